This is an optimization exercise on Yosys and OpenROAD, whose aim is small area, a short achievable clock period and few clock cycles per item, not a production implementation. At most, simulation tests tie the RTL to the original design; equivalence was not proved. The runs stand in the order in which they began. Some may have run side by side, so a run need not build on the results above it, and the first need not be the original design. The series may have gaps, and a smaller design here may also do less where the tests do not look. For runs 2 to 4 and 16 to 18, only the layout was checked, not whether the RTL still works.

==> design.v <==
package e2cd_pkg;
	localparam int STAGES = 13;
	localparam int SECS_W  = 48;
	localparam int YEAR_W  = 24;
	localparam int MONTH_W = 4;
	localparam int DOM_W   = 5;
	localparam int WDAY_W  = 3;
	localparam longint unsigned SECS_PER_DAY    = 64'd86400;
	localparam longint unsigned SHIFT_TO_MARCH0 = 64'd719468;
	localparam longint unsigned DAYS_PER_ERA    = 64'd146097;
	localparam longint unsigned DAYS_PER_4Y     = 64'd1460;
	localparam longint unsigned DAYS_PER_CENT   = 64'd36524;
	localparam longint unsigned DAYS_PER_YEAR   = 64'd365;
	localparam longint unsigned BIAS_DAY_UNIT = DAYS_PER_ERA * 64'd7;
	localparam longint unsigned BIAS_SEC_UNIT = BIAS_DAY_UNIT * SECS_PER_DAY;
	localparam longint unsigned BIAS_UNITS    =
		((64'd1 << (SECS_W - 1)) + BIAS_SEC_UNIT - 64'd1) / BIAS_SEC_UNIT;
	localparam longint unsigned BIAS_DAYS     = BIAS_UNITS * BIAS_DAY_UNIT;
	localparam logic [SECS_W:0] SEC_BIAS      = (SECS_W + 1)'(BIAS_DAYS * SECS_PER_DAY);
	localparam logic [YEAR_W-1:0] YEAR_BIAS   = YEAR_W'(BIAS_UNITS * 64'd7 * 64'd400);
	localparam int               SHR_DAY  = 7;
	localparam longint unsigned  DIV_DAY  = SECS_PER_DAY >> SHR_DAY;
	localparam int T_W    = SECS_W + 1 - SHR_DAY;
	localparam int TL_W   = 21;
	localparam int TH_W   = T_W - TL_W;
	localparam int REM_W  = 10;
	localparam int QH_W   = 12;
	localparam int V_W    = REM_W + TL_W;
	localparam int  MH_SH = TH_W + 10;
	localparam int  MH_W  = 22;
	localparam logic [MH_W-1:0] MH_MUL =
		MH_W'(((64'd1 << MH_SH) + DIV_DAY - 64'd1) / DIV_DAY);
	localparam int  PH_W  = TH_W + MH_W;
	localparam int  ML_SH = V_W + 10;
	localparam int  ML_W  = 32;
	localparam logic [ML_W-1:0] ML_MUL =
		ML_W'(((64'd1 << ML_SH) + DIV_DAY - 64'd1) / DIV_DAY);
	localparam int  PL_W  = V_W + ML_W;
	localparam int  DAYS_W = 32;
	localparam int  ERA_SH = DAYS_W + 18;
	localparam int  ERA_MW = 33;
	localparam logic [ERA_MW-1:0] ERA_MUL =
		ERA_MW'(((64'd1 << ERA_SH) + DAYS_PER_ERA - 64'd1) / DAYS_PER_ERA);
	localparam int  PE_W   = DAYS_W + ERA_MW;
	localparam int  ERA_W  = 15;
	localparam int  DOE_W  = 18;
	localparam int  A_SH  = DOE_W + 11;
	localparam int  A_MW  = 19;
	localparam logic [A_MW-1:0] A_MUL =
		A_MW'(((64'd1 << A_SH) + DAYS_PER_4Y - 64'd1) / DAYS_PER_4Y);
	localparam int  PA_W  = DOE_W + A_MW;
	localparam int  Y_SH  = DOE_W + 9;
	localparam int  Y_MW  = 19;
	localparam logic [Y_MW-1:0] Y_MUL =
		Y_MW'(((64'd1 << Y_SH) + DAYS_PER_YEAR - 64'd1) / DAYS_PER_YEAR);
	localparam int  PY_W  = DOE_W + Y_MW;
	localparam int  YOE_W = 9;
	localparam int  DOY_W = 9;
	localparam int  MP_W  = 4;
	localparam logic [12*DOY_W-1:0] MONTH_START = {
		9'd337, 9'd306, 9'd275, 9'd245, 9'd214, 9'd184,
		9'd153, 9'd122, 9'd92, 9'd61, 9'd31, 9'd0
	};
	localparam logic [MP_W-1:0] MP_JAN = 4'd10;
endpackage
import e2cd_pkg::*;
module epoch_seconds_to_civil_date_top (
	input  logic                                clk,
	input  logic                                arst_n,
	input  logic                                in_valid,
	output logic                                in_ready,
	input  logic signed [e2cd_pkg::SECS_W-1:0]  unix_seconds,
	output logic                                out_valid,
	input  logic                                out_ready,
	output logic signed [e2cd_pkg::YEAR_W-1:0]  year,
	output logic [e2cd_pkg::MONTH_W-1:0]        month,
	output logic [e2cd_pkg::DOM_W-1:0]          day_of_month,
	output logic [e2cd_pkg::WDAY_W-1:0]         weekday
);
	logic [STAGES-1:0] vld_q;
	logic [STAGES-1:0] en;
	always_comb begin
		en[STAGES-1] = !vld_q[STAGES-1] || out_ready;
		for (int i = STAGES - 2; i >= 0; i--) begin
			en[i] = !vld_q[i] || en[i+1];
		end
	end
	always_ff @(posedge clk or negedge arst_n) begin
		if (!arst_n) begin
			vld_q <= '0;
		end else begin
			if (en[0]) begin
				vld_q[0] <= in_valid;
			end
			for (int i = 1; i < STAGES; i++) begin
				if (en[i]) begin
					vld_q[i] <= vld_q[i-1];
				end
			end
		end
	end
	assign in_ready  = en[0];
	assign out_valid = vld_q[STAGES-1];
	logic [SECS_W:0] sec_b;
	logic [T_W-1:0]  t_s1;
	assign sec_b = {unix_seconds[SECS_W-1], unix_seconds} + SEC_BIAS;
	always_ff @(posedge clk) begin
		if (en[0]) begin
			t_s1 <= sec_b[SECS_W:SHR_DAY];
		end
	end
	logic [TH_W-1:0] th_s2;
	logic [TL_W-1:0] tl_s2;
	logic [PH_W-1:0] prodh_s2;
	always_ff @(posedge clk) begin
		if (en[1]) begin
			th_s2    <= t_s1[T_W-1:TL_W];
			tl_s2    <= t_s1[TL_W-1:0];
			prodh_s2 <= PH_W'(t_s1[T_W-1:TL_W]) * PH_W'(MH_MUL);
		end
	end
	logic [QH_W-1:0] qh;
	logic [TH_W-1:0] rh;
	logic [QH_W-1:0] qh_s3;
	logic [V_W-1:0]  v_s3;
	assign qh = prodh_s2[PH_W-1:MH_SH];
	assign rh = th_s2 - TH_W'(qh) * TH_W'(DIV_DAY);
	always_ff @(posedge clk) begin
		if (en[2]) begin
			qh_s3 <= qh;
			v_s3  <= {rh[REM_W-1:0], tl_s2};
		end
	end
	logic [QH_W-1:0] qh_s4;
	logic [PL_W-1:0] prodl_s4;
	always_ff @(posedge clk) begin
		if (en[3]) begin
			qh_s4    <= qh_s3;
			prodl_s4 <= PL_W'(v_s3) * PL_W'(ML_MUL);
		end
	end
	logic [DAYS_W-1:0] days_b;
	logic [DAYS_W-1:0] z_s5;
	logic [6:0]        wsum_s5;
	assign days_b = {qh_s4[DAYS_W-TL_W-1:0], prodl_s4[ML_SH +: TL_W]};
	logic [32:0] xp;
	logic [6:0]  wsum;
	always_comb begin
		xp   = {1'b0, days_b};
		wsum = '0;
		for (int i = 0; i < 11; i++) begin
			wsum = wsum + 7'(xp[3*i +: 3]);
		end
	end
	always_ff @(posedge clk) begin
		if (en[4]) begin
			z_s5    <= days_b + DAYS_W'(SHIFT_TO_MARCH0);
			wsum_s5 <= wsum;
		end
	end
	logic [DAYS_W-1:0] z_s6;
	logic [PE_W-1:0]   prode_s6;
	logic [WDAY_W-1:0] wd_s6;
	logic [3:0]        ws2;
	logic [3:0]        ws3;
	logic [2:0]        wr;
	logic [WDAY_W-1:0] wd;
	always_comb begin
		ws2 = 4'(wsum_s5[2:0]) + 4'(wsum_s5[5:3]) + 4'(wsum_s5[6]);
		ws3 = 4'(ws2[2:0]) + 4'(ws2[3]);
		wr  = (ws3 >= 4'd7) ? 3'(ws3 - 4'd7) : ws3[2:0];
		wd  = (wr >= 3'd3) ? 3'(wr - 3'd3) : 3'(wr + 3'd4);
	end
	always_ff @(posedge clk) begin
		if (en[5]) begin
			z_s6     <= z_s5;
			prode_s6 <= PE_W'(z_s5) * PE_W'(ERA_MUL);
			wd_s6    <= wd;
		end
	end
	logic [ERA_W-1:0]  era;
	logic [DAYS_W-1:0] doe_full;
	logic [ERA_W-1:0]  era_s7;
	logic [DOE_W-1:0]  doe_s7;
	logic [WDAY_W-1:0] wd_s7;
	assign era      = prode_s6[PE_W-1:ERA_SH];
	assign doe_full = z_s6 - DAYS_W'(era) * DAYS_W'(DAYS_PER_ERA);
	always_ff @(posedge clk) begin
		if (en[6]) begin
			era_s7 <= era;
			doe_s7 <= doe_full[DOE_W-1:0];
			wd_s7  <= wd_s6;
		end
	end
	logic [ERA_W-1:0]  era_s8;
	logic [DOE_W-1:0]  doe_s8;
	logic [PA_W-1:0]   pa_s8;
	logic [2:0]        cent_s8;
	logic              last_s8;
	logic [WDAY_W-1:0] wd_s8;
	logic [2:0]        cent;
	always_comb begin
		cent = '0;
		for (int k = 1; k <= 4; k++) begin
			cent = cent + 3'(doe_s7 >= DOE_W'(DAYS_PER_CENT * 64'(k)));
		end
	end
	always_ff @(posedge clk) begin
		if (en[7]) begin
			era_s8  <= era_s7;
			doe_s8  <= doe_s7;
			pa_s8   <= PA_W'(doe_s7) * PA_W'(A_MUL);
			cent_s8 <= cent;
			last_s8 <= (doe_s7 == DOE_W'(DAYS_PER_ERA - 64'd1));
			wd_s8   <= wd_s7;
		end
	end
	logic [ERA_W-1:0]  era_s9;
	logic [DOE_W-1:0]  doe_s9;
	logic [DOE_W-1:0]  n_s9;
	logic [WDAY_W-1:0] wd_s9;
	always_ff @(posedge clk) begin
		if (en[8]) begin
			era_s9 <= era_s8;
			doe_s9 <= doe_s8;
			n_s9   <= doe_s8 - DOE_W'(pa_s8[PA_W-1:A_SH]) + DOE_W'(cent_s8)
				- DOE_W'(last_s8);
			wd_s9  <= wd_s8;
		end
	end
	logic [ERA_W-1:0]  era_s10;
	logic [DOE_W-1:0]  doe_s10;
	logic [PY_W-1:0]   py_s10;
	logic [WDAY_W-1:0] wd_s10;
	always_ff @(posedge clk) begin
		if (en[9]) begin
			era_s10 <= era_s9;
			doe_s10 <= doe_s9;
			py_s10  <= PY_W'(n_s9) * PY_W'(Y_MUL);
			wd_s10  <= wd_s9;
		end
	end
	logic [YOE_W-1:0]  yoe;
	logic [1:0]        ycent;
	logic [DOE_W-1:0]  ystart;
	logic [DOE_W-1:0]  doy_full;
	logic [ERA_W-1:0]  era_s11;
	logic [YOE_W-1:0]  yoe_s11;
	logic [DOY_W-1:0]  doy_s11;
	logic [WDAY_W-1:0] wd_s11;
	assign yoe      = py_s10[Y_SH +: YOE_W];
	assign ycent    = 2'(yoe >= 9'd100) + 2'(yoe >= 9'd200) + 2'(yoe >= 9'd300);
	assign ystart   = DOE_W'(yoe) * DOE_W'(DAYS_PER_YEAR) + DOE_W'(yoe[YOE_W-1:2])
		- DOE_W'(ycent);
	assign doy_full = doe_s10 - ystart;
	always_ff @(posedge clk) begin
		if (en[10]) begin
			era_s11 <= era_s10;
			yoe_s11 <= yoe;
			doy_s11 <= doy_full[DOY_W-1:0];
			wd_s11  <= wd_s10;
		end
	end
	logic [MP_W-1:0]        mp;
	logic [YEAR_W-1:0]      ybase_s12;
	logic [MP_W-1:0]        mp_s12;
	logic [DOY_W-1:0]       doy_s12;
	logic [WDAY_W-1:0]      wd_s12;
	always_comb begin
		mp = '0;
		for (int k = 1; k < 12; k++) begin
			mp = mp + MP_W'(doy_s11 >= MONTH_START[DOY_W*k +: DOY_W]);
		end
	end
	always_ff @(posedge clk) begin
		if (en[11]) begin
			ybase_s12 <= YEAR_W'(yoe_s11) + YEAR_W'(era_s11) * YEAR_W'(400) - YEAR_BIAS;
			mp_s12    <= mp;
			doy_s12   <= doy_s11;
			wd_s12    <= wd_s11;
		end
	end
	logic              jan_feb;
	logic [DOY_W-1:0]  dom_full;
	logic [YEAR_W-1:0] year_s13;
	logic [MONTH_W-1:0] month_s13;
	logic [DOM_W-1:0]  dom_s13;
	logic [WDAY_W-1:0] wd_s13;
	assign jan_feb  = (mp_s12 >= MP_JAN);
	logic [DOY_W-1:0]  mstart;
	always_comb begin
		mstart = '0;
		for (int k = 0; k < 12; k++) begin
			if (mp_s12 == MP_W'(k)) begin
				mstart = MONTH_START[DOY_W*k +: DOY_W];
			end
		end
	end
	assign dom_full = doy_s12 - mstart + 9'd1;
	always_ff @(posedge clk) begin
		if (en[12]) begin
			year_s13  <= ybase_s12 + YEAR_W'(jan_feb);
			month_s13 <= jan_feb ? MONTH_W'(mp_s12 - MP_JAN + 4'd1)
				: MONTH_W'(mp_s12 + 4'd3);
			dom_s13   <= dom_full[DOM_W-1:0];
			wd_s13    <= wd_s12;
		end
	end
	assign year         = year_s13;
	assign month        = month_s13;
	assign day_of_month = dom_s13;
	assign weekday      = wd_s13;
endmodule
==> run.sh <==
#!/bin/bash
# synth_recipe.tcl (not shown) runs the flow's synth.tcl, then flattens the netlist and writes it again
# the make line also repeats each setting of config.mk as NAME=value (left out here)
make -C /OpenROAD-flow-scripts/flow DESIGN_CONFIG=/design/flow/config.mk WORK_HOME=/design/flow/orfs CLKGATE_MAP_FILE= SYNTH_SCRIPT=/design/flow/synth_recipe.tcl finish
==> config.mk <==
export PLATFORM = sky130hd
export DESIGN_NAME = epoch_seconds_to_civil_date_top
export DESIGN_NICKNAME = epoch_seconds_to_civil_date_top
export VERILOG_FILES = /design/flow/design.v
export SDC_FILE = /design/flow/constraint.sdc
export NUM_CORES = 4
export LEC_CHECK = 0
export CAP_MARGIN = 20
export CORE_MARGIN = 2
export CORE_UTILIZATION = 35
export SLEW_MARGIN = 20
==> constraint.sdc <==
create_clock -name core_clock -period 8.5 [get_ports {clk}]
set_input_delay 1.7000 -clock core_clock [delete_from_list [all_inputs] [get_ports {clk}]]
set_output_delay 1.7000 -clock core_clock [all_outputs]
set_load 0.01 [all_outputs]
==> flow_metrics.py, run 1 <==
metrics = {
    "route": {
        "num_vias": 45700,
        "postRouteAntennaNets": 0,
        "avgViaCountPerCell": 4.68,
        "wl_um": 169000,
        "drt_iter0_markers": 2222,
        "first_pass_iters": 5,
        "drt-wirelength-per-cell_um": 17.3,
        "route.detailed.drc": 0,
    },
    "clock_tree": {
        "postCtsHoldBufs": 0,
        "cts.repair.resized": 0,
        "h-tree-depth": 2,
        "clk_pin_slew_worst_paths_ps": 80,
        "cts_buffers": 56,
        "ctsLongestPathBuffers": 3,
        "clock-sinks": 519,
        "worstSkewPairLatency_ps": 670,
        "cts-root-buf": "clkbuf_16",
        "cts_setup_buffers": 0,
        "tritoncts": "done",
    },
    "logic_synthesis": {
        "ys_seq_elements": 519,
        "yosysTopAreaCell": "fa_1",
        "synthCells": 6686,
        "synth_edf_count": 506,
        "ys_seq_area_share_pct": 20.5,
        "yosysTopAreaCellShare_pct": 31.0,
        "syn_area_per_cell_um2": 11.3,
        "async_flop_share_pct": 2.50,
        "ys_types": 74,
        "ys_warn_count": 1,
        "dominantRegCellSynth": "edfxtp_1",
        "synth.area.top_cells": "fa_1 (31%), ha_1 (27%), edfxtp_1 (20%)",
        "syn_area_um2": 75600,
    },
    "critical_path": {
        "cp_max_fo": 7,
        "slowest_delay_ps": 720,
        "path_class": "flip-flop to flip-flop",
        "crit_arrival_ps": 8560,
        "path_depth": 24,
        "crit_path_top_delay_cell": "a21oi_1",
        "cp-start-kind": "flip-flop",
        "crit_end": "prode_s6[64]$_DFFE_PP_",
        "reg2reg_slack_ps": 310,
        "startpoint": "z_s5[22]$_DFFE_PP_",
        "end_kind": "flip-flop",
        "worst-path-buf-inv": 6,
        "path_cells": "fa_1 > inv_1 > fa_1 > inv_1 > fa_1 > inv_1 > fa_1 > inv_1 > fa_1 > fa_1 > fa_1 > inv_1 > fa_1 > inv_1 > ha_1 > nand4_1 > nor4_1 > o2111ai_1 > a21oi_1 > a2111oi_4 > o211ai_2 > a211o_1 > and2_1 > o211ai_2",
        "r2r_start": "z_s5[22]$_DFFE_PP_",
        "crit_required_ps": 8870,
        "crit_top_cell": "fa_1",
        "critPathTopFamily": "adder cells",
        "r2r_cells": 24,
        "r2r_end": "prode_s6[64]$_DFFE_PP_",
    },
    "sta": {
        "rsz0062_at_grt": "no",
        "finalMaxSlewViolations": 0,
        "setup_viol": 0,
        "finClkSkew_ps": 32.7,
        "fmax_mhz": 122,
        "fin_crit_sh_pct": 96.3,
        "hold_ws_ps": 392,
        "tightest_slew_ps": 1060,
        "layout_min_cycle_time_ps": 8190,
        "finalSetupTns_ps": 0,
        "slew_headroom_pct": 29.5,
        "finalHoldViolCount": 0,
    },
    "placement": {
        "gp_congestion": 0.956,
        "port_buffers": 82,
        "hpwl_um": 149000,
    },
    "global_routing": {
        "grt-ovfl-total": 0,
        "grt_max_degree": 49,
        "antenna_found_initial": 3,
        "track_usage_pct": 16.0,
        "grt_pass1_vias": 50100,
        "grt_first_pass_wirelength_um": 275000,
    },
    "floorplanning": {
        "io_pins": 90,
        "initial_core_util_pct": 35.2,
        "design.core.area_um2": 215000,
        "fp.dieH_um": 469,
        "die_x_um": 469,
        "rows": 170,
        "die_area_um2": 220000,
    },
    "worst_hold_path": {
        "holdPathStages": 0,
        "hp-class": "flip-flop to flip-flop",
    },
    "status": {
        "status": "finished clean",
    },
    "job": {
        "drv_cap": 0,
    },
    "layout": {
        "area_growth_pct": 8.82,
        "drive_gt1_share_pct": 2.76,
        "finish.utilization_pct": 38.3,
        "fin_nets": 9721,
    },
}
==> synthesized netlist by cell type, types with 5 or more instances <==
| master | n |
|---|---|
| edfxtp_1 | 506 |
| nor2_1 | 137 |
| o31ai_1 | 6 |
| a41oi_1 | 5 |
| clkbuf_1 | 13 |
| o21bai_1 | 23 |
| and3_1 | 28 |
| o21a_1 | 29 |
| nand2b_1 | 32 |
| and4_1 | 6 |
| a211o_1 | 10 |
| or3_1 | 20 |
| ha_1 | 1627 |
| a221oi_1 | 5 |
| o211ai_1 | 20 |
| nor2b_1 | 18 |
| nor4_1 | 12 |
| xor2_1 | 76 |
| nand3_1 | 71 |
| o21ai_0 | 105 |
| nand2_1 | 126 |
| and2_1 | 10 |
| dfrtp_1 | 13 |
| or2_2 | 16 |
| a21oi_1 | 157 |
| nand4_1 | 39 |
| a2111oi_0 | 7 |
| a21boi_0 | 9 |
| a21o_1 | 51 |
| nand3b_1 | 6 |
| nor3_1 | 48 |
| a31oi_1 | 14 |
| a211oi_1 | 33 |
| fa_1 | 1169 |
| xnor2_1 | 207 |
| o31a_1 | 7 |
| inv_1 | 1953 |
==> worst min-delay path by stage <==
stage	endpoint	slack, ps	start
after floorplan	doe_s10[0]$_DFFE_PP_	400	doe_s9[0]$_DFFE_PP_
after global routing	qh_s4[6]$_DFFE_PP_	400	qh_s3[6]$_DFFE_PP_
after CTS	qh_s4[6]$_DFFE_PP_	390	qh_s3[6]$_DFFE_PP_
final	qh_s4[6]$_DFFE_PP_	390	qh_s3[6]$_DFFE_PP_
after detailed placement	era_s10[0]$_DFFE_PP_	400	era_s9[0]$_DFFE_PP_
after global placement	era_s11[7]$_DFFE_PP_	400	era_s10[7]$_DFFE_PP_
==> layout by cell type (no fill, tap or decap), drive strengths merged, types with 62 or more instances in the layout <==
master / n
xor2: 76
edfxtp: 506
a21oi: 157
o21ai: 107
ha: 1627
clkdlybuf4s50: 81
inv: 1956
buf: 62
xnor2: 207
clkbuf: 68
nand2: 126
nand3: 72
fa: 1169
nor2: 137
==> final cells by class <==
cell class / instances / area, µm²
diodes: 1 / 2.50
inverters: 1953 / 7330
clock inverters: 37 / 397
multi-input cells: 4200 / 52700
flip-flops and latches: 519 / 15500
well taps: 2838 / 3550
repair buffers: 143 / 1290
clock buffers: 68 / 1460
fillers: 20800 / 132000
==> state kept, by name (all words and copies together) (netlist names), 18 cells and up <==
| signal | count |
|---|---|
| v_s3 | 31 |
| z_s6 | 18 |
| prodl_s4 | 21 |
| ybase_s12 | 24 |
| year_s13 | 24 |
| n_s9 | 18 |
| z_s5 | 32 |
| t_s1 | 42 |
| tl_s2 | 21 |
| doe_s8 | 18 |
| doe_s7 | 18 |
==> per-layer routing <==
layer | vias up | track usage (%) | routed length (µm)
li1 | 21700 | - | -
met1 | 23100 | 20.8 | 74400
met2 | 714 | 28.5 | 84400
met3 | 189 | 1.87 | 6150
met4 | 2 | 3.53 | 3940
met5 | - | 0 | 11
==> through the flow <==
stage	cells	area (µm²)	setup slack [ps]
after CTS	9757	82200	280
after global placement	9652	80400	321
after floorplan	6686	75600	963
after detailed placement	9652	80400	287
final	9759	82300	313
after global routing	9758	82300	25.2
==> logic make-up (layout without fill, tap and decap cells) <==
group	after synthesis	in the layout	synth area share, %
AND/OR/NAND/NOR	585	585	3.87
multiplexers	6	6	0.0828
adder cells (fa/ha/maj)	2796	2796	57.9
AO/OA/AOI/OAI	530	530	4.59
flip-flops	519	519	20.5
buffers and inverters	1967	2201	9.77
XOR/XNOR	283	283	3.28
other	0	1	0
Testbench counts, summed over its fixed seeds: cycles 32,104, items 32,000.
Power of run 1 is left out: the tool's default activity adds up to more than one toggle a clock period on the data nets, which glitch-free logic cannot reach.
--- run 2: outline of the changes from run 1 ---
design.v: 313 -> 2582 lines; modules unchanged: 0
  epoch_seconds_to_civil_date_top: edited, 247 -> 2574 lines, shown in part
  code outside the modules changed too, not shown
==> module epoch_seconds_to_civil_date_top, changes in run 2, first 69 of 2783 lines <==
@@ -11,237 +11,2564 @@
 	output logic [e2cd_pkg::DOM_W-1:0]          day_of_month,
 	output logic [e2cd_pkg::WDAY_W-1:0]         weekday
 );
-	logic [STAGES-1:0] vld_q;
-	logic [STAGES-1:0] en;
-	always_comb begin
-		en[STAGES-1] = !vld_q[STAGES-1] || out_ready;
-		for (int i = STAGES - 2; i >= 0; i--) begin
-			en[i] = !vld_q[i] || en[i+1];
+	localparam int NV = 5;    
+	logic          adv;
+	logic [NV-1:0] vld_q;
+	logic          ov_q;
+	logic [35:0]   out_q;
+	assign adv = !ov_q || out_ready;
+	assign in_ready = adv;
+	logic [40:0] s_0;
+	always_ff @(posedge clk) begin
+		if (adv) begin
+			s_0 <= unix_seconds[47:7];
 		end
 	end
-	always_ff @(posedge clk or negedge arst_n) begin
-		if (!arst_n) begin
-			vld_q <= '0;
-		end else begin
-			if (en[0]) begin
-				vld_q[0] <= in_valid;
-			end
-			for (int i = 1; i < STAGES; i++) begin
-				if (en[i]) begin
-					vld_q[i] <= vld_q[i-1];
-				end
-			end
-		end
-	end
-	assign in_ready  = en[0];
-	assign out_valid = vld_q[STAGES-1];
-	logic [SECS_W:0] sec_b;
-	logic [T_W-1:0]  t_s1;
-	assign sec_b = {unix_seconds[SECS_W-1], unix_seconds} + SEC_BIAS;
-	always_ff @(posedge clk) begin
-		if (en[0]) begin
-			t_s1 <= sec_b[SECS_W:SHR_DAY];
-		end
-	end
-	logic [TH_W-1:0] th_s2;
-	logic [TL_W-1:0] tl_s2;
-	logic [PH_W-1:0] prodh_s2;
-	always_ff @(posedge clk) begin
-		if (en[1]) begin
-			th_s2    <= t_s1[T_W-1:TL_W];
-			tl_s2    <= t_s1[TL_W-1:0];
-			prodh_s2 <= PH_W'(t_s1[T_W-1:TL_W]) * PH_W'(MH_MUL);
-		end
-	end
-	logic [QH_W-1:0] qh;
-	logic [TH_W-1:0] rh;
-	logic [QH_W-1:0] qh_s3;
-	logic [V_W-1:0]  v_s3;
-	assign qh = prodh_s2[PH_W-1:MH_SH];
-	assign rh = th_s2 - TH_W'(qh) * TH_W'(DIV_DAY);
-	always_ff @(posedge clk) begin
-		if (en[2]) begin
-			qh_s3 <= qh;
-			v_s3  <= {rh[REM_W-1:0], tl_s2};
-		end
-	end
--- a/config.mk
+++ b/config.mk
@@ -7,5 +7,6 @@
 export LEC_CHECK = 0
 export CAP_MARGIN = 20
 export CORE_MARGIN = 2
-export CORE_UTILIZATION = 35
+export CORE_UTILIZATION = 55
+export SETUP_SLACK_MARGIN = 3.0
 export SLEW_MARGIN = 20
==> flow_metrics.py, run 2 <==
metrics = {
    "route": {
        "drt-wirelength-per-cell_um": 17.8,
        "first_pass_iters": 5,
        "route.detailed.drc": 0,
        "drt_iter0_markers": 942,
        "postRouteAntennaNets": 0,
        "num_vias": 18900,
        "avgViaCountPerCell": 5.33,
        "wl_um": 63200,
    },
    "layout": {
        "fin_nets": 3670,
        "largest_reg_flops": 41,
        "final_cell_mix": "inv_1 (734), fa_1 (413), ha_1 (336)",
        "reg_top3": "s_0 x41, out_q x33",
        "diodes": 0,
        "area_growth_pct": 14.0,
        "top_register": "s_0",
        "drive_gt1_share_pct": 9.48,
        "mostFrequentLayoutCell": "inv_1",
    },
    "sta": {
        "fmax_mhz": 184,
        "tightest_slew_ps": 921,
        "rsz0062_at_grt": "yes",
        "slew_headroom_pct": 37.8,
        "finalSetupTns_ps": 0,
        "layout_min_cycle_time_ps": 5430,
        "fin_crit_sh_pct": 63.9,
        "finalHoldViolCount": 0,
        "setup_viol": 0,
        "finClkSkew_ps": 29.5,
        "finalMaxSlewViolations": 0,
    },
    "job": {
        "drv_cap": 0,
    },
    "placement": {
        "gp_congestion": 0.892,
        "hpwl_um": 50300,
        "port_buffers": 79,
    },
    "critical_path": {
        "r2r_end": "n_3[16]$_DFFE_PP_",
        "critPathTopFamily": "adder cells",
        "path_cells": "inv_1 > fa_1 > inv_2 > fa_2 > fa_1 > inv_1 > fa_1 > inv_2 > ha_4 > and3_4 > nand3_4 > or4_4 > or3_4 > o22ai_4 > o2111ai_4 > a21boi_2 > o21ai_2 > a211oi_2",
        "cp_max_fo": 4,
        "crit_path_top_delay_cell": "or4_4",
        "cp-start-kind": "flip-flop",
        "crit_arrival_ps": 5840,
        "slowest_delay_ps": 580,
        "crit_top_cell": "fa_1",
        "reg2reg_slack_ps": 3070,
        "crit_required_ps": 8910,
        "end_kind": "flip-flop",
        "crit_end": "n_3[16]$_DFFE_PP_",
        "startpoint": "r_2[16]$_DFFE_PP_",
        "r2r_cells": 18,
        "r2r_start": "r_2[16]$_DFFE_PP_",
        "worst-path-buf-inv": 4,
        "path_depth": 18,
        "path_class": "flip-flop to flip-flop",
    },
    "floorplanning": {
        "design.core.area_um2": 51200,
        "rows": 83,
        "io_pins": 90,
        "die_area_um2": 53500,
        "die_x_um": 231,
        "initial_core_util_pct": 55.5,
        "fp.dieH_um": 231,
    },
    "global_routing": {
        "grt_pass1_vias": 20100,
        "track_usage_pct": 24.4,
        "grt-ovfl-total": 0,
        "antenna_found_initial": 0,
        "grt_max_degree": 75,
        "grt_first_pass_wirelength_um": 103000,
    },
    "clock_tree": {
        "h-tree-depth": 1,
        "ctsLongestPathBuffers": 3,
        "postCtsHoldBufs": 0,
        "cts-root-buf": "clkbuf_16",
        "clk_pin_slew_worst_paths_ps": 60,
        "cts_buffers": 30,
        "worstSkewPairLatency_ps": 580,
        "clock-sinks": 241,
        "tritoncts": "done",
    },
    "logic_synthesis": {
        "syn_area_um2": 28400,
        "synth_edf_count": 235,
        "ys_types": 77,
        "synth.most_common_cell": "inv_1",
        "synthCells": 2627,
        "syn_area_per_cell_um2": 10.8,
        "yosysTopAreaCellShare_pct": 29.6,
        "ys_seq_area_share_pct": 25.4,
        "ys_warn_count": 2,
        "synth.area.top_cells": "fa_1 (30%), edfxtp_1 (25%), ha_1 (15%)",
        "synthTopCellsByCount": "inv_1 (755), fa_1 (420), ha_1 (352)",
        "async_flop_share_pct": 2.49,
        "yosysTopAreaCell": "fa_1",
        "ys_seq_elements": 241,
        "dominantRegCellSynth": "edfxtp_1",
    },
    "status": {
        "status": "finished clean",
    },
    "worst_hold_path": {
        "hp-class": "flip-flop to flip-flop",
    },
}
## run 2: worst min-delay path by stage
| stage | startpoint | cells after the start | to |
|---|---|---|---|
| after floorplan | q0_2[0]$_DFFE_PP_ | 0 | q0_3[0]$_DFFE_PP_ |
| after global placement | q0_2[1]$_DFFE_PP_ | 0 | q0_3[1]$_DFFE_PP_ |
| after detailed placement | q0_2[1]$_DFFE_PP_ | 0 | q0_3[1]$_DFFE_PP_ |
| after CTS | s_0[15]$_DFFE_PP_ | 0 | ulo_1[15]$_DFFE_PP_ |
| after global routing | q0_2[6]$_DFFE_PP_ | 0 | q0_3[6]$_DFFE_PP_ |
| final | s_0[15]$_DFFE_PP_ | 0 | ulo_1[15]$_DFFE_PP_ |
## run 2: layout make-up
cell class / count / area, µm²
Inverter: 755 / 2880
Clock inverter: 19 / 224
Clock buffer: 36 / 773
Fill cell: 4119 / 18800
Sequential cell: 241 / 7210
Timing Repair Buffer: 199 / 1730
Multi-Input combinational cell: 1619 / 18700
Tap cell: 680 / 851
## run 2: kinds of logic after synthesis
kind of cell / synth area share (%)
compound gates: 9.68
xor+xnor: 4.01
fa+ha+maj: 45.1
buf+inv: 10.2
flops: 25.4
mux: 0.233
other cells: 0.0132
simple gates: 5.42
## run 2: repair_timing
action | CTS | global route
cloned | 0 | 0
gates resized for setup | 27 | 72
setup buffers | 66 | 47
endpoints found under the setup margin | 40 | 39
pin swaps | 4 | 34
## run 2: metrics by stage
step                setup slack, ps  hold slack (ps)  cell area, µm²  instances  util (%)
finish                         3070              400           32400       3549      63.3
floorplan                      3190              400           28400       2629         -
detailed placement             2190              405           30100       3381      58.7
global placement               2290              401           30100       3381      58.7
global route                   2940              422           32400       3549      63.3
CTS                            3010              410           31700       3502      61.9
## run 2: layer usage
layer / GRT usage, % / wire [µm] / vias up
li1: - / - / 8919
met1: 32.6 / 27100 / 9456
met2: 42.6 / 31800 / 422
met3: 2.85 / 2670 / 117
met4: 6.03 / 1630 / 0
met5: 0 / 0 / -
Power of run 2 is left out for the same reason.
==> run 3, diff against run 2 <==
--- a/config.mk
+++ b/config.mk
@@ -7,6 +7,6 @@
 export LEC_CHECK = 0
 export CAP_MARGIN = 20
 export CORE_MARGIN = 2
-export CORE_UTILIZATION = 55
+export CORE_UTILIZATION = 35
 export SETUP_SLACK_MARGIN = 3.0
 export SLEW_MARGIN = 20
==> flow_metrics.py, run 3 <==
metrics = {
    "status": {
        "status": "finished clean",
    },
    "logic_synthesis": {
        "ys_warn_count": 2,
        "ys_seq_elements": 241,
        "synthTopCellsByCount": "inv_1 (755), fa_1 (420), ha_1 (352)",
        "ys_types": 77,
        "synth.most_common_cell": "inv_1",
        "syn_area_um2": 28400,
        "yosysTopAreaCell": "fa_1",
        "yosysTopAreaCellShare_pct": 29.6,
        "synth.area.top_cells": "fa_1 (30%), edfxtp_1 (25%), ha_1 (15%)",
        "async_flop_share_pct": 2.49,
        "ys_seq_area_share_pct": 25.4,
        "dominantRegCellSynth": "edfxtp_1",
        "syn_area_per_cell_um2": 10.8,
        "synth_edf_count": 235,
        "synthCells": 2627,
    },
    "global_routing": {
        "antenna_found_initial": 0,
        "grt-ovfl-total": 0,
        "track_usage_pct": 15.0,
        "grt_busiest_layer": "met2",
        "met1_usage_pct": 20.5,
        "grt_use_met3_pct": 1.68,
        "grt_first_pass_wirelength_um": 101000,
        "grt_pass1_vias": 19200,
        "gr-usage-met2_pct": 25.8,
        "grt_max_degree": 148,
    },
    "clock_tree": {
        "postCtsHoldBufs": 0,
        "h-tree-depth": 1,
        "clk_pin_slew_worst_paths_ps": 60,
        "clock-sinks": 241,
        "ctsLongestPathBuffers": 3,
        "worstSkewPairLatency_ps": 580,
        "tritoncts": "done",
        "cts_buffers": 29,
        "cts-root-buf": "clkbuf_16",
    },
    "route": {
        "first_pass_iters": 7,
        "drt_iter0_markers": 905,
        "drt-wirelength-per-cell_um": 15.4,
        "num_vias": 18400,
        "avgViaCountPerCell": 4.67,
        "postRouteAntennaNets": 0,
        "wl_um": 60700,
        "route.detailed.drc": 0,
    },
    "layout": {
        "largest_reg_flops": 41,
        "drive_gt1_share_pct": 9.94,
        "diodes": 0,
        "reg_top3": "s_0 x41, out_q x33",
        "area_growth_pct": 16.2,
        "top_register": "s_0",
        "final_cell_mix": "inv_1 (735), fa_1 (413), ha_1 (338)",
        "mostFrequentLayoutCell": "inv_1",
        "fin_nets": 3678,
    },
    "worst_hold_path": {
        "hp-start": "s_0[10]$_DFFE_PP_",
        "holdPathEnd": "ulo_1[10]$_DFFE_PP_",
        "hp-class": "flip-flop to flip-flop",
        "holdPathStages": 0,
    },
    "sta": {
        "setup_viol": 0,
        "fmax_mhz": 187,
        "finalHoldViolCount": 0,
        "rsz0062_at_grt": "yes",
        "finalSetupTns_ps": 0,
        "finalMaxSlewViolations": 0,
        "fin_crit_sh_pct": 62.8,
        "tightest_slew_ps": 941,
        "slew_headroom_pct": 37.3,
        "finClkSkew_ps": 18.0,
        "layout_min_cycle_time_ps": 5340,
    },
    "critical_path": {
        "crit_required_ps": 8810,
        "end_kind": "flip-flop",
        "critPathTopFamily": "adder cells",
        "slowest_delay_ps": 560,
        "crit_top_cell": "ha_1",
        "reg2reg_slack_ps": 3160,
        "cp-start-kind": "flip-flop",
        "crit_path_top_delay_cell": "fa_1",
        "worst-path-buf-inv": 3,
        "r2r_cells": 21,
        "r2r_start": "yc_4[2]$_DFFE_PP_",
        "path_class": "flip-flop to flip-flop",
        "startpoint": "yc_4[2]$_DFFE_PP_",
        "cp_max_fo": 7,
        "r2r_end": "out_q[7]$_DFFE_PP_",
        "crit_arrival_ps": 5660,
        "path_cells": "buf_4 > buf_4 > fa_1 > fa_1 > ha_1 > o21a_1 > o31a_1 > o31ai_4 > a21oi_2 > xnor2_2 > buf_6 > o2111ai_2 > nor2b_1 > o21ai_1 > ha_1 > ha_1 > a21o_1 > a21oi_1 > xor2_1 > xnor2_1 > xnor2_1",
    },
    "floorplanning": {
        "initial_core_util_pct": 35.3,
        "io_pins": 90,
        "fp.dieH_um": 289,
        "rows": 104,
        "die_area_um2": 83500,
        "die_x_um": 289,
        "design.core.area_um2": 80400,
    },
    "placement": {
        "gp_congestion": 0.874,
        "hpwl_um": 48300,
        "port_buffers": 79,
    },
    "job": {
        "drv_cap": 0,
    },
}
## run 3: changes by cell type in the layout (fill, tap and decap cells not counted), sizes merged
cell      previous run  this run
clkbuf              36        29
buf                120       129
inv                747       746
clkinv               9        11
bufinv               4         6
clkinvlp            14        16
## run 3: worst max-delay path by stage
stage                               endpoint  slack (ps)  cells past startpoint
final                     out_q[7]$_DFFE_PP_        3160                     21
after global routing       n_3[15]$_DFFE_PP_        2920                     18
after CTS                 out_q[7]$_DFFE_PP_        2870                     21
after detailed placement  out_q[7]$_DFFE_PP_        2200                     21
after global placement    out_q[7]$_DFFE_PP_        2240                     21
after floorplan            n_3[17]$_DFFE_PP_        3190                     18
## run 3: worst register-to-register path, cell delays in order, from the launching register on
cell and delay (ps):
edfxtp_1 460, buf_4 180, buf_4 150, fa_1 560
fa_1 420, ha_1 340, o21a_1 120, o31a_1 160
o31ai_4 290, a21oi_2 100, xnor2_2 280, buf_6 170
o2111ai_2 200, nor2b_1 190, o21ai_1 140, ha_1 290
ha_1 300, a21o_1 170, a21oi_1 160, xor2_1 190
xnor2_1 150, xnor2_1 80
## run 3: cells by family (layout without fill, tap and decap cells)
group | after synthesis | in the layout | share of synthesized area [%]
xor+xnor | 128 | 128 | 4.01
simple gates | 302 | 302 | 5.42
mux | 6 | 6 | 0.233
other cells | 1 | 3 | 0.0132
buf+inv | 769 | 1016 | 10.2
compound gates | 408 | 408 | 9.68
fa+ha+maj | 772 | 772 | 45.1
flops | 241 | 241 | 25.4
## run 3: timing repair
action,4_1_cts,5_1_grt
endpoints found under the hold margin,0,0
pin swaps,3,35
gates resized for setup,22,75
setup buffers,61,63
setup endpoints to repair,47,41
## run 3: layout make-up
cell class              instances  area [µm²]
well taps                    1060        1330
inverters                     755        2880
fillers                      7741       47400
clock inverters                24         323
flip-flops and latches        241        7210
repair buffers                208        1810
multi-input cells            1619       18700
clock buffers                  29         726
## run 3: per-layer routing
metal | vias up | part of all wire (%)
li1 | 8956 | -
met1 | 9003 | 46
met2 | 341 | 48
met3 | 98 | 3.7
met4 | 0 | 2.1
met5 | - | 0
## run 3: per-stage QoR
| step | worst slack (ps) | cells | util, % | hold WS (ps) | instance area [µm²] |
|---|---|---|---|---|---|
| final | 3160 | 3936 | 41.1 | 418 | 33000 |
| after global routing | 2920 | 3936 | 41.1 | 420 | 33000 |
| after CTS | 2870 | 3873 | 40.0 | 418 | 32100 |
| after detailed placement | 2200 | 3759 | 38.0 | 405 | 30500 |
| after global placement | 2240 | 3759 | 38.0 | 400 | 30500 |
| after floorplan | 3190 | 2629 | - | 400 | 28400 |
Power of run 3 is left out for the same reason.
==> run 4: too many edits to list; what changed since run 3 <==
design.v: 2582 -> 2326 lines; modules unchanged: 0
  epoch_seconds_to_civil_date_top: edited, 2574 -> 2318 lines, shown in part
==> module epoch_seconds_to_civil_date_top as of run 4, first 84 of 2318 lines <==
module epoch_seconds_to_civil_date_top (
	input  logic                                clk,
	input  logic                                arst_n,
	input  logic                                in_valid,
	output logic                                in_ready,
	input  logic signed [e2cd_pkg::SECS_W-1:0]  unix_seconds,
	output logic                                out_valid,
	input  logic                                out_ready,
	output logic signed [e2cd_pkg::YEAR_W-1:0]  year,
	output logic [e2cd_pkg::MONTH_W-1:0]        month,
	output logic [e2cd_pkg::DOM_W-1:0]          day_of_month,
	output logic [e2cd_pkg::WDAY_W-1:0]         weekday
);
	localparam int NV = 5;    
	logic          adv;
	logic [NV-1:0] vld_q;
	logic          ov_q;
	logic [35:0]   out_q;
	assign adv = !ov_q || out_ready;
	assign in_ready = adv;
	logic [40:0] s_0;
	always_ff @(posedge clk) begin
		if (adv) begin
			s_0 <= unix_seconds[47:7];
		end
	end
	logic [14:0] q0_1;
	logic [27:0] ulo_1;
	logic ep_w1;
	logic ep_w2;
	logic ep_w3;
	logic ep_w4;
	logic ep_w5;
	logic ep_w6;
	logic ep_w7;
	logic ep_w8;
	logic ep_w9;
	logic ep_w10;
	logic ep_w11;
	logic ep_w12;
	logic ep_w13;
	logic ep_w14;
	logic ep_w15;
	logic ep_w16;
	logic ep_w17;
	logic ep_w18;
	logic ep_w19;
	logic ep_w20;
	logic ep_w21;
	logic ep_w22;
	logic ep_w23;
	logic ep_w24;
	logic ep_w25;
	logic ep_w26;
	logic ep_w27;
	logic ep_w28;
	logic ep_w29;
	logic ep_w30;
	logic ep_w31;
	logic ep_w32;
	logic ep_w33;
	logic ep_w34;
	logic ep_w35;
	logic ep_w36;
	logic ep_w37;
	logic ep_w38;
	logic ep_w39;
	logic ep_w40;
	logic ep_w41;
	logic ep_w42;
	logic ep_w43;
	logic ep_w44;
	logic ep_w45;
	logic ep_w46;
	logic ep_w47;
	logic ep_w48;
	logic ep_w49;
	logic ep_w50;
	logic ep_w51;
	logic ep_w52;
	logic ep_w53;
	logic ep_w54;
	logic ep_w55;
	logic ep_w56;
--- a/config.mk
+++ b/config.mk
@@ -8,5 +8,5 @@
 export CAP_MARGIN = 20
 export CORE_MARGIN = 2
 export CORE_UTILIZATION = 35
-export SETUP_SLACK_MARGIN = 3.0
+export SETUP_SLACK_MARGIN = 3.6
 export SLEW_MARGIN = 20
==> flow_metrics.py, run 4 <==
metrics = {
    "sta": {
        "finalHoldViolCount": 0,
        "tightest_slew_ps": 939,
        "finalSetupTns_ps": 0,
        "fin_ws_ps": 3180,
        "slew_headroom_pct": 37.4,
        "fmax_mhz": 188,
        "rsz0062_at_grt": "yes",
        "layout_min_cycle_time_ps": 5320,
        "fin_crit_sh_pct": 62.6,
        "finalMaxSlewViolations": 0,
        "finClkSkew_ps": 17.6,
        "setup_viol": 0,
    },
    "worst_hold_path": {
        "holdPathStages": 0,
        "hp-class": "flip-flop to flip-flop",
        "hp-start": "q0_2[5]$_DFFE_PP_",
        "holdPathEnd": "q0_3[5]$_DFFE_PP_",
    },
    "logic_synthesis": {
        "syn_area_per_cell_um2": 11.5,
        "ys_warn_count": 2,
        "synthTopCellsByCount": "inv_1 (530), fa_1 (379), ha_1 (279)",
        "synth_edf_count": 235,
        "yosysTopAreaCell": "fa_1",
        "dominantRegCellSynth": "edfxtp_1",
        "synthCells": 2175,
        "ys_seq_elements": 241,
        "ys_types": 76,
        "ys_seq_area_share_pct": 28.8,
        "synth.most_common_cell": "inv_1",
        "syn_area_um2": 25000,
        "yosysTopAreaCellShare_pct": 30.3,
        "async_flop_share_pct": 2.49,
        "synth.area.top_cells": "fa_1 (30%), edfxtp_1 (28%), ha_1 (14%)",
    },
    "layout": {
        "multi_input_area_um2": 16900,
        "seq_area_um2": 7210,
        "final_area_um2": 30500,
        "drive_gt1_share_pct": 17.5,
        "area_growth_pct": 21.9,
        "final_cell_mix": "inv_1 (500), fa_1 (364), ha_1 (251)",
        "reg_top3": "s_0 x41, out_q x33",
        "mostFrequentLayoutCell": "inv_1",
        "top_register": "s_0",
        "n_fill_cell": 6661,
        "fin_nets": 3169,
        "diodes": 0,
        "finish.utilization_pct": 42.9,
        "largest_reg_flops": 41,
    },
    "job": {
        "drv_cap": 0,
    },
    "floorplanning": {
        "rows": 98,
        "die_x_um": 271,
        "die_area_um2": 73600,
        "fp.dieH_um": 271,
        "initial_core_util_pct": 35.2,
        "io_pins": 90,
        "design.core.area_um2": 71100,
    },
    "clock_tree": {
        "h-tree-depth": 1,
        "clock-sinks": 241,
        "cts_buffers": 29,
        "postCtsHoldBufs": 0,
        "worstSkewPairLatency_ps": 570,
        "ctsLongestPathBuffers": 3,
        "clk_pin_slew_worst_paths_ps": 60,
        "cts-root-buf": "clkbuf_16",
        "tritoncts": "done",
    },
    "critical_path": {
        "r2r_end": "out_q[7]$_DFFE_PP_",
        "path_class": "flip-flop to flip-flop",
        "reg2reg_slack_ps": 3180,
        "crit_required_ps": 8820,
        "cp-start-kind": "flip-flop",
        "cp_max_fo": 8,
        "r2r_start": "yc_4[2]$_DFFE_PP_",
        "slowest_delay_ps": 580,
        "crit_path_top_delay_cell": "fa_1",
        "end_kind": "flip-flop",
        "crit_arrival_ps": 5640,
        "path_cells": "fa_1 > inv_1 > fa_1 > ha_4 > o21a_4 > a211o_4 > a21o_1 > a21oi_4 > xnor2_4 > a31oi_4 > and2_1 > a21oi_1 > or2_1 > ha_4 > ha_4 > a21o_1 > a21oi_2 > xor2_2 > xnor2_1 > xnor2_1",
        "worst-path-buf-inv": 1,
        "r2r_cells": 20,
        "crit_top_cell": "ha_4",
        "path_depth": 20,
        "critPathTopFamily": "adder cells",
    },
    "placement": {
        "post-place-ws_ps": 2760,
        "place_area_um2": 27100,
        "hpwl_um": 42200,
        "gp_congestion": 0.894,
        "port_buffers": 79,
    },
    "global_routing": {
        "grt_max_degree": 78,
        "antenna_found_initial": 0,
        "grt-ovfl-total": 0,
        "grt_first_pass_wirelength_um": 91500,
        "track_usage_pct": 15.4,
        "grt_pass1_vias": 17600,
    },
    "route": {
        "drt-wirelength-per-cell_um": 16.5,
        "avgViaCountPerCell": 4.72,
        "num_vias": 16200,
        "wl_um": 56600,
        "route.detailed.drc": 0,
        "postRouteAntennaNets": 0,
        "drt_iter0_markers": 720,
        "first_pass_iters": 5,
    },
    "status": {
        "status": "finished clean",
    },
}
[run 4: changes by cell type after synthesis, moves of 11 or more]
cell | before | now
a21o_1 | 48 | 27
inv_1 | 755 | 530
o21ai_0 | 64 | 51
a21oi_1 | 112 | 97
fa_1 | 420 | 379
a211oi_1 | 20 | 9
ha_1 | 352 | 279
[run 4: cell families after synthesis]
logic type,count (synthesis),share of synthesized area [%]
mux,9,0.395
other cells,1,0.0150
xor+xnor,137,4.83
buf+inv,545,8.22
simple gates,279,5.50
compound gates,305,7.94
flops,241,28.8
fa+ha+maj,658,44.3
[run 4: timing repair]
item                                    4_1_cts  5_1_grt
cloned                                        2        0
resized for setup                            97      131
setup buffers                                98       83
endpoints found under the setup margin       57       45
pin swaps                                    74      116
[run 4: metal layers]
layer  vias to the layer above  wire length (µm)  global-route usage (%)
met5                         -                 0                       0
li1                       7646                 -                       -
met4                         0              1220                    3.28
met3                        85              2010                    1.96
met1                      8186             24400                    20.0
met2                       277             29000                    27.4
[run 4: per-stage QoR]
stage / hold WS (ps) / std cells
after floorplan: 400 / 2177
after global placement: 402 / 3195
after detailed placement: 405 / 3195
after CTS: 411 / 3348
after global routing: 411 / 3431
final: 410 / 3431
[run 4: final cells by class]
type                       instances  area share (%)
clock buffer                      33            2.43
clock inverter                    20           0.525
inverter                         531            6.69
multi-input combinational       1393            55.3
sequential                       241            23.6
tap                              950            3.90
timing repair buffer             263            7.53
[run 4: how the worst max path moves through the flow]
| stage | start | to | slack, ps |
|---|---|---|---|
| 2_1_floorplan | cen_3[0]$_SDFFCE_PP1P_ | yc_4[6]$_DFFE_PP_ | 3590 |
| 3_3_place_gp | cen_3[0]$_SDFFCE_PP1P_ | yc_4[6]$_DFFE_PP_ | 2840 |
| 3_5_place_dp | r_2[26]$_DFFE_PP_ | n_3[17]$_DFFE_PP_ | 2760 |
| 4_1_cts | cen_3[0]$_SDFFCE_PP1P_ | yc_4[6]$_DFFE_PP_ | 3210 |
| 5_1_grt | yc_4[2]$_DFFE_PP_ | out_q[7]$_DFFE_PP_ | 3000 |
| 6_report | yc_4[2]$_DFFE_PP_ | out_q[7]$_DFFE_PP_ | 3180 |
[run 4: worst reg2reg max path: stages, from the launching register on]
cell	delay [ps]
edfxtp_1	530
fa_1	580
inv_1	50
fa_1	520
ha_4	220
o21a_4	210
a211o_4	370
a21o_1	200
a21oi_4	190
xnor2_4	180
a31oi_4	210
and2_1	190
a21oi_1	70
or2_1	260
ha_4	290
ha_4	180
a21o_1	160
a21oi_2	190
xor2_2	200
xnor2_1	170
xnor2_1	100
Power of run 4 is left out for the same reason.
==> run 5, diff against run 4 <==
--- a/design.v
+++ b/design.v
@@ -2125,16 +2125,12 @@
 	logic [3:0]  os2;
 	logic [2:0]  os3;
 	logic [2:0]  wd;
-	always_comb begin
-		n3p = 20'(n_3) + 20'd3;
-		os1 = '0;
-		for (int i = 0; i < 7; i++) begin
-			os1 = os1 + 6'(n3p[3*i +: 3]);
-		end
-		os2 = 4'(os1[2:0]) + 4'(os1[5:3]);
-		os3 = 3'(os2[2:0]) + 3'(os2[3]);
-		wd  = (os3 == 3'd7) ? 3'd0 : os3;
-	end
+	assign n3p = 20'(n_3) + 20'd3;
+	assign os1 = 6'(n3p[2:0]) + 6'(n3p[5:3]) + 6'(n3p[8:6]) + 6'(n3p[11:9])
+		+ 6'(n3p[14:12]) + 6'(n3p[17:15]) + 6'(n3p[19:18]);
+	assign os2 = 4'(os1[2:0]) + 4'(os1[5:3]);
+	assign os3 = 3'(os2[2:0]) + 3'(os2[3]);
+	assign wd  = (os3 == 3'd7) ? 3'd0 : os3;
 	logic [6:0]  yc_4;
 	logic [8:0]  ncl_4;
 	logic [23:0] yhi_4;
--- a/config.mk
+++ b/config.mk
@@ -8,5 +8,5 @@
 export CAP_MARGIN = 20
 export CORE_MARGIN = 2
 export CORE_UTILIZATION = 35
-export SETUP_SLACK_MARGIN = 3.6
+export SETUP_SLACK_MARGIN = 3.0
 export SLEW_MARGIN = 20
==> flow_metrics.py, run 5 <==
metrics = {
    "floorplanning": {
        "rows": 100,
        "die_area_um2": 77200,
        "die_x_um": 278,
        "initial_core_util_pct": 35.3,
        "fp.dieH_um": 278,
        "io_pins": 90,
        "design.core.area_um2": 74300,
    },
    "layout": {
        "fin_nets": 3232,
        "drive_gt1_share_pct": 9.83,
        "area_growth_pct": 15.6,
        "top_register": "s_0",
        "diodes": 0,
        "final_cell_mix": "inv_1 (537), fa_1 (392), ha_1 (278)",
        "reg_top3": "s_0 x41, out_q x36",
        "largest_reg_flops": 41,
        "mostFrequentLayoutCell": "inv_1",
    },
    "logic_synthesis": {
        "synth.area.top_cells": "fa_1 (30%), edfxtp_1 (28%), ha_1 (14%)",
        "ys_warn_count": 1,
        "synthTopCellsByCount": "inv_1 (561), fa_1 (394), ha_1 (288)",
        "async_flop_share_pct": 2.43,
        "syn_area_per_cell_um2": 11.4,
        "dominantRegCellSynth": "edfxtp_1",
        "ys_seq_elements": 247,
        "synth.most_common_cell": "inv_1",
        "ys_seq_area_share_pct": 28.1,
        "synth_edf_count": 241,
        "ys_types": 73,
        "yosysTopAreaCellShare_pct": 30.0,
        "syn_area_um2": 26300,
        "yosysTopAreaCell": "fa_1",
        "synthCells": 2310,
    },
    "critical_path": {
        "crit_arrival_ps": 6080,
        "cp_max_fo": 3,
        "cp-start-kind": "flip-flop",
        "crit_required_ps": 8830,
        "path_class": "flip-flop to flip-flop",
        "end_kind": "flip-flop",
    },
    "sta": {
        "fmax_mhz": 174,
        "fin_crit_sh_pct": 67.7,
        "slew_headroom_pct": 35.1,
        "finClkSkew_ps": 39.8,
        "finalSetupTns_ps": 0,
        "rsz0062_at_grt": "yes",
        "tightest_slew_ps": 974,
        "layout_min_cycle_time_ps": 5750,
        "finalHoldViolCount": 0,
        "setup_viol": 0,
        "finalMaxSlewViolations": 0,
    },
    "placement": {
        "hpwl_um": 45200,
        "gp_congestion": 0.926,
        "port_buffers": 82,
    },
    "route": {
        "avgViaCountPerCell": 4.78,
        "route.detailed.drc": 0,
        "drt-wirelength-per-cell_um": 16.7,
        "wl_um": 58400,
        "postRouteAntennaNets": 0,
        "num_vias": 16700,
        "drt_iter0_markers": 843,
        "first_pass_iters": 4,
    },
    "clock_tree": {
        "postCtsHoldBufs": 0,
        "worstSkewPairLatency_ps": 600,
        "clk_pin_slew_worst_paths_ps": 90,
        "clock-sinks": 247,
        "tritoncts": "done",
        "h-tree-depth": 1,
        "cts_buffers": 30,
        "ctsLongestPathBuffers": 3,
        "cts-root-buf": "clkbuf_16",
    },
    "global_routing": {
        "antenna_found_initial": 0,
        "grt_max_degree": 176,
        "grt-ovfl-total": 0,
        "grt_pass1_vias": 18300,
        "grt_first_pass_wirelength_um": 95600,
        "track_usage_pct": 15.3,
    },
    "status": {
        "status": "finished clean",
    },
    "worst_hold_path": {
        "hp-class": "flip-flop to flip-flop",
    },
    "job": {
        "drv_cap": 0,
    },
}
[run 5: cell types whose count changed after synthesis, sizes merged, moves of 7 or more]
cell   delta
a21o      +9
ha        +9
a41oi     +7
inv      +31
xnor2    +12
nand4     +7
and2      +9
nor3      +7
fa       +15
[run 5: cells by family after synthesis]
| logic type | count (synthesis) | share of synthesized area [%] |
|---|---|---|
| fa+ha+maj | 682 | 43.8 |
| simple gates | 319 | 6.11 |
| buf+inv | 576 | 8.24 |
| mux | 9 | 0.381 |
| compound gates | 322 | 8.19 |
| xor+xnor | 155 | 5.20 |
| flops | 247 | 28.1 |
[run 5: cell type report]
cell class | count | area, µm²
Fill cell | 7109 | 44000
Multi-Input combinational cell | 1488 | 17100
Sequential cell | 247 | 7390
Inverter | 562 | 2160
Timing Repair Buffer | 169 | 1490
Tap cell | 969 | 1210
Clock buffer | 36 | 795
Clock inverter | 20 | 193
[run 5: routing by layer]
layer | wire (µm) | up-vias | global-route usage [%]
met5 | 0 | - | 0
met4 | 1660 | 0 | 4.01
met3 | 2390 | 114 | 2.01
met2 | 28600 | 327 | 26.8
met1 | 25700 | 8321 | 20.1
li1 | - | 7927 | -
[run 5: worst paths after layout]
kind | start | endpoint | slack, ps | cells after the start
setup / recovery | n_3[4]$_DFFE_PP_ | wd_4[2]$_SDFFCE_PN0P_ | 2750 | 25
hold / removal | wd_4[2]$_SDFFCE_PN0P_ | out_q[2]$_DFFE_PP_ | 390 | 0
setup reg to reg | n_3[4]$_DFFE_PP_ | wd_4[2]$_SDFFCE_PN0P_ | 2750 | 25
hold reg to reg | wd_4[2]$_SDFFCE_PN0P_ | out_q[2]$_DFFE_PP_ | 390 | 0
max in group asynchronous | arst_n | vld_q[4]$_DFFE_PN0P_ | 6930 | 1
min in group asynchronous | arst_n | vld_q[1]$_DFFE_PN0P_ | 1360 | 1
[run 5: repair_timing]
item                                    4_1_cts  5_1_grt
pin swaps                                    18       11
gates resized for setup                      38       55
cloned                                        0        1
setup buffers                                47       39
endpoints found under the setup margin       37       34
[run 5: worst max-delay path, stage by stage, from the launching register on]
cell and delay, ps:
edfxtp_1 500, clkinvlp_4 200, nor3_4 160, nand3_2 120, a21o_1 240, buf_4 160, buf_4 140, nor2_2 150
xnor2_2 100, fa_1 560, inv_1 50, fa_1 470, inv_1 50, fa_1 420, ha_1 220, a21o_1 170
a21oi_2 150, xor2_1 200, ha_1 260, a21o_1 180, a21o_1 190, ha_4 170, ha_4 160, xor2_2 180
xnor2_2 160, a21boi_2 160
[run 5: through the flow]
stage          cell area [µm²]  utilization, %  setup WS [ps]  hold slack, ps  instances
6_report                 30400            40.9           2750             393       3491
5_1_grt                  30400            40.9           2530             421       3491
4_1_cts                  29800            40.1           2800             397       3451
3_5_place_dp             28300            38.1           2180             405       3348
3_3_place_gp             28300            38.1           2350             402       3348
2_1_floorplan            26300               -           3010             400       2310
Testbench counts for the RTL of run 5, summed over its fixed seeds: cycles 32,048, items 32,000.
Power of run 5 is left out for the same reason.
==> run 6, diff against run 5 <==
--- a/config.mk
+++ b/config.mk
@@ -7,6 +7,6 @@
 export LEC_CHECK = 0
 export CAP_MARGIN = 20
 export CORE_MARGIN = 2
-export CORE_UTILIZATION = 35
-export SETUP_SLACK_MARGIN = 3.0
+export CORE_UTILIZATION = 50
+export SETUP_SLACK_MARGIN = 3.6
 export SLEW_MARGIN = 20
==> flow_metrics.py, run 6 <==
metrics = {
    "status": {
        "status": "finished clean",
    },
    "layout": {
        "diodes": 0,
        "n_fill_cell": 4141,
        "reg_top3": "s_0 x41, out_q x36",
        "area_growth_pct": 19.8,
        "final_cell_mix": "inv_1 (515), fa_1 (379), ha_1 (257)",
        "finish.utilization_pct": 60.9,
        "stdcell_count": 3292,
        "largest_reg_flops": 41,
        "drive_gt1_share_pct": 16.9,
        "mostFrequentLayoutCell": "inv_1",
        "fin_nets": 3326,
        "top_register": "s_0",
    },
    "sta": {
        "fin_crit_sh_pct": 66.3,
        "finalMaxSlewViolations": 0,
        "fmax_mhz": 177,
        "finalSetupTns_ps": 0,
        "finalHoldViolCount": 0,
        "rsz0062_at_grt": "yes",
        "finClkSkew_ps": 26.9,
        "slew_headroom_pct": 36.1,
        "layout_min_cycle_time_ps": 5640,
        "tightest_slew_ps": 958,
        "setup_viol": 0,
        "fin_ws_ps": 2860,
    },
    "global_routing": {
        "grt_max_degree": 76,
        "grt_pass1_vias": 18500,
        "gr-usage-met2_pct": 39.6,
        "grt-ovfl-total": 0,
        "antenna_found_initial": 0,
        "grt_use_met3_pct": 2.80,
        "grt_busiest_layer": "met2",
        "track_usage_pct": 22.2,
        "met1_usage_pct": 28.7,
        "grt_first_pass_wirelength_um": 94900,
    },
    "clock_tree": {
        "clk_pin_slew_worst_paths_ps": 60,
        "cts-root-buf": "clkbuf_16",
        "h-tree-depth": 1,
        "cts_buffers": 30,
        "tritoncts": "done",
        "ctsLongestPathBuffers": 3,
        "clock-sinks": 247,
        "worstSkewPairLatency_ps": 590,
    },
    "critical_path": {
        "cp_max_fo": 4,
        "path_class": "flip-flop to flip-flop",
        "crit_arrival_ps": 5960,
        "end_kind": "flip-flop",
        "crit_required_ps": 8830,
        "cp-start-kind": "flip-flop",
    },
    "floorplanning": {
        "rows": 83,
        "die_x_um": 233,
        "initial_core_util_pct": 50.9,
        "design.core.area_um2": 51600,
        "fp.dieH_um": 233,
        "die_area_um2": 54400,
        "io_pins": 90,
    },
    "logic_synthesis": {
        "synth.most_common_cell": "inv_1",
        "ys_seq_elements": 247,
        "synth_edf_count": 241,
        "yosysTopAreaCellShare_pct": 30.0,
        "synthCells": 2310,
        "async_flop_share_pct": 2.43,
        "yosysTopAreaCell": "fa_1",
        "syn_area_per_cell_um2": 11.4,
        "ys_seq_area_share_pct": 28.1,
        "synthTopCellsByCount": "inv_1 (561), fa_1 (394), ha_1 (288)",
        "synth.area.top_cells": "fa_1 (30%), edfxtp_1 (28%), ha_1 (14%)",
        "syn_area_um2": 26300,
        "dominantRegCellSynth": "edfxtp_1",
        "ys_warn_count": 1,
        "ys_types": 73,
    },
    "job": {
        "drv_cap": 0,
    },
    "placement": {
        "hpwl_um": 44700,
        "dp_cells": 3063,
        "gp_congestion": 0.894,
        "post-place-ws_ps": 2400,
        "port_buffers": 82,
    },
    "route": {
        "first_pass_iters": 5,
        "avgViaCountPerCell": 5.21,
        "drt_iter0_markers": 827,
        "drt-wirelength-per-cell_um": 17.8,
        "wl_um": 58600,
        "postRouteAntennaNets": 0,
        "num_vias": 17100,
        "route.detailed.drc": 0,
    },
    "worst_hold_path": {
        "hp-class": "flip-flop to flip-flop",
    },
}
==> run 6: cell types whose count changed in the layout (fill, tap and decap cells not counted), sizes merged <==
cell | before | now
buf | 87 | 181
inv | 553 | 550
bufinv | 2 | 1
clkbuf | 36 | 37
clkinv | 11 | 10
==> run 6: kinds of logic after synthesis <==
family | count (synthesis) | synth area share, %
AOI/OAI and AO/OA | 322 | 8.19
xor gates and xnor gates | 155 | 5.20
adders and majority gates | 682 | 43.8
buffers and inverters | 576 | 8.24
DFF | 247 | 28.1
muxes | 9 | 0.381
and+or+nand+nor | 319 | 6.11
==> run 6: path summary, 6_finish.rpt <==
kind | startpoint | to | slack (ps) | depth (start not counted)
max in group asynchronous | arst_n | vld_q[4]$_DFFE_PN0P_ | 6910 | 1
min in group asynchronous | arst_n | vld_q[0]$_DFFE_PN0P_ | 1360 | 1
worst min-delay path | q0_2[12]$_DFFE_PP_ | q0_3[12]$_DFFE_PP_ | 420 | 0
worst max-delay path | n_3[4]$_DFFE_PP_ | wd_4[2]$_SDFFCE_PN0P_ | 2860 | 24
worst min register to register | q0_2[12]$_DFFE_PP_ | q0_3[12]$_DFFE_PP_ | 420 | 0
worst max register to register | n_3[4]$_DFFE_PP_ | wd_4[2]$_SDFFCE_PN0P_ | 2860 | 24
==> run 6: area by class of cell <==
cell class | instances | area (µm²) | share of cell area [%]
clock buffers | 37 | 840 | 2.67
clock inverters | 15 | 151 | 0.481
inverters | 562 | 2180 | 6.94
multi-input cells | 1488 | 17800 | 56.5
flip-flops and latches | 247 | 7390 | 23.5
well taps | 680 | 851 | 2.70
repair buffers | 263 | 2270 | 7.22
==> run 6: per-layer routing <==
layer | share of wire (%) | vias up
met5 | 0 | -
met4 | 2.6 | 0
met1 | 42 | 8578
met2 | 51 | 350
met3 | 3.8 | 94
li1 | - | 8119
==> run 6: repair_timing <==
item | 4_1_cts | 5_1_grt
hold buffers | 0 | 0
endpoints found under the setup margin | 57 | 53
gates cloned | 1 | 0
pin swaps | 91 | 90
resized for setup | 127 | 104
setup buffers | 112 | 64
==> run 6: stage by stage <==
stage	area, µm²	hold slack (ps)
floorplan	26400	400
global placement	28100	402
detailed placement	28100	405
CTS	30500	419
global route	31500	424
finish	31500	417
==> run 6: worst max-delay path: stages, from the launching register on <==
cell and delay (ps):
edfxtp_1 480, clkinvlp_4 190, nor3_4 170, nand3_2 100, a21o_1 230, nor2_2 170, nand2_2 90, xnor2_2 150
fa_1 530, inv_2 40, fa_1 490, fa_1 540, inv_2 60, ha_4 200, a21o_1 160, a21oi_2 150
xor2_1 240, ha_1 270, a21o_1 160, a21o_1 200, ha_4 170, ha_4 150, xor2_2 150, xnor2_2 150
a21boi_2 160
Power of run 6 is left out for the same reason.
==> run 7, diff against run 6 <==
--- a/config.mk
+++ b/config.mk
@@ -7,6 +7,6 @@
 export LEC_CHECK = 0
 export CAP_MARGIN = 20
 export CORE_MARGIN = 2
-export CORE_UTILIZATION = 50
-export SETUP_SLACK_MARGIN = 3.6
+export CORE_UTILIZATION = 35
+export SETUP_SLACK_MARGIN = 4.0
 export SLEW_MARGIN = 20
==> flow_metrics.py, run 7 <==
metrics = {
    "status": {
        "status": "finished clean",
    },
    "logic_synthesis": {
        "yosysTopAreaCell": "fa_1",
        "async_flop_share_pct": 2.43,
        "ys_seq_elements": 247,
        "synthCells": 2310,
        "ys_warn_count": 1,
        "syn_area_um2": 26300,
        "synth.area.top_cells": "fa_1 (30%), edfxtp_1 (28%), ha_1 (14%)",
        "synth.most_common_cell": "inv_1",
        "synthTopCellsByCount": "inv_1 (561), fa_1 (394), ha_1 (288)",
        "dominantRegCellSynth": "edfxtp_1",
        "synth_edf_count": 241,
        "yosysTopAreaCellShare_pct": 30.0,
        "ys_types": 73,
        "syn_area_per_cell_um2": 11.4,
        "ys_seq_area_share_pct": 28.1,
    },
    "clock_tree": {
        "cts-root-buf": "clkbuf_16",
        "postCtsHoldBufs": 0,
        "cts_buffers": 34,
        "clock-sinks": 247,
        "clk_pin_slew_worst_paths_ps": 50,
        "worstSkewPairLatency_ps": 540,
        "h-tree-depth": 2,
        "tritoncts": "done",
        "ctsLongestPathBuffers": 3,
    },
    "sta": {
        "tightest_slew_ps": 934,
        "fin_ws_ps": 2910,
        "slew_headroom_pct": 37.7,
        "layout_min_cycle_time_ps": 5590,
        "setup_viol": 0,
        "rsz0062_at_grt": "yes",
        "finalSetupTns_ps": 0,
        "finalHoldViolCount": 0,
        "fin_crit_sh_pct": 65.7,
        "finClkSkew_ps": 16.7,
        "finalMaxSlewViolations": 0,
        "fmax_mhz": 179,
    },
    "placement": {
        "port_buffers": 82,
        "hpwl_um": 45800,
        "gp_congestion": 0.907,
        "post-place-ws_ps": 2250,
    },
    "worst_hold_path": {
        "holdPathEnd": "q0_3[4]$_DFFE_PP_",
        "hp-class": "flip-flop to flip-flop",
        "holdPathStages": 0,
        "hp-start": "q0_2[4]$_DFFE_PP_",
    },
    "critical_path": {
        "crit_required_ps": 8780,
        "end_kind": "flip-flop",
        "crit_top_cell": "a21o_1",
        "path_class": "flip-flop to flip-flop",
        "crit_path_top_delay_cell": "fa_1",
        "slowest_delay_ps": 530,
        "cp-start-kind": "flip-flop",
        "r2r_end": "wd_4[2]$_SDFFCE_PN0P_",
        "reg2reg_slack_ps": 2910,
        "worst-path-buf-inv": 4,
        "path_cells": "clkinvlp_4 > nor3_4 > nand3_2 > a21o_1 > buf_6 > nor4_4 > xnor2_2 > fa_1 > inv_1 > fa_1 > fa_1 > inv_2 > ha_4 > a21o_1 > a21oi_2 > xor2_1 > ha_1 > a21o_1 > a21o_1 > ha_2 > ha_4 > xor2_2 > xnor2_2 > a21boi_1",
        "r2r_cells": 24,
        "r2r_start": "n_3[4]$_DFFE_PP_",
        "critPathTopFamily": "adder cells",
        "startpoint": "n_3[4]$_DFFE_PP_",
        "crit_arrival_ps": 5870,
        "cp_max_fo": 3,
    },
    "floorplanning": {
        "die_area_um2": 77200,
        "io_pins": 90,
        "die_x_um": 278,
        "initial_core_util_pct": 35.3,
        "design.core.area_um2": 74300,
        "rows": 100,
        "fp.dieH_um": 278,
    },
    "layout": {
        "n_fill_cell": 6932,
        "largest_reg_flops": 41,
        "drive_gt1_share_pct": 21.0,
        "top_register": "s_0",
        "diodes": 0,
        "final_cell_mix": "inv_1 (513), fa_1 (370), ha_1 (247)",
        "reg_top3": "s_0 x41, out_q x36",
        "fin_nets": 3370,
        "area_growth_pct": 24.7,
        "mostFrequentLayoutCell": "inv_1",
    },
    "global_routing": {
        "grt_first_pass_wirelength_um": 102000,
        "grt-ovfl-total": 0,
        "grt_max_degree": 73,
        "antenna_found_initial": 0,
        "grt_pass1_vias": 19200,
        "track_usage_pct": 16.5,
    },
    "route": {
        "postRouteAntennaNets": 0,
        "num_vias": 17400,
        "avgViaCountPerCell": 4.81,
        "drt_iter0_markers": 942,
        "wl_um": 62700,
        "drt-wirelength-per-cell_um": 17.3,
        "route.detailed.drc": 0,
        "first_pass_iters": 5,
    },
    "job": {
        "drv_cap": 0,
    },
}
==> run 7: cell counts after synthesis <==
No cell type changed its count.
==> run 7: how the worst max path moves through the flow <==
stage	cells past startpoint	end	slack [ps]
floorplan	24	wd_4[0]$_SDFFCE_PN0P_	3050
global placement	24	wd_4[0]$_SDFFCE_PN0P_	2400
detailed placement	24	wd_4[1]$_SDFFCE_PN0P_	2250
CTS	24	wd_4[2]$_SDFFCE_PN0P_	2940
global route	24	wd_4[1]$_SDFFCE_PN0P_	2630
finish	24	wd_4[2]$_SDFFCE_PN0P_	2910
==> run 7: per-stage QoR <==
stage,area [µm²],util (%),cells,hold WS [ps]
final,32700,44.1,3630,415
after global routing,32700,44.1,3630,425
after CTS,31800,42.8,3583,413
after detailed placement,28800,38.7,3352,405
after global placement,28800,38.7,3352,400
after floorplan,26800,-,2310,400
==> run 7: logic make-up after synthesis <==
kind of cell	after synthesis	synth area share, %
adder cells (fa/ha/maj)	682	43.8
AO/OA/AOI/OAI	322	8.19
AND/OR/NAND/NOR	319	6.11
buffers and inverters	576	8.24
XOR/XNOR	155	5.20
multiplexers	9	0.381
flip-flops	247	28.1
==> run 7: layout make-up <==
cell class / count / area [µm²] / share of cell area, %
inverters: 562 / 2190 / 6.68
clock buffers: 39 / 891 / 2.72
multi-input cells: 1489 / 18200 / 55.7
flip-flops and latches: 247 / 7390 / 22.6
repair buffers: 302 / 2640 / 8.05
well taps: 969 / 1210 / 3.70
clock inverters: 22 / 204 / 0.623
==> run 7: per-layer routing <==
layer	vias to the layer above	track usage (%)	wire length, µm
met4	0	4.23	1660
met5	-	0	0
met1	8762	21.2	27100
li1	8208	-	-
met3	105	2.33	2680
met2	368	29.3	31300
==> run 7: timing repair <==
item,CTS,global route
setup buffers,168,47
gates resized for setup,152,115
pin swaps,124,99
cloned,2,0
setup endpoints to repair,75,70
Power of run 7 is left out for the same reason.
==> run 8, diff against run 7 <==
--- a/design.v
+++ b/design.v
@@ -2120,29 +2120,96 @@
 	assign hi_sum = 25'(hi_a) + 25'(hi_b);
 	logic [23:0] yhi;
 	assign yhi = hi_sum[23:0];
-	logic [19:0] n3p;
-	logic [5:0]  os1;
-	logic [3:0]  os2;
-	logic [2:0]  os3;
-	logic [2:0]  wd;
-	assign n3p = 20'(n_3) + 20'd3;
-	assign os1 = 6'(n3p[2:0]) + 6'(n3p[5:3]) + 6'(n3p[8:6]) + 6'(n3p[11:9])
-		+ 6'(n3p[14:12]) + 6'(n3p[17:15]) + 6'(n3p[19:18]);
-	assign os2 = 4'(os1[2:0]) + 4'(os1[5:3]);
-	assign os3 = 3'(os2[2:0]) + 3'(os2[3]);
-	assign wd  = (os3 == 3'd7) ? 3'd0 : os3;
+	logic os_w1;
+	logic os_w2;
+	logic os_w3;
+	logic os_w4;
+	logic os_w5;
+	logic os_w6;
+	logic os_w7;
+	logic os_w8;
+	logic os_w9;
+	logic os_w10;
+	logic os_w11;
+	logic os_w12;
+	logic os_w13;
+	logic os_w14;
+	logic os_w15;
+	logic os_w16;
+	logic os_w17;
+	logic os_w18;
+	logic os_w19;
+	logic os_w20;
+	logic os_w21;
+	logic os_w22;
+	logic os_w23;
+	logic os_w24;
+	logic os_w25;
+	logic os_w26;
+	logic os_w27;
+	logic os_w28;
+	logic os_w29;
+	logic os_w30;
+	logic os_w31;
+	logic os_w32;
+	assign os_w1 = n_3[0] ^ n_3[3] ^ n_3[6];
+	assign os_w2 = (n_3[0] & n_3[3]) | (n_3[0] & n_3[6]) | (n_3[3] & n_3[6]);
+	assign os_w3 = n_3[1] ^ n_3[4] ^ n_3[7];
+	assign os_w4 = (n_3[1] & n_3[4]) | (n_3[1] & n_3[7]) | (n_3[4] & n_3[7]);
+	assign os_w5 = n_3[2] ^ n_3[5];
+	assign os_w6 = n_3[2] & n_3[5];
+	assign os_w7 = n_3[9] ^ n_3[12] ^ n_3[15];
+	assign os_w8 = (n_3[9] & n_3[12]) | (n_3[9] & n_3[15]) | (n_3[12] & n_3[15]);
+	assign os_w9 = n_3[10] ^ n_3[13] ^ n_3[16];
+	assign os_w10 = (n_3[10] & n_3[13]) | (n_3[10] & n_3[16]) | (n_3[13] & n_3[16]);
+	assign os_w11 = 1'b1 ^ os_w2;
+	assign os_w12 = 1'b1 & os_w2;
+	assign os_w13 = n_3[8] ^ n_3[11] ^ n_3[14];
+	assign os_w14 = (n_3[8] & n_3[11]) | (n_3[8] & n_3[14]) | (n_3[11] & n_3[14]);
+	assign os_w15 = n_3[17] ^ os_w4 ^ os_w5;
+	assign os_w16 = (n_3[17] & os_w4) | (n_3[17] & os_w5) | (os_w4 & os_w5);
+	assign os_w17 = n_3[18] ^ 1'b1;
+	assign os_w18 = n_3[18] & 1'b1;
+	assign os_w19 = os_w3 ^ os_w8 ^ os_w9;
+	assign os_w20 = (os_w3 & os_w8) | (os_w3 & os_w9) | (os_w8 & os_w9);
+	assign os_w21 = os_w10 ^ os_w12 ^ os_w13;
+	assign os_w22 = (os_w10 & os_w12) | (os_w10 & os_w13) | (os_w12 & os_w13);
+	assign os_w23 = os_w6 ^ os_w14;
+	assign os_w24 = os_w6 & os_w14;
+	assign os_w25 = os_w1 ^ os_w7;
+	assign os_w26 = os_w1 & os_w7;
+	assign os_w27 = os_w11 ^ os_w18 ^ os_w19;
+	assign os_w28 = (os_w11 & os_w18) | (os_w11 & os_w19) | (os_w18 & os_w19);
+	assign os_w29 = os_w15 ^ os_w20 ^ os_w21;
+	assign os_w30 = (os_w15 & os_w20) | (os_w15 & os_w21) | (os_w20 & os_w21);
+	assign os_w31 = os_w16 ^ os_w22 ^ os_w23;
+	assign os_w32 = (os_w16 & os_w22) | (os_w16 & os_w23) | (os_w22 & os_w23);
+	logic [5:0] os_a;
+	logic [5:0] os_b;
+	logic [6:0] os_sum;
+	assign os_a = {1'b0, os_w24, os_w30, os_w28, os_w26, os_w17} ^ 6'd0;
+	assign os_b = {1'b0, os_w32, os_w31, os_w29, os_w27, os_w25} ^ 6'd0;
+	assign os_sum = 7'(os_a) + 7'(os_b);
+	logic [5:0] os1;
+	assign os1 = os_sum[5:0];
 	logic [6:0]  yc_4;
 	logic [8:0]  ncl_4;
 	logic [23:0] yhi_4;
-	logic [2:0]  wd_4;
+	logic [5:0]  os1_4;
 	always_ff @(posedge clk) begin
 		if (adv) begin
 			yc_4  <= yc;
 			ncl_4 <= 9'(n_3) - tl;
 			yhi_4 <= yhi;
-			wd_4  <= wd;
+			os1_4 <= os1;
 		end
 	end
+	logic [3:0]  os2;
+	logic [2:0]  os3;
+	logic [2:0]  wd_4;
+	assign os2  = 4'(os1_4[2:0]) + 4'(os1_4[5:3]);
+	assign os3  = 3'(os2[2:0]) + 3'(os2[3]);
+	assign wd_4 = (os3 == 3'd7) ? 3'd0 : os3;
 	logic ny_w1;
 	logic ny_w2;
 	logic ny_w3;
--- a/config.mk
+++ b/config.mk
@@ -8,5 +8,5 @@
 export CAP_MARGIN = 20
 export CORE_MARGIN = 2
 export CORE_UTILIZATION = 35
-export SETUP_SLACK_MARGIN = 4.0
+export SETUP_SLACK_MARGIN = 3.6
 export SLEW_MARGIN = 20
==> flow_metrics.py, run 8 <==
metrics = {
    "sta": {
        "fmax_mhz": 191,
        "layout_min_cycle_time_ps": 5250,
        "finalHoldViolCount": 0,
        "setup_viol": 0,
        "hold_ws_ps": 412,
        "tightest_slew_ps": 954,
        "fin_crit_sh_pct": 61.7,
        "finClkSkew_ps": 26.0,
        "rsz0062_at_grt": "yes",
        "finalSetupTns_ps": 0,
        "finalMaxSlewViolations": 0,
        "slew_headroom_pct": 36.4,
    },
    "placement": {
        "hpwl_um": 44100,
        "port_buffers": 82,
        "gp_congestion": 0.923,
    },
    "layout": {
        "diodes": 0,
        "n_fill_cell": 6853,
        "multi_input_area_um2": 17400,
        "fin_nets": 3289,
        "drive_gt1_share_pct": 17.3,
        "final_cell_mix": "inv_1 (531), fa_1 (374), ha_1 (257)",
        "mostFrequentLayoutCell": "inv_1",
        "seq_area_um2": 7480,
        "reg_top3": "s_0 x41, out_q x36",
        "area_growth_pct": 21.6,
        "largest_reg_flops": 41,
        "top_register": "s_0",
    },
    "clock_tree": {
        "cts-root-buf": "clkbuf_16",
        "ctsLongestPathBuffers": 3,
        "h-tree-depth": 1,
        "clock-sinks": 250,
        "cts_buffers": 29,
        "tritoncts": "done",
        "worstSkewPairLatency_ps": 590,
        "clk_pin_slew_worst_paths_ps": 60,
        "postCtsHoldBufs": 0,
    },
    "route": {
        "drt_iter0_markers": 684,
        "wl_um": 58900,
        "postRouteAntennaNets": 0,
        "route.detailed.drc": 0,
        "first_pass_iters": 5,
        "num_vias": 16800,
        "avgViaCountPerCell": 4.75,
        "drt-wirelength-per-cell_um": 16.7,
    },
    "logic_synthesis": {
        "synth_edf_count": 244,
        "synth.area.top_cells": "fa_1 (30%), edfxtp_1 (28%), ha_1 (14%)",
        "yosysTopAreaCell": "fa_1",
        "ys_types": 65,
        "ys_warn_count": 1,
        "ys_seq_area_share_pct": 28.8,
        "yosysTopAreaCellShare_pct": 30.2,
        "async_flop_share_pct": 2.40,
        "syn_area_um2": 26000,
        "ys_seq_elements": 250,
        "synthTopCellsByCount": "inv_1 (567), fa_1 (392), ha_1 (292)",
        "syn_area_per_cell_um2": 11.5,
        "synthCells": 2260,
        "dominantRegCellSynth": "edfxtp_1",
        "synth.most_common_cell": "inv_1",
    },
    "critical_path": {
        "end_kind": "flip-flop",
        "crit_required_ps": 8840,
        "worst-path-buf-inv": 4,
        "r2r_cells": 18,
        "crit_top_cell": "fa_2",
        "critPathTopFamily": "adder cells",
        "slowest_delay_ps": 530,
        "crit_arrival_ps": 5580,
        "r2r_start": "r_2[24]$_DFFE_PP_",
        "cp_max_fo": 3,
        "path_cells": "clkinvlp_4 > buf_6 > fa_2 > fa_1 > inv_1 > fa_2 > fa_2 > ha_2 > a21o_1 > a2111oi_4 > a211oi_2 > nor4_4 > buf_6 > a211oi_4 > o31a_1 > or4_4 > a31oi_4 > xnor2_1",
        "path_depth": 18,
        "cp-start-kind": "flip-flop",
        "reg2reg_slack_ps": 3250,
        "r2r_end": "n_3[18]$_DFFE_PP_",
        "crit_path_top_delay_cell": "fa_2",
        "path_class": "flip-flop to flip-flop",
    },
    "global_routing": {
        "track_usage_pct": 15.6,
        "grt_max_degree": 75,
        "grt_first_pass_wirelength_um": 96000,
        "antenna_found_initial": 0,
        "grt_pass1_vias": 18400,
        "grt-ovfl-total": 0,
    },
    "floorplanning": {
        "die_x_um": 276,
        "rows": 99,
        "fp.dieH_um": 276,
        "initial_core_util_pct": 35.5,
        "die_area_um2": 76400,
        "io_pins": 90,
        "design.core.area_um2": 73200,
    },
    "worst_hold_path": {
        "holdPathStages": 0,
        "hp-start": "q0_2[10]$_DFFE_PP_",
        "hp-class": "flip-flop to flip-flop",
        "holdPathEnd": "q0_3[10]$_DFFE_PP_",
    },
    "status": {
        "status": "finished clean",
    },
    "job": {
        "drv_cap": 0,
    },
}
## run 8: timing repair
action | CTS | global route
gates cloned | 2 | 0
hold endpoints to repair | 0 | 0
setup buffers | 112 | 72
setup endpoints to repair | 57 | 46
pin swaps | 66 | 69
resized for setup | 130 | 84
## run 8: metrics by stage
| stage | instance area (µm²) | setup slack, ps | utilization, % | instances |
|---|---|---|---|---|
| CTS | 30600 | 3140 | 41.8 | 3463 |
| global route | 31600 | 3040 | 43.2 | 3535 |
| global placement | 28200 | 2450 | 38.5 | 3295 |
| detailed placement | 28200 | 2420 | 38.5 | 3295 |
| floorplan | 26200 | 3210 | - | 2260 |
| finish | 31600 | 3250 | 43.2 | 3535 |
## run 8: area by class of cell
type	count	share of cell area, %
Inverter	568	6.94
Clock inverter	24	0.646
Clock buffer	30	2.31
Timing Repair Buffer	270	7.43
Sequential cell	250	23.7
Tap cell	959	3.80
Multi-Input combinational cell	1434	55.2
## run 8: metal layers
layer / track usage [%] / part of all wire (%) / routed length [µm] / vias to the layer above
met3: 1.61 / 3.6 / 2100 / 94
met2: 28.5 / 52 / 30400 / 316
li1: - / - / - / 7952
met4: 4.46 / 2.8 / 1630 / 0
met5: 0 / 0 / 0 / -
met1: 19.3 / 42 / 24700 / 8442
## run 8: worst max path at each step
stage                            from                  end
finish              r_2[24]$_DFFE_PP_    n_3[18]$_DFFE_PP_
global placement    r_2[25]$_DFFE_PP_    n_3[18]$_DFFE_PP_
detailed placement  r_2[25]$_DFFE_PP_    n_3[18]$_DFFE_PP_
global route        yc_4[2]$_DFFE_PP_  out_q[32]$_DFFE_PP_
floorplan           r_2[25]$_DFFE_PP_    n_3[18]$_DFFE_PP_
CTS                 r_2[25]$_DFFE_PP_    n_3[18]$_DFFE_PP_
## run 8: kinds of logic (layout without fill, tap and decap cells)
kind of cell	count (synthesis)	after routing	share of synthesized area (%)
buffers and inverters	578	892	8.35
AOI/OAI and AO/OA	315	315	7.98
DFF	250	250	28.8
and+or+nand+nor	285	287	5.53
muxes	9	9	0.381
adders and majority gates	684	684	44.3
xor gates and xnor gates	139	139	4.69
Testbench counts for the RTL of run 8, summed over its fixed seeds: cycles 32,048, items 32,000.
Power of run 8 is left out for the same reason.
==> run 9, diff against run 8 <==
--- a/config.mk
+++ b/config.mk
@@ -7,6 +7,6 @@
 export LEC_CHECK = 0
 export CAP_MARGIN = 20
 export CORE_MARGIN = 2
-export CORE_UTILIZATION = 35
-export SETUP_SLACK_MARGIN = 3.6
+export CORE_UTILIZATION = 45
+export SETUP_SLACK_MARGIN = 3.0
 export SLEW_MARGIN = 20
==> flow_metrics.py, run 9 <==
metrics = {
    "sta": {
        "fin_crit_sh_pct": 64.3,
        "finalMaxSlewViolations": 0,
        "finalSetupTns_ps": 0,
        "setup_viol": 0,
        "finClkSkew_ps": 17.6,
        "rsz0062_at_grt": "yes",
        "fmax_mhz": 183,
        "tightest_slew_ps": 974,
        "layout_min_cycle_time_ps": 5470,
        "slew_headroom_pct": 35.0,
        "finalHoldViolCount": 0,
    },
    "layout": {
        "diodes": 0,
        "mostFrequentLayoutCell": "inv_1",
        "reg_top3": "s_0 x41, out_q x36",
        "top_register": "s_0",
        "area_growth_pct": 15.2,
        "n_fill_cell": 5065,
        "largest_reg_flops": 41,
        "fin_nets": 3179,
        "final_cell_mix": "inv_1 (546), fa_1 (387), ha_1 (277)",
        "drive_gt1_share_pct": 9.65,
    },
    "route": {
        "avgViaCountPerCell": 4.99,
        "met1Wirelength_um": 23300,
        "wl_met2_um": 27600,
        "wl_um": 53700,
        "first_pass_iters": 5,
        "num_vias": 16100,
        "route.detailed.drc": 0,
        "met3_length_um": 1620,
        "routed.top_layer": "met4",
        "drt_iter0_markers": 637,
        "postRouteAntennaNets": 0,
        "drt-wirelength-per-cell_um": 16.6,
    },
    "critical_path": {
        "cp-start-kind": "flip-flop",
        "cp_max_fo": 4,
        "crit_path_top_delay_cell": "fa_1",
        "crit_required_ps": 8830,
        "crit_arrival_ps": 5800,
        "path_class": "flip-flop to flip-flop",
        "worst-path-buf-inv": 3,
        "path_cells": "clkinvlp_4 > fa_1 > fa_1 > inv_1 > fa_1 > fa_1 > ha_4 > a21o_1 > a2111oi_4 > a211oi_2 > nor4_4 > buf_4 > a211oi_4 > o31a_1 > or4_4 > a31oi_4 > xnor2_1",
        "end_kind": "flip-flop",
        "crit_top_cell": "fa_1",
        "critPathTopFamily": "adder cells",
        "slowest_delay_ps": 540,
    },
    "floorplanning": {
        "io_pins": 90,
        "die_area_um2": 59700,
        "initial_core_util_pct": 45.3,
        "rows": 88,
        "fp.dieH_um": 244,
        "die_x_um": 244,
        "design.core.area_um2": 57400,
    },
    "clock_tree": {
        "ctsLongestPathBuffers": 3,
        "cts-root-buf": "clkbuf_16",
        "cts_buffers": 31,
        "clk_pin_slew_worst_paths_ps": 60,
        "h-tree-depth": 1,
        "worstSkewPairLatency_ps": 590,
        "clock-sinks": 250,
        "postCtsHoldBufs": 0,
        "tritoncts": "done",
    },
    "logic_synthesis": {
        "synth.most_common_cell": "inv_1",
        "dominantRegCellSynth": "edfxtp_1",
        "synth.area.top_cells": "fa_1 (30%), edfxtp_1 (28%), ha_1 (14%)",
        "ys_seq_area_share_pct": 28.8,
        "yosysTopAreaCell": "fa_1",
        "ys_warn_count": 1,
        "syn_area_per_cell_um2": 11.5,
        "async_flop_share_pct": 2.40,
        "ys_types": 65,
        "synthCells": 2260,
        "syn_area_um2": 26000,
        "synthTopCellsByCount": "inv_1 (567), fa_1 (392), ha_1 (292)",
        "yosysTopAreaCellShare_pct": 30.2,
        "synth_edf_count": 244,
        "ys_seq_elements": 250,
    },
    "global_routing": {
        "grt_first_pass_wirelength_um": 90200,
        "track_usage_pct": 18.8,
        "antenna_found_initial": 0,
        "grt_max_degree": 78,
        "grt-ovfl-total": 0,
        "grt_pass1_vias": 17600,
    },
    "placement": {
        "hpwl_um": 42800,
        "gp_congestion": 0.917,
        "port_buffers": 82,
    },
    "status": {
        "status": "finished clean",
    },
    "worst_hold_path": {
        "hp-class": "flip-flop to flip-flop",
    },
    "job": {
        "drv_cap": 0,
    },
}
-- run 9: cell counts after synthesis --
No cell type changed its count.
-- run 9: kinds of logic (layout without fill, tap and decap cells) --
logic type | count (synthesis) | count (layout) | synth area share, %
adder cells (fa/ha/maj) | 684 | 684 | 44.3
AND/OR/NAND/NOR | 285 | 285 | 5.53
buffers and inverters | 578 | 784 | 8.35
multiplexers | 9 | 9 | 0.381
AO/OA/AOI/OAI | 315 | 315 | 7.98
XOR/XNOR | 139 | 139 | 4.69
flip-flops | 250 | 250 | 28.8
-- run 9: worst paths after layout --
path | endpoint | startpoint | cells after the start | slack [ps]
max reg2reg | n_3[18]$_DFFE_PP_ | r_2[25]$_DFFE_PP_ | 17 | 3030
max | n_3[18]$_DFFE_PP_ | r_2[25]$_DFFE_PP_ | 17 | 3030
min in group asynchronous | vld_q[2]$_DFFE_PN0P_ | arst_n | 1 | 1350
max in group asynchronous | vld_q[0]$_DFFE_PN0P_ | arst_n | 1 | 6940
min | q0_3[5]$_DFFE_PP_ | q0_2[5]$_DFFE_PP_ | 0 | 420
min reg2reg | q0_3[5]$_DFFE_PP_ | q0_2[5]$_DFFE_PP_ | 0 | 420
-- run 9: repair_timing --
item	CTS	global route
endpoints found under the hold margin	0	0
setup endpoints to repair	35	31
gates resized for setup	23	89
setup buffers	40	35
pin swaps	4	45
-- run 9: per-layer routing --
layer  vias up  track usage [%]
li1       7750                -
met1      8065             24.1
met2       235             34.0
met3        72             2.04
met4         0             4.57
met5         -                0
-- run 9: cell type report --
type | count | area (µm²) | area share (%)
Inverter | 568 | 2160 | 7.23
Timing Repair Buffer | 160 | 1450 | 4.84
Clock buffer | 33 | 783 | 2.62
Clock inverter | 23 | 322 | 1.07
Sequential cell | 250 | 7480 | 25.0
Multi-Input combinational cell | 1432 | 16800 | 56.1
Tap cell | 765 | 957 | 3.20
-- run 9: stage by stage --
step / setup slack [ps] / util (%) / hold WS, ps / instances / area [µm²]
5_1_grt: 2830 / 52.2 / 425 / 3231 / 29900
3_3_place_gp: 2210 / 48.4 / 401 / 3100 / 27700
6_report: 3030 / 52.2 / 416 / 3231 / 29900
3_5_place_dp: 2220 / 48.4 / 405 / 3100 / 27700
4_1_cts: 2970 / 51.0 / 418 / 3196 / 29200
2_1_floorplan: 3040 / - / 400 / 2260 / 26000
Power of run 9 is left out for the same reason.
==> run 10, diff against run 9 <==
--- a/config.mk
+++ b/config.mk
@@ -7,6 +7,6 @@
 export LEC_CHECK = 0
 export CAP_MARGIN = 20
 export CORE_MARGIN = 2
-export CORE_UTILIZATION = 45
+export CORE_UTILIZATION = 60
 export SETUP_SLACK_MARGIN = 3.0
 export SLEW_MARGIN = 20
==> flow_metrics.py, run 10 <==
metrics = {
    "sta": {
        "layout_min_cycle_time_ps": 5490,
        "setup_viol": 0,
        "fin_crit_sh_pct": 64.6,
        "rsz0062_at_grt": "yes",
        "finalHoldViolCount": 0,
        "finalSetupTns_ps": 0,
        "hold_ws_ps": 417,
        "finClkSkew_ps": 23.5,
        "finalMaxSlewViolations": 0,
        "fmax_mhz": 182,
        "tightest_slew_ps": 938,
        "slew_headroom_pct": 37.5,
    },
    "logic_synthesis": {
        "synthCells": 2260,
        "async_flop_share_pct": 2.40,
        "yosysTopAreaCell": "fa_1",
        "ys_types": 65,
        "ys_seq_area_share_pct": 28.8,
        "syn_area_per_cell_um2": 11.5,
        "dominantRegCellSynth": "edfxtp_1",
        "syn_area_um2": 26000,
        "synth.area.top_cells": "fa_1 (30%), edfxtp_1 (28%), ha_1 (14%)",
        "synth_edf_count": 244,
        "ys_seq_elements": 250,
        "yosysTopAreaCellShare_pct": 30.2,
        "synthTopCellsByCount": "inv_1 (567), fa_1 (392), ha_1 (292)",
        "ys_warn_count": 1,
        "synth.most_common_cell": "inv_1",
    },
    "layout": {
        "drive_gt1_share_pct": 9.15,
        "top_register": "s_0",
        "multi_input_area_um2": 16800,
        "diodes": 0,
        "mostFrequentLayoutCell": "inv_1",
        "reg_top3": "s_0 x41, out_q x36",
        "area_growth_pct": 13.7,
        "n_fill_cell": 3216,
        "stdcell_count": 3043,
        "final_area_um2": 29500,
        "seq_area_um2": 7480,
        "largest_reg_flops": 41,
        "fin_nets": 3171,
        "final_cell_mix": "inv_1 (551), fa_1 (388), ha_1 (275)",
    },
    "route": {
        "num_vias": 16300,
        "avgViaCountPerCell": 5.34,
        "postRouteAntennaNets": 0,
        "wl_um": 53700,
        "drt-wirelength-per-cell_um": 17.6,
        "route.detailed.drc": 0,
        "drt_iter0_markers": 858,
        "first_pass_iters": 5,
    },
    "placement": {
        "dp_cells": 2920,
        "gp_congestion": 0.911,
        "hpwl_um": 43000,
        "port_buffers": 82,
        "place_area_um2": 27500,
    },
    "floorplanning": {
        "io_pins": 90,
        "design.core.area_um2": 42900,
        "fp.dieH_um": 212,
        "rows": 76,
        "die_x_um": 212,
        "initial_core_util_pct": 60.6,
        "die_area_um2": 45000,
    },
    "critical_path": {
        "path_cells": "clkinvlp_4 > fa_1 > fa_1 > inv_1 > fa_1 > fa_1 > ha_4 > a2111oi_4 > buf_4 > a211oi_2 > nor4_4 > a211oi_2 > o31a_1 > or4_4 > a31oi_4 > xnor2_1",
        "slowest_delay_ps": 610,
        "crit_arrival_ps": 5820,
        "cp_max_fo": 4,
        "critPathTopFamily": "adder cells",
        "cp-start-kind": "flip-flop",
        "worst-path-buf-inv": 3,
        "reg2reg_slack_ps": 3010,
        "r2r_start": "r_2[26]$_DFFE_PP_",
        "end_kind": "flip-flop",
        "startpoint": "r_2[26]$_DFFE_PP_",
        "crit_top_cell": "fa_1",
        "path_class": "flip-flop to flip-flop",
        "crit_required_ps": 8830,
        "crit_path_top_delay_cell": "fa_1",
    },
    "global_routing": {
        "grt_use_met3_pct": 3.75,
        "grt_first_pass_wirelength_um": 88200,
        "grt-ovfl-total": 0,
        "grt_pass1_vias": 17600,
        "met1_usage_pct": 33.1,
        "track_usage_pct": 25.1,
        "gr-usage-met2_pct": 43.8,
        "grt_max_degree": 77,
        "antenna_found_initial": 0,
        "grt_busiest_layer": "met2",
    },
    "clock_tree": {
        "worstSkewPairLatency_ps": 580,
        "h-tree-depth": 1,
        "cts-root-buf": "clkbuf_16",
        "clock-sinks": 250,
        "clk_pin_slew_worst_paths_ps": 60,
        "tritoncts": "done",
        "ctsLongestPathBuffers": 3,
        "cts_buffers": 30,
    },
    "status": {
        "status": "finished clean",
    },
    "worst_hold_path": {
        "hp-start": "q0_2[8]$_DFFE_PP_",
        "hp-class": "flip-flop to flip-flop",
    },
    "job": {
        "drv_cap": 0,
    },
}
==> run 10: path summary, 6_finish.rpt <==
check,to,cells past startpoint
max,n_3[18]$_DFFE_PP_,16
min in group asynchronous,vld_q[0]$_DFFE_PN0P_,1
min,q0_3[8]$_DFFE_PP_,0
max reg2reg,n_3[18]$_DFFE_PP_,16
max in group asynchronous,vld_q[2]$_DFFE_PN0P_,1
min reg2reg,q0_3[8]$_DFFE_PP_,0
==> run 10: per-stage QoR <==
step / utilization, % / worst slack (ps)
3_5_place_dp: 64.2 / 2210
4_1_cts: 67.2 / 2960
6_report: 68.9 / 3010
3_3_place_gp: 64.2 / 2270
5_1_grt: 68.9 / 2820
2_1_floorplan: - / 3040
==> run 10: worst register-to-register path, cell delays in order (launching register included) <==
cell and delay (ps):
edfxtp_1 480, clkinvlp_4 200, fa_1 490, fa_1 530, inv_1 60, fa_1 460
fa_1 610, ha_4 230, a2111oi_4 340, buf_4 210, a211oi_2 100, nor4_4 330
a211oi_2 150, o31a_1 360, or4_4 460, a31oi_4 180, xnor2_1 70
==> run 10: layout make-up <==
class / count / area share, %
multi-input combinational: 1432 / 56.9
timing repair buffer: 153 / 4.72
tap: 585 / 2.48
clock inverter: 17 / 0.644
inverter: 568 / 7.31
clock buffer: 38 / 2.64
sequential: 250 / 25.3
==> run 10: repair_timing <==
action / CTS / global route
setup endpoints to repair: 38 / 27
setup buffers: 31 / 37
gates cloned: 0 / 0
hold buffers: 0 / 0
pin swaps: 8 / 43
resized for setup: 24 / 83
==> run 10: logic make-up after synthesis <==
logic type	Yosys count	synth area share, %
buffers and inverters	578	8.35
adder cells (fa/ha/maj)	684	44.3
AO/OA/AOI/OAI	315	7.98
flip-flops	250	28.8
multiplexers	9	0.381
XOR/XNOR	139	4.69
AND/OR/NAND/NOR	285	5.53
==> run 10: layer usage <==
| layer | share of wire [%] | routed length, µm |
|---|---|---|
| met5 | 0 | 0 |
| met4 | 2.8 | 1480 |
| met3 | 4.4 | 2380 |
| met2 | 50 | 26700 |
| met1 | 43 | 23100 |
Power of run 10 is left out for the same reason.
==> run 11, diff against run 10 <==
--- a/config.mk
+++ b/config.mk
@@ -7,6 +7,6 @@
 export LEC_CHECK = 0
 export CAP_MARGIN = 20
 export CORE_MARGIN = 2
-export CORE_UTILIZATION = 60
-export SETUP_SLACK_MARGIN = 3.0
+export CORE_UTILIZATION = 45
+export SETUP_SLACK_MARGIN = 3.3
 export SLEW_MARGIN = 20
==> flow_metrics.py, run 11 <==
metrics = {
    "logic_synthesis": {
        "syn_area_um2": 26000,
        "yosysTopAreaCell": "fa_1",
        "synth.most_common_cell": "inv_1",
        "async_flop_share_pct": 2.40,
        "dominantRegCellSynth": "edfxtp_1",
        "synthTopCellsByCount": "inv_1 (567), fa_1 (392), ha_1 (292)",
        "yosysTopAreaCellShare_pct": 30.2,
        "synthCells": 2260,
        "synth.area.top_cells": "fa_1 (30%), edfxtp_1 (28%), ha_1 (14%)",
        "ys_seq_elements": 250,
        "ys_types": 65,
        "syn_area_per_cell_um2": 11.5,
        "ys_seq_area_share_pct": 28.8,
        "synth_edf_count": 244,
        "ys_warn_count": 1,
    },
    "placement": {
        "gp_congestion": 0.908,
        "port_buffers": 82,
        "dp_cells": 3100,
        "hpwl_um": 43000,
    },
    "layout": {
        "area_growth_pct": 17.9,
        "reg_top3": "s_0 x41, out_q x36",
        "largest_reg_flops": 41,
        "diodes": 0,
        "top_register": "s_0",
        "drive_gt1_share_pct": 13.7,
        "final_cell_mix": "inv_1 (541), fa_1 (384), ha_1 (275)",
        "fin_nets": 3253,
        "stdcell_count": 3306,
        "mostFrequentLayoutCell": "inv_1",
    },
    "route": {
        "first_pass_iters": 5,
        "postRouteAntennaNets": 0,
        "num_vias": 16400,
        "wl_um": 54800,
        "drt-wirelength-per-cell_um": 16.6,
        "met3_length_um": 1720,
        "met1Wirelength_um": 23300,
        "routed.top_layer": "met4",
        "avgViaCountPerCell": 4.97,
        "wl_met2_um": 28200,
        "drt_iter0_markers": 760,
        "route.detailed.drc": 0,
    },
    "global_routing": {
        "grt_first_pass_wirelength_um": 90600,
        "antenna_found_initial": 0,
        "grt_pass1_vias": 17700,
        "track_usage_pct": 18.9,
        "grt-ovfl-total": 0,
        "grt_max_degree": 79,
    },
    "sta": {
        "finalHoldViolCount": 0,
        "setup_viol": 0,
        "layout_min_cycle_time_ps": 5350,
        "finalMaxSlewViolations": 0,
        "fin_crit_sh_pct": 62.9,
        "fmax_mhz": 187,
        "finClkSkew_ps": 28.8,
        "slew_headroom_pct": 37.5,
        "finalSetupTns_ps": 0,
        "tightest_slew_ps": 938,
        "rsz0062_at_grt": "yes",
    },
    "critical_path": {
        "cp_max_fo": 3,
        "path_class": "flip-flop to flip-flop",
        "crit_arrival_ps": 5670,
        "end_kind": "flip-flop",
        "cp-start-kind": "flip-flop",
        "crit_required_ps": 8830,
    },
    "worst_hold_path": {
        "hp-class": "flip-flop to flip-flop",
    },
    "clock_tree": {
        "tritoncts": "done",
        "h-tree-depth": 1,
        "cts_buffers": 31,
        "clk_pin_slew_worst_paths_ps": 60,
        "ctsLongestPathBuffers": 3,
        "cts-root-buf": "clkbuf_16",
        "clock-sinks": 250,
        "worstSkewPairLatency_ps": 600,
    },
    "floorplanning": {
        "die_area_um2": 59700,
        "die_x_um": 244,
        "rows": 88,
        "design.core.area_um2": 57400,
        "initial_core_util_pct": 45.3,
        "io_pins": 90,
        "fp.dieH_um": 244,
    },
    "status": {
        "status": "finished clean",
    },
    "job": {
        "drv_cap": 0,
    },
}
-- run 11: critical path: stages, from the launching register on --
cell	delay (ps)
edfxtp_1	410
clkinvlp_4	230
fa_2	580
fa_1	400
inv_1	80
fa_1	430
fa_1	540
ha_4	210
a21o_1	180
a2111oi_4	330
buf_4	190
a211oi_4	70
nor4_4	320
a211oi_2	140
o31a_1	280
or4_4	450
a31oi_4	170
xnor2_1	70
-- run 11: logic make-up (layout without fill, tap and decap cells) --
family,count (synthesis),in the layout,synth area share [%]
AO/OA/AOI/OAI,315,315,7.98
flip-flops,250,250,28.8
multiplexers,9,9,0.381
buffers and inverters,578,859,8.35
AND/OR/NAND/NOR,285,285,5.53
XOR/XNOR,139,139,4.69
adder cells (fa/ha/maj),684,684,44.3
-- run 11: metrics by stage --
stage	utilization, %	instance area [µm²]	hold slack, ps	setup slack [ps]
after floorplan	-	26000	400	3220
after CTS	51.8	29700	416	3110
after global placement	48.4	27800	401	2400
final	53.4	30600	414	3150
after detailed placement	48.4	27800	405	2370
after global routing	53.4	30600	425	2990
-- run 11: per-layer routing --
layer  vias to the layer above  GRT usage [%]
li1                       7888              -
met1                      8175           24.0
met2                       271           34.2
met3                        86           2.11
met4                         0           5.09
met5                         -              0
-- run 11: cell type report --
cell class	count	area (µm²)
Tap cell	765	957
Fill cell	4991	26700
Inverter	568	2180
Multi-Input combinational cell	1432	17000
Clock inverter	24	274
Sequential cell	250	7480
Clock buffer	33	783
Timing Repair Buffer	234	2010
-- run 11: timing repair --
item | in CTS | in global routing
pin swaps | 28 | 66
gates resized for setup | 67 | 82
setup endpoints to repair | 42 | 36
setup buffers | 77 | 72
hold buffers | 0 | 0
-- run 11: worst paths after layout --
check	startpoint	endpoint	slack [ps]	cells after the start
setup / recovery	r_2[25]$_DFFE_PP_	n_3[18]$_DFFE_PP_	3150	17
hold / removal	q0_2[11]$_DFFE_PP_	q0_3[11]$_DFFE_PP_	410	0
setup reg to reg	r_2[25]$_DFFE_PP_	n_3[18]$_DFFE_PP_	3150	17
hold reg to reg	q0_2[11]$_DFFE_PP_	q0_3[11]$_DFFE_PP_	410	0
max in group asynchronous	arst_n	vld_q[3]$_DFFE_PN0P_	6960	1
min in group asynchronous	arst_n	vld_q[0]$_DFFE_PN0P_	1330	1
Power of run 11 is left out for the same reason.
==> run 12, diff against run 11 <==
--- a/config.mk
+++ b/config.mk
@@ -5,8 +5,9 @@
 export SDC_FILE = /design/flow/constraint.sdc
 export NUM_CORES = 4
 export LEC_CHECK = 0
+export ABC_AREA = 1
 export CAP_MARGIN = 20
 export CORE_MARGIN = 2
 export CORE_UTILIZATION = 45
-export SETUP_SLACK_MARGIN = 3.3
+export SETUP_SLACK_MARGIN = 3.0
 export SLEW_MARGIN = 20
==> flow_metrics.py, run 12 <==
metrics = {
    "status": {
        "status": "finished clean",
    },
    "layout": {
        "area_growth_pct": 11.3,
        "seq_area_um2": 7480,
        "final_cell_mix": "inv_1 (686), fa_1 (392), nand2_1 (311)",
        "drive_gt1_share_pct": 5.17,
        "n_fill_cell": 5564,
        "diodes": 0,
        "multi_input_area_um2": 17300,
        "fin_nets": 3576,
        "top_register": "s_0",
        "largest_reg_flops": 41,
        "mostFrequentLayoutCell": "inv_1",
        "reg_top3": "s_0 x41, out_q x36",
    },
    "sta": {
        "rsz0062_at_grt": "no",
        "finalHoldViolCount": 0,
        "fin_crit_sh_pct": 62.2,
        "finalSetupTns_ps": 0,
        "slew_headroom_pct": 33.4,
        "finClkSkew_ps": 11.4,
        "tightest_slew_ps": 999,
        "fmax_mhz": 189,
        "setup_viol": 0,
        "finalMaxSlewViolations": 0,
        "layout_min_cycle_time_ps": 5290,
    },
    "critical_path": {
        "crit_path_top_delay_cell": "edfxtp_1",
        "path_class": "flip-flop to flip-flop",
        "path_depth": 17,
        "path_cells": "inv_1 > fa_1 > fa_1 > inv_1 > fa_1 > fa_1 > ha_1 > a21oi_1 > o21ai_0 > a21oi_1 > o21ai_0 > nand3_1 > o21bai_1 > a21oi_1 > inv_1 > a21oi_1 > xnor2_1",
        "reg2reg_slack_ps": 3210,
        "r2r_start": "r_2[20]$_DFFE_PP_",
        "crit_arrival_ps": 5610,
        "slowest_delay_ps": 660,
        "end_kind": "flip-flop",
        "cp_max_fo": 9,
        "crit_required_ps": 8820,
        "worst-path-buf-inv": 3,
        "critPathTopFamily": "adder cells",
        "cp-start-kind": "flip-flop",
        "r2r_end": "n_3[8]$_DFFE_PP_",
        "r2r_cells": 17,
    },
    "clock_tree": {
        "worstSkewPairLatency_ps": 580,
        "clk_pin_slew_worst_paths_ps": 60,
        "h-tree-depth": 1,
        "cts_buffers": 30,
        "cts-root-buf": "clkbuf_16",
        "postCtsHoldBufs": 0,
        "ctsLongestPathBuffers": 3,
        "tritoncts": "done",
        "clock-sinks": 250,
    },
    "global_routing": {
        "grt_pass1_vias": 19000,
        "track_usage_pct": 19.3,
        "grt_max_degree": 82,
        "grt-ovfl-total": 0,
        "antenna_found_initial": 0,
        "grt_first_pass_wirelength_um": 96700,
    },
    "floorplanning": {
        "fp.dieH_um": 250,
        "initial_core_util_pct": 45.4,
        "die_area_um2": 62700,
        "design.core.area_um2": 60100,
        "rows": 90,
        "io_pins": 90,
        "die_x_um": 250,
    },
    "logic_synthesis": {
        "ys_seq_area_share_pct": 27.4,
        "yosysTopAreaCell": "fa_1",
        "synthTopCellsByCount": "inv_1 (689), fa_1 (392), nand2_1 (312)",
        "syn_area_um2": 27300,
        "dominantRegCellSynth": "edfxtp_1",
        "ys_types": 54,
        "synth.most_common_cell": "inv_1",
        "synth.area.top_cells": "fa_1 (29%), edfxtp_1 (27%), ha_1 (13%)",
        "ys_warn_count": 1,
        "async_flop_share_pct": 2.40,
        "ys_seq_elements": 250,
        "yosysTopAreaCellShare_pct": 28.7,
        "synthCells": 2696,
        "syn_area_per_cell_um2": 10.1,
        "synth_edf_count": 244,
    },
    "worst_hold_path": {
        "hp-start": "q0_2[6]$_DFFE_PP_",
        "holdPathStages": 0,
        "holdPathEnd": "q0_3[6]$_DFFE_PP_",
        "hp-class": "flip-flop to flip-flop",
    },
    "route": {
        "wl_um": 59200,
        "met3_length_um": 1690,
        "route.detailed.drc": 0,
        "first_pass_iters": 5,
        "routed.top_layer": "met4",
        "drt-wirelength-per-cell_um": 16.2,
        "wl_met2_um": 30200,
        "met1Wirelength_um": 25200,
        "avgViaCountPerCell": 4.93,
        "num_vias": 18000,
        "drt_iter0_markers": 880,
        "postRouteAntennaNets": 0,
    },
    "job": {
        "drv_cap": 0,
    },
    "placement": {
        "port_buffers": 82,
        "gp_congestion": 0.904,
        "hpwl_um": 50100,
    },
}
-- run 12: metal layers --
layer | vias to the layer above | global-route usage [%]
met1 | 8701 | 24.1
li1 | 8839 | -
met2 | 324 | 35.1
met4 | 0 | 6.31
met5 | - | 0
met3 | 104 | 2.04
-- run 12: final cells by class --
| type | count | share of cell area [%] |
|---|---|---|
| multi-input combinational | 1742 | 56.8 |
| sequential | 250 | 24.6 |
| inverter | 698 | 8.66 |
| timing repair buffer | 118 | 3.59 |
| tap | 782 | 3.22 |
| clock buffer | 37 | 2.56 |
| clock inverter | 19 | 0.609 |
-- run 12: worst max path at each step --
stage | end | startpoint
2_1_floorplan | in_ready | out_ready
3_3_place_gp | yc_4[3]$_DFFE_PP_ | cen_3[0]$_SDFFCE_PP1P_
3_5_place_dp | yc_4[6]$_DFFE_PP_ | cen_3[0]$_SDFFCE_PP1P_
4_1_cts | n_3[18]$_DFFE_PP_ | r_2[27]$_DFFE_PP_
5_1_grt | out_q[33]$_DFFE_PP_ | yc_4[2]$_DFFE_PP_
6_report | n_3[8]$_DFFE_PP_ | r_2[20]$_DFFE_PP_
-- run 12: timing repair --
action	CTS	global route
gates resized for setup	2	16
setup endpoints to repair	7	23
setup buffers	1	32
cloned	0	0
pin swaps	0	1
-- run 12: cells by family (layout without fill, tap and decap cells) --
logic type	count (synthesis)	after routing	synth area share [%]
AOI/OAI and AO/OA	345	345	7.23
xor gates and xnor gates	143	143	4.61
adders and majority gates	684	684	42.1
buffers and inverters	704	872	9.69
DFF	250	250	27.4
and+or+nand+nor	570	570	8.97
-- run 12: worst register-to-register path, delay by kind of cell, from the launching register on --
kind,cells,cell delay (ps)
DFF,1,660
adders and majority gates,5,2360
and+or+nand+nor,1,100
buffers and inverters,3,520
AOI/OAI and AO/OA,7,1320
xor gates and xnor gates,1,90
-- run 12: per-stage QoR --
step                      std cells  utilization [%]  area [µm²]  hold slack, ps  worst slack [ps]
after floorplan                2696                -       27300             400              3160
after global placement         3557             48.4       29100             400              2930
after detailed placement       3557             48.4       29100             405              2880
after CTS                      3614             50.0       30100             415              3030
after global routing           3646             50.5       30400             420              3010
final                          3646             50.5       30400             414              3210
Power of run 12 is left out for the same reason.
==> run 13, diff against run 12 <==
--- a/config.mk
+++ b/config.mk
@@ -9,5 +9,5 @@
 export CAP_MARGIN = 20
 export CORE_MARGIN = 2
 export CORE_UTILIZATION = 45
-export SETUP_SLACK_MARGIN = 3.0
+export SETUP_SLACK_MARGIN = 4.0
 export SLEW_MARGIN = 20
==> flow_metrics.py, run 13 <==
metrics = {
    "status": {
        "status": "finished clean",
    },
    "placement": {
        "gp_congestion": 0.907,
        "port_buffers": 82,
        "hpwl_um": 49700,
    },
    "worst_hold_path": {
        "hp-class": "flip-flop to flip-flop",
        "hp-start": "q0_2[4]$_DFFE_PP_",
    },
    "logic_synthesis": {
        "synthCells": 2696,
        "syn_area_um2": 27300,
        "ys_warn_count": 1,
        "ys_seq_elements": 250,
        "synth.most_common_cell": "inv_1",
        "synth_edf_count": 244,
        "async_flop_share_pct": 2.40,
        "dominantRegCellSynth": "edfxtp_1",
        "synth.area.top_cells": "fa_1 (29%), edfxtp_1 (27%), ha_1 (13%)",
        "ys_types": 54,
        "ys_seq_area_share_pct": 27.4,
        "yosysTopAreaCell": "fa_1",
        "synthTopCellsByCount": "inv_1 (689), fa_1 (392), nand2_1 (312)",
        "syn_area_per_cell_um2": 10.1,
        "yosysTopAreaCellShare_pct": 28.7,
    },
    "route": {
        "postRouteAntennaNets": 0,
        "wl_um": 65100,
        "routed.top_layer": "met4",
        "wl_met2_um": 33700,
        "drt_iter0_markers": 871,
        "first_pass_iters": 5,
        "route.detailed.drc": 0,
        "avgViaCountPerCell": 4.99,
        "num_vias": 19100,
        "drt-wirelength-per-cell_um": 17.0,
        "met3_length_um": 2100,
        "met1Wirelength_um": 26500,
    },
    "sta": {
        "finalMaxSlewViolations": 0,
        "layout_min_cycle_time_ps": 4910,
        "slew_headroom_pct": 32.3,
        "fmax_mhz": 204,
        "rsz0062_at_grt": "yes",
        "fin_crit_sh_pct": 57.8,
        "finClkSkew_ps": 19.4,
        "finalSetupTns_ps": 0,
        "setup_viol": 0,
        "tightest_slew_ps": 1020,
        "finalHoldViolCount": 0,
    },
    "floorplanning": {
        "fp.dieH_um": 250,
        "die_x_um": 250,
        "initial_core_util_pct": 45.4,
        "io_pins": 90,
        "die_area_um2": 62700,
        "design.core.area_um2": 60100,
        "rows": 90,
    },
    "layout": {
        "fin_nets": 3766,
        "mostFrequentLayoutCell": "inv_1",
        "reg_top3": "s_0 x41, out_q x36",
        "area_growth_pct": 23.4,
        "largest_reg_flops": 41,
        "top_register": "s_0",
        "final_cell_mix": "inv_1 (642), fa_1 (379), nand2_1 (264)",
        "drive_gt1_share_pct": 20.0,
    },
    "critical_path": {
        "crit_arrival_ps": 5330,
        "end_kind": "flip-flop",
        "r2r_start": "yc_4[3]$_DFFE_PP_",
        "cp-start-kind": "flip-flop",
        "cp_max_fo": 5,
        "startpoint": "yc_4[3]$_DFFE_PP_",
        "path_class": "flip-flop to flip-flop",
        "crit_required_ps": 8920,
    },
    "clock_tree": {
        "postCtsHoldBufs": 0,
        "worstSkewPairLatency_ps": 590,
        "clock-sinks": 250,
        "clk_pin_slew_worst_paths_ps": 60,
        "h-tree-depth": 1,
        "tritoncts": "done",
        "ctsLongestPathBuffers": 3,
        "cts_buffers": 31,
        "cts-root-buf": "clkbuf_16",
    },
    "global_routing": {
        "grt_first_pass_wirelength_um": 104000,
        "grt_pass1_vias": 20500,
        "track_usage_pct": 20.8,
        "grt_max_degree": 80,
        "grt-ovfl-total": 0,
        "antenna_found_initial": 0,
    },
    "job": {
        "drv_cap": 0,
    },
}
-- run 13: changes by cell type in the layout (fill, tap and decap cells not counted), sizes merged, moves of 6 or more --
cell / delta
clkinvlp: +10
clkinv: +6
inv: -16
buf: +188
-- run 13: worst paths after layout --
check,to,slack (ps),cells after the start
max in group asynchronous,vld_q[2]$_DFFE_PN0P_,6940,1
max reg2reg,out_q[30]$_DFFE_PP_,3590,25
min,q0_3[4]$_DFFE_PP_,410,0
min reg2reg,q0_3[4]$_DFFE_PP_,410,0
max,out_q[30]$_DFFE_PP_,3590,25
min in group asynchronous,vld_q[3]$_DFFE_PN0P_,1340,1
-- run 13: cell type report --
cell class	instances	area (µm²)
fill	5274	26400
inverter	698	2710
clock buffer	36	795
antenna	1	2.50
timing repair buffer	306	2660
multi-input combinational	1743	18900
tap	782	978
clock inverter	20	199
sequential	250	7480
-- run 13: repair_timing --
action                                  in CTS  in global routing
gates cloned                                 1                  0
pin swaps                                  102                120
resized for setup                          213                192
setup buffers                              142                 79
endpoints found under the setup margin      59                 59
-- run 13: worst max-delay path: stages (launching register included) --
cell and delay, ps:
edfxtp_1 480, fa_1 580, inv_2 50, ha_4 250, inv_2 30, fa_1 510
ha_4 350, nand2_4 60, buf_4 130, nor2_4 120, a21oi_4 70, nand3_2 90
nand2_4 110, a21oi_4 200, ha_4 190, ha_4 140, a31o_4 150, nand2_2 50
nand2_2 70, a21oi_4 60, o21ai_4 200, nand3_4 140, nor3_4 220, nand3_1 120
nor2_2 150, xor2_1 190
-- run 13: logic make-up (layout without fill, tap and decap cells) --
kind of cell | count (synthesis) | after routing | share of synthesized area, %
AOI/OAI and AO/OA | 345 | 345 | 7.23
DFF | 250 | 250 | 27.4
xor gates and xnor gates | 143 | 143 | 4.61
other | 0 | 1 | 0
buffers and inverters | 704 | 1060 | 9.69
and+or+nand+nor | 570 | 571 | 8.97
adders and majority gates | 684 | 684 | 42.1
-- run 13: through the flow --
stage               hold slack [ps]  area [µm²]  util [%]  cells  setup slack [ps]
floorplan                       400       27500         -   2696              3900
finish                          407       33700      56.1   3836              3590
CTS                             418       32300      53.7   3756              3770
detailed placement              405       29200      48.6   3557              3050
global placement                400       29200      48.6   3557              3050
global route                    423       33700      56.0   3835              3420
-- run 13: layer usage --
metal  GRT usage [%]  vias to the layer above
li1                -                     9224
met1            24.9                     9391
met2            38.1                      377
met3            2.58                      144
met4            8.28                        0
met5               0                        -
Power of run 13 is left out for the same reason.
==> run 14, diff against run 13 <==
--- a/config.mk
+++ b/config.mk
@@ -9,5 +9,5 @@
 export CAP_MARGIN = 20
 export CORE_MARGIN = 2
 export CORE_UTILIZATION = 45
-export SETUP_SLACK_MARGIN = 4.0
+export SETUP_SLACK_MARGIN = 4.4
 export SLEW_MARGIN = 20
==> flow_metrics.py, run 14 <==
metrics = {
    "critical_path": {
        "crit_required_ps": 8780,
        "cp_max_fo": 7,
        "r2r_start": "yc_4[2]$_DFFE_PP_",
        "startpoint": "yc_4[2]$_DFFE_PP_",
        "cp-start-kind": "flip-flop",
        "crit_arrival_ps": 5170,
        "path_class": "flip-flop to flip-flop",
        "crit_top_cell": "nand2_1",
        "end_kind": "flip-flop",
        "crit_path_top_delay_cell": "fa_1",
        "slowest_delay_ps": 530,
    },
    "logic_synthesis": {
        "dominantRegCellSynth": "edfxtp_1",
        "synth_edf_count": 244,
        "ys_warn_count": 1,
        "yosysTopAreaCell": "fa_1",
        "synth.most_common_cell": "inv_1",
        "ys_seq_area_share_pct": 27.4,
        "synth.area.top_cells": "fa_1 (29%), edfxtp_1 (27%), ha_1 (13%)",
        "yosysTopAreaCellShare_pct": 28.7,
        "synthTopCellsByCount": "inv_1 (689), fa_1 (392), nand2_1 (312)",
        "syn_area_um2": 27300,
        "ys_types": 54,
        "syn_area_per_cell_um2": 10.1,
        "ys_seq_elements": 250,
        "synthCells": 2696,
        "async_flop_share_pct": 2.40,
    },
    "layout": {
        "diodes": 0,
        "area_growth_pct": 26.0,
        "final_cell_mix": "inv_1 (632), fa_1 (369), nand2_1 (256)",
        "top_register": "s_0",
        "stdcell_count": 3859,
        "reg_top3": "s_0 x41, out_q x36",
        "fin_nets": 3793,
        "mostFrequentLayoutCell": "inv_1",
        "drive_gt1_share_pct": 22.7,
        "largest_reg_flops": 41,
    },
    "route": {
        "wl_met2_um": 34200,
        "avgViaCountPerCell": 5.00,
        "met3_length_um": 2230,
        "drt_iter0_markers": 819,
        "route.detailed.drc": 0,
        "postRouteAntennaNets": 0,
        "routed.top_layer": "met4",
        "drt-wirelength-per-cell_um": 17.2,
        "first_pass_iters": 5,
        "wl_um": 66300,
        "num_vias": 19300,
        "met1Wirelength_um": 26700,
    },
    "clock_tree": {
        "clk_pin_slew_worst_paths_ps": 60,
        "tritoncts": "done",
        "cts-root-buf": "clkbuf_16",
        "clock-sinks": 250,
        "h-tree-depth": 2,
        "ctsLongestPathBuffers": 3,
        "cts_buffers": 34,
        "postCtsHoldBufs": 0,
        "worstSkewPairLatency_ps": 550,
    },
    "sta": {
        "fin_crit_sh_pct": 57.6,
        "finalHoldViolCount": 0,
        "tightest_slew_ps": 974,
        "layout_min_cycle_time_ps": 4890,
        "finalMaxSlewViolations": 0,
        "fin_ws_ps": 3610,
        "fmax_mhz": 204,
        "finClkSkew_ps": 25.6,
        "finalSetupTns_ps": 0,
        "slew_headroom_pct": 35.1,
        "hold_ws_ps": 410,
        "setup_viol": 0,
        "rsz0062_at_grt": "yes",
    },
    "job": {
        "drv_cap": 0,
    },
    "placement": {
        "dp_cells": 3557,
        "post-place-ws_ps": 3290,
        "port_buffers": 82,
        "gp_congestion": 0.918,
        "hpwl_um": 50100,
    },
    "floorplanning": {
        "fp.dieH_um": 250,
        "rows": 90,
        "io_pins": 90,
        "die_area_um2": 62700,
        "initial_core_util_pct": 45.4,
        "die_x_um": 250,
        "design.core.area_um2": 60100,
    },
    "global_routing": {
        "grt_pass1_vias": 20900,
        "grt-ovfl-total": 0,
        "track_usage_pct": 21.4,
        "grt_max_degree": 80,
        "grt_first_pass_wirelength_um": 106000,
        "antenna_found_initial": 0,
    },
    "worst_hold_path": {
        "hp-class": "flip-flop to flip-flop",
        "hp-start": "s_0[18]$_DFFE_PP_",
    },
    "status": {
        "status": "finished clean",
    },
}
==> run 14: routing by layer <==
layer	vias up	track usage, %
met4	0	8.88
met2	362	38.9
met5	-	0
li1	9268	-
met3	150	2.98
met1	9530	25.5
==> run 14: critical path, delay by kind of cell (launching register included) <==
kind	cells	cell delay (ps)
flops	1	470
buf+inv	5	450
fa+ha+maj	5	1730
simple gates	14	1390
xor+xnor	3	380
compound gates	1	210
==> run 14: worst paths after layout <==
path | end | slack (ps) | cells after the start
worst max register to register | out_q[7]$_DFFE_PP_ | 3610 | 28
max in group asynchronous | vld_q[1]$_DFFE_PN0P_ | 6880 | 1
worst min-delay path | ulo_1[18]$_DFFE_PP_ | 410 | 0
worst min register to register | ulo_1[18]$_DFFE_PP_ | 410 | 0
worst max-delay path | out_q[7]$_DFFE_PP_ | 3610 | 28
min in group asynchronous | ov_q$_DFFE_PN0P_ | 1400 | 1
==> run 14: what timing repair did <==
action | CTS | global route
gates cloned | 1 | 0
pin swaps | 111 | 133
gates resized for setup | 271 | 194
setup buffers | 204 | 41
setup endpoints to repair | 78 | 75
==> run 14: cell families (layout without fill, tap and decap cells) <==
family / Yosys count / in the layout / synth area share [%]
AO/OA/AOI/OAI: 345 / 345 / 7.23
XOR/XNOR: 143 / 143 / 4.61
adder cells (fa/ha/maj): 684 / 684 / 42.1
buffers and inverters: 704 / 1084 / 9.69
flip-flops: 250 / 250 / 27.4
AND/OR/NAND/NOR: 570 / 571 / 8.97
==> run 14: metrics by stage <==
stage | instance area [µm²] | util, %
2_1_floorplan | 27700 | -
3_3_place_gp | 29500 | 49.0
3_5_place_dp | 29500 | 49.0
4_1_cts | 33200 | 55.3
5_1_grt | 34400 | 57.2
6_report | 34400 | 57.2
==> run 14: cell type report <==
| cell class | count | area, µm² |
|---|---|---|
| clock buffers | 42 | 902 |
| clock inverters | 14 | 133 |
| fillers | 5150 | 25700 |
| inverters | 698 | 2700 |
| multi-input cells | 1743 | 19300 |
| flip-flops and latches | 250 | 7480 |
| well taps | 782 | 978 |
| repair buffers | 330 | 2910 |
Power of run 14 is left out for the same reason.
==> run 15, diff against run 14 <==
--- a/config.mk
+++ b/config.mk
@@ -9,5 +9,5 @@
 export CAP_MARGIN = 20
 export CORE_MARGIN = 2
 export CORE_UTILIZATION = 45
-export SETUP_SLACK_MARGIN = 4.4
+export SETUP_SLACK_MARGIN = 3.6
 export SLEW_MARGIN = 20
==> flow_metrics.py, run 15 <==
metrics = {
    "layout": {
        "final_area_um2": 31800,
        "final_cell_mix": "inv_1 (661), fa_1 (390), nand2_1 (282)",
        "diodes": 0,
        "mostFrequentLayoutCell": "inv_1",
        "reg_top3": "s_0 x41, out_q x36",
        "fin_nets": 3659,
        "area_growth_pct": 16.6,
        "largest_reg_flops": 41,
        "drive_gt1_share_pct": 11.9,
        "top_register": "s_0",
    },
    "critical_path": {
        "crit_arrival_ps": 5160,
        "r2r_end": "out_q[7]$_DFFE_PP_",
        "path_class": "flip-flop to flip-flop",
        "startpoint": "yc_4[3]$_DFFE_PP_",
        "end_kind": "flip-flop",
        "crit_end": "out_q[7]$_DFFE_PP_",
        "cp_max_fo": 5,
        "reg2reg_slack_ps": 3660,
        "r2r_start": "yc_4[3]$_DFFE_PP_",
        "cp-start-kind": "flip-flop",
        "r2r_cells": 26,
        "crit_required_ps": 8820,
    },
    "logic_synthesis": {
        "ys_warn_count": 1,
        "dominantRegCellSynth": "edfxtp_1",
        "synth.area.top_cells": "fa_1 (29%), edfxtp_1 (27%), ha_1 (13%)",
        "ys_types": 54,
        "syn_area_per_cell_um2": 10.1,
        "syn_area_um2": 27300,
        "ys_seq_elements": 250,
        "synth.most_common_cell": "inv_1",
        "yosysTopAreaCell": "fa_1",
        "synthTopCellsByCount": "inv_1 (689), fa_1 (392), nand2_1 (312)",
        "synth_edf_count": 244,
        "async_flop_share_pct": 2.40,
        "yosysTopAreaCellShare_pct": 28.7,
        "ys_seq_area_share_pct": 27.4,
        "synthCells": 2696,
    },
    "floorplanning": {
        "die_x_um": 250,
        "fp.dieH_um": 250,
        "design.core.area_um2": 60100,
        "die_area_um2": 62700,
        "initial_core_util_pct": 45.4,
        "rows": 90,
        "io_pins": 90,
    },
    "sta": {
        "tightest_slew_ps": 978,
        "finalHoldViolCount": 0,
        "fmax_mhz": 207,
        "fin_crit_sh_pct": 56.9,
        "finClkSkew_ps": 31.1,
        "slew_headroom_pct": 34.8,
        "setup_viol": 0,
        "rsz0062_at_grt": "yes",
        "layout_min_cycle_time_ps": 4840,
        "finalSetupTns_ps": 0,
        "finalMaxSlewViolations": 0,
    },
    "route": {
        "postRouteAntennaNets": 0,
        "num_vias": 18600,
        "avgViaCountPerCell": 4.98,
        "first_pass_iters": 5,
        "drt_iter0_markers": 869,
        "drt-wirelength-per-cell_um": 16.5,
        "route.detailed.drc": 0,
        "wl_um": 61700,
    },
    "placement": {
        "place_area_um2": 29100,
        "port_buffers": 82,
        "hpwl_um": 50100,
        "gp_congestion": 0.915,
    },
    "clock_tree": {
        "tritoncts": "done",
        "cts-root-buf": "clkbuf_16",
        "worstSkewPairLatency_ps": 600,
        "clk_pin_slew_worst_paths_ps": 60,
        "cts_buffers": 30,
        "h-tree-depth": 1,
        "clock-sinks": 250,
        "ctsLongestPathBuffers": 3,
    },
    "worst_hold_path": {
        "hp-class": "flip-flop to flip-flop",
    },
    "global_routing": {
        "track_usage_pct": 19.8,
        "grt_first_pass_wirelength_um": 99700,
        "grt_max_degree": 80,
        "grt_pass1_vias": 19700,
        "antenna_found_initial": 0,
        "grt-ovfl-total": 0,
    },
    "status": {
        "status": "finished clean",
    },
    "job": {
        "drv_cap": 0,
    },
}
==> run 15: cell counts after synthesis <==
No cell type changed its count.
==> run 15: worst min-delay path by stage <==
stage	startpoint	endpoint	cells past startpoint
floorplan	q0_2[0]$_DFFE_PP_	q0_3[0]$_DFFE_PP_	0
global placement	q0_2[9]$_DFFE_PP_	q0_3[9]$_DFFE_PP_	0
detailed placement	q0_2[6]$_DFFE_PP_	q0_3[6]$_DFFE_PP_	0
CTS	q0_2[6]$_DFFE_PP_	q0_3[6]$_DFFE_PP_	0
global route	s_0[9]$_DFFE_PP_	ulo_1[9]$_DFFE_PP_	0
finish	s_0[0]$_DFFE_PP_	ulo_1[0]$_DFFE_PP_	0
==> run 15: critical path, stage by stage, from the launching register on <==
cell      delay [ps]
edfxtp_1         470
fa_1             550
inv_2             50
ha_4             250
inv_2             30
fa_1             590
ha_4             250
nand2_2           80
nand2_2           60
nand2_2           90
nand2_2           50
a21oi_2          140
nand3_2          100
nand2_4          160
nand2_4          100
a21oi_4          160
buf_4            140
nand2_1           60
nand2_1           60
nand2_1           80
ha_4             230
ha_1             300
nand3_2           70
nand2_2           70
xnor2_2          130
xor2_1           160
xor2_1           140
==> run 15: layout make-up <==
cell class | count | area (µm²)
flip-flops and latches | 250 | 7480
clock inverters | 24 | 263
inverters | 698 | 2690
multi-input cells | 1742 | 17900
repair buffers | 201 | 1730
clock buffers | 32 | 758
fillers | 5454 | 28300
well taps | 782 | 978
==> run 15: cells by family (layout without fill, tap and decap cells) <==
| family | Yosys count | count (layout) | synth area share, % |
|---|---|---|---|
| compound gates | 345 | 345 | 7.23 |
| xor+xnor | 143 | 143 | 4.61 |
| fa+ha+maj | 684 | 684 | 42.1 |
| buf+inv | 704 | 955 | 9.69 |
| flops | 250 | 250 | 27.4 |
| simple gates | 570 | 570 | 8.97 |
==> run 15: timing repair <==
| action | in CTS | in global routing |
|---|---|---|
| hold endpoints to repair | 0 | 0 |
| setup buffers | 47 | 69 |
| pin swaps | 8 | 63 |
| resized for setup | 46 | 140 |
| endpoints found under the setup margin | 44 | 40 |
| hold buffers | 0 | 0 |
==> run 15: stage by stage <==
| step | cells | hold slack, ps | utilization [%] | setup WS, ps |
|---|---|---|---|---|
| after CTS | 3660 | 419 | 51.1 | 3540 |
| after floorplan | 2696 | 400 | - | 3740 |
| after global placement | 3557 | 401 | 48.4 | 2920 |
| final | 3729 | 417 | 52.9 | 3660 |
| after detailed placement | 3557 | 405 | 48.4 | 2850 |
| after global routing | 3729 | 422 | 52.9 | 3460 |
==> run 15: routing by layer <==
metal  track usage (%)  up-vias  share of wire [%]
li1                  -     9008                  -
met1              24.6     9086                 42
met2              36.7      368                 52
met3              1.96      105                3.3
met4              5.32        0                3.1
met5                 0        -                  0
Power of run 15 is left out for the same reason.
==> run 16, diff against run 15 <==
--- a/design.v
+++ b/design.v
@@ -24,7 +24,9 @@
 	logic [NV-1:0] vld_q;
 	logic          ov_q;
 	logic [35:0]   out_q;
-	assign adv = !ov_q || out_ready;
+	logic kv_q;
+	logic [35:0] skid_q;
+	assign adv = !kv_q;
 	assign in_ready = adv;
 	logic [40:0] s_0;
 	always_ff @(posedge clk) begin
@@ -2367,17 +2369,43 @@
 	assign m5   = jf ? 4'(mp - 4'd9) : 4'(mp + 4'd3);
 	assign d5   = 5'(ny - mstart + 9'd1);
 	assign res5 = {y5, m5, d5, wd_4};
+	logic take;
+	logic arrive;
+	assign take   = ov_q && out_ready;
+	assign arrive = adv && vld_q[NV-1];
 	always_ff @(posedge clk or negedge arst_n) begin
 		if (!arst_n) begin
 			vld_q <= '0;
 			ov_q  <= 1'b0;
-		end else if (adv) begin
-			vld_q <= {vld_q[NV-2:0], in_valid};
-			ov_q  <= vld_q[NV-1];
+			kv_q  <= 1'b0;
+		end else begin
+			if (adv) begin
+				vld_q <= {vld_q[NV-2:0], in_valid};
+			end
+			if (kv_q) begin
+				if (take) begin
+					kv_q <= 1'b0;
+				end
+			end else if (arrive) begin
+				if (ov_q && !out_ready) begin
+					kv_q <= 1'b1;
+				end else begin
+					ov_q <= 1'b1;
+				end
+			end else if (take) begin
+				ov_q <= 1'b0;
+			end
 		end
 	end
 	always_ff @(posedge clk) begin
-		if (adv) begin
+		if (!kv_q && arrive && ov_q && !out_ready) begin
+			skid_q <= res5;
+		end
+		if (kv_q) begin
+			if (take) begin
+				out_q <= skid_q;
+			end
+		end else if (arrive && (!ov_q || out_ready)) begin
 			out_q <= res5;
 		end
 	end
--- a/config.mk
+++ b/config.mk
@@ -9,5 +9,5 @@
 export CAP_MARGIN = 20
 export CORE_MARGIN = 2
 export CORE_UTILIZATION = 45
-export SETUP_SLACK_MARGIN = 3.6
+export SETUP_SLACK_MARGIN = 4.0
 export SLEW_MARGIN = 20
==> flow_metrics.py, run 16 <==
metrics = {
    "status": {
        "status": "finished clean",
    },
    "layout": {
        "multi_input_area_um2": 19100,
        "fin_nets": 3859,
        "drive_gt1_share_pct": 19.8,
        "area_growth_pct": 23.5,
        "final_cell_mix": "inv_1 (597), fa_1 (371), nand2_1 (349)",
        "mostFrequentLayoutCell": "inv_1",
        "reg_top3": "s_0 x41, out_q x36, skid_q x36",
        "stdcell_count": 3991,
        "seq_area_um2": 8580,
        "largest_reg_flops": 41,
        "n_fill_cell": 5422,
        "top_register": "s_0",
        "diodes": 0,
    },
    "global_routing": {
        "grt_pass1_vias": 20900,
        "track_usage_pct": 20.7,
        "grt-ovfl-total": 0,
        "grt_max_degree": 90,
        "grt_first_pass_wirelength_um": 109000,
        "antenna_found_initial": 0,
    },
    "critical_path": {
        "crit_required_ps": 8770,
        "path_class": "flip-flop to flip-flop",
        "reg2reg_slack_ps": 3300,
        "cp_max_fo": 3,
        "r2r_cells": 30,
        "end_kind": "flip-flop",
        "crit_arrival_ps": 5470,
        "r2r_start": "yc_4[2]$_DFFE_PN_",
        "cp-start-kind": "flip-flop",
        "crit_path_top_delay_cell": "fa_1",
        "slowest_delay_ps": 560,
        "r2r_end": "out_q[32]$_DFFE_PP_",
    },
    "logic_synthesis": {
        "synth.area.top_cells": "edfxtp_1 (29%), fa_1 (27%), ha_1 (13%)",
        "ys_seq_elements": 287,
        "synthCells": 2769,
        "ys_seq_area_share_pct": 30.0,
        "yosysTopAreaCellShare_pct": 29.4,
        "syn_area_per_cell_um2": 10.3,
        "async_flop_share_pct": 2.44,
        "synth_edf_count": 280,
        "dominantRegCellSynth": "edfxtp_1",
        "ys_types": 56,
        "syn_area_um2": 28600,
        "ys_warn_count": 1,
        "synthTopCellsByCount": "inv_1 (648), fa_1 (392), nand2_1 (387)",
        "synth.most_common_cell": "inv_1",
        "yosysTopAreaCell": "edfxtp_1",
    },
    "sta": {
        "rsz0062_at_grt": "yes",
        "finalSetupTns_ps": 0,
        "finalHoldViolCount": 0,
        "slew_headroom_pct": 32.2,
        "tightest_slew_ps": 1010,
        "setup_viol": 0,
        "finClkSkew_ps": 27.0,
        "layout_min_cycle_time_ps": 5200,
        "fmax_mhz": 192,
        "fin_crit_sh_pct": 61.2,
        "hold_ws_ps": 414,
        "finalMaxSlewViolations": 0,
    },
    "clock_tree": {
        "cts-root-buf": "clkbuf_16",
        "ctsLongestPathBuffers": 3,
        "h-tree-depth": 2,
        "clock-sinks": 287,
        "cts_buffers": 34,
        "tritoncts": "done",
        "postCtsHoldBufs": 0,
        "worstSkewPairLatency_ps": 550,
        "clk_pin_slew_worst_paths_ps": 60,
    },
    "floorplanning": {
        "initial_core_util_pct": 45.4,
        "die_x_um": 256,
        "rows": 92,
        "fp.dieH_um": 256,
        "design.core.area_um2": 63000,
        "io_pins": 90,
        "die_area_um2": 65500,
    },
    "worst_hold_path": {
        "hp-class": "flip-flop to flip-flop",
        "holdPathEnd": "ulo_1[22]$_DFFE_PN_",
        "holdPathStages": 0,
        "hp-start": "s_0[22]$_DFFE_PN_",
    },
    "route": {
        "postRouteAntennaNets": 0,
        "route.detailed.drc": 0,
        "wl_um": 67800,
        "drt_iter0_markers": 1060,
        "avgViaCountPerCell": 4.97,
        "num_vias": 19800,
        "drt-wirelength-per-cell_um": 17.0,
        "first_pass_iters": 8,
    },
    "job": {
        "drv_cap": 0,
    },
    "placement": {
        "port_buffers": 82,
        "hpwl_um": 50200,
        "gp_congestion": 0.961,
        "dp_cells": 3686,
    },
}
[run 16: area by class of cell]
class                      count  share of cell area, %
multi-input combinational   1810                   54.1
tap                          846                   3.00
timing repair buffer         332                   8.27
sequential                   287                   24.3
clock buffer                  38                   2.45
clock inverter                20                  0.631
inverter                     658                   7.24
[run 16: layer usage]
metal / wire length, µm / global-route usage, % / part of all wire (%)
met2: 35200 / 37.8 / 52
met4: 2120 / 6.12 / 3.1
met3: 2070 / 2.17 / 3.1
met5: 0 / 0 / 0
met1: 28400 / 25.7 / 42
[run 16: repair_timing]
item | in CTS | in global routing
pin swaps | 79 | 134
endpoints found under the setup margin | 84 | 80
resized for setup | 166 | 212
setup buffers | 147 | 99
[run 16: worst max-delay path: cells and delay by family, from the launching register on]
| kind | cells | cell delay (ps) |
|---|---|---|
| fa+ha+maj | 6 | 1990 |
| simple gates | 16 | 1600 |
| flops | 1 | 440 |
| buf+inv | 5 | 390 |
| compound gates | 2 | 340 |
| xor+xnor | 1 | 150 |
[run 16: worst max-delay path by stage]
stage | cells past startpoint | slack (ps) | from | end
global placement | 30 | 2970 | yc_4[4]$_DFFE_PN_ | out_q[32]$_DFFE_PP_
global route | 29 | 3020 | yc_4[2]$_DFFE_PN_ | out_q[32]$_DFFE_PP_
floorplan | 2 | 3590 | kv_q$_DFF_PN0_ | in_ready
detailed placement | 30 | 2940 | yc_4[4]$_DFFE_PN_ | out_q[32]$_DFFE_PP_
finish | 30 | 3300 | yc_4[2]$_DFFE_PN_ | out_q[32]$_DFFE_PP_
CTS | 29 | 3320 | ncl_4[5]$_DFFE_PN_ | out_q[32]$_DFFE_PP_
[run 16: logic make-up (layout without fill, tap and decap cells)]
group           after synthesis  in the layout  share of synthesized area, %
compound gates              334            334                          6.67
xor+xnor                    142            142                          4.38
fa+ha+maj                   684            684                          40.3
buf+inv                     672           1048                          8.84
flops                       287            287                          30.0
mux                           1              1                        0.0350
simple gates                649            649                          9.77
[run 16: stage by stage]
step           instance area (µm²)  utilization (%)  worst slack (ps)
4_1_cts                      33600             53.4              3320
3_3_place_gp                 30600             48.6              2970
3_5_place_dp                 30600             48.6              2940
2_1_floorplan                28700                -              3590
5_1_grt                      35300             56.1              3020
6_report                     35300             56.1              3300
Power of run 16 is left out for the same reason.
==> run 17, diff against run 16 <==
--- a/design.v
+++ b/design.v
@@ -19,14 +19,12 @@
 	output logic [e2cd_pkg::DOM_W-1:0]          day_of_month,
 	output logic [e2cd_pkg::WDAY_W-1:0]         weekday
 );
-	localparam int NV = 5;    
+	localparam int NV = 6;    
 	logic          adv;
 	logic [NV-1:0] vld_q;
 	logic          ov_q;
 	logic [35:0]   out_q;
-	logic kv_q;
-	logic [35:0] skid_q;
-	assign adv = !kv_q;
+	assign adv = !ov_q || out_ready;
 	assign in_ready = adv;
 	logic [40:0] s_0;
 	always_ff @(posedge clk) begin
@@ -2309,103 +2307,78 @@
 	logic [8:0] ny;
 	assign ny = ny_sum[8:0];
 	logic [3:0] mp;
-	logic [8:0] mstart;
-	logic       jf;
 	always_comb begin
 		mp = '0;
-		mstart = '0;
-		if (ny >= 9'd31)  begin mp = 4'd1;  mstart = 9'd31;  end
-		if (ny >= 9'd61)  begin mp = 4'd2;  mstart = 9'd61;  end
-		if (ny >= 9'd92)  begin mp = 4'd3;  mstart = 9'd92;  end
-		if (ny >= 9'd122) begin mp = 4'd4;  mstart = 9'd122; end
-		if (ny >= 9'd153) begin mp = 4'd5;  mstart = 9'd153; end
-		if (ny >= 9'd184) begin mp = 4'd6;  mstart = 9'd184; end
-		if (ny >= 9'd214) begin mp = 4'd7;  mstart = 9'd214; end
-		if (ny >= 9'd245) begin mp = 4'd8;  mstart = 9'd245; end
-		if (ny >= 9'd275) begin mp = 4'd9;  mstart = 9'd275; end
-		if (ny >= 9'd306) begin mp = 4'd10; mstart = 9'd306; end
-		if (ny >= 9'd337) begin mp = 4'd11; mstart = 9'd337; end
+		if (ny >= 9'd31)  mp = 4'd1;
+		if (ny >= 9'd61)  mp = 4'd2;
+		if (ny >= 9'd92)  mp = 4'd3;
+		if (ny >= 9'd122) mp = 4'd4;
+		if (ny >= 9'd153) mp = 4'd5;
+		if (ny >= 9'd184) mp = 4'd6;
+		if (ny >= 9'd214) mp = 4'd7;
+		if (ny >= 9'd245) mp = 4'd8;
+		if (ny >= 9'd275) mp = 4'd9;
+		if (ny >= 9'd306) mp = 4'd10;
+		if (ny >= 9'd337) mp = 4'd11;
 	end
-	assign jf = (ny >= 9'd306);
-	logic yr_w1;
-	logic yr_w2;
-	logic yr_w3;
-	logic yr_w4;
-	logic yr_w5;
-	logic yr_w6;
-	logic yr_w7;
-	logic yr_w8;
-	logic yr_w9;
-	logic yr_w10;
-	logic yr_w11;
-	logic yr_w12;
-	logic yr_w13;
-	logic yr_w14;
-	assign yr_w1 = yhi_4[0] ^ yc_4[0];
-	assign yr_w2 = yhi_4[0] & yc_4[0];
-	assign yr_w3 = yhi_4[1] ^ yc_4[1];
-	assign yr_w4 = yhi_4[1] & yc_4[1];
-	assign yr_w5 = yhi_4[2] ^ yc_4[2];
-	assign yr_w6 = yhi_4[2] & yc_4[2];
-	assign yr_w7 = yhi_4[3] ^ yc_4[3];
-	assign yr_w8 = yhi_4[3] & yc_4[3];
-	assign yr_w9 = yhi_4[4] ^ yc_4[4];
-	assign yr_w10 = yhi_4[4] & yc_4[4];
-	assign yr_w11 = yhi_4[5] ^ yc_4[5];
-	assign yr_w12 = yhi_4[5] & yc_4[5];
-	assign yr_w13 = yhi_4[6] ^ yc_4[6];
-	assign yr_w14 = yhi_4[6] & yc_4[6];
 	logic [23:0] yr_a;
 	logic [23:0] yr_b;
 	logic [24:0] yr_sum;
-	assign yr_a = {yhi_4[23], yhi_4[22], yhi_4[21], yhi_4[20], yhi_4[19], yhi_4[18], yhi_4[17], yhi_4[16], yhi_4[15], yhi_4[14], yhi_4[13], yhi_4[12], yhi_4[11], yhi_4[10], yhi_4[9], yhi_4[8], yhi_4[7], yr_w12, yr_w10, yr_w8, yr_w6, yr_w4, yr_w2, jf} ^ 24'd0;
-	assign yr_b = {1'b0, 1'b0, 1'b0, 1'b0, 1'b0, 1'b0, 1'b0, 1'b0, 1'b0, 1'b0, 1'b0, 1'b0, 1'b0, 1'b0, 1'b0, 1'b0, yr_w14, yr_w13, yr_w11, yr_w9, yr_w7, yr_w5, yr_w3, yr_w1} ^ 24'd0;
+	assign yr_a = {yhi_4[23], yhi_4[22], yhi_4[21], yhi_4[20], yhi_4[19], yhi_4[18], yhi_4[17], yhi_4[16], yhi_4[15], yhi_4[14], yhi_4[13], yhi_4[12], yhi_4[11], yhi_4[10], yhi_4[9], yhi_4[8], yhi_4[7], yhi_4[6], yhi_4[5], yhi_4[4], yhi_4[3], yhi_4[2], yhi_4[1], yhi_4[0]} ^ 24'd0;
+	assign yr_b = {1'b0, 1'b0, 1'b0, 1'b0, 1'b0, 1'b0, 1'b0, 1'b0, 1'b0, 1'b0, 1'b0, 1'b0, 1'b0, 1'b0, 1'b0, 1'b0, 1'b0, yc_4[6], yc_4[5], yc_4[4], yc_4[3], yc_4[2], yc_4[1], yc_4[0]} ^ 24'd0;
 	assign yr_sum = 25'(yr_a) + 25'(yr_b);
-	logic [23:0] y5;
-	assign y5 = yr_sum[23:0];
-	logic [3:0]  m5;
-	logic [4:0]  d5;
+	logic [23:0] ys;
+	assign ys = yr_sum[23:0];
+	logic [8:0]  ny_5;
+	logic [3:0]  mp_5;
+	logic [23:0] ys_5;
+	logic [2:0]  wd_5;
+	always_ff @(posedge clk) begin
+		if (adv) begin
+			ny_5 <= ny;
+			mp_5 <= mp;
+			ys_5 <= ys;
+			wd_5 <= wd_4;
+		end
+	end
+	logic [8:0]  mstart;
+	logic        jf;
+	logic [23:0] y6;
+	logic [3:0]  m6;
+	logic [4:0]  d6;
 	logic [35:0] res5;
-	assign m5   = jf ? 4'(mp - 4'd9) : 4'(mp + 4'd3);
-	assign d5   = 5'(ny - mstart + 9'd1);
-	assign res5 = {y5, m5, d5, wd_4};
-	logic take;
-	logic arrive;
-	assign take   = ov_q && out_ready;
-	assign arrive = adv && vld_q[NV-1];
+	always_comb begin
+		case (mp_5)
+			4'd1:    mstart = 9'd31;
+			4'd2:    mstart = 9'd61;
+			4'd3:    mstart = 9'd92;
+			4'd4:    mstart = 9'd122;
+			4'd5:    mstart = 9'd153;
+			4'd6:    mstart = 9'd184;
+			4'd7:    mstart = 9'd214;
+			4'd8:    mstart = 9'd245;
+			4'd9:    mstart = 9'd275;
+			4'd10:   mstart = 9'd306;
+			4'd11:   mstart = 9'd337;
+			default: mstart = 9'd0;
+		endcase
+	end
+	assign jf   = (mp_5 >= 4'd10);
+	assign y6   = ys_5 + 24'(jf);
+	assign m6   = jf ? 4'(mp_5 - 4'd9) : 4'(mp_5 + 4'd3);
+	assign d6   = 5'(ny_5 - mstart + 9'd1);
+	assign res5 = {y6, m6, d6, wd_5};
 	always_ff @(posedge clk or negedge arst_n) begin
 		if (!arst_n) begin
 			vld_q <= '0;
 			ov_q  <= 1'b0;
-			kv_q  <= 1'b0;
-		end else begin
-			if (adv) begin
-				vld_q <= {vld_q[NV-2:0], in_valid};
-			end
-			if (kv_q) begin
-				if (take) begin
-					kv_q <= 1'b0;
-				end
-			end else if (arrive) begin
-				if (ov_q && !out_ready) begin
-					kv_q <= 1'b1;
-				end else begin
-					ov_q <= 1'b1;
-				end
-			end else if (take) begin
-				ov_q <= 1'b0;
-			end
+		end else if (adv) begin
+			vld_q <= {vld_q[NV-2:0], in_valid};
+			ov_q  <= vld_q[NV-1];
 		end
 	end
 	always_ff @(posedge clk) begin
-		if (!kv_q && arrive && ov_q && !out_ready) begin
-			skid_q <= res5;
-		end
-		if (kv_q) begin
-			if (take) begin
-				out_q <= skid_q;
-			end
-		end else if (arrive && (!ov_q || out_ready)) begin
+		if (adv) begin
 			out_q <= res5;
 		end
 	end
--- a/config.mk
+++ b/config.mk
@@ -9,5 +9,5 @@
 export CAP_MARGIN = 20
 export CORE_MARGIN = 2
 export CORE_UTILIZATION = 45
-export SETUP_SLACK_MARGIN = 4.0
+export SETUP_SLACK_MARGIN = 3.6
 export SLEW_MARGIN = 20
==> flow_metrics.py, run 17 <==
metrics = {
    "critical_path": {
        "end_kind": "output pin",
        "cp-start-kind": "input port",
        "path_class": "input port to output pin",
        "crit_arrival_ps": 3130,
        "crit_required_ps": 6800,
        "cp_max_fo": 45,
    },
    "route": {
        "num_vias": 19700,
        "routed.top_layer": "met4",
        "route.detailed.drc": 0,
        "first_pass_iters": 6,
        "drt-wirelength-per-cell_um": 16.6,
        "drt_iter0_markers": 1072,
        "postRouteAntennaNets": 0,
        "wl_met2_um": 32400,
        "wl_um": 64900,
        "avgViaCountPerCell": 5.05,
        "met3_length_um": 2410,
        "met1Wirelength_um": 27900,
    },
    "sta": {
        "rsz0062_at_grt": "yes",
        "tightest_slew_ps": 990,
        "setup_viol": 0,
        "hold_ws_ps": 416,
        "layout_min_cycle_time_ps": 4830,
        "finalMaxSlewViolations": 0,
        "finalHoldViolCount": 0,
        "finalSetupTns_ps": 0,
        "slew_headroom_pct": 34.0,
        "fin_crit_sh_pct": 56.9,
        "finClkSkew_ps": 14.9,
        "fmax_mhz": 207,
    },
    "layout": {
        "area_growth_pct": 12.6,
        "n_fill_cell": 5794,
        "seq_area_um2": 8580,
        "final_cell_mix": "inv_1 (667), fa_1 (393), nand2_1 (333)",
        "top_register": "s_0",
        "finish.utilization_pct": 51.0,
        "diodes": 0,
        "multi_input_area_um2": 18000,
        "largest_reg_flops": 41,
        "drive_gt1_share_pct": 5.72,
        "reg_top3": "s_0 x41, out_q x36",
        "mostFrequentLayoutCell": "inv_1",
        "fin_nets": 3752,
    },
    "logic_synthesis": {
        "synth.area.top_cells": "edfxtp_1 (29%), fa_1 (27%), ha_1 (13%)",
        "synth_edf_count": 280,
        "ys_seq_elements": 287,
        "dominantRegCellSynth": "edfxtp_1",
        "async_flop_share_pct": 2.44,
        "yosysTopAreaCell": "edfxtp_1",
        "synthCells": 2837,
        "synth.most_common_cell": "inv_1",
        "yosysTopAreaCellShare_pct": 28.9,
        "syn_area_per_cell_um2": 10.2,
        "ys_seq_area_share_pct": 29.5,
        "syn_area_um2": 29100,
        "ys_warn_count": 1,
        "ys_types": 55,
        "synthTopCellsByCount": "inv_1 (678), fa_1 (393), nand2_1 (334)",
    },
    "job": {
        "drv_cap": 0,
    },
    "global_routing": {
        "grt_pass1_vias": 20800,
        "grt_max_degree": 176,
        "antenna_found_initial": 0,
        "grt-ovfl-total": 0,
        "grt_first_pass_wirelength_um": 107000,
        "track_usage_pct": 20.0,
    },
    "clock_tree": {
        "clock-sinks": 287,
        "h-tree-depth": 2,
        "clk_pin_slew_worst_paths_ps": 50,
        "ctsLongestPathBuffers": 3,
        "tritoncts": "done",
        "cts_buffers": 35,
        "cts-root-buf": "clkbuf_16",
        "worstSkewPairLatency_ps": 540,
    },
    "placement": {
        "gp_congestion": 0.928,
        "port_buffers": 82,
        "hpwl_um": 53300,
    },
    "floorplanning": {
        "die_area_um2": 66600,
        "die_x_um": 258,
        "design.core.area_um2": 64100,
        "initial_core_util_pct": 45.3,
        "fp.dieH_um": 258,
        "rows": 93,
        "io_pins": 90,
    },
    "status": {
        "status": "finished clean",
    },
    "worst_hold_path": {
        "hp-class": "flip-flop to flip-flop",
    },
}
-- run 17: changes by cell type after synthesis, moves of 6 or more --
cell	previous run	this run
nand2_1	387	334
inv_1	648	678
nor2_1	111	138
o21ai_0	79	92
xor2_1	96	109
nand3_1	61	73
nor3_1	16	27
xnor2_1	45	56
a211oi_1	4	11
clkbuf_1	10	3
nand2_2	12	6
o211ai_1	9	15
-- run 17: kinds of logic after synthesis --
group	after synthesis	synth area share, %
adder cells (fa/ha/maj)	686	39.7
multiplexers	1	0.0387
AO/OA/AOI/OAI	368	7.29
flip-flops	287	29.5
XOR/XNOR	165	4.97
AND/OR/NAND/NOR	642	9.58
buffers and inverters	688	8.89
-- run 17: path summary, 6_finish.rpt --
| kind | startpoint | endpoint | slack [ps] | depth (start not counted) |
|---|---|---|---|---|
| worst max-delay path | out_ready | in_ready | 3670 | 4 |
| worst max register to register | r_2[20]$_DFFE_PP_ | n_3[14]$_DFFE_PP_ | 3740 | 19 |
| worst min register to register | q0_2[12]$_DFFE_PP_ | q0_3[12]$_DFFE_PP_ | 420 | 0 |
| max in group asynchronous | arst_n | vld_q[2]$_DFFE_PN0P_ | 6840 | 1 |
| worst min-delay path | q0_2[12]$_DFFE_PP_ | q0_3[12]$_DFFE_PP_ | 420 | 0 |
| min in group asynchronous | arst_n | ov_q$_DFFE_PN0P_ | 1420 | 1 |
-- run 17: layout make-up --
type                            instances  area share (%)
Tap cell                              855            3.27
Inverter                              684            7.95
Clock inverter                         20           0.773
Clock buffer                           44            2.91
Multi-Input combinational cell       1862            54.9
Timing Repair Buffer                  144            3.97
Sequential cell                       287            26.2
-- run 17: critical path: stages --
cell             delay (ps)
clkdlybuf4s50_1         450
inv_1                    90
nand2_8                 260
clkdlybuf4s50_1         610
-- run 17: repair_timing --
item	in CTS	in global routing
hold buffers	0	0
resized for setup	11	15
pin swaps	0	2
endpoints found under the setup margin	27	23
setup buffers	19	40
-- run 17: stage by stage --
stage	worst slack (ps)	cell area (µm²)	std cells
after floorplan	3700	29100	2837
after global placement	2990	31000	3773
after detailed placement	3010	31000	3773
after CTS	3620	32400	3856
after global routing	3520	32700	3896
final	3670	32700	3896
-- run 17: layer usage --
layer	global-route usage, %	vias up
met5	0	-
met2	35.4	465
met1	25.5	9605
li1	-	9470
met3	2.34	147
met4	6.78	0
Power of run 17 is left out for the same reason.
==> run 18, diff against run 17 <==
--- a/config.mk
+++ b/config.mk
@@ -9,5 +9,5 @@
 export CAP_MARGIN = 20
 export CORE_MARGIN = 2
 export CORE_UTILIZATION = 45
-export SETUP_SLACK_MARGIN = 3.6
+export SETUP_SLACK_MARGIN = 4.0
 export SLEW_MARGIN = 20
==> flow_metrics.py, run 18 <==
metrics = {
    "status": {
        "status": "finished clean",
    },
    "sta": {
        "layout_min_cycle_time_ps": 4580,
        "setup_viol": 0,
        "fin_ws_ps": 3920,
        "finalSetupTns_ps": 0,
        "rsz0062_at_grt": "yes",
        "fmax_mhz": 219,
        "finalHoldViolCount": 0,
        "slew_headroom_pct": 32.5,
        "finalMaxSlewViolations": 0,
        "tightest_slew_ps": 1010,
        "finClkSkew_ps": 16.7,
        "fin_crit_sh_pct": 53.8,
    },
    "logic_synthesis": {
        "ys_warn_count": 1,
        "ys_seq_elements": 287,
        "synthCells": 2837,
        "yosysTopAreaCellShare_pct": 28.9,
        "synth.area.top_cells": "edfxtp_1 (29%), fa_1 (27%), ha_1 (13%)",
        "ys_seq_area_share_pct": 29.5,
        "synthTopCellsByCount": "inv_1 (678), fa_1 (393), nand2_1 (334)",
        "synth.most_common_cell": "inv_1",
        "async_flop_share_pct": 2.44,
        "yosysTopAreaCell": "edfxtp_1",
        "syn_area_um2": 29100,
        "synth_edf_count": 280,
        "dominantRegCellSynth": "edfxtp_1",
        "ys_types": 55,
        "syn_area_per_cell_um2": 10.2,
    },
    "global_routing": {
        "antenna_found_initial": 0,
        "grt_busiest_layer": "met2",
        "grt_first_pass_wirelength_um": 110000,
        "grt_pass1_vias": 21400,
        "grt-ovfl-total": 0,
        "met1_usage_pct": 26.0,
        "grt_use_met3_pct": 2.49,
        "grt_max_degree": 162,
        "track_usage_pct": 20.7,
        "gr-usage-met2_pct": 37.0,
    },
    "critical_path": {
        "end_kind": "flip-flop",
        "path_class": "flip-flop to flip-flop",
        "slowest_delay_ps": 490,
        "worst-path-buf-inv": 6,
        "crit_top_cell": "fa_1",
        "cp-start-kind": "flip-flop",
        "cp_max_fo": 3,
        "path_cells": "clkinvlp_4 > buf_6 > fa_1 > fa_1 > inv_1 > fa_1 > inv_1 > fa_1 > inv_2 > ha_4 > a21oi_4 > nand2_2 > a21oi_4 > inv_2 > a21oi_4 > o21ai_2 > and2_4 > o21ai_4 > nand2_2 > xor2_1",
        "crit_required_ps": 8780,
        "crit_path_top_delay_cell": "fa_1",
        "crit_arrival_ps": 4860,
        "critPathTopFamily": "adder cells",
    },
    "layout": {
        "diodes": 0,
        "largest_reg_flops": 41,
        "mostFrequentLayoutCell": "inv_1",
        "fin_nets": 3813,
        "reg_top3": "s_0 x41, out_q x36",
        "final_cell_mix": "inv_1 (652), fa_1 (386), nand2_1 (320)",
        "top_register": "s_0",
        "drive_gt1_share_pct": 11.3,
        "area_growth_pct": 16.5,
    },
    "clock_tree": {
        "clock-sinks": 287,
        "ctsLongestPathBuffers": 3,
        "h-tree-depth": 2,
        "cts-root-buf": "clkbuf_16",
        "cts_buffers": 36,
        "worstSkewPairLatency_ps": 550,
        "tritoncts": "done",
        "clk_pin_slew_worst_paths_ps": 60,
    },
    "floorplanning": {
        "initial_core_util_pct": 45.3,
        "io_pins": 90,
        "die_area_um2": 66600,
        "design.core.area_um2": 64100,
        "die_x_um": 258,
        "rows": 93,
        "fp.dieH_um": 258,
    },
    "route": {
        "drt_iter0_markers": 940,
        "route.detailed.drc": 0,
        "postRouteAntennaNets": 0,
        "num_vias": 20000,
        "wl_um": 67300,
        "first_pass_iters": 6,
        "drt-wirelength-per-cell_um": 17.0,
        "avgViaCountPerCell": 5.05,
    },
    "worst_hold_path": {
        "hp-class": "flip-flop to flip-flop",
    },
    "placement": {
        "gp_congestion": 0.922,
        "post-place-ws_ps": 3070,
        "port_buffers": 82,
        "hpwl_um": 52900,
    },
    "job": {
        "drv_cap": 0,
    },
}
==> run 18: changes by cell type in the layout (fill, tap and decap cells not counted), sizes merged <==
cell / before / now
dlygate4sd2: 0 / 1
clkbuf: 44 / 42
clkinvlp: 9 / 18
inv: 678 / 672
buf: 62 / 120
clkdlybuf4s50: 82 / 81
nand2: 340 / 342
clkinv: 12 / 10
==> run 18: worst paths after layout <==
kind | to | cells after the start | startpoint | slack, ps
max | n_3[14]$_DFFE_PP_ | 20 | r_2[20]$_DFFE_PP_ | 3920
min | out_q[2]$_DFFE_PP_ | 0 | wd_5[2]$_SDFFCE_PN0P_ | 410
max reg2reg | n_3[14]$_DFFE_PP_ | 20 | r_2[20]$_DFFE_PP_ | 3920
min reg2reg | out_q[2]$_DFFE_PP_ | 0 | wd_5[2]$_SDFFCE_PN0P_ | 410
max in group asynchronous | vld_q[1]$_DFFE_PN0P_ | 1 | arst_n | 6850
min in group asynchronous | vld_q[0]$_DFFE_PN0P_ | 1 | arst_n | 1410
==> run 18: metal layers <==
metal	up-vias	wire, µm	part of all wire, %
li1	9594	-	-
met1	9863	28700	43
met2	375	34200	51
met3	130	2120	3.1
met4	0	2270	3.4
met5	-	0	0
==> run 18: repair_timing <==
action	4_1_cts	5_1_grt
cloned	2	0
setup endpoints to repair	37	41
pin swaps	22	41
setup buffers	69	48
resized for setup	90	94
hold buffers	0	0
==> run 18: cell families after synthesis <==
logic type,Yosys count,synth area share (%)
AOI/OAI and AO/OA,368,7.29
muxes,1,0.0387
buffers and inverters,688,8.89
and+or+nand+nor,642,9.58
DFF,287,29.5
xor gates and xnor gates,165,4.97
adders and majority gates,686,39.7
==> run 18: area by class of cell <==
class / instances / area, µm²
fill: 5680 / 30300
clock buffer: 42 / 923
timing repair buffer: 202 / 1780
inverter: 684 / 2630
clock inverter: 21 / 268
multi-input combinational: 1864 / 18600
sequential: 287 / 8580
tap: 855 / 1070
==> run 18: stage by stage <==
stage / instances / util, % / cell area (µm²) / hold slack, ps
3_5_place_dp: 3773 / 48.3 / 31000 / 405
4_1_cts: 3907 / 51.6 / 33100 / 408
2_1_floorplan: 2837 / - / 29100 / 400
6_report: 3955 / 52.8 / 33900 / 409
3_3_place_gp: 3773 / 48.3 / 31000 / 401
5_1_grt: 3955 / 52.8 / 33900 / 411
Power of run 18 is left out for the same reason.
==> run 19, diff against run 18 <==
==> design.v: back to that of run 8 <==
--- a/config.mk
+++ b/config.mk
@@ -8,6 +8,6 @@
 export ABC_AREA = 1
 export CAP_MARGIN = 20
 export CORE_MARGIN = 2
-export CORE_UTILIZATION = 45
-export SETUP_SLACK_MARGIN = 4.0
+export CORE_UTILIZATION = 35
+export SETUP_SLACK_MARGIN = 3.6
 export SLEW_MARGIN = 20
==> flow_metrics.py, run 19 <==
metrics = {
    "status": {
        "status": "finished clean",
    },
    "logic_synthesis": {
        "synthAdderAreaFrac_pct": 42.1,
        "ys_types": 54,
        "yosysTopAreaCellShare_pct": 28.7,
        "synthMuxAreaShare_pct": 0,
        "synth_compound_area_share_pct": 7.23,
        "ys_seq_elements": 250,
        "synth.most_common_cell": "inv_1",
        "yosysTopAreaCell": "fa_1",
        "ys_seq_area_share_pct": 27.4,
        "synth.area.top_cells": "fa_1 (29%), edfxtp_1 (27%), ha_1 (13%)",
        "synthCells": 2696,
        "synth_comb_area_leader": "adder cells",
        "async_flop_share_pct": 2.40,
        "dominantRegCellSynth": "edfxtp_1",
        "syn_area_per_cell_um2": 10.1,
        "synth_edf_count": 244,
        "synthSimpleGateAreaFrac_pct": 8.97,
        "syn_area_um2": 27300,
        "synth-xor-area-share_pct": 4.61,
        "ys_warn_count": 1,
        "synthTopCellsByCount": "inv_1 (689), fa_1 (392), nand2_1 (312)",
    },
    "sta": {
        "finalSetupTns_ps": 0,
        "hold_ws_ps": 412,
        "rsz0062_at_grt": "yes",
        "layout_min_cycle_time_ps": 4850,
        "finalMaxSlewViolations": 0,
        "finClkSkew_ps": 20.7,
        "fin_crit_sh_pct": 57.1,
        "finalHoldViolCount": 0,
        "tightest_slew_ps": 1040,
        "fmax_mhz": 206,
        "setup_viol": 0,
        "slew_headroom_pct": 30.9,
        "fin_ws_ps": 3650,
    },
    "layout": {
        "top_register": "s_0",
        "multi_input_area_um2": 17800,
        "seq_area_um2": 7480,
        "n_fill_cell": 7567,
        "drive_gt1_share_pct": 11.1,
        "fin_nets": 3658,
        "reg_top3": "s_0 x41, out_q x36",
        "final_cell_mix": "inv_1 (667), fa_1 (388), nand2_1 (286)",
        "diodes": 0,
        "area_growth_pct": 17.3,
        "largest_reg_flops": 41,
        "mostFrequentLayoutCell": "inv_1",
    },
    "global_routing": {
        "grt_first_pass_wirelength_um": 98400,
        "track_usage_pct": 15.1,
        "grt-ovfl-total": 0,
        "grt_max_degree": 85,
        "grt_pass1_vias": 18900,
        "antenna_found_initial": 0,
    },
    "clock_tree": {
        "cts_buffers": 31,
        "cts-root-buf": "clkbuf_16",
        "postCtsHoldBufs": 0,
        "h-tree-depth": 1,
        "clock-sinks": 250,
        "worstSkewPairLatency_ps": 590,
        "clk_pin_slew_worst_paths_ps": 60,
        "ctsLongestPathBuffers": 3,
        "tritoncts": "done",
    },
    "floorplanning": {
        "rows": 102,
        "die_area_um2": 80300,
        "design.core.area_um2": 77300,
        "die_x_um": 283,
        "initial_core_util_pct": 35.3,
        "io_pins": 90,
        "fp.dieH_um": 283,
    },
    "route": {
        "route.detailed.drc": 0,
        "drt_iter0_markers": 954,
        "num_vias": 18200,
        "first_pass_iters": 5,
        "wl_um": 60600,
        "postRouteAntennaNets": 0,
        "drt-wirelength-per-cell_um": 15.2,
        "avgViaCountPerCell": 4.56,
    },
    "critical_path": {
        "cp-start-kind": "flip-flop",
        "crit_top_cell": "nand2_1",
        "end_kind": "flip-flop",
        "cp_max_fo": 4,
        "crit_required_ps": 8840,
        "r2r_start": "yc_4[2]$_DFFE_PP_",
        "crit_path_top_delay_cell": "fa_1",
        "crit_arrival_ps": 5190,
        "path_class": "flip-flop to flip-flop",
        "slowest_delay_ps": 590,
        "startpoint": "yc_4[2]$_DFFE_PP_",
    },
    "placement": {
        "port_buffers": 82,
        "post-place-ws_ps": 3020,
        "gp_congestion": 0.880,
        "hpwl_um": 48300,
    },
    "worst_hold_path": {
        "hp-start": "q0_2[12]$_DFFE_PP_",
        "hp-class": "flip-flop to flip-flop",
    },
    "job": {
        "drv_cap": 0,
    },
}
run 19: critical path, delay by kind of cell, from the launching register on:
| family | cells | cell delay, ps |
|---|---|---|
| compound gates | 1 | 180 |
| xor+xnor | 3 | 440 |
| fa+ha+maj | 6 | 2020 |
| buf+inv | 3 | 240 |
| flops | 1 | 510 |
| simple gates | 13 | 1220 |
run 19: logic make-up after synthesis:
logic type	after synthesis
AO/OA/AOI/OAI	345
XOR/XNOR	143
adder cells (fa/ha/maj)	684
buffers and inverters	704
flip-flops	250
AND/OR/NAND/NOR	570
run 19: per-layer routing:
layer,global-route usage (%),part of all wire (%),vias up
met2,26.7,50,322
met4,3.06,2.2,0
met3,1.51,3.1,84
li1,-,-,9000
met5,0,0,-
met1,20.1,45,8781
run 19: final timing paths:
| check | to | slack (ps) | cells after the start |
|---|---|---|---|
| max | out_q[7]$_DFFE_PP_ | 3650 | 26 |
| min | q0_3[12]$_DFFE_PP_ | 410 | 0 |
| max reg2reg | out_q[7]$_DFFE_PP_ | 3650 | 26 |
| min reg2reg | q0_3[12]$_DFFE_PP_ | 410 | 0 |
| max in group asynchronous | vld_q[2]$_DFFE_PN0P_ | 6940 | 1 |
| min in group asynchronous | vld_q[0]$_DFFE_PN0P_ | 1350 | 1 |
run 19: timing repair:
action | 4_1_cts | 5_1_grt
pin swaps | 8 | 62
setup buffers | 41 | 70
resized for setup | 32 | 122
endpoints found under the setup margin | 41 | 31
gates cloned | 2 | 0
hold endpoints to repair | 0 | 0
run 19: stage by stage:
step / util [%] / instances / instance area (µm²)
finish: 41.4 / 3986 / 32000
CTS: 40.1 / 3916 / 31000
global route: 41.4 / 3986 / 32000
global placement: 38.1 / 3816 / 29400
detailed placement: 38.1 / 3816 / 29400
floorplan: - / 2696 / 27300
run 19: area by class of cell:
type | instances | share of cell area, %
inverters | 698 | 8.39
well taps | 1040 | 4.06
clock buffers | 36 | 2.48
flip-flops and latches | 250 | 23.3
multi-input cells | 1744 | 55.6
repair buffers | 197 | 5.32
clock inverters | 21 | 0.812
Testbench counts for the RTL of run 19, summed over its fixed seeds: cycles 32,048, items 32,000.
Power of run 19 is left out for the same reason.
==> run 20, diff against run 19 <==
--- a/config.mk
+++ b/config.mk
@@ -8,6 +8,6 @@
 export ABC_AREA = 1
 export CAP_MARGIN = 20
 export CORE_MARGIN = 2
-export CORE_UTILIZATION = 35
+export CORE_UTILIZATION = 55
 export SETUP_SLACK_MARGIN = 3.6
 export SLEW_MARGIN = 20
==> flow_metrics.py, run 20 <==
metrics = {
    "critical_path": {
        "slowest_delay_ps": 590,
        "cp-start-kind": "flip-flop",
        "crit_required_ps": 8850,
        "end_kind": "flip-flop",
        "crit_path_top_delay_cell": "fa_1",
        "crit_arrival_ps": 5180,
        "path_class": "flip-flop to flip-flop",
        "crit_top_cell": "inv_1",
        "cp_max_fo": 6,
        "reg2reg_slack_ps": 3670,
    },
    "logic_synthesis": {
        "async_flop_share_pct": 2.40,
        "dominantRegCellSynth": "edfxtp_1",
        "synthCells": 2696,
        "synthAdderAreaFrac_pct": 42.1,
        "synth_compound_area_share_pct": 7.23,
        "syn_area_per_cell_um2": 10.1,
        "synth_comb_area_leader": "adder cells",
        "synth.area.top_cells": "fa_1 (29%), edfxtp_1 (27%), ha_1 (13%)",
        "ys_types": 54,
        "synthSimpleGateAreaFrac_pct": 8.97,
        "ys_seq_area_share_pct": 27.4,
        "ys_warn_count": 1,
        "synthMuxAreaShare_pct": 0,
        "yosysTopAreaCellShare_pct": 28.7,
        "synth_edf_count": 244,
        "yosysTopAreaCell": "fa_1",
        "synthTopCellsByCount": "inv_1 (689), fa_1 (392), nand2_1 (312)",
        "synth-xor-area-share_pct": 4.61,
        "syn_area_um2": 27300,
        "synth.most_common_cell": "inv_1",
        "ys_seq_elements": 250,
    },
    "floorplanning": {
        "initial_core_util_pct": 55.8,
        "die_x_um": 227,
        "die_area_um2": 51500,
        "io_pins": 90,
        "rows": 81,
        "design.core.area_um2": 49000,
        "fp.dieH_um": 227,
    },
    "layout": {
        "fin_nets": 3619,
        "largest_reg_flops": 41,
        "multi_input_area_um2": 17700,
        "final_cell_mix": "inv_1 (670), fa_1 (389), nand2_1 (295)",
        "seq_area_um2": 7480,
        "area_growth_pct": 14.0,
        "stdcell_count": 3572,
        "top_register": "s_0",
        "diodes": 0,
        "reg_top3": "s_0 x41, out_q x36",
        "n_fill_cell": 4042,
        "drive_gt1_share_pct": 9.56,
        "mostFrequentLayoutCell": "inv_1",
    },
    "sta": {
        "layout_min_cycle_time_ps": 4830,
        "slew_headroom_pct": 35.8,
        "finClkSkew_ps": 12.1,
        "fmax_mhz": 207,
        "setup_viol": 0,
        "finalSetupTns_ps": 0,
        "fin_crit_sh_pct": 56.9,
        "finalHoldViolCount": 0,
        "finalMaxSlewViolations": 0,
        "tightest_slew_ps": 963,
        "rsz0062_at_grt": "yes",
    },
    "clock_tree": {
        "h-tree-depth": 1,
        "worstSkewPairLatency_ps": 600,
        "cts_buffers": 31,
        "ctsLongestPathBuffers": 3,
        "cts-root-buf": "clkbuf_16",
        "clk_pin_slew_worst_paths_ps": 60,
        "tritoncts": "done",
        "clock-sinks": 250,
    },
    "route": {
        "wl_um": 60700,
        "drt_iter0_markers": 966,
        "routed.top_layer": "met4",
        "wl_met2_um": 29400,
        "postRouteAntennaNets": 0,
        "met1Wirelength_um": 27300,
        "drt-wirelength-per-cell_um": 17.0,
        "met3_length_um": 2970,
        "route.detailed.drc": 0,
        "first_pass_iters": 5,
        "num_vias": 18500,
        "avgViaCountPerCell": 5.17,
    },
    "global_routing": {
        "antenna_found_initial": 0,
        "track_usage_pct": 24.5,
        "grt_max_degree": 78,
        "grt-ovfl-total": 0,
        "grt_first_pass_wirelength_um": 98800,
        "grt_pass1_vias": 19300,
    },
    "placement": {
        "gp_congestion": 0.926,
        "dp_cells": 3439,
        "hpwl_um": 49300,
        "port_buffers": 82,
    },
    "job": {
        "drv_cap": 0,
    },
    "status": {
        "status": "finished clean",
    },
    "worst_hold_path": {
        "hp-class": "flip-flop to flip-flop",
    },
}
## run 20: cell counts after synthesis
No cell type changed its count.
## run 20: routing by layer
layer	track usage, %	up-vias
met1	34.0	9075
met5	0	-
met4	4.90	0
li1	-	8930
met3	4.00	74
met2	41.1	403
## run 20: critical path: cells and delay by family, from the launching register on
kind                     cells  cell delay, ps
adder cells (fa/ha/maj)      6            2060
AND/OR/NAND/NOR             12            1070
flip-flops                   1             480
XOR/XNOR                     3             450
buffers and inverters        5             330
AO/OA/AOI/OAI                2             200
## run 20: logic make-up (layout without fill, tap and decap cells)
family,count (synthesis),after routing
XOR/XNOR,143,143
buffers and inverters,704,916
flip-flops,250,250
AND/OR/NAND/NOR,570,570
AO/OA/AOI/OAI,345,345
adder cells (fa/ha/maj),684,684
## run 20: timing repair
item,CTS,global route
hold buffers,0,0
setup buffers,37,38
endpoints found under the hold margin,0,0
endpoints found under the setup margin,45,36
pin swaps,7,30
gates resized for setup,45,85
## run 20: cell type report
type	count	share of cell area (%)
Tap cell	664	2.67
Sequential cell	250	24.0
Clock inverter	26	0.856
Timing Repair Buffer	160	4.53
Inverter	698	8.60
Multi-Input combinational cell	1742	56.8
Clock buffer	32	2.50
## run 20: metrics by stage
| stage | hold WS, ps | setup slack [ps] | utilization (%) | area (µm²) |
|---|---|---|---|---|
| floorplan | 400 | 3740 | - | 27300 |
| global placement | 402 | 2980 | 59.2 | 29000 |
| detailed placement | 405 | 2920 | 59.2 | 29000 |
| CTS | 411 | 3600 | 62.3 | 30500 |
| global route | 421 | 3430 | 63.6 | 31100 |
| finish | 414 | 3670 | 63.6 | 31100 |
## run 20: worst paths after layout
check                              startpoint                   end  depth (start not counted)
max                         yc_4[2]$_DFFE_PP_    out_q[7]$_DFFE_PP_                         28
min in group asynchronous              arst_n  vld_q[4]$_DFFE_PN0P_                          1
max in group asynchronous              arst_n  vld_q[2]$_DFFE_PN0P_                          1
max reg2reg                 yc_4[2]$_DFFE_PP_    out_q[7]$_DFFE_PP_                         28
min                        q0_2[12]$_DFFE_PP_    q0_3[12]$_DFFE_PP_                          0
min reg2reg                q0_2[12]$_DFFE_PP_    q0_3[12]$_DFFE_PP_                          0
Power of run 20 is left out for the same reason.
==> run 21, diff against run 20 <==
--- a/config.mk
+++ b/config.mk
@@ -8,6 +8,6 @@
 export ABC_AREA = 1
 export CAP_MARGIN = 20
 export CORE_MARGIN = 2
-export CORE_UTILIZATION = 55
-export SETUP_SLACK_MARGIN = 3.6
+export CORE_UTILIZATION = 45
+export SETUP_SLACK_MARGIN = 3.8
 export SLEW_MARGIN = 20
==> flow_metrics.py, run 21 <==
metrics = {
    "status": {
        "status": "finished clean",
    },
    "critical_path": {
        "r2r_cells": 27,
        "critPathTopFamily": "adder cells",
        "worst-path-buf-inv": 3,
        "crit_path_top_delay_cell": "edfxtp_1",
        "end_kind": "flip-flop",
        "crit_required_ps": 8830,
        "cp-start-kind": "flip-flop",
        "cp_max_fo": 6,
        "reg2reg_slack_ps": 3680,
        "crit_arrival_ps": 5150,
        "path_depth": 27,
        "slowest_delay_ps": 510,
        "path_class": "flip-flop to flip-flop",
    },
    "floorplanning": {
        "initial_core_util_pct": 45.4,
        "fp.dieH_um": 250,
        "die_x_um": 250,
        "rows": 90,
        "design.core.area_um2": 60100,
        "die_area_um2": 62700,
        "io_pins": 90,
    },
    "logic_synthesis": {
        "ys_warn_count": 1,
        "synth_edf_count": 244,
        "dominantRegCellSynth": "edfxtp_1",
        "ys_types": 54,
        "synth.area.top_cells": "fa_1 (29%), edfxtp_1 (27%), ha_1 (13%)",
        "ys_seq_area_share_pct": 27.4,
        "synth.most_common_cell": "inv_1",
        "yosysTopAreaCellShare_pct": 28.7,
        "synthTopCellsByCount": "inv_1 (689), fa_1 (392), nand2_1 (312)",
        "async_flop_share_pct": 2.40,
        "ys_seq_elements": 250,
        "syn_area_per_cell_um2": 10.1,
        "syn_area_um2": 27300,
        "synthCells": 2696,
        "yosysTopAreaCell": "fa_1",
    },
    "sta": {
        "finalMaxSlewViolations": 0,
        "finalSetupTns_ps": 0,
        "setup_viol": 0,
        "finClkSkew_ps": 26.9,
        "fin_crit_sh_pct": 56.7,
        "finalHoldViolCount": 0,
        "fmax_mhz": 207,
        "tightest_slew_ps": 996,
        "hold_ws_ps": 416,
        "slew_headroom_pct": 33.6,
        "rsz0062_at_grt": "yes",
        "layout_min_cycle_time_ps": 4820,
    },
    "layout": {
        "diodes": 0,
        "drive_gt1_share_pct": 17.3,
        "multi_input_area_um2": 18500,
        "largest_reg_flops": 41,
        "n_fill_cell": 5246,
        "top_register": "s_0",
        "reg_top3": "s_0 x41, out_q x36",
        "area_growth_pct": 21.4,
        "final_cell_mix": "inv_1 (653), fa_1 (380), nand2_1 (275)",
        "seq_area_um2": 7480,
        "fin_nets": 3743,
        "mostFrequentLayoutCell": "inv_1",
        "finish.utilization_pct": 55.1,
        "stdcell_count": 3812,
    },
    "route": {
        "wl_um": 63100,
        "num_vias": 19000,
        "postRouteAntennaNets": 0,
        "drt_iter0_markers": 859,
        "drt-wirelength-per-cell_um": 16.6,
        "avgViaCountPerCell": 4.98,
        "first_pass_iters": 7,
        "route.detailed.drc": 0,
    },
    "placement": {
        "gp_congestion": 0.905,
        "hpwl_um": 49800,
        "port_buffers": 82,
        "dp_cells": 3557,
    },
    "global_routing": {
        "grt_pass1_vias": 19700,
        "grt-ovfl-total": 0,
        "grt_first_pass_wirelength_um": 101000,
        "track_usage_pct": 20.0,
        "grt_max_degree": 81,
        "antenna_found_initial": 0,
    },
    "clock_tree": {
        "h-tree-depth": 1,
        "ctsLongestPathBuffers": 3,
        "tritoncts": "done",
        "postCtsHoldBufs": 0,
        "cts_buffers": 30,
        "clk_pin_slew_worst_paths_ps": 60,
        "cts-root-buf": "clkbuf_16",
        "worstSkewPairLatency_ps": 600,
        "clock-sinks": 250,
    },
    "worst_hold_path": {
        "holdPathStages": 0,
        "hp-class": "flip-flop to flip-flop",
    },
    "job": {
        "drv_cap": 0,
    },
}
run 21: cell counts after synthesis:
No cell type changed its count.
run 21: repair_timing:
action	4_1_cts	5_1_grt
endpoints found under the hold margin	0	0
cloned	1	0
setup buffers	99	100
pin swaps	47	118
resized for setup	115	204
setup endpoints to repair	52	47
run 21: worst register-to-register path, stage by stage, from the launching register on:
cell and delay (ps):
edfxtp_1 510, inv_2 110, fa_2 450, ha_4 270, inv_1 50, fa_1 490
ha_4 340, nand2_2 80, nor2_4 140, nand2_1 60, nand3_1 120, nand2_2 80
nand2_4 140, nand2_4 100, a21oi_4 170, nand2_2 100, nand3_2 70, nand2_1 60
nand2_1 80, a21oi_2 60, ha_4 260, inv_2 40, ha_4 160, nand3_2 80
nand2_2 70, xnor2_2 130, xor2_1 170, xor2_1 160
run 21: through the flow:
stage	setup slack (ps)	cell area, µm²
finish	3680	33200
global route	3450	33200
CTS	3710	31500
detailed placement	2940	29100
global placement	2960	29100
floorplan	3820	27300
run 21: area by class of cell:
cell class | count | area share, %
flip-flops and latches | 250 | 22.6
clock buffers | 33 | 2.30
multi-input cells | 1743 | 55.8
well taps | 782 | 2.95
repair buffers | 284 | 7.30
inverters | 698 | 8.09
clock inverters | 22 | 1.02
run 21: routing by layer:
layer,wire length (µm),GRT usage (%)
met2,32600,36.9
met5,0,0
met1,26300,24.8
met3,1960,1.81
met4,2270,6.40
run 21: logic make-up (layout without fill, tap and decap cells):
family	after synthesis	in the layout	share of synthesized area [%]
buffers and inverters	704	1037	9.69
adder cells (fa/ha/maj)	684	684	42.1
AND/OR/NAND/NOR	570	571	8.97
AO/OA/AOI/OAI	345	345	7.23
flip-flops	250	250	27.4
XOR/XNOR	143	143	4.61
run 21: final timing paths:
check,startpoint,to
setup reg to reg,yc_4[2]$_DFFE_PP_,out_q[7]$_DFFE_PP_
min in group asynchronous,arst_n,ov_q$_DFFE_PN0P_
setup / recovery,yc_4[2]$_DFFE_PP_,out_q[7]$_DFFE_PP_
hold reg to reg,s_0[3]$_DFFE_PP_,ulo_1[3]$_DFFE_PP_
hold / removal,s_0[3]$_DFFE_PP_,ulo_1[3]$_DFFE_PP_
max in group asynchronous,arst_n,vld_q[4]$_DFFE_PN0P_
Power of run 21 is left out for the same reason.
==> run 22, diff against run 21 <==
--- a/config.mk
+++ b/config.mk
@@ -9,5 +9,5 @@
 export CAP_MARGIN = 20
 export CORE_MARGIN = 2
 export CORE_UTILIZATION = 45
-export SETUP_SLACK_MARGIN = 3.8
+export SETUP_SLACK_MARGIN = 3.4
 export SLEW_MARGIN = 20
==> flow_metrics.py, run 22 <==
metrics = {
    "status": {
        "status": "finished clean",
    },
    "worst_hold_path": {
        "holdPathEnd": "ulo_1[0]$_DFFE_PP_",
        "hp-class": "flip-flop to flip-flop",
        "holdPathStages": 0,
        "hp-start": "s_0[0]$_DFFE_PP_",
    },
    "clock_tree": {
        "clk_pin_slew_worst_paths_ps": 60,
        "clock-sinks": 250,
        "cts-root-buf": "clkbuf_16",
        "tritoncts": "done",
        "cts_buffers": 30,
        "worstSkewPairLatency_ps": 600,
        "h-tree-depth": 1,
        "ctsLongestPathBuffers": 3,
    },
    "layout": {
        "largest_reg_flops": 41,
        "diodes": 0,
        "final_cell_mix": "inv_1 (677), fa_1 (391), nand2_1 (301)",
        "drive_gt1_share_pct": 8.04,
        "finish.utilization_pct": 51.6,
        "reg_top3": "s_0 x41, out_q x36",
        "area_growth_pct": 13.5,
        "mostFrequentLayoutCell": "inv_1",
        "top_register": "s_0",
        "fin_nets": 3611,
    },
    "logic_synthesis": {
        "async_flop_share_pct": 2.40,
        "syn_area_per_cell_um2": 10.1,
        "synth_edf_count": 244,
        "synth.area.top_cells": "fa_1 (29%), edfxtp_1 (27%), ha_1 (13%)",
        "ys_types": 54,
        "ys_seq_elements": 250,
        "synth.most_common_cell": "inv_1",
        "synthTopCellsByCount": "inv_1 (689), fa_1 (392), nand2_1 (312)",
        "yosysTopAreaCellShare_pct": 28.7,
        "ys_seq_area_share_pct": 27.4,
        "yosysTopAreaCell": "fa_1",
        "synthCells": 2696,
        "ys_warn_count": 1,
        "dominantRegCellSynth": "edfxtp_1",
        "syn_area_um2": 27300,
    },
    "critical_path": {
        "r2r_end": "n_3[8]$_DFFE_PP_",
        "crit_path_top_delay_cell": "fa_1",
        "crit_arrival_ps": 5230,
        "path_cells": "clkinvlp_4 > fa_1 > fa_1 > inv_1 > fa_1 > fa_1 > ha_1 > a21oi_1 > o21ai_0 > a21oi_1 > o21ai_0 > nand3_1 > o21bai_1 > a21oi_2 > inv_1 > a21oi_1 > xnor2_1",
        "r2r_cells": 17,
        "worst-path-buf-inv": 3,
        "cp_max_fo": 8,
        "crit_top_cell": "fa_1",
        "path_class": "flip-flop to flip-flop",
        "crit_required_ps": 8820,
        "r2r_start": "r_2[27]$_DFFE_PP_",
        "slowest_delay_ps": 550,
        "path_depth": 17,
        "end_kind": "flip-flop",
        "critPathTopFamily": "adder cells",
        "cp-start-kind": "flip-flop",
        "reg2reg_slack_ps": 3590,
    },
    "sta": {
        "setup_viol": 0,
        "finalSetupTns_ps": 0,
        "finalMaxSlewViolations": 0,
        "slew_headroom_pct": 35.2,
        "finClkSkew_ps": 34.2,
        "fin_crit_sh_pct": 57.7,
        "layout_min_cycle_time_ps": 4910,
        "finalHoldViolCount": 0,
        "fmax_mhz": 204,
        "rsz0062_at_grt": "yes",
        "tightest_slew_ps": 972,
    },
    "global_routing": {
        "antenna_found_initial": 0,
        "grt-ovfl-total": 0,
        "grt_pass1_vias": 19500,
        "grt_first_pass_wirelength_um": 99000,
        "track_usage_pct": 19.7,
        "grt_max_degree": 80,
    },
    "floorplanning": {
        "initial_core_util_pct": 45.4,
        "rows": 90,
        "io_pins": 90,
        "fp.dieH_um": 250,
        "die_area_um2": 62700,
        "design.core.area_um2": 60100,
        "die_x_um": 250,
    },
    "placement": {
        "port_buffers": 82,
        "gp_congestion": 0.915,
        "hpwl_um": 50100,
    },
    "route": {
        "postRouteAntennaNets": 0,
        "first_pass_iters": 6,
        "drt-wirelength-per-cell_um": 16.4,
        "avgViaCountPerCell": 4.95,
        "route.detailed.drc": 0,
        "num_vias": 18200,
        "drt_iter0_markers": 832,
        "wl_um": 60500,
    },
    "job": {
        "drv_cap": 0,
    },
}
==> run 22: changes by cell type in the layout (fill, tap and decap cells not counted), sizes merged <==
cell / previous run / this run
inv: 686 / 692
clkinvlp: 14 / 13
clkinv: 12 / 13
nand2: 325 / 324
buf: 202 / 71
bufinv: 8 / 4
clkbuf: 33 / 32
==> run 22: how the worst max path moves through the flow <==
stage	from	end	slack, ps
after floorplan	yc_4[4]$_DFFE_PP_	out_q[30]$_DFFE_PP_	3740
after global placement	cen_3[0]$_SDFFCE_PP1P_	yc_4[3]$_DFFE_PP_	2920
after detailed placement	cen_3[0]$_SDFFCE_PP1P_	yc_4[3]$_DFFE_PP_	2850
after CTS	cen_3[0]$_SDFFCE_PP1P_	yc_4[3]$_DFFE_PP_	3360
after global routing	yc_4[2]$_DFFE_PP_	out_q[7]$_DFFE_PP_	3290
final	r_2[27]$_DFFE_PP_	n_3[8]$_DFFE_PP_	3590
==> run 22: cell families (layout without fill, tap and decap cells) <==
kind of cell | after synthesis | count (layout) | synth area share (%)
fa+ha+maj | 684 | 684 | 42.1
flops | 250 | 250 | 27.4
buf+inv | 704 | 907 | 9.69
xor+xnor | 143 | 143 | 4.61
simple gates | 570 | 570 | 8.97
compound gates | 345 | 345 | 7.23
==> run 22: what timing repair did <==
action	in CTS	in global routing
setup buffers	22	46
pin swaps	2	24
resized for setup	15	66
gates cloned	0	0
endpoints found under the setup margin	33	32
hold buffers	0	0
==> run 22: cell type report <==
class | count | area (µm²)
clock buffer | 32 | 758
clock inverter | 24 | 263
fill | 5572 | 29100
inverter | 698 | 2650
multi-input combinational | 1742 | 17500
sequential | 250 | 7480
tap | 782 | 978
timing repair buffer | 153 | 1360
==> run 22: worst reg2reg max path: stages, from the launching register on <==
cell and delay (ps):
edfxtp_1 420, clkinvlp_4 280, fa_1 500, fa_1 550, inv_1 50, fa_1 540, fa_1 440, ha_1 340
a21oi_1 320, o21ai_0 150, a21oi_1 130, o21ai_0 150, nand3_1 110, o21bai_1 110, a21oi_2 230, inv_1 70
a21oi_1 160, xnor2_1 90
==> run 22: layer usage <==
metal | wire length, µm | part of all wire (%) | track usage, %
met5 | 0 | 0 | 0
met4 | 1450 | 2.4 | 4.69
met3 | 1870 | 3.1 | 1.95
met2 | 31600 | 52 | 36.6
met1 | 25600 | 42 | 24.5
==> run 22: metrics by stage <==
| step | instance area, µm² | worst slack (ps) | hold WS, ps | instances |
|---|---|---|---|---|
| 6_report | 31000 | 3590 | 417 | 3681 |
| 3_3_place_gp | 29100 | 2920 | 401 | 3557 |
| 3_5_place_dp | 29100 | 2850 | 405 | 3557 |
| 4_1_cts | 30400 | 3360 | 419 | 3635 |
| 2_1_floorplan | 27300 | 3740 | 400 | 2696 |
| 5_1_grt | 31000 | 3290 | 422 | 3681 |
Power of run 22 is left out for the same reason.
==> run 23, diff against run 22 <==
--- a/design.v
+++ b/design.v
@@ -1964,162 +1964,6 @@
 	assign zp_sum = 33'(zp_a) + 33'(zp_b);
 	logic [6:0] yc;
 	assign yc = zp_sum[31:25];
-	logic hi_w1;
-	logic hi_w2;
-	logic hi_w3;
-	logic hi_w4;
-	logic hi_w5;
-	logic hi_w6;
-	logic hi_w7;
-	logic hi_w8;
-	logic hi_w9;
-	logic hi_w10;
-	logic hi_w11;
-	logic hi_w12;
-	logic hi_w13;
-	logic hi_w14;
-	logic hi_w15;
-	logic hi_w16;
-	logic hi_w17;
-	logic hi_w18;
-	logic hi_w19;
-	logic hi_w20;
-	logic hi_w21;
-	logic hi_w22;
-	logic hi_w23;
-	logic hi_w24;
-	logic hi_w25;
-	logic hi_w26;
-	logic hi_w27;
-	logic hi_w28;
-	logic hi_w29;
-	logic hi_w30;
-	logic hi_w31;
-	logic hi_w32;
-	logic hi_w33;
-	logic hi_w34;
-	logic hi_w35;
-	logic hi_w36;
-	logic hi_w37;
-	logic hi_w38;
-	logic hi_w39;
-	logic hi_w40;
-	logic hi_w41;
-	logic hi_w42;
-	logic hi_w43;
-	logic hi_w44;
-	logic hi_w45;
-	logic hi_w46;
-	logic hi_w47;
-	logic hi_w48;
-	logic hi_w49;
-	logic hi_w50;
-	logic hi_w51;
-	logic hi_w52;
-	logic hi_w53;
-	logic hi_w54;
-	logic hi_w55;
-	logic hi_w56;
-	logic hi_w57;
-	logic hi_w58;
-	logic hi_w59;
-	logic hi_w60;
-	logic hi_w61;
-	logic hi_w62;
-	logic hi_w63;
-	logic hi_w64;
-	logic hi_w65;
-	logic hi_w66;
-	logic hi_w67;
-	logic hi_w68;
-	logic hi_w69;
-	logic hi_w70;
-	logic hi_w71;
-	logic hi_w72;
-	logic hi_w73;
-	logic hi_w74;
-	assign hi_w1 = q0_3[3] ^ cen_3[0];
-	assign hi_w2 = q0_3[3] & cen_3[0];
-	assign hi_w3 = q0_3[4] ^ cen_3[1];
-	assign hi_w4 = q0_3[4] & cen_3[1];
-	assign hi_w5 = q0_3[5] ^ q0_3[0];
-	assign hi_w6 = q0_3[5] & q0_3[0];
-	assign hi_w7 = 1'b1 ^ hi_w1;
-	assign hi_w8 = 1'b1 & hi_w1;
-	assign hi_w9 = 1'b1 ^ hi_w2 ^ hi_w3;
-	assign hi_w10 = (1'b1 & hi_w2) | (1'b1 & hi_w3) | (hi_w2 & hi_w3);
-	assign hi_w11 = cen_3[2] ^ hi_w4 ^ hi_w5;
-	assign hi_w12 = (cen_3[2] & hi_w4) | (cen_3[2] & hi_w5) | (hi_w4 & hi_w5);
-	assign hi_w13 = q0_3[6] ^ q0_3[1] ^ hi_w6;
-	assign hi_w14 = (q0_3[6] & q0_3[1]) | (q0_3[6] & hi_w6) | (q0_3[1] & hi_w6);
-	assign hi_w15 = q0_3[7] ^ q0_3[2] ^ 1'b1;
-	assign hi_w16 = (q0_3[7] & q0_3[2]) | (q0_3[7] & 1'b1) | (q0_3[2] & 1'b1);
-	assign hi_w17 = q0_3[8] ^ q0_3[3] ^ 1'b1;
-	assign hi_w18 = (q0_3[8] & q0_3[3]) | (q0_3[8] & 1'b1) | (q0_3[3] & 1'b1);
-	assign hi_w19 = q0_3[9] ^ q0_3[4] ^ 1'b1;
-	assign hi_w20 = (q0_3[9] & q0_3[4]) | (q0_3[9] & 1'b1) | (q0_3[4] & 1'b1);
-	assign hi_w21 = q0_3[10] ^ q0_3[5] ^ 1'b1;
-	assign hi_w22 = (q0_3[10] & q0_3[5]) | (q0_3[10] & 1'b1) | (q0_3[5] & 1'b1);
-	assign hi_w23 = q0_3[11] ^ q0_3[6] ^ 1'b1;
-	assign hi_w24 = (q0_3[11] & q0_3[6]) | (q0_3[11] & 1'b1) | (q0_3[6] & 1'b1);
-	assign hi_w25 = q0_3[12] ^ q0_3[7] ^ 1'b1;
-	assign hi_w26 = (q0_3[12] & q0_3[7]) | (q0_3[12] & 1'b1) | (q0_3[7] & 1'b1);
-	assign hi_w27 = q0_3[13] ^ q0_3[8] ^ 1'b1;
-	assign hi_w28 = (q0_3[13] & q0_3[8]) | (q0_3[13] & 1'b1) | (q0_3[8] & 1'b1);
-	assign hi_w29 = q0_3[14] ^ q0_3[9];
-	assign hi_w30 = q0_3[14] & q0_3[9];
-	assign hi_w31 = q0_3[10] ^ 1'b1;
-	assign hi_w32 = q0_3[10] & 1'b1;
-	assign hi_w33 = q0_3[11] ^ 1'b1;
-	assign hi_w34 = q0_3[11] & 1'b1;
-	assign hi_w35 = q0_3[12] ^ 1'b1;
-	assign hi_w36 = q0_3[12] & 1'b1;
-	assign hi_w37 = q0_3[0] ^ cen_3[2];
-	assign hi_w38 = q0_3[0] & cen_3[2];
-	assign hi_w39 = q0_3[1] ^ ~cen_3[0];
-	assign hi_w40 = q0_3[1] & ~cen_3[0];
-	assign hi_w41 = q0_3[2] ^ ~cen_3[1];
-	assign hi_w42 = q0_3[2] & ~cen_3[1];
-	assign hi_w43 = ~hi_w7 ^ q0_3[0] ^ cen_3[2];
-	assign hi_w44 = (~hi_w7 & q0_3[0]) | (~hi_w7 & cen_3[2]) | (q0_3[0] & cen_3[2]);
-	assign hi_w45 = hi_w8 ^ hi_w9 ^ ~q0_3[1];
-	assign hi_w46 = (hi_w8 & hi_w9) | (hi_w8 & ~q0_3[1]) | (hi_w9 & ~q0_3[1]);
-	assign hi_w47 = hi_w10 ^ hi_w11 ^ ~q0_3[2];
-	assign hi_w48 = (hi_w10 & hi_w11) | (hi_w10 & ~q0_3[2]) | (hi_w11 & ~q0_3[2]);
-	assign hi_w49 = hi_w12 ^ hi_w13 ^ ~q0_3[3];
-	assign hi_w50 = (hi_w12 & hi_w13) | (hi_w12 & ~q0_3[3]) | (hi_w13 & ~q0_3[3]);
-	assign hi_w51 = hi_w14 ^ hi_w15 ^ ~q0_3[4];
-	assign hi_w52 = (hi_w14 & hi_w15) | (hi_w14 & ~q0_3[4]) | (hi_w15 & ~q0_3[4]);
-	assign hi_w53 = hi_w16 ^ hi_w17 ^ ~q0_3[5];
-	assign hi_w54 = (hi_w16 & hi_w17) | (hi_w16 & ~q0_3[5]) | (hi_w17 & ~q0_3[5]);
-	assign hi_w55 = hi_w18 ^ hi_w19 ^ ~q0_3[6];
-	assign hi_w56 = (hi_w18 & hi_w19) | (hi_w18 & ~q0_3[6]) | (hi_w19 & ~q0_3[6]);
-	assign hi_w57 = hi_w20 ^ hi_w21 ^ ~q0_3[7];
-	assign hi_w58 = (hi_w20 & hi_w21) | (hi_w20 & ~q0_3[7]) | (hi_w21 & ~q0_3[7]);
-	assign hi_w59 = hi_w22 ^ hi_w23 ^ ~q0_3[8];
-	assign hi_w60 = (hi_w22 & hi_w23) | (hi_w22 & ~q0_3[8]) | (hi_w23 & ~q0_3[8]);
-	assign hi_w61 = hi_w24 ^ hi_w25 ^ ~q0_3[9];
-	assign hi_w62 = (hi_w24 & hi_w25) | (hi_w24 & ~q0_3[9]) | (hi_w25 & ~q0_3[9]);
-	assign hi_w63 = hi_w26 ^ hi_w27 ^ ~q0_3[10];
-	assign hi_w64 = (hi_w26 & hi_w27) | (hi_w26 & ~q0_3[10]) | (hi_w27 & ~q0_3[10]);
-	assign hi_w65 = hi_w28 ^ hi_w29 ^ ~q0_3[11];
-	assign hi_w66 = (hi_w28 & hi_w29) | (hi_w28 & ~q0_3[11]) | (hi_w29 & ~q0_3[11]);
-	assign hi_w67 = hi_w30 ^ hi_w31 ^ ~q0_3[12];
-	assign hi_w68 = (hi_w30 & hi_w31) | (hi_w30 & ~q0_3[12]) | (hi_w31 & ~q0_3[12]);
-	assign hi_w69 = hi_w32 ^ hi_w33 ^ ~q0_3[13];
-	assign hi_w70 = (hi_w32 & hi_w33) | (hi_w32 & ~q0_3[13]) | (hi_w33 & ~q0_3[13]);
-	assign hi_w71 = hi_w34 ^ hi_w35 ^ ~q0_3[14];
-	assign hi_w72 = (hi_w34 & hi_w35) | (hi_w34 & ~q0_3[14]) | (hi_w35 & ~q0_3[14]);
-	assign hi_w73 = q0_3[13] ^ 1'b1 ^ hi_w36;
-	assign hi_w74 = (q0_3[13] & 1'b1) | (q0_3[13] & hi_w36) | (1'b1 & hi_w36);
-	logic [23:0] hi_a;
-	logic [23:0] hi_b;
-	logic [24:0] hi_sum;
-	assign hi_a = {q0_3[14], hi_w72, hi_w70, hi_w68, hi_w66, hi_w64, hi_w62, hi_w60, hi_w58, hi_w56, hi_w54, hi_w52, hi_w50, hi_w48, hi_w46, hi_w44, hi_w42, hi_w40, hi_w38, 1'b1, cen_3[1], cen_3[0], 1'b0, 1'b0} ^ 24'd256;
-	assign hi_b = {hi_w74, hi_w73, hi_w71, hi_w69, hi_w67, hi_w65, hi_w63, hi_w61, hi_w59, hi_w57, hi_w55, hi_w53, hi_w51, hi_w49, hi_w47, hi_w45, hi_w43, hi_w41, hi_w39, hi_w37, 1'b0, 1'b0, 1'b0, 1'b0} ^ 24'd128;
-	assign hi_sum = 25'(hi_a) + 25'(hi_b);
-	logic [23:0] yhi;
-	assign yhi = hi_sum[23:0];
 	logic os_w1;
 	logic os_w2;
 	logic os_w3;
@@ -2194,13 +2038,15 @@
 	assign os1 = os_sum[5:0];
 	logic [6:0]  yc_4;
 	logic [8:0]  ncl_4;
-	logic [23:0] yhi_4;
+	logic [14:0] q0_4;
+	logic [2:0]  cen_4;
 	logic [5:0]  os1_4;
 	always_ff @(posedge clk) begin
 		if (adv) begin
 			yc_4  <= yc;
 			ncl_4 <= 9'(n_3) - tl;
-			yhi_4 <= yhi;
+			q0_4  <= q0_3;
+			cen_4 <= cen_3;
 			os1_4 <= os1;
 		end
 	end
@@ -2339,25 +2185,157 @@
 	logic yr_w12;
 	logic yr_w13;
 	logic yr_w14;
-	assign yr_w1 = yhi_4[0] ^ yc_4[0];
-	assign yr_w2 = yhi_4[0] & yc_4[0];
-	assign yr_w3 = yhi_4[1] ^ yc_4[1];
-	assign yr_w4 = yhi_4[1] & yc_4[1];
-	assign yr_w5 = yhi_4[2] ^ yc_4[2];
-	assign yr_w6 = yhi_4[2] & yc_4[2];
-	assign yr_w7 = yhi_4[3] ^ yc_4[3];
-	assign yr_w8 = yhi_4[3] & yc_4[3];
-	assign yr_w9 = yhi_4[4] ^ yc_4[4];
-	assign yr_w10 = yhi_4[4] & yc_4[4];
-	assign yr_w11 = yhi_4[5] ^ yc_4[5];
-	assign yr_w12 = yhi_4[5] & yc_4[5];
-	assign yr_w13 = yhi_4[6] ^ yc_4[6];
-	assign yr_w14 = yhi_4[6] & yc_4[6];
+	logic yr_w15;
+	logic yr_w16;
+	logic yr_w17;
+	logic yr_w18;
+	logic yr_w19;
+	logic yr_w20;
+	logic yr_w21;
+	logic yr_w22;
+	logic yr_w23;
+	logic yr_w24;
+	logic yr_w25;
+	logic yr_w26;
+	logic yr_w27;
+	logic yr_w28;
+	logic yr_w29;
+	logic yr_w30;
+	logic yr_w31;
+	logic yr_w32;
+	logic yr_w33;
+	logic yr_w34;
+	logic yr_w35;
+	logic yr_w36;
+	logic yr_w37;
+	logic yr_w38;
+	logic yr_w39;
+	logic yr_w40;
+	logic yr_w41;
+	logic yr_w42;
+	logic yr_w43;
+	logic yr_w44;
+	logic yr_w45;
+	logic yr_w46;
+	logic yr_w47;
+	logic yr_w48;
+	logic yr_w49;
+	logic yr_w50;
+	logic yr_w51;
+	logic yr_w52;
+	logic yr_w53;
+	logic yr_w54;
+	logic yr_w55;
+	logic yr_w56;
+	logic yr_w57;
+	logic yr_w58;
+	logic yr_w59;
+	logic yr_w60;
+	logic yr_w61;
+	logic yr_w62;
+	logic yr_w63;
+	logic yr_w64;
+	logic yr_w65;
+	logic yr_w66;
+	logic yr_w67;
+	logic yr_w68;
+	logic yr_w69;
+	logic yr_w70;
+	logic yr_w71;
+	logic yr_w72;
+	logic yr_w73;
+	logic yr_w74;
+	logic yr_w75;
+	logic yr_w76;
+	logic yr_w77;
+	logic yr_w78;
+	logic yr_w79;
+	logic yr_w80;
+	assign yr_w1 = q0_4[3] ^ cen_4[0];
+	assign yr_w2 = q0_4[3] & cen_4[0];
+	assign yr_w3 = q0_4[4] ^ cen_4[1];
+	assign yr_w4 = q0_4[4] & cen_4[1];
+	assign yr_w5 = q0_4[5] ^ q0_4[0];
+	assign yr_w6 = q0_4[5] & q0_4[0];
+	assign yr_w7 = q0_4[0] ^ cen_4[2];
+	assign yr_w8 = q0_4[0] & cen_4[2];
+	assign yr_w9 = q0_4[1] ^ yc_4[5];
+	assign yr_w10 = q0_4[1] & yc_4[5];
+	assign yr_w11 = q0_4[2] ^ yc_4[6];
+	assign yr_w12 = q0_4[2] & yc_4[6];
+	assign yr_w13 = 1'b1 ^ yr_w1 ^ ~q0_4[0];
+	assign yr_w14 = (1'b1 & yr_w1) | (1'b1 & ~q0_4[0]) | (yr_w1 & ~q0_4[0]);
+	assign yr_w15 = 1'b1 ^ yr_w2 ^ yr_w3;
+	assign yr_w16 = (1'b1 & yr_w2) | (1'b1 & yr_w3) | (yr_w2 & yr_w3);
+	assign yr_w17 = cen_4[2] ^ yr_w4 ^ yr_w5;
+	assign yr_w18 = (cen_4[2] & yr_w4) | (cen_4[2] & yr_w5) | (yr_w4 & yr_w5);
+	assign yr_w19 = q0_4[6] ^ q0_4[1] ^ yr_w6;
+	assign yr_w20 = (q0_4[6] & q0_4[1]) | (q0_4[6] & yr_w6) | (q0_4[1] & yr_w6);
+	assign yr_w21 = q0_4[7] ^ q0_4[2] ^ 1'b1;
+	assign yr_w22 = (q0_4[7] & q0_4[2]) | (q0_4[7] & 1'b1) | (q0_4[2] & 1'b1);
+	assign yr_w23 = q0_4[8] ^ q0_4[3] ^ 1'b1;
+	assign yr_w24 = (q0_4[8] & q0_4[3]) | (q0_4[8] & 1'b1) | (q0_4[3] & 1'b1);
+	assign yr_w25 = q0_4[9] ^ q0_4[4] ^ 1'b1;
+	assign yr_w26 = (q0_4[9] & q0_4[4]) | (q0_4[9] & 1'b1) | (q0_4[4] & 1'b1);
+	assign yr_w27 = q0_4[10] ^ q0_4[5] ^ 1'b1;
+	assign yr_w28 = (q0_4[10] & q0_4[5]) | (q0_4[10] & 1'b1) | (q0_4[5] & 1'b1);
+	assign yr_w29 = q0_4[11] ^ q0_4[6] ^ 1'b1;
+	assign yr_w30 = (q0_4[11] & q0_4[6]) | (q0_4[11] & 1'b1) | (q0_4[6] & 1'b1);
+	assign yr_w31 = q0_4[12] ^ q0_4[7] ^ 1'b1;
+	assign yr_w32 = (q0_4[12] & q0_4[7]) | (q0_4[12] & 1'b1) | (q0_4[7] & 1'b1);
+	assign yr_w33 = q0_4[13] ^ q0_4[8] ^ 1'b1;
+	assign yr_w34 = (q0_4[13] & q0_4[8]) | (q0_4[13] & 1'b1) | (q0_4[8] & 1'b1);
+	assign yr_w35 = q0_4[14] ^ q0_4[9];
+	assign yr_w36 = q0_4[14] & q0_4[9];
+	assign yr_w37 = q0_4[10] ^ 1'b1;
+	assign yr_w38 = q0_4[10] & 1'b1;
+	assign yr_w39 = q0_4[11] ^ 1'b1;
+	assign yr_w40 = q0_4[11] & 1'b1;
+	assign yr_w41 = q0_4[12] ^ 1'b1;
+	assign yr_w42 = q0_4[12] & 1'b1;
+	assign yr_w43 = yc_4[4] ^ 1'b1;
+	assign yr_w44 = yc_4[4] & 1'b1;
+	assign yr_w45 = yr_w8 ^ yr_w9 ^ ~cen_4[0];
+	assign yr_w46 = (yr_w8 & yr_w9) | (yr_w8 & ~cen_4[0]) | (yr_w9 & ~cen_4[0]);
+	assign yr_w47 = yr_w10 ^ yr_w11 ^ ~cen_4[1];
+	assign yr_w48 = (yr_w10 & yr_w11) | (yr_w10 & ~cen_4[1]) | (yr_w11 & ~cen_4[1]);
+	assign yr_w49 = yr_w12 ^ yr_w13 ^ ~cen_4[2];
+	assign yr_w50 = (yr_w12 & yr_w13) | (yr_w12 & ~cen_4[2]) | (yr_w13 & ~cen_4[2]);
+	assign yr_w51 = yr_w14 ^ yr_w15 ^ ~q0_4[1];
+	assign yr_w52 = (yr_w14 & yr_w15) | (yr_w14 & ~q0_4[1]) | (yr_w15 & ~q0_4[1]);
+	assign yr_w53 = yr_w16 ^ yr_w17 ^ ~q0_4[2];
+	assign yr_w54 = (yr_w16 & yr_w17) | (yr_w16 & ~q0_4[2]) | (yr_w17 & ~q0_4[2]);
+	assign yr_w55 = yr_w18 ^ yr_w19 ^ ~q0_4[3];
+	assign yr_w56 = (yr_w18 & yr_w19) | (yr_w18 & ~q0_4[3]) | (yr_w19 & ~q0_4[3]);
+	assign yr_w57 = yr_w20 ^ yr_w21 ^ ~q0_4[4];
+	assign yr_w58 = (yr_w20 & yr_w21) | (yr_w20 & ~q0_4[4]) | (yr_w21 & ~q0_4[4]);
+	assign yr_w59 = yr_w22 ^ yr_w23 ^ ~q0_4[5];
+	assign yr_w60 = (yr_w22 & yr_w23) | (yr_w22 & ~q0_4[5]) | (yr_w23 & ~q0_4[5]);
+	assign yr_w61 = yr_w24 ^ yr_w25 ^ ~q0_4[6];
+	assign yr_w62 = (yr_w24 & yr_w25) | (yr_w24 & ~q0_4[6]) | (yr_w25 & ~q0_4[6]);
+	assign yr_w63 = yr_w26 ^ yr_w27 ^ ~q0_4[7];
+	assign yr_w64 = (yr_w26 & yr_w27) | (yr_w26 & ~q0_4[7]) | (yr_w27 & ~q0_4[7]);
+	assign yr_w65 = yr_w28 ^ yr_w29 ^ ~q0_4[8];
+	assign yr_w66 = (yr_w28 & yr_w29) | (yr_w28 & ~q0_4[8]) | (yr_w29 & ~q0_4[8]);
+	assign yr_w67 = yr_w30 ^ yr_w31 ^ ~q0_4[9];
+	assign yr_w68 = (yr_w30 & yr_w31) | (yr_w30 & ~q0_4[9]) | (yr_w31 & ~q0_4[9]);
+	assign yr_w69 = yr_w32 ^ yr_w33 ^ ~q0_4[10];
+	assign yr_w70 = (yr_w32 & yr_w33) | (yr_w32 & ~q0_4[10]) | (yr_w33 & ~q0_4[10]);
+	assign yr_w71 = yr_w34 ^ yr_w35 ^ ~q0_4[11];
+	assign yr_w72 = (yr_w34 & yr_w35) | (yr_w34 & ~q0_4[11]) | (yr_w35 & ~q0_4[11]);
+	assign yr_w73 = yr_w36 ^ yr_w37 ^ ~q0_4[12];
+	assign yr_w74 = (yr_w36 & yr_w37) | (yr_w36 & ~q0_4[12]) | (yr_w37 & ~q0_4[12]);
+	assign yr_w75 = yr_w38 ^ yr_w39 ^ ~q0_4[13];
+	assign yr_w76 = (yr_w38 & yr_w39) | (yr_w38 & ~q0_4[13]) | (yr_w39 & ~q0_4[13]);
+	assign yr_w77 = yr_w40 ^ yr_w41 ^ ~q0_4[14];
+	assign yr_w78 = (yr_w40 & yr_w41) | (yr_w40 & ~q0_4[14]) | (yr_w41 & ~q0_4[14]);
+	assign yr_w79 = q0_4[13] ^ 1'b1 ^ yr_w42;
+	assign yr_w80 = (q0_4[13] & 1'b1) | (q0_4[13] & yr_w42) | (1'b1 & yr_w42);
 	logic [23:0] yr_a;
 	logic [23:0] yr_b;
 	logic [24:0] yr_sum;
-	assign yr_a = {yhi_4[23], yhi_4[22], yhi_4[21], yhi_4[20], yhi_4[19], yhi_4[18], yhi_4[17], yhi_4[16], yhi_4[15], yhi_4[14], yhi_4[13], yhi_4[12], yhi_4[11], yhi_4[10], yhi_4[9], yhi_4[8], yhi_4[7], yr_w12, yr_w10, yr_w8, yr_w6, yr_w4, yr_w2, jf} ^ 24'd0;
-	assign yr_b = {1'b0, 1'b0, 1'b0, 1'b0, 1'b0, 1'b0, 1'b0, 1'b0, 1'b0, 1'b0, 1'b0, 1'b0, 1'b0, 1'b0, 1'b0, 1'b0, yr_w14, yr_w13, yr_w11, yr_w9, yr_w7, yr_w5, yr_w3, yr_w1} ^ 24'd0;
+	assign yr_a = {q0_4[14], yr_w78, yr_w76, yr_w74, yr_w72, yr_w70, yr_w68, yr_w66, yr_w64, yr_w62, yr_w60, yr_w58, yr_w56, yr_w54, yr_w52, yr_w50, yr_w48, yr_w46, yr_w44, yr_w7, cen_4[1], cen_4[0], yc_4[1], yc_4[0]} ^ 24'd0;
+	assign yr_b = {yr_w80, yr_w79, yr_w77, yr_w75, yr_w73, yr_w71, yr_w69, yr_w67, yr_w65, yr_w63, yr_w61, yr_w59, yr_w57, yr_w55, yr_w53, yr_w51, yr_w49, yr_w47, yr_w45, yr_w43, yc_4[3], yc_4[2], 1'b0, jf} ^ 24'd0;
 	assign yr_sum = 25'(yr_a) + 25'(yr_b);
 	logic [23:0] y5;
 	assign y5 = yr_sum[23:0];
--- a/config.mk
+++ b/config.mk
@@ -9,5 +9,5 @@
 export CAP_MARGIN = 20
 export CORE_MARGIN = 2
 export CORE_UTILIZATION = 45
-export SETUP_SLACK_MARGIN = 3.4
+export SETUP_SLACK_MARGIN = 3.6
 export SLEW_MARGIN = 20
==> flow_metrics.py, run 23 <==
metrics = {
    "critical_path": {
        "path_cells": "inv_2 > ha_4 > inv_1 > o21ai_2 > fa_1 > fa_1 > fa_1 > fa_1 > ha_1 > nand2_1 > inv_1 > nand4_1 > nand3_1 > a221oi_1 > o21ai_0 > xor2_1",
        "r2r_cells": 16,
        "path_class": "flip-flop to flip-flop",
        "r2r_start": "cen_3[0]$_SDFFCE_PP1P_",
        "r2r_end": "yc_4[3]$_DFFE_PP_",
        "cp-start-kind": "flip-flop",
        "reg2reg_slack_ps": 3710,
        "worst-path-buf-inv": 3,
        "crit_path_top_delay_cell": "fa_1",
        "critPathTopFamily": "adder cells",
        "crit_top_cell": "fa_1",
        "end_kind": "flip-flop",
        "slowest_delay_ps": 510,
        "crit_arrival_ps": 5100,
        "crit_required_ps": 8810,
        "cp_max_fo": 4,
    },
    "floorplanning": {
        "rows": 89,
        "design.core.area_um2": 58900,
        "die_x_um": 248,
        "die_area_um2": 61300,
        "initial_core_util_pct": 45.4,
        "io_pins": 90,
        "fp.dieH_um": 248,
    },
    "sta": {
        "finalHoldViolCount": 0,
        "fmax_mhz": 209,
        "layout_min_cycle_time_ps": 4790,
        "fin_crit_sh_pct": 56.4,
        "rsz0062_at_grt": "yes",
        "setup_viol": 0,
        "tightest_slew_ps": 1020,
        "finalSetupTns_ps": 0,
        "finClkSkew_ps": 22.0,
        "slew_headroom_pct": 32.3,
        "finalMaxSlewViolations": 0,
    },
    "layout": {
        "final_area_um2": 31000,
        "reg_top3": "s_0 x41, out_q x36",
        "mostFrequentLayoutCell": "inv_1",
        "final_cell_mix": "inv_1 (620), fa_1 (390), nand2_1 (287)",
        "finish.utilization_pct": 52.7,
        "largest_reg_flops": 41,
        "fin_nets": 3563,
        "drive_gt1_share_pct": 11.0,
        "diodes": 0,
        "area_growth_pct": 16.2,
        "top_register": "s_0",
    },
    "status": {
        "status": "finished clean",
    },
    "logic_synthesis": {
        "synthCells": 2604,
        "synthTopCellsByCount": "inv_1 (650), fa_1 (393), nand2_1 (304)",
        "ys_warn_count": 1,
        "synth_edf_count": 240,
        "yosysTopAreaCell": "fa_1",
        "dominantRegCellSynth": "edfxtp_1",
        "ys_seq_elements": 246,
        "async_flop_share_pct": 2.44,
        "synth.most_common_cell": "inv_1",
        "synth.area.top_cells": "fa_1 (29%), edfxtp_1 (27%), ha_1 (13%)",
        "synthMuxAreaShare_pct": 0,
        "syn_area_um2": 26700,
        "yosysTopAreaCellShare_pct": 29.4,
        "ys_seq_area_share_pct": 27.5,
        "synth_comb_area_leader": "adder cells",
        "ys_types": 50,
        "syn_area_per_cell_um2": 10.3,
        "synthSimpleGateAreaFrac_pct": 8.82,
        "synth-xor-area-share_pct": 4.03,
        "synth_compound_area_share_pct": 7.43,
        "synthAdderAreaFrac_pct": 42.8,
    },
    "clock_tree": {
        "cts_buffers": 29,
        "tritoncts": "done",
        "clk_pin_slew_worst_paths_ps": 60,
        "worstSkewPairLatency_ps": 580,
        "cts-root-buf": "clkbuf_16",
        "h-tree-depth": 1,
        "ctsLongestPathBuffers": 3,
        "clock-sinks": 246,
    },
    "route": {
        "wl_um": 60700,
        "drt-wirelength-per-cell_um": 16.7,
        "first_pass_iters": 5,
        "num_vias": 18300,
        "drt_iter0_markers": 875,
        "postRouteAntennaNets": 0,
        "route.detailed.drc": 0,
        "avgViaCountPerCell": 5.04,
    },
    "global_routing": {
        "antenna_found_initial": 0,
        "grt-ovfl-total": 0,
        "grt_pass1_vias": 19200,
        "grt_first_pass_wirelength_um": 98200,
        "track_usage_pct": 20.3,
        "grt_max_degree": 183,
    },
    "job": {
        "drv_cap": 0,
    },
    "placement": {
        "hpwl_um": 48100,
        "port_buffers": 82,
        "gp_congestion": 0.980,
        "place_area_um2": 28500,
    },
    "worst_hold_path": {
        "holdPathEnd": "q0_4[1]$_DFFE_PP_",
        "holdPathStages": 0,
        "hp-start": "q0_3[1]$_DFFE_PP_",
        "hp-class": "flip-flop to flip-flop",
    },
}
[run 23: worst max-delay path by stage]
stage / slack [ps] / from / cells past startpoint / end
final: 3710 / cen_3[0]$_SDFFCE_PP1P_ / 16 / yc_4[3]$_DFFE_PP_
after global placement: 3050 / cen_3[0]$_SDFFCE_PP1P_ / 16 / yc_4[4]$_DFFE_PP_
after CTS: 3570 / cen_3[0]$_SDFFCE_PP1P_ / 16 / yc_4[4]$_DFFE_PP_
after global routing: 3520 / yc_4[4]$_DFFE_PP_ / 26 / out_q[7]$_DFFE_PP_
after detailed placement: 3030 / cen_3[0]$_SDFFCE_PP1P_ / 16 / yc_4[4]$_DFFE_PP_
after floorplan: 3740 / yc_4[4]$_DFFE_PP_ / 26 / out_q[30]$_DFFE_PP_
[run 23: layout make-up]
type	instances	area (µm²)
Fill cell	5283	27900
Tap cell	773	967
Sequential cell	246	7360
Clock buffer	29	726
Inverter	659	2530
Multi-Input combinational cell	1696	17400
Clock inverter	25	333
Timing Repair Buffer	200	1730
[run 23: what timing repair did]
action	4_1_cts	5_1_grt
gates resized for setup	34	96
pin swaps	9	53
cloned	2	0
setup endpoints to repair	38	28
setup buffers	45	72
hold buffers	0	0
[run 23: logic make-up after synthesis]
| group | Yosys count |
|---|---|
| compound gates | 342 |
| simple gates | 550 |
| fa+ha+maj | 679 |
| xor+xnor | 123 |
| flops | 246 |
| buf+inv | 664 |
[run 23: routing by layer]
metal / GRT usage [%] / wire, µm / vias to the layer above
met4: 6.04 / 1980 / 0
li1: - / - / 8767
met1: 25.4 / 25600 / 9054
met5: 0 / 0 / -
met3: 2.05 / 1970 / 110
met2: 36.9 / 31100 / 368
[run 23: metrics by stage]
step / setup WS [ps] / hold slack, ps / cells
2_1_floorplan: 3740 / 400 / 2604
3_3_place_gp: 3050 / 402 / 3455
3_5_place_dp: 3030 / 405 / 3455
4_1_cts: 3570 / 413 / 3556
5_1_grt: 3520 / 425 / 3628
6_report: 3710 / 412 / 3628
Testbench counts for the RTL of run 23, summed over its fixed seeds: cycles 32,048, items 32,000.
Power of run 23 is left out for the same reason.
==> run 24, diff against run 23 <==
--- a/config.mk
+++ b/config.mk
@@ -8,6 +8,6 @@
 export ABC_AREA = 1
 export CAP_MARGIN = 20
 export CORE_MARGIN = 2
-export CORE_UTILIZATION = 45
+export CORE_UTILIZATION = 55
 export SETUP_SLACK_MARGIN = 3.6
 export SLEW_MARGIN = 20
==> flow_metrics.py, run 24 <==
metrics = {
    "worst_hold_path": {
        "holdPathEnd": "q0_4[13]$_DFFE_PP_",
        "holdPathStages": 0,
        "hp-start": "q0_3[13]$_DFFE_PP_",
        "hp-class": "flip-flop to flip-flop",
    },
    "global_routing": {
        "track_usage_pct": 25.1,
        "grt_pass1_vias": 19300,
        "antenna_found_initial": 0,
        "grt_first_pass_wirelength_um": 99200,
        "grt_max_degree": 173,
        "grt-ovfl-total": 0,
    },
    "layout": {
        "n_fill_cell": 3962,
        "reg_top3": "s_0 x41, out_q x36",
        "final_cell_mix": "inv_1 (624), fa_1 (388), nand2_1 (282)",
        "area_growth_pct": 15.7,
        "diodes": 0,
        "drive_gt1_share_pct": 11.1,
        "finish.utilization_pct": 64.6,
        "mostFrequentLayoutCell": "inv_1",
        "fin_nets": 3551,
        "largest_reg_flops": 41,
        "top_register": "s_0",
    },
    "route": {
        "num_vias": 18300,
        "avgViaCountPerCell": 5.29,
        "postRouteAntennaNets": 0,
        "wl_um": 61000,
        "routed.top_layer": "met4",
        "route.detailed.drc": 0,
        "wl_met2_um": 29400,
        "met1Wirelength_um": 27600,
        "drt_iter0_markers": 1179,
        "first_pass_iters": 5,
        "drt-wirelength-per-cell_um": 17.6,
        "met3_length_um": 2980,
    },
    "clock_tree": {
        "cts_buffers": 29,
        "h-tree-depth": 1,
        "ctsLongestPathBuffers": 3,
        "tritoncts": "done",
        "postCtsHoldBufs": 0,
        "clk_pin_slew_worst_paths_ps": 60,
        "clock-sinks": 246,
        "cts-root-buf": "clkbuf_16",
        "worstSkewPairLatency_ps": 580,
    },
    "critical_path": {
        "r2r_start": "yc_4[2]$_DFFE_PP_",
        "worst-path-buf-inv": 6,
        "reg2reg_slack_ps": 3720,
        "critPathTopFamily": "adder cells",
        "crit_arrival_ps": 5110,
        "r2r_cells": 25,
        "end_kind": "flip-flop",
        "path_class": "flip-flop to flip-flop",
        "crit_path_top_delay_cell": "fa_1",
        "crit_required_ps": 8830,
        "slowest_delay_ps": 500,
        "r2r_end": "out_q[7]$_DFFE_PP_",
        "cp_max_fo": 7,
        "cp-start-kind": "flip-flop",
    },
    "floorplanning": {
        "io_pins": 90,
        "design.core.area_um2": 47800,
        "rows": 80,
        "die_x_um": 224,
        "fp.dieH_um": 224,
        "die_area_um2": 50400,
        "initial_core_util_pct": 55.8,
    },
    "logic_synthesis": {
        "synthCells": 2604,
        "ys_seq_elements": 246,
        "yosysTopAreaCell": "fa_1",
        "synthTopCellsByCount": "inv_1 (650), fa_1 (393), nand2_1 (304)",
        "ys_types": 50,
        "synth.area.top_cells": "fa_1 (29%), edfxtp_1 (27%), ha_1 (13%)",
        "ys_warn_count": 1,
        "syn_area_um2": 26700,
        "ys_seq_area_share_pct": 27.5,
        "dominantRegCellSynth": "edfxtp_1",
        "synth_edf_count": 240,
        "async_flop_share_pct": 2.44,
        "syn_area_per_cell_um2": 10.3,
        "synth.most_common_cell": "inv_1",
        "yosysTopAreaCellShare_pct": 29.4,
    },
    "sta": {
        "finalHoldViolCount": 0,
        "fin_crit_sh_pct": 56.2,
        "rsz0062_at_grt": "yes",
        "finalSetupTns_ps": 0,
        "slew_headroom_pct": 40.9,
        "finalMaxSlewViolations": 0,
        "hold_ws_ps": 414,
        "finClkSkew_ps": 15.5,
        "layout_min_cycle_time_ps": 4780,
        "fmax_mhz": 209,
        "setup_viol": 0,
        "tightest_slew_ps": 887,
    },
    "placement": {
        "gp_congestion": 0.909,
        "hpwl_um": 48700,
        "port_buffers": 82,
    },
    "status": {
        "status": "finished clean",
    },
    "job": {
        "drv_cap": 0,
    },
}
run 24: cell counts after synthesis:
No cell type changed its count.
run 24: area by class of cell:
cell class	instances	area, µm²	area share (%)
multi-input combinational	1696	17500	56.7
inverter	659	2530	8.20
sequential	246	7360	23.8
tap	615	769	2.49
clock inverter	22	337	1.09
timing repair buffer	188	1660	5.36
clock buffer	32	737	2.38
run 24: worst max-delay path by stage:
| stage | startpoint | slack [ps] | end | depth (start not counted) |
|---|---|---|---|---|
| final | yc_4[2]$_DFFE_PP_ | 3720 | out_q[7]$_DFFE_PP_ | 25 |
| after global routing | yc_4[2]$_DFFE_PP_ | 3490 | out_q[7]$_DFFE_PP_ | 25 |
| after global placement | yc_4[4]$_DFFE_PP_ | 3020 | out_q[30]$_DFFE_PP_ | 26 |
| after detailed placement | yc_4[4]$_DFFE_PP_ | 3000 | out_q[30]$_DFFE_PP_ | 26 |
| after CTS | yc_4[2]$_DFFE_PP_ | 3560 | out_q[30]$_DFFE_PP_ | 26 |
| after floorplan | yc_4[4]$_DFFE_PP_ | 3740 | out_q[30]$_DFFE_PP_ | 26 |
run 24: what timing repair did:
action                     in CTS  in global routing
pin swaps                      13                 59
gates cloned                    2                  0
setup endpoints to repair      40                 28
setup buffers                  48                 57
resized for setup              44                121
run 24: cells by family after synthesis:
| family | count (synthesis) | synth area share (%) |
|---|---|---|
| flip-flops | 246 | 27.5 |
| AND/OR/NAND/NOR | 550 | 8.82 |
| AO/OA/AOI/OAI | 342 | 7.43 |
| XOR/XNOR | 123 | 4.03 |
| buffers and inverters | 664 | 9.33 |
| adder cells (fa/ha/maj) | 679 | 42.8 |
run 24: metrics by stage:
step | worst slack, ps | std cells | cell area, µm²
after floorplan | 3740 | 2604 | 26700
after global placement | 3020 | 3297 | 28300
after detailed placement | 3000 | 3297 | 28300
after CTS | 3560 | 3401 | 30000
after global routing | 3490 | 3458 | 30900
final | 3720 | 3458 | 30900
run 24: layer usage:
metal | global-route usage (%) | vias up
met3 | 4.56 | 62
met2 | 41.8 | 394
li1 | - | 8754
met1 | 34.9 | 9089
met4 | 4.46 | 0
met5 | 0 | -
Power of run 24 is left out for the same reason.
==> run 25, diff against run 24 <==
--- a/config.mk
+++ b/config.mk
@@ -9,5 +9,5 @@
 export CAP_MARGIN = 20
 export CORE_MARGIN = 2
 export CORE_UTILIZATION = 55
-export SETUP_SLACK_MARGIN = 3.6
+export SETUP_SLACK_MARGIN = 3.4
 export SLEW_MARGIN = 20
==> flow_metrics.py, run 25 <==
metrics = {
    "global_routing": {
        "grt_use_met3_pct": 4.21,
        "grt-ovfl-total": 0,
        "grt_max_degree": 173,
        "grt_first_pass_wirelength_um": 97800,
        "track_usage_pct": 24.6,
        "met1_usage_pct": 34.6,
        "grt_pass1_vias": 19100,
        "antenna_found_initial": 0,
        "grt_busiest_layer": "met2",
        "gr-usage-met2_pct": 41.2,
    },
    "floorplanning": {
        "die_x_um": 224,
        "design.core.area_um2": 47800,
        "fp.dieH_um": 224,
        "initial_core_util_pct": 55.8,
        "die_area_um2": 50400,
        "rows": 80,
        "io_pins": 90,
    },
    "clock_tree": {
        "cts_buffers": 29,
        "clk_pin_slew_worst_paths_ps": 60,
        "clock-sinks": 246,
        "ctsLongestPathBuffers": 3,
        "worstSkewPairLatency_ps": 580,
        "tritoncts": "done",
        "postCtsHoldBufs": 0,
        "cts-root-buf": "clkbuf_16",
        "h-tree-depth": 1,
    },
    "route": {
        "avgViaCountPerCell": 5.29,
        "drt-wirelength-per-cell_um": 17.5,
        "num_vias": 18000,
        "first_pass_iters": 5,
        "route.detailed.drc": 0,
        "wl_um": 59800,
        "drt_iter0_markers": 1231,
        "postRouteAntennaNets": 0,
    },
    "sta": {
        "finalHoldViolCount": 0,
        "slew_headroom_pct": 40.7,
        "tightest_slew_ps": 890,
        "rsz0062_at_grt": "yes",
        "fin_crit_sh_pct": 58.8,
        "finClkSkew_ps": 15.1,
        "finalSetupTns_ps": 0,
        "hold_ws_ps": 413,
        "layout_min_cycle_time_ps": 5000,
        "fmax_mhz": 200,
        "setup_viol": 0,
        "finalMaxSlewViolations": 0,
    },
    "layout": {
        "diodes": 0,
        "area_growth_pct": 12.6,
        "final_cell_mix": "inv_1 (635), fa_1 (392), nand2_1 (299)",
        "mostFrequentLayoutCell": "inv_1",
        "stdcell_count": 3411,
        "drive_gt1_share_pct": 6.97,
        "largest_reg_flops": 41,
        "fin_nets": 3504,
        "reg_top3": "s_0 x41, out_q x36",
        "top_register": "s_0",
    },
    "critical_path": {
        "cp_max_fo": 6,
        "cp-start-kind": "flip-flop",
        "end_kind": "flip-flop",
        "crit_path_top_delay_cell": "fa_1",
        "slowest_delay_ps": 530,
        "startpoint": "yc_4[2]$_DFFE_PP_",
        "path_class": "flip-flop to flip-flop",
        "crit_arrival_ps": 5330,
        "crit_required_ps": 8830,
        "r2r_start": "yc_4[2]$_DFFE_PP_",
    },
    "logic_synthesis": {
        "ys_seq_elements": 246,
        "synth.area.top_cells": "fa_1 (29%), edfxtp_1 (27%), ha_1 (13%)",
        "yosysTopAreaCell": "fa_1",
        "yosysTopAreaCellShare_pct": 29.4,
        "ys_types": 50,
        "ys_seq_area_share_pct": 27.5,
        "dominantRegCellSynth": "edfxtp_1",
        "synth.most_common_cell": "inv_1",
        "async_flop_share_pct": 2.44,
        "synthTopCellsByCount": "inv_1 (650), fa_1 (393), nand2_1 (304)",
        "synthCells": 2604,
        "ys_warn_count": 1,
        "synth_edf_count": 240,
        "syn_area_um2": 26700,
        "syn_area_per_cell_um2": 10.3,
    },
    "placement": {
        "gp_congestion": 0.909,
        "hpwl_um": 48700,
        "port_buffers": 82,
        "dp_cells": 3297,
    },
    "job": {
        "drv_cap": 0,
    },
    "worst_hold_path": {
        "hp-start": "q0_2[3]$_DFFE_PP_",
        "hp-class": "flip-flop to flip-flop",
    },
    "status": {
        "status": "finished clean",
    },
}
run 25: cell counts after synthesis:
Identical to the previous run, type by type.
run 25: repair_timing:
action / CTS / global route
resized for setup: 12 / 54
endpoints found under the setup margin: 23 / 33
cloned: 0 / 1
setup buffers: 22 / 37
pin swaps: 0 / 17
run 25: final cells by class:
class | instances | area, µm²
fill | 4043 | 17800
tap | 615 | 769
sequential | 246 | 7360
inverter | 659 | 2510
timing repair buffer | 142 | 1280
multi-input combinational | 1695 | 17100
clock inverter | 22 | 337
clock buffer | 32 | 737
run 25: final timing paths:
path | cells after the start | slack (ps) | endpoint
setup / recovery | 26 | 3500 | out_q[30]$_DFFE_PP_
hold / removal | 0 | 410 | q0_3[3]$_DFFE_PP_
setup reg to reg | 26 | 3500 | out_q[30]$_DFFE_PP_
hold reg to reg | 0 | 410 | q0_3[3]$_DFFE_PP_
max in group asynchronous | 1 | 6920 | vld_q[3]$_DFFE_PN0P_
min in group asynchronous | 1 | 1360 | ov_q$_DFFE_PN0P_
run 25: cells by family (layout without fill, tap and decap cells):
logic type | after synthesis | after routing | synth area share, %
AO/OA/AOI/OAI | 342 | 342 | 7.43
flip-flops | 246 | 246 | 27.5
adder cells (fa/ha/maj) | 679 | 679 | 42.8
XOR/XNOR | 123 | 123 | 4.03
AND/OR/NAND/NOR | 550 | 551 | 8.82
buffers and inverters | 664 | 855 | 9.33
run 25: per-stage QoR:
step	instance area, µm²	worst slack, ps	utilization (%)
floorplan	26700	3740	-
global placement	28300	3020	59.2
detailed placement	28300	3000	59.2
CTS	29600	3240	61.9
global route	30100	3220	62.9
finish	30100	3500	62.9
run 25: worst max-delay path: cells and delay by family (launching register included):
family	cells	cell delay, ps
buf+inv	5	440
flops	1	510
xor+xnor	1	140
fa+ha+maj	6	1890
compound gates	7	1120
simple gates	7	660
run 25: metal layers:
metal / routed length [µm] / vias up
met4: 879 / 0
met5: 0 / -
met3: 3000 / 57
met1: 27200 / 8943
met2: 28700 / 383
li1: - / 8666
Power of run 25 is left out for the same reason.
==> run 26, diff against run 25 <==
--- a/config.mk
+++ b/config.mk
@@ -8,6 +8,6 @@
 export ABC_AREA = 1
 export CAP_MARGIN = 20
 export CORE_MARGIN = 2
-export CORE_UTILIZATION = 55
-export SETUP_SLACK_MARGIN = 3.4
+export CORE_UTILIZATION = 65
+export SETUP_SLACK_MARGIN = 3.6
 export SLEW_MARGIN = 20
==> flow_metrics.py, run 26 <==
metrics = {
    "route": {
        "route.detailed.drc": 0,
        "num_vias": 18700,
        "postRouteAntennaNets": 0,
        "wl_um": 61500,
        "drt-wirelength-per-cell_um": 18.3,
        "avgViaCountPerCell": 5.57,
        "first_pass_iters": 7,
        "drt_iter0_markers": 1294,
    },
    "critical_path": {
        "cp_max_fo": 5,
        "crit_required_ps": 8830,
        "slowest_delay_ps": 530,
        "crit_top_cell": "ha_4",
        "cp-start-kind": "flip-flop",
        "path_cells": "ha_4 > fa_1 > fa_1 > ha_4 > nand2_2 > nor2_1 > nand2_1 > nand4_1 > nand2_2 > nor2_4 > o21ai_2 > o21ai_2 > a21boi_2 > o21ai_1 > a21oi_2 > ha_4 > inv_1 > ha_4 > a21oi_2 > nand2_1 > xnor2_1 > xor2_1 > xor2_1",
        "r2r_cells": 23,
        "crit_path_top_delay_cell": "fa_1",
        "end_kind": "flip-flop",
        "path_class": "flip-flop to flip-flop",
        "crit_arrival_ps": 5210,
    },
    "placement": {
        "port_buffers": 82,
        "gp_congestion": 0.937,
        "hpwl_um": 47600,
    },
    "clock_tree": {
        "tritoncts": "done",
        "ctsLongestPathBuffers": 3,
        "clock-sinks": 246,
        "h-tree-depth": 1,
        "cts-root-buf": "clkbuf_16",
        "worstSkewPairLatency_ps": 580,
        "cts_buffers": 27,
        "clk_pin_slew_worst_paths_ps": 70,
        "postCtsHoldBufs": 0,
    },
    "logic_synthesis": {
        "ys_seq_elements": 246,
        "async_flop_share_pct": 2.44,
        "synth.most_common_cell": "inv_1",
        "synth_edf_count": 240,
        "syn_area_um2": 26700,
        "yosysTopAreaCellShare_pct": 29.4,
        "dominantRegCellSynth": "edfxtp_1",
        "ys_types": 50,
        "synthCells": 2604,
        "synth.area.top_cells": "fa_1 (29%), edfxtp_1 (27%), ha_1 (13%)",
        "yosysTopAreaCell": "fa_1",
        "synthTopCellsByCount": "inv_1 (650), fa_1 (393), nand2_1 (304)",
        "ys_seq_area_share_pct": 27.5,
        "syn_area_per_cell_um2": 10.3,
        "ys_warn_count": 1,
    },
    "sta": {
        "fin_crit_sh_pct": 57.4,
        "rsz0062_at_grt": "yes",
        "tightest_slew_ps": 997,
        "setup_viol": 0,
        "finalMaxSlewViolations": 0,
        "finalSetupTns_ps": 0,
        "slew_headroom_pct": 33.6,
        "finClkSkew_ps": 23.7,
        "fmax_mhz": 205,
        "finalHoldViolCount": 0,
        "layout_min_cycle_time_ps": 4880,
    },
    "floorplanning": {
        "design.core.area_um2": 40700,
        "die_x_um": 207,
        "initial_core_util_pct": 65.6,
        "die_area_um2": 42700,
        "fp.dieH_um": 207,
        "rows": 74,
        "io_pins": 90,
    },
    "global_routing": {
        "gr-usage-met2_pct": 48.8,
        "grt_pass1_vias": 19200,
        "grt_use_met3_pct": 3.66,
        "grt_max_degree": 82,
        "met1_usage_pct": 39.9,
        "track_usage_pct": 28.9,
        "antenna_found_initial": 0,
        "grt_busiest_layer": "met2",
        "grt-ovfl-total": 0,
        "grt_first_pass_wirelength_um": 96100,
    },
    "layout": {
        "top_register": "s_0",
        "fin_nets": 3544,
        "largest_reg_flops": 41,
        "mostFrequentLayoutCell": "inv_1",
        "final_cell_mix": "inv_1 (622), fa_1 (391), nand2_1 (285)",
        "diodes": 0,
        "drive_gt1_share_pct": 10.7,
        "reg_top3": "s_0 x41, out_q x36",
        "area_growth_pct": 14.4,
    },
    "worst_hold_path": {
        "hp-class": "flip-flop to flip-flop",
        "holdPathStages": 0,
    },
    "job": {
        "drv_cap": 0,
    },
    "status": {
        "status": "finished clean",
    },
}
[run 26: cell counts after synthesis]
No cell type changed its count.
[run 26: timing repair]
| item | in CTS | in global routing |
|---|---|---|
| resized for setup | 39 | 122 |
| setup buffers | 37 | 61 |
| endpoints found under the setup margin | 42 | 35 |
| cloned | 0 | 2 |
| pin swaps | 6 | 58 |
[run 26: worst paths after layout]
check	from	to	slack [ps]
max	yc_4[2]$_DFFE_PP_	out_q[7]$_DFFE_PP_	3620
min	s_0[5]$_DFFE_PP_	ulo_1[5]$_DFFE_PP_	410
max reg2reg	yc_4[2]$_DFFE_PP_	out_q[7]$_DFFE_PP_	3620
min reg2reg	s_0[5]$_DFFE_PP_	ulo_1[5]$_DFFE_PP_	410
max in group asynchronous	arst_n	vld_q[3]$_DFFE_PN0P_	6920
min in group asynchronous	arst_n	vld_q[2]$_DFFE_PN0P_	1360
[run 26: worst max-delay path, delay by kind of cell (launching register included)]
family	cells	cell delay (ps)
compound gates	6	870
xor+xnor	3	480
flops	1	510
buf+inv	1	70
fa+ha+maj	6	1960
simple gates	7	770
[run 26: final cells by class]
type	instances	area [µm²]
Clock inverter	21	262
Inverter	659	2530
Multi-Input combinational cell	1696	17500
Sequential cell	246	7360
Timing Repair Buffer	183	1580
Tap cell	532	666
Clock buffer	29	683
Fill cell	2851	10200
[run 26: cells by family after synthesis]
kind of cell / after synthesis / share of synthesized area, %
fa+ha+maj: 679 / 42.8
buf+inv: 664 / 9.33
simple gates: 550 / 8.82
compound gates: 342 / 7.43
flops: 246 / 27.5
xor+xnor: 123 / 4.03
[run 26: per-stage QoR]
step	instances	setup WS, ps	hold slack (ps)	utilization (%)	instance area [µm²]
2_1_floorplan	2604	3740	400	-	26700
3_3_place_gp	3216	3030	401	69.3	28200
3_5_place_dp	3216	2900	405	69.3	28200
4_1_cts	3303	3520	419	72.6	29600
5_1_grt	3366	3430	424	75.0	30600
6_report	3366	3620	413	75.0	30600
[run 26: routing by layer]
metal / vias to the layer above / wire length (µm)
met4: 0 / 1480
met3: 111 / 3080
li1: 8738 / -
met1: 9355 / 26800
met2: 545 / 30100
met5: - / 0
Power of run 26 is left out for the same reason.
==> run 27, diff against run 26 <==
--- a/config.mk
+++ b/config.mk
@@ -6,8 +6,8 @@
 export NUM_CORES = 4
 export LEC_CHECK = 0
 export ABC_AREA = 1
-export CAP_MARGIN = 20
+export CAP_MARGIN = 0
 export CORE_MARGIN = 2
-export CORE_UTILIZATION = 65
+export CORE_UTILIZATION = 55
 export SETUP_SLACK_MARGIN = 3.6
-export SLEW_MARGIN = 20
+export SLEW_MARGIN = 0
==> flow_metrics.py, run 27 <==
metrics = {
    "placement": {
        "hpwl_um": 48700,
        "port_buffers": 82,
        "gp_congestion": 0.909,
    },
    "global_routing": {
        "grt_max_degree": 173,
        "grt-ovfl-total": 0,
        "antenna_found_initial": 0,
        "grt_busiest_layer": "met2",
        "grt_use_met3_pct": 4.56,
        "met1_usage_pct": 34.9,
        "grt_pass1_vias": 19300,
        "gr-usage-met2_pct": 41.8,
        "track_usage_pct": 25.1,
        "grt_first_pass_wirelength_um": 99200,
    },
    "logic_synthesis": {
        "synthTopCellsByCount": "inv_1 (650), fa_1 (393), nand2_1 (304)",
        "syn_area_per_cell_um2": 10.3,
        "syn_area_um2": 26700,
        "synth.area.top_cells": "fa_1 (29%), edfxtp_1 (27%), ha_1 (13%)",
        "synthCells": 2604,
        "dominantRegCellSynth": "edfxtp_1",
        "yosysTopAreaCell": "fa_1",
        "ys_seq_area_share_pct": 27.5,
        "synth_edf_count": 240,
        "synth.most_common_cell": "inv_1",
        "ys_types": 50,
        "ys_warn_count": 1,
        "ys_seq_elements": 246,
        "async_flop_share_pct": 2.44,
        "yosysTopAreaCellShare_pct": 29.4,
    },
    "layout": {
        "largest_reg_flops": 41,
        "top_register": "s_0",
        "diodes": 0,
        "final_cell_mix": "inv_1 (624), fa_1 (388), nand2_1 (282)",
        "drive_gt1_share_pct": 11.1,
        "area_growth_pct": 15.7,
        "fin_nets": 3551,
        "reg_top3": "s_0 x41, out_q x36",
        "mostFrequentLayoutCell": "inv_1",
    },
    "sta": {
        "rsz0062_at_grt": "yes",
        "setup_viol": 0,
        "layout_min_cycle_time_ps": 4780,
        "tightest_slew_ps": 887,
        "finalMaxSlewViolations": 0,
        "fmax_mhz": 209,
        "finalSetupTns_ps": 0,
        "slew_headroom_pct": 40.9,
        "finClkSkew_ps": 15.5,
        "finalHoldViolCount": 0,
        "fin_crit_sh_pct": 56.2,
    },
    "critical_path": {
        "cp-start-kind": "flip-flop",
        "critPathTopFamily": "adder cells",
        "path_class": "flip-flop to flip-flop",
        "reg2reg_slack_ps": 3720,
        "crit_arrival_ps": 5110,
        "worst-path-buf-inv": 6,
        "cp_max_fo": 7,
        "crit_path_top_delay_cell": "fa_1",
        "end_kind": "flip-flop",
        "crit_required_ps": 8830,
        "path_depth": 25,
        "slowest_delay_ps": 500,
        "r2r_cells": 25,
    },
    "floorplanning": {
        "fp.dieH_um": 224,
        "io_pins": 90,
        "die_area_um2": 50400,
        "die_x_um": 224,
        "initial_core_util_pct": 55.8,
        "rows": 80,
        "design.core.area_um2": 47800,
    },
    "route": {
        "wl_um": 61000,
        "first_pass_iters": 5,
        "drt-wirelength-per-cell_um": 17.6,
        "route.detailed.drc": 0,
        "avgViaCountPerCell": 5.29,
        "postRouteAntennaNets": 0,
        "drt_iter0_markers": 1179,
        "num_vias": 18300,
    },
    "status": {
        "status": "finished clean",
    },
    "clock_tree": {
        "ctsLongestPathBuffers": 3,
        "worstSkewPairLatency_ps": 580,
        "h-tree-depth": 1,
        "clock-sinks": 246,
        "cts_buffers": 29,
        "clk_pin_slew_worst_paths_ps": 60,
        "cts-root-buf": "clkbuf_16",
        "tritoncts": "done",
    },
    "job": {
        "drv_cap": 0,
    },
    "worst_hold_path": {
        "holdPathStages": 0,
        "hp-class": "flip-flop to flip-flop",
    },
}
[run 27: area by class of cell]
cell class | count | area (µm²)
Timing Repair Buffer | 188 | 1660
Sequential cell | 246 | 7360
Multi-Input combinational cell | 1696 | 17500
Inverter | 659 | 2530
Clock buffer | 32 | 737
Fill cell | 3962 | 16900
Tap cell | 615 | 769
Clock inverter | 22 | 337
[run 27: logic make-up after synthesis]
group	share of synthesized area, %
xor+xnor	4.03
compound gates	7.43
flops	27.5
simple gates	8.82
fa+ha+maj	42.8
buf+inv	9.33
[run 27: metal layers]
metal / routed length [µm] / share of wire (%)
met1: 27600 / 45
met4: 1030 / 1.7
met5: 0 / 0
met2: 29400 / 48
met3: 2980 / 4.9
[run 27: through the flow]
stage	worst slack (ps)	cell area (µm²)	utilization, %	std cells	hold slack (ps)
floorplan	3740	26700	-	2604	400
global placement	3020	28300	59.2	3297	401
detailed placement	3000	28300	59.2	3297	405
CTS	3560	30000	62.6	3401	414
global route	3490	30900	64.6	3458	426
finish	3720	30900	64.6	3458	414
[run 27: worst paths after layout]
path / startpoint / end
worst max-delay path: yc_4[2]$_DFFE_PP_ / out_q[7]$_DFFE_PP_
worst min-delay path: q0_3[13]$_DFFE_PP_ / q0_4[13]$_DFFE_PP_
worst max register to register: yc_4[2]$_DFFE_PP_ / out_q[7]$_DFFE_PP_
worst min register to register: q0_3[13]$_DFFE_PP_ / q0_4[13]$_DFFE_PP_
max in group asynchronous: arst_n / vld_q[3]$_DFFE_PN0P_
min in group asynchronous: arst_n / ov_q$_DFFE_PN0P_
[run 27: timing repair]
item	in CTS	in global routing
resized for setup	44	121
gates cloned	2	0
hold buffers	0	0
pin swaps	13	59
endpoints found under the setup margin	40	28
setup buffers	48	57
Power of run 27 is left out for the same reason.
==> run 28, diff against run 27 <==
--- a/config.mk
+++ b/config.mk
@@ -6,8 +6,9 @@
 export NUM_CORES = 4
 export LEC_CHECK = 0
 export ABC_AREA = 1
-export CAP_MARGIN = 0
+export CAP_MARGIN = 20
 export CORE_MARGIN = 2
 export CORE_UTILIZATION = 55
+export CTS_BUF_LIST = sky130_fd_sc_hd__clkbuf_8
 export SETUP_SLACK_MARGIN = 3.6
-export SLEW_MARGIN = 0
+export SLEW_MARGIN = 20
==> flow_metrics.py, run 28 <==
metrics = {
    "route": {
        "route.detailed.drc": 0,
        "avgViaCountPerCell": 5.30,
        "postRouteAntennaNets": 0,
        "num_vias": 18500,
        "wl_um": 61900,
        "drt-wirelength-per-cell_um": 17.8,
        "first_pass_iters": 5,
        "drt_iter0_markers": 1173,
    },
    "floorplanning": {
        "fp.dieH_um": 224,
        "rows": 80,
        "design.core.area_um2": 47800,
        "initial_core_util_pct": 55.8,
        "io_pins": 90,
        "die_area_um2": 50400,
        "die_x_um": 224,
    },
    "critical_path": {
        "r2r_end": "out_q[6]$_DFFE_PP_",
        "crit_required_ps": 8890,
        "r2r_start": "yc_4[2]$_DFFE_PP_",
        "cp-start-kind": "flip-flop",
        "crit_arrival_ps": 5220,
        "path_class": "flip-flop to flip-flop",
        "cp_max_fo": 4,
        "r2r_cells": 21,
        "end_kind": "flip-flop",
        "reg2reg_slack_ps": 3670,
    },
    "placement": {
        "port_buffers": 82,
        "gp_congestion": 0.909,
        "dp_cells": 3297,
        "hpwl_um": 48700,
    },
    "logic_synthesis": {
        "yosysTopAreaCellShare_pct": 29.4,
        "yosysTopAreaCell": "fa_1",
        "synthCells": 2604,
        "synth.area.top_cells": "fa_1 (29%), edfxtp_1 (27%), ha_1 (13%)",
        "syn_area_per_cell_um2": 10.3,
        "dominantRegCellSynth": "edfxtp_1",
        "ys_warn_count": 1,
        "syn_area_um2": 26700,
        "ys_seq_elements": 246,
        "synth_edf_count": 240,
        "async_flop_share_pct": 2.44,
        "ys_seq_area_share_pct": 27.5,
        "synthTopCellsByCount": "inv_1 (650), fa_1 (393), nand2_1 (304)",
        "synth.most_common_cell": "inv_1",
        "ys_types": 50,
    },
    "status": {
        "status": "finished clean",
    },
    "global_routing": {
        "track_usage_pct": 25.5,
        "grt-ovfl-total": 0,
        "grt_first_pass_wirelength_um": 99800,
        "antenna_found_initial": 0,
        "grt_pass1_vias": 19400,
        "grt_max_degree": 173,
    },
    "worst_hold_path": {
        "holdPathStages": 0,
        "hp-class": "flip-flop to flip-flop",
        "hp-start": "q0_2[12]$_DFFE_PP_",
        "holdPathEnd": "q0_3[12]$_DFFE_PP_",
    },
    "layout": {
        "stdcell_count": 3487,
        "top_register": "s_0",
        "fin_nets": 3567,
        "drive_gt1_share_pct": 11.6,
        "seq_area_um2": 7360,
        "reg_top3": "s_0 x41, out_q x36",
        "multi_input_area_um2": 17600,
        "largest_reg_flops": 41,
        "mostFrequentLayoutCell": "inv_1",
        "diodes": 0,
        "n_fill_cell": 3981,
        "area_growth_pct": 15.5,
        "final_cell_mix": "inv_1 (639), fa_1 (388), nand2_1 (277)",
    },
    "clock_tree": {
        "cts-root-buf": "clkbuf_8",
        "h-tree-depth": 2,
        "tritoncts": "done",
        "worstSkewPairLatency_ps": 640,
        "clk_pin_slew_worst_paths_ps": 70,
        "clock-sinks": 246,
        "postCtsHoldBufs": 0,
        "ctsLongestPathBuffers": 3,
        "cts_buffers": 46,
    },
    "sta": {
        "finalMaxSlewViolations": 0,
        "finalHoldViolCount": 0,
        "rsz0062_at_grt": "yes",
        "fmax_mhz": 207,
        "finalSetupTns_ps": 0,
        "setup_viol": 0,
        "slew_headroom_pct": 41.1,
        "fin_crit_sh_pct": 56.9,
        "finClkSkew_ps": 25.4,
        "layout_min_cycle_time_ps": 4830,
        "tightest_slew_ps": 884,
    },
    "job": {
        "drv_cap": 0,
    },
}
-- run 28: area by class of cell --
| class | instances | share of cell area (%) |
|---|---|---|
| multi-input cells | 1697 | 56.9 |
| well taps | 615 | 2.49 |
| clock buffers | 48 | 2.14 |
| flip-flops and latches | 246 | 23.8 |
| clock inverters | 36 | 1.08 |
| inverters | 659 | 8.23 |
| repair buffers | 186 | 5.31 |
-- run 28: logic make-up (layout without fill, tap and decap cells) --
| kind of cell | count (synthesis) | count (layout) | synth area share (%) |
|---|---|---|---|
| buffers and inverters | 664 | 929 | 9.33 |
| and+or+nand+nor | 550 | 553 | 8.82 |
| DFF | 246 | 246 | 27.5 |
| adders and majority gates | 679 | 679 | 42.8 |
| AOI/OAI and AO/OA | 342 | 342 | 7.43 |
| xor gates and xnor gates | 123 | 123 | 4.03 |
-- run 28: routing by layer --
layer  GRT usage [%]  routed length [µm]  share of wire, %
met1            35.0               27500                44
met2            41.8               29700                48
met3            5.38                3550               5.7
met4            5.90                1160               1.9
met5               0                   0                 0
-- run 28: worst max-delay path, stage by stage, from the launching register on --
cell,delay (ps)
edfxtp_1,450
buf_6,160
ha_4,260
fa_1,430
fa_1,540
ha_4,340
a21oi_4,70
buf_6,120
buf_4,120
nand4_1,110
nand2_4,100
o211ai_1,170
nand4_1,210
a21boi_2,170
o21ai_1,110
a21oi_2,220
ha_4,220
inv_1,50
ha_2,170
inv_1,50
fa_1,380
xnor2_1,140
-- run 28: repair_timing --
item / 4_1_cts / 5_1_grt
setup buffers: 43 / 60
setup endpoints to repair: 41 / 31
resized for setup: 42 / 138
gates cloned: 2 / 1
pin swaps: 7 / 67
-- run 28: worst max-delay path by stage --
| stage | from | end | cells after the start |
|---|---|---|---|
| after floorplan | yc_4[4]$_DFFE_PP_ | out_q[30]$_DFFE_PP_ | 26 |
| after global placement | yc_4[4]$_DFFE_PP_ | out_q[30]$_DFFE_PP_ | 26 |
| after detailed placement | yc_4[4]$_DFFE_PP_ | out_q[30]$_DFFE_PP_ | 26 |
| after CTS | yc_4[2]$_DFFE_PP_ | out_q[30]$_DFFE_PP_ | 26 |
| after global routing | yc_4[2]$_DFFE_PP_ | out_q[7]$_DFFE_PP_ | 24 |
| final | yc_4[2]$_DFFE_PP_ | out_q[6]$_DFFE_PP_ | 21 |
-- run 28: metrics by stage --
step                      util (%)  cell area [µm²]  setup slack, ps  hold WS (ps)
after floorplan                  -            26700             3740           400
after global placement        59.2            28300             3020           401
after detailed placement      59.2            28300             3000           405
after CTS                     62.4            29800             3560           408
after global routing          64.5            30900             3480           413
final                         64.5            30900             3670           408
Power of run 28 is left out for the same reason.
==> run 29, diff against run 28 <==
--- a/config.mk
+++ b/config.mk
@@ -9,6 +9,6 @@
 export CAP_MARGIN = 20
 export CORE_MARGIN = 2
 export CORE_UTILIZATION = 55
-export CTS_BUF_LIST = sky130_fd_sc_hd__clkbuf_8
+export CTS_BUF_LIST = sky130_fd_sc_hd__clkbuf_4
 export SETUP_SLACK_MARGIN = 3.6
 export SLEW_MARGIN = 20
==> flow_metrics.py, run 29 <==
metrics = {
    "status": {
        "status": "finished clean",
    },
    "critical_path": {
        "crit_top_cell": "ha_4",
        "crit_required_ps": 9060,
        "path_class": "flip-flop to flip-flop",
        "startpoint": "yc_4[2]$_DFFE_PP_",
        "crit_arrival_ps": 5400,
        "cp-start-kind": "flip-flop",
        "crit_path_top_delay_cell": "fa_1",
        "cp_max_fo": 4,
        "slowest_delay_ps": 530,
        "r2r_start": "yc_4[2]$_DFFE_PP_",
        "end_kind": "flip-flop",
    },
    "sta": {
        "finalSetupTns_ps": 0,
        "rsz0062_at_grt": "yes",
        "finalHoldViolCount": 0,
        "finalMaxSlewViolations": 0,
        "fin_crit_sh_pct": 56.9,
        "slew_headroom_pct": 41.7,
        "layout_min_cycle_time_ps": 4840,
        "finClkSkew_ps": 53.4,
        "fmax_mhz": 207,
        "tightest_slew_ps": 874,
        "setup_viol": 0,
    },
    "floorplanning": {
        "rows": 80,
        "design.core.area_um2": 47800,
        "die_x_um": 224,
        "die_area_um2": 50400,
        "fp.dieH_um": 224,
        "initial_core_util_pct": 55.8,
        "io_pins": 90,
    },
    "global_routing": {
        "grt_pass1_vias": 19700,
        "gr-usage-met2_pct": 41.7,
        "met1_usage_pct": 34.9,
        "grt-ovfl-total": 0,
        "grt_first_pass_wirelength_um": 101000,
        "track_usage_pct": 25.8,
        "antenna_found_initial": 2,
        "grt_use_met3_pct": 6.14,
        "grt_busiest_layer": "met2",
        "grt_max_degree": 173,
    },
    "layout": {
        "top_register": "s_0",
        "mostFrequentLayoutCell": "inv_1",
        "drive_gt1_share_pct": 12.4,
        "area_growth_pct": 14.6,
        "final_cell_mix": "inv_1 (622), fa_1 (387), nand2_1 (285)",
        "reg_top3": "s_0 x41, out_q x36",
        "largest_reg_flops": 41,
        "fin_nets": 3579,
    },
    "route": {
        "postRouteAntennaNets": 0,
        "drt_iter0_markers": 1137,
        "num_vias": 18600,
        "avgViaCountPerCell": 5.29,
        "first_pass_iters": 5,
        "route.detailed.drc": 0,
        "wl_um": 61900,
        "drt-wirelength-per-cell_um": 17.6,
    },
    "logic_synthesis": {
        "ys_seq_area_share_pct": 27.5,
        "synth.area.top_cells": "fa_1 (29%), edfxtp_1 (27%), ha_1 (13%)",
        "syn_area_per_cell_um2": 10.3,
        "synth.most_common_cell": "inv_1",
        "ys_types": 50,
        "async_flop_share_pct": 2.44,
        "ys_warn_count": 1,
        "synthCells": 2604,
        "synth_edf_count": 240,
        "yosysTopAreaCell": "fa_1",
        "ys_seq_elements": 246,
        "dominantRegCellSynth": "edfxtp_1",
        "syn_area_um2": 26700,
        "yosysTopAreaCellShare_pct": 29.4,
        "synthTopCellsByCount": "inv_1 (650), fa_1 (393), nand2_1 (304)",
    },
    "clock_tree": {
        "cts-root-buf": "clkbuf_4",
        "clock-sinks": 246,
        "cts_buffers": 68,
        "tritoncts": "done",
        "ctsLongestPathBuffers": 3,
        "clk_pin_slew_worst_paths_ps": 80,
        "worstSkewPairLatency_ps": 830,
        "h-tree-depth": 3,
        "postCtsHoldBufs": 0,
    },
    "placement": {
        "port_buffers": 82,
        "gp_congestion": 0.909,
        "hpwl_um": 48700,
    },
    "worst_hold_path": {
        "hp-class": "flip-flop to flip-flop",
        "hp-start": "s_0[13]$_DFFE_PP_",
    },
    "job": {
        "drv_cap": 0,
    },
}
==> run 29: cell counts after synthesis <==
No cell type changed its count.
==> run 29: worst max-delay path, delay by kind of cell, from the launching register on <==
| kind | cells | cell delay (ps) |
|---|---|---|
| buf+inv | 4 | 320 |
| fa+ha+maj | 6 | 2010 |
| compound gates | 5 | 650 |
| simple gates | 7 | 680 |
| flops | 1 | 500 |
| xor+xnor | 3 | 440 |
==> run 29: final cells by class <==
type	instances	area, µm²
Timing Repair Buffer	176	1560
Multi-Input combinational cell	1697	17500
Clock inverter	20	141
Clock buffer	96	721
Inverter	659	2530
Fill cell	4022	17200
Antenna cell	3	7.51
Sequential cell	246	7360
Tap cell	615	769
==> run 29: cell families (layout without fill, tap and decap cells) <==
family                   after synthesis  count (layout)  synth area share [%]
AND/OR/NAND/NOR                      550             553                  8.82
other                                  0               3                     0
flip-flops                           246             246                  27.5
XOR/XNOR                             123             123                  4.03
adder cells (fa/ha/maj)              679             679                  42.8
AO/OA/AOI/OAI                        342             342                  7.43
buffers and inverters                664             951                  9.33
==> run 29: repair_timing <==
action	in CTS	in global routing
pin swaps	7	55
endpoints found under the setup margin	40	28
endpoints found under the hold margin	0	0
gates cloned	3	0
setup buffers	46	47
gates resized for setup	41	120
==> run 29: layer usage <==
layer | vias to the layer above | part of all wire (%)
met5 | - | 0
met4 | 0 | 2.4
met3 | 97 | 5.9
met2 | 467 | 48
met1 | 9161 | 44
li1 | 8854 | -
==> run 29: final timing paths <==
kind,depth (start not counted),endpoint,slack [ps]
max in group asynchronous,1,ov_q$_DFFE_PN0P_,7130
worst min register to register,0,ulo_1[13]$_DFFE_PP_,410
min in group asynchronous,1,vld_q[0]$_DFFE_PN0P_,1150
worst max-delay path,25,out_q[7]$_DFFE_PP_,3660
worst min-delay path,0,ulo_1[13]$_DFFE_PP_,410
worst max register to register,25,out_q[7]$_DFFE_PP_,3660
==> run 29: per-stage QoR <==
step	hold WS [ps]	setup WS [ps]	instance area, µm²	std cells	utilization (%)
6_report	410	3660	30600	3512	64.0
3_5_place_dp	405	3000	28300	3297	59.2
4_1_cts	409	3540	29700	3462	62.2
2_1_floorplan	400	3740	26700	2604	-
5_1_grt	416	3440	30600	3512	64.0
3_3_place_gp	401	3020	28300	3297	59.2
Power of run 29 is left out for the same reason.
==> run 30, diff against run 29 <==
--- a/config.mk
+++ b/config.mk
@@ -9,6 +9,6 @@
 export CAP_MARGIN = 20
 export CORE_MARGIN = 2
 export CORE_UTILIZATION = 55
-export CTS_BUF_LIST = sky130_fd_sc_hd__clkbuf_4
+export GPL_ROUTABILITY_DRIVEN = 0
 export SETUP_SLACK_MARGIN = 3.6
 export SLEW_MARGIN = 20
==> flow_metrics.py, run 30 <==
metrics = {
    "status": {
        "status": "finished clean",
    },
    "logic_synthesis": {
        "dominantRegCellSynth": "edfxtp_1",
        "synth_compound_area_share_pct": 7.43,
        "yosysTopAreaCell": "fa_1",
        "syn_area_per_cell_um2": 10.3,
        "synth_comb_area_leader": "adder cells",
        "ys_seq_elements": 246,
        "ys_seq_area_share_pct": 27.5,
        "synthTopCellsByCount": "inv_1 (650), fa_1 (393), nand2_1 (304)",
        "synthSimpleGateAreaFrac_pct": 8.82,
        "ys_warn_count": 1,
        "async_flop_share_pct": 2.44,
        "synth_edf_count": 240,
        "ys_types": 50,
        "syn_area_um2": 26700,
        "synth.most_common_cell": "inv_1",
        "synthAdderAreaFrac_pct": 42.8,
        "yosysTopAreaCellShare_pct": 29.4,
        "synthMuxAreaShare_pct": 0,
        "synth-xor-area-share_pct": 4.03,
        "synthCells": 2604,
        "synth.area.top_cells": "fa_1 (29%), edfxtp_1 (27%), ha_1 (13%)",
    },
    "sta": {
        "layout_min_cycle_time_ps": 4840,
        "finalSetupTns_ps": 0,
        "rsz0062_at_grt": "yes",
        "fmax_mhz": 206,
        "tightest_slew_ps": 787,
        "slew_headroom_pct": 47.5,
        "finalHoldViolCount": 0,
        "fin_crit_sh_pct": 57.0,
        "setup_viol": 0,
        "finalMaxSlewViolations": 0,
        "finClkSkew_ps": 27.8,
    },
    "route": {
        "route.detailed.drc": 0,
        "drt_iter0_markers": 1091,
        "wl_um": 60200,
        "avgViaCountPerCell": 5.29,
        "num_vias": 18300,
        "postRouteAntennaNets": 0,
        "first_pass_iters": 5,
        "drt-wirelength-per-cell_um": 17.4,
    },
    "floorplanning": {
        "die_area_um2": 50400,
        "initial_core_util_pct": 55.8,
        "rows": 80,
        "io_pins": 90,
        "design.core.area_um2": 47800,
        "fp.dieH_um": 224,
        "die_x_um": 224,
    },
    "global_routing": {
        "grt_pass1_vias": 19100,
        "grt-ovfl-total": 0,
        "track_usage_pct": 24.6,
        "grt_max_degree": 64,
        "grt_first_pass_wirelength_um": 97800,
        "antenna_found_initial": 0,
    },
    "layout": {
        "largest_reg_flops": 41,
        "drive_gt1_share_pct": 10.9,
        "top_register": "s_0",
        "stdcell_count": 3455,
        "fin_nets": 3548,
        "mostFrequentLayoutCell": "inv_1",
        "final_cell_mix": "inv_1 (621), fa_1 (389), nand2_1 (279)",
        "finish.utilization_pct": 64.2,
        "reg_top3": "s_0 x41, out_q x36",
        "diodes": 0,
        "area_growth_pct": 15.0,
    },
    "critical_path": {
        "cp_max_fo": 4,
        "r2r_cells": 23,
        "crit_path_top_delay_cell": "fa_1",
        "crit_end": "out_q[7]$_DFFE_PP_",
        "worst-path-buf-inv": 2,
        "path_class": "flip-flop to flip-flop",
        "r2r_end": "out_q[7]$_DFFE_PP_",
        "reg2reg_slack_ps": 3660,
        "path_cells": "ha_4 > fa_1 > fa_1 > ha_4 > a21oi_4 > buf_4 > nand3_2 > nand2_2 > nand2_4 > nor2_4 > o21ai_4 > o21ai_2 > a21boi_2 > o21ai_1 > a21oi_1 > ha_2 > inv_2 > ha_4 > a21oi_2 > nand2_2 > xnor2_2 > xor2_1 > xor2_1",
        "end_kind": "flip-flop",
        "crit_arrival_ps": 5180,
        "cp-start-kind": "flip-flop",
        "r2r_start": "yc_4[2]$_DFFE_PP_",
        "path_depth": 23,
        "startpoint": "yc_4[2]$_DFFE_PP_",
        "slowest_delay_ps": 600,
        "critPathTopFamily": "adder cells",
        "crit_top_cell": "ha_4",
        "crit_required_ps": 8830,
    },
    "clock_tree": {
        "cts_buffers": 29,
        "tritoncts": "done",
        "postCtsHoldBufs": 0,
        "h-tree-depth": 1,
        "clock-sinks": 246,
        "worstSkewPairLatency_ps": 590,
        "ctsLongestPathBuffers": 3,
        "clk_pin_slew_worst_paths_ps": 60,
        "cts-root-buf": "clkbuf_16",
    },
    "placement": {
        "hpwl_um": 47800,
        "port_buffers": 82,
        "dp_cells": 3299,
    },
    "worst_hold_path": {
        "hp-class": "flip-flop to flip-flop",
    },
    "job": {
        "drv_cap": 0,
    },
}
## run 30: worst min path at each step
| stage | from | depth (start not counted) | to |
|---|---|---|---|
| 6_report | q0_3[1]$_DFFE_PP_ | 0 | q0_4[1]$_DFFE_PP_ |
| 5_1_grt | q0_3[1]$_DFFE_PP_ | 0 | q0_4[1]$_DFFE_PP_ |
| 4_1_cts | q0_3[1]$_DFFE_PP_ | 0 | q0_4[1]$_DFFE_PP_ |
| 3_5_place_dp | q0_2[14]$_DFFE_PP_ | 0 | q0_3[14]$_DFFE_PP_ |
| 3_3_place_gp | q0_2[1]$_DFFE_PP_ | 0 | q0_3[1]$_DFFE_PP_ |
| 2_1_floorplan | q0_2[0]$_DFFE_PP_ | 0 | q0_3[0]$_DFFE_PP_ |
## run 30: worst reg2reg max path, cell delays in order (launching register included)
cell	delay, ps
edfxtp_1	480
ha_4	320
fa_1	440
fa_1	600
ha_4	250
a21oi_4	150
buf_4	150
nand3_2	80
nand2_2	80
nand2_4	80
nor2_4	160
o21ai_4	90
o21ai_2	160
a21boi_2	180
o21ai_1	80
a21oi_1	190
ha_2	230
inv_2	50
ha_4	150
a21oi_2	130
nand2_2	80
xnor2_2	140
xor2_1	170
xor2_1	160
## run 30: what timing repair did
action                                  4_1_cts  5_1_grt
gates cloned                                  2        0
endpoints found under the setup margin       41       30
pin swaps                                     8       64
setup buffers                                38       62
gates resized for setup                      45      120
## run 30: cells by family after synthesis
logic type	after synthesis
AOI/OAI and AO/OA	342
xor gates and xnor gates	123
adders and majority gates	679
buffers and inverters	664
DFF	246
and+or+nand+nor	550
## run 30: cell type report
cell class / instances / area [µm²]
sequential: 246 / 7360
fill: 3912 / 17100
inverter: 659 / 2530
clock inverter: 19 / 180
tap: 615 / 769
multi-input combinational: 1696 / 17500
clock buffer: 35 / 748
timing repair buffer: 185 / 1610
## run 30: metal layers
metal,track usage (%),up-vias,routed length (µm)
met1,34.0,9018,26900
li1,-,8750,-
met3,4.01,85,2980
met5,0,-,0
met2,40.9,431,28900
met4,5.85,0,1410
## run 30: per-stage QoR
stage                     instance area, µm²  setup slack, ps  hold WS (ps)
after global placement                 28300             3050           401
after CTS                              29700             3610           395
after global routing                   30700             3350           401
after floorplan                        26700             3740           400
final                                  30700             3660           402
after detailed placement               28300             2980           405
Power of run 30 is left out for the same reason.
==> run 31, diff against run 30 <==
--- a/config.mk
+++ b/config.mk
@@ -8,7 +8,6 @@
 export ABC_AREA = 1
 export CAP_MARGIN = 20
 export CORE_MARGIN = 2
-export CORE_UTILIZATION = 55
-export GPL_ROUTABILITY_DRIVEN = 0
+export CORE_UTILIZATION = 50
 export SETUP_SLACK_MARGIN = 3.6
 export SLEW_MARGIN = 20
==> flow_metrics.py, run 31 <==
metrics = {
    "status": {
        "status": "finished clean",
    },
    "sta": {
        "slew_headroom_pct": 39.3,
        "rsz0062_at_grt": "yes",
        "finalMaxSlewViolations": 0,
        "finalSetupTns_ps": 0,
        "setup_viol": 0,
        "layout_min_cycle_time_ps": 4840,
        "fmax_mhz": 206,
        "fin_crit_sh_pct": 57.0,
        "finalHoldViolCount": 0,
        "finClkSkew_ps": 24.7,
        "hold_ws_ps": 397,
        "tightest_slew_ps": 910,
    },
    "clock_tree": {
        "ctsLongestPathBuffers": 3,
        "cts_buffers": 29,
        "worstSkewPairLatency_ps": 590,
        "clock-sinks": 246,
        "tritoncts": "done",
        "h-tree-depth": 1,
        "cts-root-buf": "clkbuf_16",
        "clk_pin_slew_worst_paths_ps": 80,
        "postCtsHoldBufs": 0,
    },
    "logic_synthesis": {
        "synthSimpleGateAreaFrac_pct": 8.82,
        "ys_seq_area_share_pct": 27.5,
        "synth_compound_area_share_pct": 7.43,
        "ys_seq_elements": 246,
        "synth_comb_area_leader": "adder cells",
        "ys_warn_count": 1,
        "async_flop_share_pct": 2.44,
        "yosysTopAreaCell": "fa_1",
        "syn_area_um2": 26700,
        "syn_area_per_cell_um2": 10.3,
        "synthAdderAreaFrac_pct": 42.8,
        "synth.area.top_cells": "fa_1 (29%), edfxtp_1 (27%), ha_1 (13%)",
        "synth-xor-area-share_pct": 4.03,
        "yosysTopAreaCellShare_pct": 29.4,
        "synthMuxAreaShare_pct": 0,
        "synthTopCellsByCount": "inv_1 (650), fa_1 (393), nand2_1 (304)",
        "dominantRegCellSynth": "edfxtp_1",
        "synthCells": 2604,
        "synth_edf_count": 240,
        "ys_types": 50,
        "synth.most_common_cell": "inv_1",
    },
    "layout": {
        "largest_reg_flops": 41,
        "diodes": 0,
        "n_fill_cell": 4601,
        "reg_top3": "s_0 x41, out_q x36",
        "fin_nets": 3550,
        "final_cell_mix": "inv_1 (625), fa_1 (391), nand2_1 (285)",
        "area_growth_pct": 14.8,
        "drive_gt1_share_pct": 10.2,
        "top_register": "s_0",
        "mostFrequentLayoutCell": "inv_1",
    },
    "critical_path": {
        "path_class": "input port to output pin",
        "cp_max_fo": 30,
        "crit_required_ps": 6800,
        "crit_arrival_ps": 3140,
        "r2r_start": "yc_4[2]$_DFFE_PP_",
        "startpoint": "out_ready",
        "cp-start-kind": "input port",
        "end_kind": "output pin",
    },
    "worst_hold_path": {
        "hp-start": "s_0[19]$_DFFE_PP_",
        "hp-class": "flip-flop to flip-flop",
    },
    "floorplanning": {
        "die_x_um": 235,
        "io_pins": 90,
        "rows": 84,
        "design.core.area_um2": 52700,
        "fp.dieH_um": 235,
        "die_area_um2": 55300,
        "initial_core_util_pct": 50.7,
    },
    "route": {
        "avgViaCountPerCell": 5.18,
        "postRouteAntennaNets": 0,
        "drt-wirelength-per-cell_um": 17.4,
        "first_pass_iters": 7,
        "wl_um": 61300,
        "num_vias": 18300,
        "route.detailed.drc": 0,
        "drt_iter0_markers": 1002,
    },
    "placement": {
        "port_buffers": 82,
        "hpwl_um": 49400,
        "gp_congestion": 0.914,
    },
    "global_routing": {
        "grt_max_degree": 74,
        "grt-ovfl-total": 0,
        "grt_first_pass_wirelength_um": 100000,
        "track_usage_pct": 22.6,
        "grt_pass1_vias": 19300,
        "antenna_found_initial": 0,
    },
    "job": {
        "drv_cap": 0,
    },
}
[run 31: final timing paths]
kind | depth (start not counted) | to | slack, ps
hold / removal | 0 | ulo_1[19]$_DFFE_PP_ | 400
max in group asynchronous | 1 | vld_q[1]$_DFFE_PN0P_ | 6930
hold reg to reg | 0 | ulo_1[19]$_DFFE_PP_ | 400
min in group asynchronous | 1 | vld_q[0]$_DFFE_PN0P_ | 1350
setup / recovery | 4 | in_ready | 3660
setup reg to reg | 23 | out_q[7]$_DFFE_PP_ | 3740
[run 31: timing repair]
action	CTS	global route
setup buffers	44	59
gates cloned	1	0
pin swaps	17	46
endpoints found under the setup margin	37	31
endpoints found under the hold margin	0	0
gates resized for setup	42	96
[run 31: cells by family after synthesis]
family / Yosys count
adders and majority gates: 679
xor gates and xnor gates: 123
buffers and inverters: 664
AOI/OAI and AO/OA: 342
and+or+nand+nor: 550
DFF: 246
[run 31: final cells by class]
cell class,instances,area [µm²],area share (%)
Clock buffer,32,737,2.40
Clock inverter,21,200,0.652
Inverter,659,2530,8.26
Multi-Input combinational cell,1695,17400,56.6
Sequential cell,246,7360,24.0
Tap cell,688,861,2.81
Timing Repair Buffer,188,1640,5.33
[run 31: metal layers]
metal	part of all wire, %	track usage (%)	up-vias
li1	-	-	8738
met1	45	30.7	9075
met2	49	38.5	391
met3	4.6	3.58	87
met4	2.1	4.53	0
met5	0	0	-
[run 31: worst max-delay path, stage by stage]
cell and delay (ps):
clkdlybuf4s50_1 450, inv_1 140, nand2_8 250, clkdlybuf4s50_1 600
[run 31: through the flow]
step                      worst slack, ps  std cells  area (µm²)  utilization, %
after floorplan                      3740       2604       26700               -
after global placement               3090       3372       28400            54.0
after detailed placement             3080       3372       28400            54.0
after CTS                            3520       3470       29900            56.7
after global routing                 3500       3529       30700            58.3
final                                3660       3529       30700            58.3
Power of run 31 is left out for the same reason.

separate check: timing with driven ports:
In the flow no input, the clock included, has a driving cell. The finished layouts below were timed again as built, in two steps.
Step 1 assumes that a clkbuf_16 drives the clock port and a buf_2 every other input.
Step 2 times the ports against the registers' clock, not the clock port: input delays grow and output delays shrink by t, the midpoint of the rising clock arrivals with the driver on.
Slacks: ideal ports / drivers / drivers and shift; pairs: ideal ports / drivers.
| run | shift t [ns] | slack for setup (ns) | hold WS [ns] | worst setup path after step 2 | slew at the worst register clock pin (ns) |
|---|---|---|---|---|---|
| run 1 | 0.729 | 0.313 / 0.313 / 0.313 | 0.392 / 0.392 / 0.392 | register to register | 0.08 / 0.08 |
| run 2 | 0.631 | 3.069 / 3.069 / 3.069 | 0.400 / 0.400 / 0.400 | register to register | 0.06 / 0.06 |
| run 3 | 0.641 | 3.158 / 3.158 / 3.158 | 0.418 / 0.418 / 0.418 | register to register | 0.06 / 0.06 |
| run 4 | 0.619 | 3.181 / 3.181 / 3.181 | 0.410 / 0.410 / 0.410 | register to register | 0.06 / 0.06 |
| run 5 | 0.635 | 2.748 / 2.748 / 2.748 | 0.393 / 0.393 / 0.393 | register to register | 0.09 / 0.09 |
| run 6 | 0.631 | 2.863 / 2.863 / 2.863 | 0.417 / 0.417 / 0.417 | register to register | 0.06 / 0.06 |
| run 7 | 0.587 | 2.914 / 2.914 / 2.914 | 0.415 / 0.415 / 0.415 | register to register | 0.06 / 0.06 |
| run 8 | 0.638 | 3.252 / 3.252 / 3.252 | 0.412 / 0.412 / 0.412 | register to register | 0.07 / 0.07 |
| run 9 | 0.637 | 3.033 / 3.033 / 3.033 | 0.416 / 0.416 / 0.416 | register to register | 0.06 / 0.06 |
| run 10 | 0.623 | 3.006 / 3.006 / 3.006 | 0.417 / 0.417 / 0.417 | register to register | 0.06 / 0.06 |
| run 11 | 0.646 | 3.155 / 3.155 / 3.155 | 0.414 / 0.414 / 0.414 | register to register | 0.06 / 0.06 |
| run 12 | 0.631 | 3.211 / 3.211 / 3.211 | 0.414 / 0.414 / 0.414 | register to register | 0.06 / 0.06 |
| run 13 | 0.641 | 3.590 / 3.590 / 3.590 | 0.407 / 0.407 / 0.407 | register to register | 0.06 / 0.06 |
| run 14 | 0.591 | 3.606 / 3.606 / 3.606 | 0.410 / 0.410 / 0.410 | register to register | 0.06 / 0.06 |
| run 15 | 0.641 | 3.665 / 3.665 / 3.665 | 0.417 / 0.417 / 0.417 | register to register | 0.07 / 0.07 |
| run 16 | 0.587 | 3.299 / 3.299 / 3.299 | 0.414 / 0.414 / 0.414 | register to register | 0.06 / 0.06 |
| run 17 | 0.596 | 3.665 / 3.642 / 3.642 | 0.416 / 0.416 / 0.416 | input to output | 0.06 / 0.06 |
| run 18 | 0.603 | 3.924 / 3.924 / 3.924 | 0.409 / 0.409 / 0.409 | register to register | 0.07 / 0.07 |
| run 19 | 0.634 | 3.645 / 3.645 / 3.645 | 0.412 / 0.412 / 0.412 | register to register | 0.06 / 0.06 |
| run 20 | 0.651 | 3.668 / 3.656 / 3.656 | 0.414 / 0.414 / 0.414 | input to output | 0.06 / 0.06 |
| run 21 | 0.646 | 3.679 / 3.679 / 3.679 | 0.416 / 0.416 / 0.416 | register to register | 0.07 / 0.07 |
| run 22 | 0.643 | 3.592 / 3.574 / 3.574 | 0.417 / 0.417 / 0.417 | input to output | 0.07 / 0.07 |
| run 23 | 0.629 | 3.708 / 3.708 / 3.708 | 0.412 / 0.412 / 0.412 | register to register | 0.07 / 0.07 |
| run 24 | 0.633 | 3.719 / 3.719 / 3.719 | 0.414 / 0.414 / 0.414 | register to register | 0.07 / 0.07 |
| run 25 | 0.633 | 3.504 / 3.504 / 3.504 | 0.413 / 0.413 / 0.413 | register to register | 0.07 / 0.07 |
| run 26 | 0.629 | 3.623 / 3.623 / 3.623 | 0.413 / 0.413 / 0.413 | register to register | 0.08 / 0.08 |
| run 27 | 0.633 | 3.719 / 3.719 / 3.719 | 0.414 / 0.414 / 0.414 | register to register | 0.07 / 0.07 |
| run 28 | 0.681 | 3.665 / 3.665 / 3.665 | 0.408 / 0.408 / 0.408 | register to register | 0.07 / 0.07 |
| run 29 | 0.859 | 3.661 / 3.661 / 3.661 | 0.410 / 0.410 / 0.410 | register to register | 0.09 / 0.09 |
| run 30 | 0.632 | 3.655 / 3.639 / 3.639 | 0.402 / 0.402 / 0.402 | input to output | 0.07 / 0.07 |
| run 31 | 0.633 | 3.656 / 3.630 / 3.630 | 0.397 / 0.397 / 0.397 | input to output | 0.08 / 0.08 |
After both steps every run listed still meets setup and hold. The setup slack of run 31, which loses most, moves by -0.026 ns with the drivers and by -0.026 ns with both steps.
